Background: an optimization exercise with open tools, aiming at small area, a short achievable clock period and few clock cycles per item. Do not read the settings as production practice. RTL that was checked went through simulation tests only; none was proved equivalent to the original. Runs are listed by start time; runs that overlapped did not see each other's results, and the first one shown may already differ from the original design. Not every run is shown, and edits may drop behaviour that the tests do not exercise. No functional check of the RTL was part of runs 3 to 5, 11 and 16.

$ cat flow/design.v
package tspsa_pkg;
    localparam int PACKET_BYTES   = 188;
    localparam int LENGTH_BITS    = 20;
    localparam int WORD_LANES     = 8;
    localparam int WORDS          = (PACKET_BYTES + WORD_LANES - 1) / WORD_LANES;
    localparam int ROW_BITS       = $clog2(WORDS);
    localparam int LANE_BITS      = $clog2(WORD_LANES);
    localparam int FILL_BITS      = $clog2(PACKET_BYTES + 1);
    localparam int LAST_BYTES     = PACKET_BYTES - WORD_LANES * (WORDS - 1);
    localparam logic [7:0] SYNC_BYTE = 8'h47;
    localparam logic [63:0] LAST_WORD_MASK = (64'd1 << (8 * LAST_BYTES)) - 64'd1;
    typedef struct packed {
        logic [7:0]             data_byte;
        logic                   first_of_buffer;
        logic [LENGTH_BITS-1:0] buffer_length;
    } in_item_t;
    typedef struct packed {
        logic [63:0] packet_word;
        logic [3:0]  word_bytes;
        logic        last_word;
    } out_item_t;
    typedef struct packed {
        logic                en;
        logic [ROW_BITS-1:0] row;
        logic [LANE_BITS-1:0] lane;
        logic [7:0]          data;
    } store_wr_t;
endpackage
module tspsa_store (
    input  logic                          clk,
    input  tspsa_pkg::store_wr_t          wr,
    input  logic                          rd_en,
    input  logic [tspsa_pkg::ROW_BITS-1:0] rd_row,
    output logic [63:0]                   rd_data
);
    logic [63:0] mem [tspsa_pkg::WORDS];
    logic [63:0] rd_data_reg;
    always_ff @(posedge clk)
    begin
        if (wr.en)
        begin
            mem[wr.row][{wr.lane, 3'b000} +: 8] <= wr.data;
        end
    end
    always_ff @(posedge clk)
    begin
        if (rd_en)
        begin
            rd_data_reg <= mem[rd_row];
        end
    end
    assign rd_data = rd_data_reg;
endmodule
module tspsa_scan (
    input  logic                 clk,
    input  logic                 rst_n,
    input  logic                 accept,
    input  tspsa_pkg::in_item_t  item,
    input  logic                 cfg_we,
    input  logic                 cfg_data,
    output tspsa_pkg::store_wr_t wr,
    output logic                 done
);
    localparam logic [1:0] MODE_SEARCH   = 2'd0;
    localparam logic [1:0] MODE_CAPTURE  = 2'd1;
    localparam logic [1:0] MODE_TAIL     = 2'd2;
    localparam logic [1:0] MODE_COMPLETE = 2'd3;
    localparam int LB = tspsa_pkg::LENGTH_BITS;
    localparam int FB = tspsa_pkg::FILL_BITS;
    localparam logic [LB-1:0] POS_MAX = {LB{1'b1}};
    localparam logic [LB:0]   PKT_LEN = (LB+1)'(tspsa_pkg::PACKET_BYTES);
    localparam logic [FB-1:0] FILL_LAST = FB'(tspsa_pkg::PACKET_BYTES - 1);
    logic          enable_reg;
    logic [FB-1:0] fill_reg, fill_next;
    logic [LB-1:0] pos_reg, pos_next;
    logic [1:0]    mode_reg, mode_next;
    logic          ignored_reg, ignored_next;
    logic [LB-1:0] pos_base;
    logic [1:0]    mode_base;
    logic          room_ok;
    logic          wr_en;
    logic [FB-1:0] wr_addr;
    logic          do_gather;
    logic          do_scan;
    always_comb
    begin
        pos_next     = pos_reg;
        mode_next    = mode_reg;
        fill_next    = fill_reg;
        ignored_next = ignored_reg;
        wr_en        = 1'b0;
        wr_addr      = fill_reg;
        done         = 1'b0;
        do_gather    = 1'b0;
        do_scan      = 1'b0;
        if (item.first_of_buffer)
        begin
            pos_base     = '0;
            mode_base    = MODE_SEARCH;
            ignored_next = !(enable_reg && ({1'b0, item.buffer_length} >= PKT_LEN));
        end
        else
        begin
            pos_base  = pos_reg;
            mode_base = mode_reg;
        end
        room_ok = {1'b0, item.buffer_length} >= ({1'b0, pos_base} + PKT_LEN);
        if (accept)
        begin
            pos_next  = (pos_base < POS_MAX) ? pos_base + LB'(1) : pos_base;
            mode_next = mode_base;
            if (!ignored_next)
            begin
                if (item.first_of_buffer)
                begin
                    if (fill_reg != '0 && item.data_byte != tspsa_pkg::SYNC_BYTE)
                    begin
                        mode_next = MODE_COMPLETE;
                        do_gather = 1'b1;
                    end
                    else
                    begin
                        fill_next = '0;
                        do_scan   = 1'b1;
                    end
                end
                else
                begin
                    case (mode_base)
                        MODE_CAPTURE,
                        MODE_COMPLETE: do_gather = 1'b1;
                        MODE_TAIL:
                        begin
                            if (fill_reg < FILL_LAST)
                            begin
                                wr_en     = 1'b1;
                                fill_next = fill_reg + FB'(1);
                            end
                        end
                        default: do_scan = 1'b1;
                    endcase
                end
                if (do_gather)
                begin
                    wr_en = 1'b1;
                    if (fill_reg == FILL_LAST)
                    begin
                        fill_next = '0;
                        mode_next = MODE_SEARCH;
                        done      = 1'b1;
                    end
                    else
                    begin
                        fill_next = fill_reg + FB'(1);
                    end
                end
                if (do_scan && item.data_byte == tspsa_pkg::SYNC_BYTE)
                begin
                    wr_en     = 1'b1;
                    wr_addr   = '0;
                    fill_next = FB'(1);
                    mode_next = room_ok ? MODE_CAPTURE : MODE_TAIL;
                end
            end
        end
        else
        begin
            ignored_next = ignored_reg;
        end
    end
    assign wr.en   = wr_en;
    assign wr.row  = wr_addr[tspsa_pkg::LANE_BITS +: tspsa_pkg::ROW_BITS];
    assign wr.lane = wr_addr[tspsa_pkg::LANE_BITS-1:0];
    assign wr.data = item.data_byte;
    always_ff @(posedge clk or negedge rst_n)
    begin
        if (!rst_n)
        begin
            enable_reg  <= 1'b0;
            fill_reg    <= '0;
            pos_reg     <= '0;
            mode_reg    <= MODE_SEARCH;
            ignored_reg <= 1'b0;
        end
        else
        begin
            if (cfg_we)
            begin
                enable_reg <= cfg_data;
            end
            fill_reg    <= fill_next;
            pos_reg     <= pos_next;
            mode_reg    <= mode_next;
            ignored_reg <= ignored_next;
        end
    end
endmodule
module tspsa_emit (
    input  logic                           clk,
    input  logic                           rst_n,
    input  logic                           start,
    input  logic [63:0]                    rd_data,
    output logic                           rd_en,
    output logic [tspsa_pkg::ROW_BITS-1:0] rd_row,
    input  logic                           out_ready,
    output logic                           out_valid,
    output tspsa_pkg::out_item_t           out_word,
    output logic                           busy
);
    localparam int RB = tspsa_pkg::ROW_BITS;
    localparam int CB = $clog2(tspsa_pkg::WORDS + 1);
    localparam logic [CB-1:0] ROW_END = CB'(tspsa_pkg::WORDS);
    localparam logic [RB-1:0] ROW_LAST = RB'(tspsa_pkg::WORDS - 1);
    logic                  busy_reg;
    logic [CB-1:0]         next_row_reg;
    logic                  inflight_reg;
    logic [RB-1:0]         ret_row_reg;
    logic                  out_valid_reg;
    tspsa_pkg::out_item_t  out_reg;
    logic                  slot_free;
    logic                  ret_last;
    assign slot_free = !out_valid_reg || out_ready;
    assign rd_en     = busy_reg && (next_row_reg != ROW_END) && !inflight_reg && slot_free;
    assign rd_row    = next_row_reg[RB-1:0];
    assign ret_last  = (ret_row_reg == ROW_LAST);
    always_ff @(posedge clk or negedge rst_n)
    begin
        if (!rst_n)
        begin
            busy_reg      <= 1'b0;
            next_row_reg  <= '0;
            inflight_reg  <= 1'b0;
            ret_row_reg   <= '0;
            out_valid_reg <= 1'b0;
        end
        else
        begin
            if (start)
            begin
                busy_reg     <= 1'b1;
                next_row_reg <= '0;
            end
            else if (rd_en)
            begin
                next_row_reg <= next_row_reg + CB'(1);
            end
            inflight_reg <= rd_en;
            if (rd_en)
            begin
                ret_row_reg <= rd_row;
            end
            if (inflight_reg)
            begin
                out_valid_reg <= 1'b1;
            end
            else if (out_ready)
            begin
                out_valid_reg <= 1'b0;
            end
            if (out_valid_reg && out_ready && out_reg.last_word)
            begin
                busy_reg <= 1'b0;
            end
        end
    end
    always_ff @(posedge clk)
    begin
        if (inflight_reg)
        begin
            out_reg.packet_word <= ret_last ? (rd_data & tspsa_pkg::LAST_WORD_MASK) : rd_data;
            out_reg.word_bytes  <= ret_last ? 4'(tspsa_pkg::LAST_BYTES)
                                            : 4'(tspsa_pkg::WORD_LANES);
            out_reg.last_word   <= ret_last;
        end
    end
    assign out_valid = out_valid_reg;
    assign out_word  = out_reg;
    assign busy      = busy_reg;
endmodule
module ts_packet_sync_aligner_unit (
    input  logic                 clk,
    input  logic                 rst_n,
    input  logic                 in_valid,
    output logic                 in_ready,
    input  tspsa_pkg::in_item_t  in_word,
    output logic                 out_valid,
    input  logic                 out_ready,
    output tspsa_pkg::out_item_t out_word,
    input  logic                 cfg_valid,
    output logic                 cfg_ready,
    input  logic                 cfg_data
);
    tspsa_pkg::store_wr_t          wr;
    logic                          done;
    logic                          busy;
    logic                          rd_en;
    logic [tspsa_pkg::ROW_BITS-1:0] rd_row;
    logic [63:0]                   rd_data;
    assign in_ready  = !busy;
    assign cfg_ready = 1'b1;
    tspsa_scan u_scan (
        .clk      (clk),
        .rst_n    (rst_n),
        .accept   (in_valid && in_ready),
        .item     (in_word),
        .cfg_we   (cfg_valid),
        .cfg_data (cfg_data),
        .wr       (wr),
        .done     (done)
    );
    tspsa_store u_store (
        .clk     (clk),
        .wr      (wr),
        .rd_en   (rd_en),
        .rd_row  (rd_row),
        .rd_data (rd_data)
    );
    tspsa_emit u_emit (
        .clk       (clk),
        .rst_n     (rst_n),
        .start     (done),
        .rd_data   (rd_data),
        .rd_en     (rd_en),
        .rd_row    (rd_row),
        .out_ready (out_ready),
        .out_valid (out_valid),
        .out_word  (out_word),
        .busy      (busy)
    );
endmodule
$ cat flow/run.sh
#!/bin/bash
# synth_recipe.tcl (not shown) runs the flow's synth.tcl, then flattens the netlist and writes it again
# the make line also repeats each setting of config.mk as NAME=value (left out here)
make -C /OpenROAD-flow-scripts/flow DESIGN_CONFIG=/design/flow/config.mk WORK_HOME=/design/flow/orfs CLKGATE_MAP_FILE= SYNTH_SCRIPT=/design/flow/synth_recipe.tcl finish
$ cat flow/config.mk
export PLATFORM = sky130hd
export DESIGN_NAME = ts_packet_sync_aligner_unit
export DESIGN_NICKNAME = ts_packet_sync_aligner_unit
export VERILOG_FILES = /design/flow/design.v
export SDC_FILE = /design/flow/constraint.sdc
export NUM_CORES = 4
export LEC_CHECK = 0
export CAP_MARGIN = 20
export CORE_MARGIN = 2
export CORE_UTILIZATION = 40
export SLEW_MARGIN = 20
$ cat flow/constraint.sdc
create_clock -name core_clock -period 3.6 [get_ports {clk}]
set_input_delay 0.7200 -clock core_clock [delete_from_list [all_inputs] [get_ports {clk}]]
set_output_delay 0.7200 -clock core_clock [all_outputs]
set_load 0.01 [all_outputs]
==> results of run 1 <==
==> worst reg2reg max path: cells and delay by family (launching register included) <==
| family | cells | cell delay, ns |
|---|---|---|
| simple gates | 4 | 0.71 |
| flops | 1 | 0.49 |
| fa+ha+maj | 1 | 0.27 |
| mux | 1 | 0.29 |
| compound gates | 6 | 1.22 |
==> kinds of logic (layout without fill, tap and decap cells) <==
kind of cell | after synthesis | after routing | share of synthesized area (%)
other | 2 | 5 | 0.01121
flip-flops | 1711 | 1711 | 76.36
adder cells (fa/ha/maj) | 26 | 26 | 0.4856
multiplexers | 456 | 456 | 15.19
AND/OR/NAND/NOR | 717 | 717 | 4.847
XOR/XNOR | 34 | 34 | 0.4445
AO/OA/AOI/OAI | 143 | 143 | 1.440
buffers and inverters | 194 | 886 | 1.220
==> cell type report <==
cell class / count / area [sq um]
clock buffers: 218 / 4688
repair buffers: 557 / 5886
inverters: 17 / 67.56
fillers: 13620 / 86040
flip-flops and latches: 1711 / 51180
well taps: 2204 / 2758
multi-input cells: 1379 / 15100
clock inverters: 94 / 944.7
diodes: 2 / 5.005
==> routing by layer <==
layer  up-vias  share of wire [%]  track usage (%)
li1      14420                  -                -
met4         2                2.5            5.856
met1     17570                 42            26.69
met3       230                7.4            4.118
met2      1156                 48            30.00
met5         -             0.0081                0
==> worst min path at each step <==
stage | endpoint | slack (ns) | cells after the start
detailed placement | u_emit.out_reg[8] | 0.40 | 0
CTS | u_scan.pos_reg[10] | 0.05 | 1
floorplan | u_emit.out_reg[10] | 0.40 | 0
global route | u_scan.pos_reg[10] | 0.10 | 1
global placement | u_emit.out_reg[27] | 0.40 | 0
finish | u_scan.pos_reg[10] | 0.07 | 1
==> Yosys cell counts (all sizes together), types with 3 or more instances <==
cell and n:
xor2 19, xnor2 15, mux2i 4, mux2 4, mux4 448, nand3 15, ha 26, a2111oi 5
o21ai 18, nor2 290, nor3b 6, clkbuf 98, nand4 13, buf 79, nand2 215, a211oi 4
o2111ai 3, a21o 3, nor2b 21, inv 16, and2 94, nand2b 17, o2bb2ai 10, dfrtp 45
o21bai 3, a21oi 14, nor3 20, and4 5, edfxtp 1666, or4 4, and3b 3, or2 3
a31oi 72
==> per-stage QoR <==
step / hold WS [ns] / std cells / setup TNS, ns / area, sq um / util [%]
after detailed placement: 0.4045 / 5868 / -366.08 / 74990 / 44.99
after CTS: 0.05294 / 6180 / 0 / 80620 / 48.37
final: 0.07321 / 6182 / 0 / 80620 / 48.38
after floorplan: 0.4003 / 3284 / 0 / 67080 / -
after global routing: 0.1020 / 6180 / 0 / 80620 / 48.37
after global placement: 0.4016 / 5868 / -280.31 / 74980 / 44.99
==> key figures, run 1 <==
Logic synthesis
  • Yosys top cell by area: edfxtp_1
  • Synth warnings: 3
  • Yosys top cell area share: 74.68%
  • EDFF count, synth: 1,666
  • Top cells by area, synth: edfxtp_1 (75%), mux4_2 (15%), dfrtp_1 (1.7%)
  • Mapped Cells: 3,283
  • Syn avg cell area: 20.40 sq um
  • Ys flop type: edfxtp_1
  • Seq/Total Area, Yosys: 76.36%
  • Async SR Flop Fraction: 2.630%
  • Mapped cell area: 0.06699 sq mm
  • Register bit total from synthesis: 1,711
  • Cell variety after synth: 57

Detailed routing
  • Via count: 33,380
  • DR WL/cell: 26.06 microns
  • Drt pass-1 iters: 5
  • First DRT Iteration DRCs: 3,498
  • DRC violations left: 0
  • Drt total wl: 161.1 mm
  • Via-to-Cell Ratio: 5.400
  • Post-DRT Antenna Nets: 0

Worst setup path
  • R2R setup slack: 0.49 ns
  • Worst-path maximum fanout: 8
  • Worst EP required: 4.10 ns
  • CP Launch Type: input pin
  • Reg2Reg Depth: 12
  • CP endpoint kind: register
  • Kind of critical path: in2reg
  • Slowest cell delay on critical path: 0.58 ns
  • Capture point of the worst path: u_store.mem[17][35]
  • Reg2Reg Capture Point: u_scan.mode_reg[0]
  • Arr. time, crit path: 3.73 ns
  • Critical-path cell list: clkdlybuf4s50_1, or4_1, a2111oi_4, buf_4, a211oi_2, buf_4, nor3b_4, nand2_1, buf_4, nor2_1, buf_4
  • WP buf/inv: 5
  • CP max-delay cell: or4_1
  • Crit. path cell count: 11
  • Worst path most repeated cell: buf_4
  • Worst path top cell family by delay: simple AND/OR/NAND/NOR gates
  • RR Startpoint: u_scan.pos_reg[3]
  • Critical path startpoint: in_word[11]

Finish
  • Max FFs per register: 1,536
  • Most common cell after layout, fill and taps aside: edfxtp_1
  • Most frequent cells in the layout: edfxtp_1 (1,666), mux4_2 (448), buf_4 (338), nor2_1 (290), nand2_1 (215)
  • Final #Nets: 3,901
  • Share of layout cells above drive strength 1: 29.58%
  • Layout area overhead: 20.36%

CTS
  • Post-CTS setup buffers: 0
  • Clk slew on worst S/H paths: 0.06 ns
  • CTS Sinks: 1,711
  • Clock Tree Buf Depth: 3
  • H-tree Lvls: 4
  • Post-CTS resize count: 0
  • Skew-Pair Late Insertion Delay: 0.80 ns
  • Hold Buf Count CTS: 0
  • Root Driver: clkbuf_16
  • CTS buffer count: 174
  • CTS tree: done

Global routing
  • Grt ovf: 0
  • Initial antenna violation count: 12
  • GR Util All Layers: 19.06%
  • Vias in the first global route: 34,050
  • Largest net degree at the start of global routing: 74
  • First-pass GRT wire length: 235.7 mm

Run status
  • Outcome: finished clean

STA
  • Hold Violations, Final: 0
  • Setup violators final: 0
  • Worst-Margin Slew: 0.9525 ns
  • Slew HR: 36.50%
  • Final Max Slew Viols: 0
  • Final Cycle Share: 89.87%
  • RSZ-0062 raised after global routing: false
  • FMAX: 0.3091 GHz
  • Tmin final: 3.235 ns
  • Final Skew: 0.01973 ns
  • Final WS setup: 0.3646 ns

Place
  • Place WS: -0.4338 ns
  • DP Wirelength: 102.3 mm
  • Final GP Congestion: 0.8293
  • I/O Buffers: 103

Min path
  • Hold Crit Class: in2async

Floorplanning
  • FP Rows: 150
  • Die Y: 413.2 microns
  • Core Area: 0.1667 sq mm
  • Ports: 107
  • Starting Density: 40.19%
  • Die area: 0.1708 sq mm
  • Die Wd: 413.2 microns

Job
  • Number of max-cap violations: 0
Testbench counts, summed over its fixed seeds: cycles 85,316, packets 359.
Power of run 1 is not shown: the default activity estimate is doubtful for this run.
==> run 2, diff against run 1 <==
==> flow/design.v (replaced) <==
package tspsa_pkg;
    localparam int PACKET_BYTES   = 188;
    localparam int LENGTH_BITS    = 20;
    localparam int WORD_LANES     = 8;
    localparam int WORDS          = (PACKET_BYTES + WORD_LANES - 1) / WORD_LANES;
    localparam int ROW_BITS       = $clog2(WORDS);
    localparam int LANE_BITS      = $clog2(WORD_LANES);
    localparam int FILL_BITS      = $clog2(PACKET_BYTES + 1);
    localparam int LAST_BYTES     = PACKET_BYTES - WORD_LANES * (WORDS - 1);
    localparam logic [7:0] SYNC_BYTE = 8'h47;
    typedef struct packed {
        logic [7:0]             data_byte;
        logic                   first_of_buffer;
        logic [LENGTH_BITS-1:0] buffer_length;
    } in_item_t;
    typedef struct packed {
        logic [63:0] packet_word;
        logic [3:0]  word_bytes;
        logic        last_word;
    } out_item_t;
endpackage
module tspsa_store (
    input  logic                              clk,
    input  logic                              wr_en,
    input  logic [tspsa_pkg::FILL_BITS-1:0]   wr_addr,
    input  logic [7:0]                        wr_data,
    input  logic [tspsa_pkg::ROW_BITS-1:0]    rd_row,
    output logic [63:0]                       rd_data
);
    localparam int PB = tspsa_pkg::PACKET_BYTES;
    localparam int WL = tspsa_pkg::WORD_LANES;
    localparam int NW = tspsa_pkg::WORDS;
    logic [7:0] mem [1:PB-1];
    for (genvar i = 1; i < PB; i++)
    begin : g_byte
        always_ff @(posedge clk)
        begin
            if (wr_en && wr_addr == tspsa_pkg::FILL_BITS'(i))
            begin
                mem[i] <= wr_data;
            end
        end
    end
    logic [63:0] rows [NW];
    for (genvar r = 0; r < NW; r++)
    begin : g_row
        for (genvar k = 0; k < WL; k++)
        begin : g_lane
            if (r * WL + k == 0)
            begin : g_sync
                assign rows[r][8*k +: 8] = tspsa_pkg::SYNC_BYTE;
            end
            else if (r * WL + k < PB)
            begin : g_data
                assign rows[r][8*k +: 8] = mem[r * WL + k];
            end
            else
            begin : g_zero
                assign rows[r][8*k +: 8] = 8'h00;
            end
        end
    end
    assign rd_data = rows[rd_row];
endmodule
module tspsa_scan (
    input  logic                                 clk,
    input  logic                                 rst_n,
    input  logic                                 v0,
    input  logic [7:0]                           d0,
    input  logic                                 f0,
    input  logic [tspsa_pkg::LENGTH_BITS-1:0]    l0,
    input  logic                                 e0,
    output logic                                 wr_en,
    output logic [tspsa_pkg::FILL_BITS-1:0]      wr_addr,
    output logic [7:0]                           wr_data,
    output logic                                 done,
    output logic [tspsa_pkg::FILL_BITS-1:0]      fill
);
    localparam logic [1:0] MODE_SEARCH   = 2'd0;
    localparam logic [1:0] MODE_CAPTURE  = 2'd1;
    localparam logic [1:0] MODE_TAIL     = 2'd2;
    localparam logic [1:0] MODE_COMPLETE = 2'd3;
    localparam int LB = tspsa_pkg::LENGTH_BITS;
    localparam int FB = tspsa_pkg::FILL_BITS;
    localparam logic [LB-1:0] POS_MAX = {LB{1'b1}};
    localparam logic [LB:0]   PKT_LEN = (LB+1)'(tspsa_pkg::PACKET_BYTES);
    localparam logic [FB-1:0] FILL_LAST = FB'(tspsa_pkg::PACKET_BYTES - 1);
    logic [LB-1:0] pos_reg;
    logic          ignored_reg;
    logic [LB-1:0] pos_base;
    logic          ignored_next;
    logic          v1, ig1, f1, room1;
    logic [7:0]    d1;
    always_comb
    begin
        pos_base     = f0 ? '0 : pos_reg;
        ignored_next = f0 ? !(e0 && ({1'b0, l0} >= PKT_LEN)) : ignored_reg;
    end
    always_ff @(posedge clk or negedge rst_n)
    begin
        if (!rst_n)
        begin
            pos_reg     <= '0;
            ignored_reg <= 1'b0;
            v1          <= 1'b0;
        end
        else
        begin
            v1 <= v0;
            if (v0)
            begin
                pos_reg     <= (pos_base < POS_MAX) ? pos_base + LB'(1) : pos_base;
                ignored_reg <= ignored_next;
            end
        end
    end
    always_ff @(posedge clk)
    begin
        ig1   <= ignored_next;
        f1    <= f0;
        d1    <= d0;
        room1 <= {1'b0, l0} >= ({1'b0, pos_base} + PKT_LEN);
    end
    logic [FB-1:0] fill_reg, fill_next;
    logic [1:0]    mode_reg, mode_next, mode_base;
    logic          we_next, done_next, do_gather, do_scan, sync;
    always_comb
    begin
        fill_next = fill_reg;
        mode_next = mode_reg;
        we_next   = 1'b0;
        done_next = 1'b0;
        do_gather = 1'b0;
        do_scan   = 1'b0;
        sync      = (d1 == tspsa_pkg::SYNC_BYTE);
        mode_base = f1 ? MODE_SEARCH : mode_reg;
        if (v1)
        begin
            mode_next = mode_base;
            if (!ig1)
            begin
                if (f1)
                begin
                    if (fill_reg != '0 && !sync)
                    begin
                        mode_next = MODE_COMPLETE;
                        do_gather = 1'b1;
                    end
                    else
                    begin
                        fill_next = '0;
                        do_scan   = 1'b1;
                    end
                end
                else
                begin
                    case (mode_base)
                        MODE_CAPTURE,
                        MODE_COMPLETE: do_gather = 1'b1;
                        MODE_TAIL:
                        begin
                            if (fill_reg < FILL_LAST)
                            begin
                                we_next   = 1'b1;
                                fill_next = fill_reg + FB'(1);
                            end
                        end
                        default: do_scan = 1'b1;
                    endcase
                end
                if (do_gather)
                begin
                    we_next = 1'b1;
                    if (fill_reg == FILL_LAST)
                    begin
                        fill_next = '0;
                        mode_next = MODE_SEARCH;
                        done_next = 1'b1;
                    end
                    else
                    begin
                        fill_next = fill_reg + FB'(1);
                    end
                end
                if (do_scan && sync)
                begin
                    fill_next = FB'(1);
                    mode_next = room1 ? MODE_CAPTURE : MODE_TAIL;
                end
            end
        end
    end
    always_ff @(posedge clk or negedge rst_n)
    begin
        if (!rst_n)
        begin
            fill_reg <= '0;
            mode_reg <= MODE_SEARCH;
            wr_en    <= 1'b0;
            done     <= 1'b0;
        end
        else
        begin
            fill_reg <= fill_next;
            mode_reg <= mode_next;
            wr_en    <= we_next;
            done     <= done_next;
        end
    end
    always_ff @(posedge clk)
    begin
        wr_addr <= fill_reg;
        wr_data <= d1;
    end
    assign fill = fill_reg;
endmodule
module tspsa_emit (
    input  logic                           clk,
    input  logic                           rst_n,
    input  logic                           start,
    input  logic [63:0]                    rd_data,
    output logic [tspsa_pkg::ROW_BITS-1:0] rd_row,
    output logic                           pending,
    input  logic                           out_ready,
    output logic                           out_valid,
    output tspsa_pkg::out_item_t           out_word
);
    localparam int RB = tspsa_pkg::ROW_BITS;
    localparam logic [RB-1:0] ROW_LAST = RB'(tspsa_pkg::WORDS - 1);
    logic                 pend_reg;
    logic [RB-1:0]        row_reg;
    logic                 out_valid_reg;
    tspsa_pkg::out_item_t out_reg;
    logic                 load;
    logic                 row_last;
    assign load     = pend_reg && (!out_valid_reg || out_ready);
    assign row_last = (row_reg == ROW_LAST);
    always_ff @(posedge clk or negedge rst_n)
    begin
        if (!rst_n)
        begin
            pend_reg      <= 1'b0;
            row_reg       <= '0;
            out_valid_reg <= 1'b0;
        end
        else
        begin
            if (start)
            begin
                pend_reg <= 1'b1;
                row_reg  <= '0;
            end
            else if (load)
            begin
                row_reg <= row_reg + RB'(1);
                if (row_last)
                begin
                    pend_reg <= 1'b0;
                end
            end
            if (load)
            begin
                out_valid_reg <= 1'b1;
            end
            else if (out_ready)
            begin
                out_valid_reg <= 1'b0;
            end
        end
    end
    always_ff @(posedge clk)
    begin
        if (load)
        begin
            out_reg.packet_word <= rd_data;
            out_reg.word_bytes  <= row_last ? 4'(tspsa_pkg::LAST_BYTES)
                                            : 4'(tspsa_pkg::WORD_LANES);
            out_reg.last_word   <= row_last;
        end
    end
    assign rd_row    = row_reg;
    assign pending   = pend_reg;
    assign out_valid = out_valid_reg;
    assign out_word  = out_reg;
endmodule
module ts_packet_sync_aligner_unit (
    input  logic                 clk,
    input  logic                 rst_n,
    input  logic                 in_valid,
    output logic                 in_ready,
    input  tspsa_pkg::in_item_t  in_word,
    output logic                 out_valid,
    input  logic                 out_ready,
    output tspsa_pkg::out_item_t out_word,
    input  logic                 cfg_valid,
    output logic                 cfg_ready,
    input  logic                 cfg_data
);
    localparam int FB = tspsa_pkg::FILL_BITS;
    localparam int RB = tspsa_pkg::ROW_BITS;
    localparam int LB = tspsa_pkg::LENGTH_BITS;
    logic          enable_reg;
    logic          in_ready_reg;
    logic          v0;
    logic [7:0]    d0;
    logic          f0;
    logic [LB-1:0] l0;
    logic          e0;
    logic          wr_en;
    logic [FB-1:0] wr_addr;
    logic [7:0]    wr_data;
    logic          done;
    logic [FB-1:0] fill;
    logic [RB-1:0] rd_row;
    logic [63:0]   rd_data;
    logic          pending;
    logic          ready_next;
    logic [FB:0]   fill_ahead;
    assign cfg_ready = 1'b1;
    assign in_ready  = in_ready_reg;
    always_ff @(posedge clk or negedge rst_n)
    begin
        if (!rst_n)
        begin
            enable_reg <= 1'b0;
            v0         <= 1'b0;
        end
        else
        begin
            if (cfg_valid)
            begin
                enable_reg <= cfg_data;
            end
            v0 <= in_valid && in_ready_reg;
        end
    end
    always_ff @(posedge clk)
    begin
        d0 <= in_word.data_byte;
        f0 <= in_word.first_of_buffer;
        l0 <= in_word.buffer_length;
        e0 <= enable_reg;
    end
    assign fill_ahead = {1'b0, fill} + (FB+1)'(3);
    always_comb
    begin
        if (done)
        begin
            ready_next = !out_valid;
        end
        else if (pending)
        begin
            ready_next = ({1'b0, fill_ahead[FB:3]} < ({1'b0, rd_row} + (RB+1)'(!out_valid)));
        end
        else
        begin
            ready_next = (fill < FB'(tspsa_pkg::PACKET_BYTES - 3)) || !out_valid;
        end
    end
    always_ff @(posedge clk or negedge rst_n)
    begin
        if (!rst_n)
        begin
            in_ready_reg <= 1'b1;
        end
        else
        begin
            in_ready_reg <= ready_next;
        end
    end
    tspsa_scan u_scan (
        .clk     (clk),
        .rst_n   (rst_n),
        .v0      (v0),
        .d0      (d0),
        .f0      (f0),
        .l0      (l0),
        .e0      (e0),
        .wr_en   (wr_en),
        .wr_addr (wr_addr),
        .wr_data (wr_data),
        .done    (done),
        .fill    (fill)
    );
    tspsa_store u_store (
        .clk     (clk),
        .wr_en   (wr_en),
        .wr_addr (wr_addr),
        .wr_data (wr_data),
        .rd_row  (rd_row),
        .rd_data (rd_data)
    );
    tspsa_emit u_emit (
        .clk       (clk),
        .rst_n     (rst_n),
        .start     (done),
        .rd_data   (rd_data),
        .rd_row    (rd_row),
        .pending   (pending),
        .out_ready (out_ready),
        .out_valid (out_valid),
        .out_word  (out_word)
    );
endmodule
==> key figures, run 2 <==
Run status
  • Outcome: finished clean

CTS
  • Skew-Pair Late Insertion Delay: 0.82 ns (+0.02 ns)
  • Post-CTS resize count: 0 (unchanged)
  • CTS tree: done
  • CTS Sinks: 1,663 (-2.8%)
  • Clock Tree Buf Depth: 3 (unchanged)
  • Root Driver: clkbuf_16
  • Clk slew on worst S/H paths: 0.06 ns (about the same)
  • CTS buffer count: 167 (-4.0%)
  • H-tree Lvls: 4 (unchanged)
  • Post-CTS setup buffers: 0 (unchanged)
  • Hold Buf Count CTS: 0 (unchanged)

Logic synthesis
  • Yosys top cell by area: edfxtp_1
  • Mapped Cells: 3,779 (+15%)
  • Top cells by area, synth: edfxtp_1 (74%), a22oi_1 (5.5%), mux2_2 (2.7%)
  • Syn avg cell area: 16.82 sq um (-18%)
  • Register bit total from synthesis: 1,663 (-2.8%)
  • Ys flop type: edfxtp_1
  • Synth warnings: 6 (+3)
  • EDFF count, synth: 1,562 (-6.2%)
  • Async SR Flop Fraction: 2.646% (+0.016 points)
  • Cell variety after synth: 88 (+54%)
  • Yosys top cell area share: 73.81% (-0.87 points)
  • Mapped cell area: 0.06354 sq mm (-5.1%)
  • Count leader, synth: edfxtp_1
  • Seq/Total Area, Yosys: 77.34% (+0.98 points)
  • Synth cell count leaders: edfxtp_1 (1,562), a22oi_1 (463), nor2_1 (223)

STA
  • Setup violators final: 0 (unchanged)
  • Final Max Slew Viols: 0 (unchanged)
  • Hold Violations, Final: 0 (unchanged)
  • Tmin final: 3.562 ns (+0.3263 ns)
  • Final Cycle Share: 98.94% (+9.1 points)
  • Final WS setup: 0.03829 ns (-0.3263 ns)
  • Worst-Margin Slew: 1.286 ns (+0.3332 ns)
  • TNS Setup: 0 ns (unchanged)
  • Slew HR: 13.90% (-23 points)
  • FMAX: 0.2808 GHz (-9.2%)
  • Final Skew: 0.02951 ns (+0.009783 ns)
  • RSZ-0062 raised after global routing: false

Floorplanning
  • FP Rows: 146 (-2.7%)
  • Ports: 107 (unchanged)
  • Die Wd: 402.6 microns (-2.6%)
  • Starting Density: 40.21% (about the same)
  • Core Area: 0.1580 sq mm (-5.2%)
  • Die area: 0.1621 sq mm (-5.1%)
  • Die Y: 402.6 microns (-2.6%)

Global routing
  • Largest net degree at the start of global routing: 188 (+150%)
  • First-pass GRT wire length: 299.9 mm (+27%)
  • Grt ovf: 0 (unchanged)
  • Initial antenna violation count: 7 (-5)
  • Vias in the first global route: 37,990 (+12%)
  • GR Util All Layers: 26.42% (+7.4 points)

Place
  • Final GP Congestion: 0.9212 (+11%)
  • Place WS: 0.2586 ns (+0.6924 ns)
  • DP Wirelength: 139.6 mm (+36%)
  • I/O Buffers: 103 (unchanged)

Detailed routing
  • Post-DRT Antenna Nets: 0 (unchanged)
  • DRC violations left: 0 (unchanged)
  • Via count: 40,140 (+20%)
  • Drt pass-1 iters: 8 (+3)
  • Via-to-Cell Ratio: 6.218 (+15%)
  • Drt total wl: 217.8 mm (+35%)
  • First DRT Iteration DRCs: 7,026 (+100%)
  • DR WL/cell: 33.74 microns (+29%)

Worst setup path
  • R2R setup slack: 0.04 ns (-0.45 ns)
  • CP max-delay cell: nor4bb_4
  • Worst path most repeated cell: buf_4
  • CP Launch Type: register
  • Critical-path cell list: inv_1, ha_1, buf_4, nor4bb_4, buf_4, a22oi_1, o2111ai_1, or3_1, mux2_2
  • Arr. time, crit path: 4.24 ns (+0.51 ns)
  • Kind of critical path: reg2reg
  • Worst-path maximum fanout: 15 (+7)
  • Slowest cell delay on critical path: 1.03 ns (+0.45 ns)
  • CP endpoint kind: register
  • Worst EP required: 4.28 ns (+0.18 ns)

Min path
  • Hold Crit Class: in2async

Finish
  • Layout area overhead: 18.03%
  • Fillers: 13,280 (-2.5%)
  • Max FFs per register: 1,496 (-2.6%)
  • Share of layout cells above drive strength 1: 19.49% (-10 points)
  • Most frequent cells in the layout: edfxtp_1 (1,562), a22oi_1 (463), buf_4 (391), nor2_1 (222), clkbuf_16 (168)
  • Most common cell after layout, fill and taps aside: edfxtp_1
  • Final #Nets: 4,320 (+11%)

Job
  • Number of max-cap violations: 0 (unchanged)
-- run 2: area by class of cell --
cell class | instances | area (sq um) | area share [%]
inverters | 46 | 172.7 | 0.2302
multi-input cells | 1842 | 13330 | 17.77
clock inverters | 89 | 686.9 | 0.9158
repair buffers | 527 | 4622 | 6.162
flip-flops and latches | 1663 | 49190 | 65.58
diodes | 3 | 7.507 | 0.01001
clock buffers | 214 | 4407 | 5.875
well taps | 2072 | 2592 | 3.456
-- run 2: cells by family after synthesis --
kind of cell,count (synthesis),share of synthesized area (%)
xor gates and xnor gates,38,0.5238
and+or+nand+nor,790,6.675
muxes,190,3.339
DFF,1663,77.34
other,2,0.01182
buffers and inverters,275,2.105
adders and majority gates,38,0.7482
AOI/OAI and AO/OA,783,9.252
-- run 2: metal layers --
layer	up-vias	routed length [microns]	track usage, %
met2	2944	97860	40.39
met4	10	9254	10.40
li1	16170	-	-
met3	489	26700	5.984
met5	-	54	0
met1	20530	83970	36.74
-- run 2: metrics by stage --
stage | instances | instance area (sq um) | hold WS (ns) | utilization, %
finish | 6456 | 75000 | 0.03480 | 47.47
global route | 6453 | 75000 | 0.07021 | 47.46
CTS | 6453 | 75000 | 0.006704 | 47.46
detailed placement | 6150 | 69900 | 0.3121 | 44.24
global placement | 6150 | 69900 | 0.3146 | 44.24
floorplan | 3780 | 63550 | 0.3096 | -
-- run 2: worst paths after layout --
kind,start,to,cells after the start
setup reg to reg,u_emit.row_reg[1],u_emit.out_reg[23],9
min in group core_clock,d0[5],u_scan.d1[5],0
hold reg to reg,d0[5],u_scan.d1[5],0
hold / removal,rst_n,u_scan.fill_reg[1],1
max in group asynchronous,rst_n,u_scan.pos_reg[7],2
setup / recovery,u_emit.row_reg[1],u_emit.out_reg[23],9
-- run 2: worst max-delay path, delay by kind of cell, from the launching register on --
kind,cells,cell delay [ns]
AOI/OAI and AO/OA,2,0.36
adders and majority gates,1,0.33
buffers and inverters,3,0.92
muxes,1,0.15
DFF,1,0.42
and+or+nand+nor,2,1.24
Testbench counts for the RTL of run 2, summed over its fixed seeds: cycles 67,949, packets 359.
Power of run 2 is not shown: the default activity estimate is doubtful for this run.
==> run 3, diff against run 2 <==
--- a/flow/design.v
+++ b/flow/design.v
@@ -25,5 +25,5 @@
     input  logic [tspsa_pkg::FILL_BITS-1:0]   wr_addr,
     input  logic [7:0]                        wr_data,
-    input  logic [tspsa_pkg::ROW_BITS-1:0]    rd_row,
+    input  logic [tspsa_pkg::WORDS-1:0]       rd_sel,
     output logic [63:0]                       rd_data
 );
@@ -61,5 +61,12 @@
         end
     end
-    assign rd_data = rows[rd_row];
+    always_comb
+    begin
+        rd_data = '0;
+        for (int r = 0; r < NW; r++)
+        begin
+            rd_data = rd_data | (rows[r] & {64{rd_sel[r]}});
+        end
+    end
 endmodule
 module tspsa_scan (
@@ -220,4 +227,5 @@
     input  logic                           start,
     input  logic [63:0]                    rd_data,
+    output logic [tspsa_pkg::WORDS-1:0]    rd_sel,
     output logic [tspsa_pkg::ROW_BITS-1:0] rd_row,
     output logic                           pending,
@@ -227,13 +235,17 @@
 );
     localparam int RB = tspsa_pkg::ROW_BITS;
+    localparam int NW = tspsa_pkg::WORDS;
     localparam logic [RB-1:0] ROW_LAST = RB'(tspsa_pkg::WORDS - 1);
     logic                 pend_reg;
     logic [RB-1:0]        row_reg;
+    logic [NW-1:0]        sel_reg;
     logic                 out_valid_reg;
     tspsa_pkg::out_item_t out_reg;
+    logic [63:0]          word_reg;
+    logic                 last_reg;
     logic                 load;
     logic                 row_last;
     assign load     = pend_reg && (!out_valid_reg || out_ready);
-    assign row_last = (row_reg == ROW_LAST);
+    assign row_last = sel_reg[NW-1];
     always_ff @(posedge clk or negedge rst_n)
     begin
@@ -242,4 +254,5 @@
             pend_reg      <= 1'b0;
             row_reg       <= '0;
+            sel_reg       <= '0;
             out_valid_reg <= 1'b0;
         end
@@ -250,8 +263,10 @@
                 pend_reg <= 1'b1;
                 row_reg  <= '0;
+                sel_reg  <= NW'(1);
             end
             else if (load)
             begin
                 row_reg <= row_reg + RB'(1);
+                sel_reg <= sel_reg << 1;
                 if (row_last)
                 begin
@@ -273,11 +288,14 @@
         if (load)
         begin
-            out_reg.packet_word <= rd_data;
-            out_reg.word_bytes  <= row_last ? 4'(tspsa_pkg::LAST_BYTES)
-                                            : 4'(tspsa_pkg::WORD_LANES);
-            out_reg.last_word   <= row_last;
+            word_reg <= rd_data;
+            last_reg <= row_last;
         end
     end
+    assign out_reg.packet_word = word_reg;
+    assign out_reg.word_bytes  = last_reg ? 4'(tspsa_pkg::LAST_BYTES)
+                                          : 4'(tspsa_pkg::WORD_LANES);
+    assign out_reg.last_word   = last_reg;
     assign rd_row    = row_reg;
+    assign rd_sel    = sel_reg;
     assign pending   = pend_reg;
     assign out_valid = out_valid_reg;
@@ -313,4 +331,5 @@
     logic [FB-1:0] fill;
     logic [RB-1:0] rd_row;
+    logic [tspsa_pkg::WORDS-1:0] rd_sel;
     logic [63:0]   rd_data;
     logic          pending;
@@ -388,5 +407,5 @@
         .wr_addr (wr_addr),
         .wr_data (wr_data),
-        .rd_row  (rd_row),
+        .rd_sel  (rd_sel),
         .rd_data (rd_data)
     );
@@ -396,4 +415,5 @@
         .start     (done),
         .rd_data   (rd_data),
+        .rd_sel    (rd_sel),
         .rd_row    (rd_row),
         .pending   (pending),
==> key figures, run 3 <==
Detailed routing
  • Via-to-Cell Ratio: 6.021 (-3.2%)
  • DR WL/cell: 30.17 microns (-11%)
  • First DRT Iteration DRCs: 5,158 (-27%)
  • Drt pass-1 iters: 6 (-2)
  • Post-DRT Antenna Nets: 0 (unchanged)
  • Drt total wl: 182.7 mm (-16%)
  • DRC violations left: 0 (unchanged)
  • Via count: 36,460 (-9.2%)

Worst setup path
  • CP Launch Type: register
  • Worst-path maximum fanout: 15 (unchanged)
  • Worst EP required: 4.30 ns (+0.02 ns)
  • Arr. time, crit path: 3.70 ns (-0.54 ns)
  • Critical-path cell list: buf_4, nand2b_1, ha_1, nor3b_1, o21a_1, or3_1, a21o_1, ha_1, nand4_1, o41ai_1, o211ai_1, a31oi_1
  • CP max-delay cell: or3_1
  • Worst path most repeated cell: ha_1
  • Kind of critical path: reg2reg
  • CP endpoint kind: register
  • Worst path top cell family by delay: compound AO/OA/AOI/OAI gates
  • Slowest cell delay on critical path: 0.36 ns (-0.67 ns)
  • WP buf/inv: 1 (-2)

CTS
  • Post-CTS resize count: 0 (unchanged)
  • CTS tree: done
  • CTS buffer count: 172 (+3.0%)
  • Hold Buf Count CTS: 0 (unchanged)
  • CTS Sinks: 1,686 (+1.4%)
  • Post-CTS setup buffers: 0 (unchanged)
  • Clk slew on worst S/H paths: 0.06 ns (about the same)
  • H-tree Lvls: 4 (unchanged)
  • Clock Tree Buf Depth: 3 (unchanged)
  • Root Driver: clkbuf_16
  • Skew-Pair Late Insertion Delay: 0.82 ns (about the same)

STA
  • Tmin final: 3.005 ns (-0.5572 ns)
  • Final Max Slew Viols: 0 (unchanged)
  • Final Skew: 0.05974 ns (+0.03024 ns)
  • Final Cycle Share: 83.46% (-15 points)
  • Setup violators final: 0 (unchanged)
  • RSZ-0062 raised after global routing: false
  • Slew HR: 24.14% (+10 points)
  • TNS Setup: 0 ns (unchanged)
  • Worst-Margin Slew: 1.138 ns (-0.1478 ns)
  • Hold Violations, Final: 0 (unchanged)
  • FMAX: 0.3328 GHz (+19%)

Global routing
  • GR Util All Layers: 22.89% (-3.5 points)
  • First-pass GRT wire length: 258.3 mm (-14%)
  • Vias in the first global route: 35,390 (-6.8%)
  • Grt ovf: 0 (unchanged)
  • Largest net degree at the start of global routing: 188 (unchanged)
  • Initial antenna violation count: 3 (-4)

Logic synthesis
  • Count leader, synth: edfxtp_1
  • Syn avg cell area: 17.23 sq um (+2.5%)
  • Register bit total from synthesis: 1,686 (+1.4%)
  • Mapped Cells: 3,573 (-5.5%)
  • Synth cell count leaders: edfxtp_1 (1,561), a22oi_1 (508), nor2_1 (280)
  • EDFF count, synth: 1,561 (-0.064%)
  • Top cells by area, synth: edfxtp_1 (76%), a22oi_1 (6.2%), dfrtp_1 (2.7%)
  • Seq/Total Area, Yosys: 80.76% (+3.4 points)
  • Async SR Flop Fraction: 4.033% (+1.4 points)
  • Mapped cell area: 0.06157 sq mm (-3.1%)
  • Yosys top cell area share: 76.14% (+2.3 points)
  • Cell variety after synth: 75 (-15%)
  • Ys flop type: edfxtp_1
  • Synth warnings: 6 (unchanged)
  • Yosys top cell by area: edfxtp_1

Floorplanning
  • Die area: 0.1571 sq mm (-3.1%)
  • Core Area: 0.1524 sq mm (-3.5%)
  • FP Rows: 143 (-2.1%)
  • Starting Density: 40.39% (+0.17 points)
  • Ports: 107 (unchanged)
  • Die Wd: 396.3 microns (-1.6%)
  • Die Y: 396.3 microns (-1.6%)

Min path
  • Hold Crit Class: in2async

Finish
  • Ant. Diodes: 0 (-3)
  • Max FFs per register: 1,496 (unchanged)
  • Most frequent cells in the layout: edfxtp_1 (1,561), a22oi_1 (508), nor2_1 (280), buf_4 (229), clkbuf_16 (176)
  • Fillers: 12,860 (-3.2%)
  • Layout area overhead: 16.92%
  • Most common cell after layout, fill and taps aside: edfxtp_1
  • Final #Nets: 3,947 (-8.6%)
  • Share of layout cells above drive strength 1: 13.59% (-5.9 points)

Place
  • I/O Buffers: 103 (unchanged)
  • Final GP Congestion: 0.8271 (-10%)
  • DP Wirelength: 102.4 mm (-27%)

Run status
  • Outcome: finished clean

Job
  • Number of max-cap violations: 0 (unchanged)
run 3: cell type report:
cell class	instances	area (sq um)	area share, %
flip-flops and latches	1686	49840	69.24
multi-input cells	1645	10880	15.12
clock buffers	220	4629	6.431
repair buffers	351	3141	4.363
well taps	2030	2540	3.529
clock inverters	101	865.8	1.203
inverters	22	85.08	0.1182
run 3: worst register-to-register path: stages, from the launching register on:
cell	delay, ns
dfxtp_1	0.31
buf_4	0.18
nand2b_1	0.18
ha_1	0.22
nor3b_1	0.16
o21a_1	0.26
or3_1	0.36
a21o_1	0.18
ha_1	0.29
nand4_1	0.15
o41ai_1	0.35
o211ai_1	0.14
a31oi_1	0.14
run 3: cell families (layout without fill, tap and decap cells):
logic type | after synthesis | after routing | share of synthesized area (%)
flip-flops | 1686 | 1686 | 80.76
multiplexers | 2 | 2 | 0.04267
other | 2 | 3 | 0.01220
AO/OA/AOI/OAI | 847 | 847 | 10.68
XOR/XNOR | 42 | 42 | 0.5975
AND/OR/NAND/NOR | 717 | 717 | 5.648
buffers and inverters | 243 | 694 | 1.571
adder cells (fa/ha/maj) | 34 | 34 | 0.6910
run 3: path summary, 6_finish.rpt:
path	startpoint	to	slack [ns]	cells after the start
min in group core_clock	d0[0]	u_scan.d1[0]	0.33	0
min	rst_n	v0	0.08	1
max in group asynchronous	rst_n	u_emit.sel_reg[0]	2.82	1
min reg2reg	d0[0]	u_scan.d1[0]	0.33	0
max	f0	u_scan.room1	0.60	12
max reg2reg	f0	u_scan.room1	0.60	12
run 3: layer usage:
layer	vias to the layer above	track usage (%)	wire length (microns)
li1	15170	-	-
met1	18820	31.95	72780
met5	-	0	13
met3	287	4.227	18350
met2	2173	36.91	87190
met4	2	6.267	4374
run 3: metrics by stage:
stage                     instances  worst slack (ns)  utilization [%]  hold slack [ns]  area (sq um)
after global placement         5734            0.6065            43.61           0.3143         66490
after detailed placement       5734            0.6173            43.62           0.3135         66490
after floorplan                3574           0.03374                -           0.3096         61580
final                          6055            0.5955            47.22          0.07689         71980
after CTS                      6055            0.5959            47.22          0.06720         71980
after global routing           6055            0.3801            47.22           0.1237         71980
Power of run 3 is not shown: the default activity estimate is doubtful for this run.
==> run 4, diff against run 3 <==
--- a/flow/config.mk
+++ b/flow/config.mk
@@ -9,3 +9,4 @@
 export CORE_MARGIN = 2
 export CORE_UTILIZATION = 40
+export SETUP_SLACK_MARGIN = 1.5
 export SLEW_MARGIN = 20
==> key figures, run 4 <==
Run status
  • Outcome: finished clean

STA
  • Final Max Slew Viols: 0 (unchanged)
  • Worst-Margin Slew: 1.117 ns (-0.02084 ns)
  • Hold Violations, Final: 0 (unchanged)
  • Slew HR: 25.53% (+1.4 points)
  • WHS: 0.04174 ns (-0.03515 ns)
  • Final Cycle Share: 74.29% (-9.2 points)
  • TNS Setup: 0 ns (unchanged)
  • Tmin final: 2.675 ns (-0.3300 ns)
  • RSZ-0062 raised after global routing: true
  • FMAX: 0.3739 GHz (+12%)
  • Final Skew: 0.07751 ns (+0.01777 ns)
  • Final WS setup: 0.9255 ns (+0.3300 ns)
  • Setup violators final: 0 (unchanged)

Logic synthesis
  • Seq/Total Area, Yosys: 80.76% (unchanged)
  • Yosys top cell area share: 76.14% (unchanged)
  • Top cells by area, synth: edfxtp_1 (76%), a22oi_1 (6.2%), dfrtp_1 (2.7%)
  • Syn avg cell area: 17.23 sq um (unchanged)
  • Mapped cell area: 0.06157 sq mm (unchanged)
  • Ys flop type: edfxtp_1
  • Register bit total from synthesis: 1,686 (unchanged)
  • Yosys top cell by area: edfxtp_1
  • Count leader, synth: edfxtp_1
  • Mapped Cells: 3,573 (unchanged)
  • Synth warnings: 6 (unchanged)
  • EDFF count, synth: 1,561 (unchanged)
  • Cell variety after synth: 75 (unchanged)
  • Synth cell count leaders: edfxtp_1 (1,561), a22oi_1 (508), nor2_1 (280)
  • Async SR Flop Fraction: 4.033% (unchanged)

Floorplanning
  • FP Rows: 143 (unchanged)
  • Ports: 107 (unchanged)
  • Core Area: 0.1524 sq mm (unchanged)
  • Die area: 0.1571 sq mm (unchanged)
  • Die Wd: 396.3 microns (unchanged)
  • Die Y: 396.3 microns (unchanged)
  • Starting Density: 40.39% (unchanged)

CTS
  • Root Driver: clkbuf_16
  • CTS tree: done
  • CTS Sinks: 1,686 (unchanged)
  • Clock Tree Buf Depth: 3 (unchanged)
  • Clk slew on worst S/H paths: 0.06 ns (about the same)
  • CTS buffer count: 169 (-1.7%)
  • Skew-Pair Late Insertion Delay: 0.83 ns (about the same)
  • H-tree Lvls: 4 (unchanged)

Worst setup path
  • Worst path top cell family by delay: compound AO/OA/AOI/OAI gates
  • Critical-path cell list: nand2b_4, ha_4, nor3b_2, o21a_2, nor3_2, xor2_1, nand2b_1, ha_4, nand4_1, o41ai_2, o211ai_1, a31oi_1
  • Arr. time, crit path: 3.37 ns (-0.33 ns)
  • CP max-delay cell: dfxtp_4
  • Worst EP required: 4.30 ns (about the same)
  • Slowest cell delay on critical path: 0.36 ns (about the same)
  • CP endpoint kind: register
  • Kind of critical path: reg2reg
  • R2R setup slack: 0.93 ns (+0.33 ns)
  • WP buf/inv: 0 (-1)
  • CP Launch Type: register
  • Worst-path maximum fanout: 6 (-9)
  • Worst path most repeated cell: ha_4

Finish
  • Most frequent cells in the layout: edfxtp_1 (1,561), a22oi_1 (503), buf_4 (319), nor2_1 (211), clkbuf_16 (171)
  • Max FFs per register: 1,496 (unchanged)
  • Final #Nets: 4,124 (+4.5%)
  • Share of layout cells above drive strength 1: 22.89% (+9.3 points)
  • Most common cell after layout, fill and taps aside: edfxtp_1
  • Ant. Diodes: 0 (unchanged)
  • Layout area overhead: 21.64%

Detailed routing
  • First DRT Iteration DRCs: 6,397 (+24%)
  • DRC violations left: 0 (unchanged)
  • Post-DRT Antenna Nets: 0 (unchanged)
  • Via count: 38,560 (+5.8%)
  • Via-to-Cell Ratio: 6.200 (+3.0%)
  • DR WL/cell: 33.27 microns (+10%)
  • Drt pass-1 iters: 8 (+2)
  • Drt total wl: 206.9 mm (+13%)

Min path
  • Hold Crit Class: in2async

Job
  • Number of max-cap violations: 0 (unchanged)

Global routing
  • Vias in the first global route: 36,720 (+3.8%)
  • Initial antenna violation count: 4 (+1)
  • GR Util All Layers: 25.63% (+2.7 points)
  • Largest net degree at the start of global routing: 89 (-53%)
  • First-pass GRT wire length: 284.2 mm (+10%)
  • Grt ovf: 0 (unchanged)

Place
  • DP Wirelength: 107.2 mm (+4.7%)
  • Final GP Congestion: 0.8251 (-0.24%)
  • Place WS: 0.5511 ns (-0.06620 ns)
  • I/O Buffers: 103 (unchanged)
run 4: cell counts after synthesis:
No cell type changed its count.
run 4: metrics by stage:
step                      utilization [%]  area (sq um)  cells
final                               49.13         74890   6219
after global routing                49.13         74890   6219
after CTS                           48.35         73700   6169
after detailed placement            43.63         66510   5749
after global placement              43.61         66480   5748
after floorplan                         -         61600   3574
run 4: per-layer routing:
metal	GRT usage, %	wire [microns]	up-vias	share of wire (%)
li1	-	-	15540	-
met1	34.81	77330	19710	37
met2	39.81	94550	2810	46
met3	6.479	26660	497	13
met4	9.764	8361	6	4.0
met5	0	41	-	0.020
run 4: worst paths after layout:
| kind | end | depth (start not counted) | start |
|---|---|---|---|
| max reg2reg | u_scan.room1 | 12 | f0 |
| min reg2reg | u_scan.d1[5] | 0 | d0[5] |
| min in group core_clock | u_scan.d1[5] | 0 | d0[5] |
| min | v0 | 1 | rst_n |
| max | u_scan.room1 | 12 | f0 |
| max in group asynchronous | u_emit.sel_reg[4] | 1 | rst_n |
run 4: cell families after synthesis:
kind of cell	share of synthesized area (%)
adder cells (fa/ha/maj)	0.6910
flip-flops	80.76
AO/OA/AOI/OAI	10.68
other	0.01220
XOR/XNOR	0.5975
AND/OR/NAND/NOR	5.648
multiplexers	0.04267
buffers and inverters	1.571
run 4: final cells by class:
| class | count | area, sq um |
|---|---|---|
| clock buffer | 204 | 4392 |
| clock inverter | 101 | 972.2 |
| fill | 12480 | 77550 |
| inverter | 22 | 90.09 |
| multi-input combinational | 1645 | 11830 |
| sequential | 1686 | 49860 |
| tap | 2030 | 2540 |
| timing repair buffer | 531 | 5216 |
run 4: worst reg2reg max path, cell delays in order, from the launching register on:
cell and delay, ns:
dfxtp_4 0.36, nand2b_4 0.16, ha_4 0.16, nor3b_2 0.15, o21a_2 0.28, nor3_2 0.18, xor2_1 0.17, nand2b_1 0.11
ha_4 0.29, nand4_1 0.12, o41ai_2 0.32, o211ai_1 0.13, a31oi_1 0.16
run 4: timing repair:
item                       in CTS  in global routing
setup endpoints to repair     538                909
setup buffers                 114                 49
gates cloned                    1                  1
pin swaps                      34                 49
hold buffers                    0                  0
resized for setup             423                135
Power of run 4 is not shown: the default activity estimate is doubtful for this run.
==> run 5, diff against run 4 <==
--- a/flow/design.v
+++ b/flow/design.v
@@ -31,10 +31,25 @@
     localparam int WL = tspsa_pkg::WORD_LANES;
     localparam int NW = tspsa_pkg::WORDS;
-    logic [7:0] mem [1:PB-1];
+    localparam int LN = tspsa_pkg::LANE_BITS;
+    localparam int RB = tspsa_pkg::ROW_BITS;
+    logic [7:0]    mem [1:PB-1];
+    logic [NW-1:0] wr_row;
+    logic [WL-1:0] wr_lane;
+    always_comb
+    begin
+        for (int r = 0; r < NW; r++)
+        begin
+            wr_row[r] = wr_en && (wr_addr[LN +: RB] == RB'(r));
+        end
+        for (int k = 0; k < WL; k++)
+        begin
+            wr_lane[k] = (wr_addr[LN-1:0] == LN'(k));
+        end
+    end
     for (genvar i = 1; i < PB; i++)
     begin : g_byte
         always_ff @(posedge clk)
         begin
-            if (wr_en && wr_addr == tspsa_pkg::FILL_BITS'(i))
+            if (wr_row[i / WL] && wr_lane[i % WL])
             begin
                 mem[i] <= wr_data;
@@ -73,9 +88,8 @@
     input  logic                                 clk,
     input  logic                                 rst_n,
-    input  logic                                 v0,
-    input  logic [7:0]                           d0,
-    input  logic                                 f0,
-    input  logic [tspsa_pkg::LENGTH_BITS-1:0]    l0,
-    input  logic                                 e0,
+    input  logic                                 accept,
+    input  tspsa_pkg::in_item_t                  item,
+    input  logic                                 cfg_we,
+    input  logic                                 cfg_data,
     output logic                                 wr_en,
     output logic [tspsa_pkg::FILL_BITS-1:0]      wr_addr,
@@ -93,7 +107,9 @@
     localparam logic [LB:0]   PKT_LEN = (LB+1)'(tspsa_pkg::PACKET_BYTES);
     localparam logic [FB-1:0] FILL_LAST = FB'(tspsa_pkg::PACKET_BYTES - 1);
-    logic [LB-1:0] pos_reg;
+    localparam logic [LB:0]   END_MAX = {1'b0, POS_MAX} + PKT_LEN;
+    logic          enable_reg;
+    logic [LB:0]   end_reg;
     logic          ignored_reg;
-    logic [LB-1:0] pos_base;
+    logic [LB:0]   end_base;
     logic          ignored_next;
     logic          v1, ig1, f1, room1;
@@ -101,6 +117,8 @@
     always_comb
     begin
-        pos_base     = f0 ? '0 : pos_reg;
-        ignored_next = f0 ? !(e0 && ({1'b0, l0} >= PKT_LEN)) : ignored_reg;
+        end_base     = item.first_of_buffer ? PKT_LEN : end_reg;
+        ignored_next = item.first_of_buffer
+                     ? !(enable_reg && ({1'b0, item.buffer_length} >= PKT_LEN))
+                     : ignored_reg;
     end
     always_ff @(posedge clk or negedge rst_n)
@@ -108,5 +126,6 @@
         if (!rst_n)
         begin
-            pos_reg     <= '0;
+            enable_reg  <= 1'b0;
+            end_reg     <= PKT_LEN;
             ignored_reg <= 1'b0;
             v1          <= 1'b0;
@@ -114,8 +133,12 @@
         else
         begin
-            v1 <= v0;
-            if (v0)
+            if (cfg_we)
+            begin
+                enable_reg <= cfg_data;
+            end
+            v1 <= accept;
+            if (accept)
             begin
-                pos_reg     <= (pos_base < POS_MAX) ? pos_base + LB'(1) : pos_base;
+                end_reg     <= (end_base != END_MAX) ? end_base + (LB+1)'(1) : end_base;
                 ignored_reg <= ignored_next;
             end
@@ -125,7 +148,7 @@
     begin
         ig1   <= ignored_next;
-        f1    <= f0;
-        d1    <= d0;
-        room1 <= {1'b0, l0} >= ({1'b0, pos_base} + PKT_LEN);
+        f1    <= item.first_of_buffer;
+        d1    <= item.data_byte;
+        room1 <= {1'b0, item.buffer_length} >= end_base;
     end
     logic [FB-1:0] fill_reg, fill_next;
@@ -204,5 +227,4 @@
             fill_reg <= '0;
             mode_reg <= MODE_SEARCH;
-            wr_en    <= 1'b0;
             done     <= 1'b0;
         end
@@ -211,14 +233,11 @@
             fill_reg <= fill_next;
             mode_reg <= mode_next;
-            wr_en    <= we_next;
             done     <= done_next;
         end
     end
-    always_ff @(posedge clk)
-    begin
-        wr_addr <= fill_reg;
-        wr_data <= d1;
-    end
-    assign fill = fill_reg;
+    assign wr_en   = we_next;
+    assign wr_addr = fill_reg;
+    assign wr_data = d1;
+    assign fill    = fill_reg;
 endmodule
 module tspsa_emit (
@@ -317,49 +336,19 @@
     localparam int FB = tspsa_pkg::FILL_BITS;
     localparam int RB = tspsa_pkg::ROW_BITS;
-    localparam int LB = tspsa_pkg::LENGTH_BITS;
-    logic          enable_reg;
-    logic          in_ready_reg;
-    logic          v0;
-    logic [7:0]    d0;
-    logic          f0;
-    logic [LB-1:0] l0;
-    logic          e0;
-    logic          wr_en;
-    logic [FB-1:0] wr_addr;
-    logic [7:0]    wr_data;
-    logic          done;
-    logic [FB-1:0] fill;
-    logic [RB-1:0] rd_row;
+    logic                        in_ready_reg;
+    logic                        wr_en;
+    logic [FB-1:0]               wr_addr;
+    logic [7:0]                  wr_data;
+    logic                        done;
+    logic [FB-1:0]               fill;
+    logic [RB-1:0]               rd_row;
     logic [tspsa_pkg::WORDS-1:0] rd_sel;
-    logic [63:0]   rd_data;
-    logic          pending;
-    logic          ready_next;
-    logic [FB:0]   fill_ahead;
+    logic [63:0]                 rd_data;
+    logic                        pending;
+    logic                        ready_next;
+    logic [FB:0]                 fill_ahead;
     assign cfg_ready = 1'b1;
     assign in_ready  = in_ready_reg;
-    always_ff @(posedge clk or negedge rst_n)
-    begin
-        if (!rst_n)
-        begin
-            enable_reg <= 1'b0;
-            v0         <= 1'b0;
-        end
-        else
-        begin
-            if (cfg_valid)
-            begin
-                enable_reg <= cfg_data;
-            end
-            v0 <= in_valid && in_ready_reg;
-        end
-    end
-    always_ff @(posedge clk)
-    begin
-        d0 <= in_word.data_byte;
-        f0 <= in_word.first_of_buffer;
-        l0 <= in_word.buffer_length;
-        e0 <= enable_reg;
-    end
-    assign fill_ahead = {1'b0, fill} + (FB+1)'(3);
+    assign fill_ahead = {1'b0, fill} + (FB+1)'(2);
     always_comb
     begin
@@ -374,5 +363,5 @@
         else
         begin
-            ready_next = (fill < FB'(tspsa_pkg::PACKET_BYTES - 3)) || !out_valid;
+            ready_next = (fill != FB'(tspsa_pkg::PACKET_BYTES - 1)) || !out_valid;
         end
     end
@@ -389,16 +378,15 @@
     end
     tspsa_scan u_scan (
-        .clk     (clk),
-        .rst_n   (rst_n),
-        .v0      (v0),
-        .d0      (d0),
-        .f0      (f0),
-        .l0      (l0),
-        .e0      (e0),
-        .wr_en   (wr_en),
-        .wr_addr (wr_addr),
-        .wr_data (wr_data),
-        .done    (done),
-        .fill    (fill)
+        .clk      (clk),
+        .rst_n    (rst_n),
+        .accept   (in_valid && in_ready_reg),
+        .item     (in_word),
+        .cfg_we   (cfg_valid),
+        .cfg_data (cfg_data),
+        .wr_en    (wr_en),
+        .wr_addr  (wr_addr),
+        .wr_data  (wr_data),
+        .done     (done),
+        .fill     (fill)
     );
     tspsa_store u_store (
--- a/flow/config.mk
+++ b/flow/config.mk
@@ -9,4 +9,3 @@
 export CORE_MARGIN = 2
 export CORE_UTILIZATION = 40
-export SETUP_SLACK_MARGIN = 1.5
 export SLEW_MARGIN = 20
==> key figures, run 5 <==
Floorplanning
  • Starting Density: 40.35% (-0.042 points)
  • FP Rows: 142 (-0.70%)
  • Core Area: 0.1501 sq mm (-1.5%)
  • Die area: 0.1546 sq mm (-1.6%)
  • Ports: 107 (unchanged)
  • Die Y: 393.1 microns (-0.80%)
  • Die Wd: 393.1 microns (-0.80%)

Logic synthesis
  • Synth warnings: 6 (unchanged)
  • Async SR Flop Fraction: 4.088% (+0.055 points)
  • Mapped Cells: 3,495 (-2.2%)
  • Cell variety after synth: 66 (-12%)
  • Synth cell count leaders: edfxtp_1 (1,561), a22oi_1 (509), nor2_1 (285)
  • Count leader, synth: edfxtp_1
  • Seq/Total Area, Yosys: 80.53% (-0.22 points)
  • Register bit total from synthesis: 1,639 (-2.8%)
  • EDFF count, synth: 1,561 (unchanged)
  • Yosys top cell by area: edfxtp_1
  • Mapped cell area: 0.06057 sq mm (-1.6%)
  • Yosys top cell area share: 77.39% (+1.3 points)
  • Top cells by area, synth: edfxtp_1 (77%), a22oi_1 (6.3%), dfrtp_1 (2.5%)
  • Ys flop type: edfxtp_1
  • Syn avg cell area: 17.33 sq um (+0.58%)

Finish
  • Ant. Diodes: 0 (unchanged)
  • Max FFs per register: 1,496 (unchanged)
  • Most frequent cells in the layout: edfxtp_1 (1,561), a22oi_1 (509), nor2_1 (283), clkbuf_16 (172), nand4_1 (143)
  • Most common cell after layout, fill and taps aside: edfxtp_1
  • Final #Nets: 3,774 (-8.5%)
  • Fillers: 12,640 (+1.3%)
  • Layout area overhead: 15.67%
  • Share of layout cells above drive strength 1: 11.74% (-11 points)

Global routing
  • Largest net degree at the start of global routing: 188 (+110%)
  • GR Util All Layers: 24.71% (-0.91 points)
  • Initial antenna violation count: 1 (-3)
  • Vias in the first global route: 35,600 (-3.1%)
  • Grt ovf: 0 (unchanged)
  • First-pass GRT wire length: 270.4 mm (-4.8%)

STA
  • Final Max Slew Viols: 0 (unchanged)
  • Tmin final: 3.201 ns (+0.5261 ns)
  • FMAX: 0.3124 GHz (-16%)
  • Worst-Margin Slew: 1.178 ns (+0.06119 ns)
  • Slew HR: 21.45% (-4.1 points)
  • WHS: 0.3829 ns (+0.3412 ns)
  • Final Cycle Share: 88.91% (+15 points)
  • Final Skew: 0.03766 ns (-0.03985 ns)
  • Setup violators final: 0 (unchanged)
  • RSZ-0062 raised after global routing: false
  • Hold Violations, Final: 0 (unchanged)

Worst setup path
  • Worst-path maximum fanout: 15 (+9)
  • Arr. time, crit path: 3.60 ns (+0.23 ns)
  • Worst EP required: 3.99 ns (-0.31 ns)
  • CP Launch Type: register
  • CP endpoint kind: register
  • Kind of critical path: reg2reg

Detailed routing
  • DRC violations left: 0 (unchanged)
  • Drt pass-1 iters: 8 (unchanged)
  • DR WL/cell: 32.90 microns (-1.1%)
  • Via count: 36,780 (-4.6%)
  • Drt total wl: 192.7 mm (-6.9%)
  • Post-DRT Antenna Nets: 0 (unchanged)
  • First DRT Iteration DRCs: 5,816 (-9.1%)
  • Via-to-Cell Ratio: 6.280 (+1.3%)

CTS
  • Post-CTS setup buffers: 0 (-100%)
  • Clock Tree Buf Depth: 3 (unchanged)
  • H-tree Lvls: 4 (unchanged)
  • Skew-Pair Late Insertion Delay: 0.81 ns (-0.02 ns)
  • CTS tree: done
  • CTS Sinks: 1,639 (-2.8%)
  • Clk slew on worst S/H paths: 0.06 ns (about the same)
  • Root Driver: clkbuf_16
  • CTS buffer count: 164 (-3.0%)

Place
  • Final GP Congestion: 0.8885 (+7.7%)
  • I/O Buffers: 103 (unchanged)
  • DP Wirelength: 112.4 mm (+4.8%)

Run status
  • Outcome: finished clean

Min path
  • Hold Crit Class: in2reg

Job
  • Number of max-cap violations: 0 (unchanged)
run 5: cell types whose count changed after synthesis, sizes merged, moves of 7 or more:
| cell | previous run | this run |
|---|---|---|
| buf | 66 | 79 |
| clkbuf | 155 | 141 |
| dfxtp | 57 | 11 |
| inv | 22 | 12 |
| nand3 | 93 | 100 |
| nand4 | 138 | 145 |
| nor2b | 17 | 10 |
| o2111ai | 1 | 9 |
| xnor2 | 25 | 7 |
run 5: worst paths after layout:
check	start	endpoint	slack (ns)	depth (start not counted)
setup / recovery	u_scan.fill_reg[0]	u_store.mem[39][1]	0.40	8
hold / removal	in_word[26]	u_scan.d1[5]	0.38	1
setup reg to reg	u_scan.fill_reg[0]	u_store.mem[39][1]	0.40	8
hold reg to reg	u_scan.d1[0]	u_store.mem[18][0]	0.48	0
max in group asynchronous	rst_n	in_ready_reg	2.27	3
min in group asynchronous	rst_n	u_scan.enable_reg	0.53	2
run 5: cell families (layout without fill, tap and decap cells):
kind of cell               count (synthesis)  in the layout  synth area share (%)
and+or+nand+nor                          722            722                 5.697
xor gates and xnor gates                  25             25                0.3615
adders and majority gates                 35             35                0.7230
buffers and inverters                    233            577                 1.655
AOI/OAI and AO/OA                        834            834                 10.93
muxes                                      5              5               0.08676
other                                      2              3               0.01240
DFF                                     1639           1639                 80.53
run 5: layer usage:
metal	wire length (microns)	global-route usage, %
met1	75380	34.54
met2	89610	38.63
met3	20710	4.860
met5	0	0
met4	6979	8.708
run 5: critical path, cell delays in order (launching register included):
cell	delay (ns)
dfrtp_1	0.44
ha_1	0.24
o2111a_1	0.22
o21ai_0	0.28
nor2b_2	0.24
buf_4	0.18
o2111ai_4	0.13
buf_12	0.19
nor2_1	0.88
run 5: final cells by class:
type / count / area (sq um) / share of cell area, %
inverter: 13 / 51.30 / 0.07322
sequential: 1639 / 48900 / 69.79
tap: 2016 / 2522 / 3.600
clock inverter: 86 / 834.6 / 1.191
timing repair buffer: 262 / 2470 / 3.525
multi-input combinational: 1624 / 10810 / 15.43
clock buffer: 216 / 4479 / 6.393
run 5: repair_timing:
action                    4_1_cts  5_1_grt
hold buffers                    1        0
hold endpoints to repair        3        0
gates resized for setup         0        0
run 5: per-stage QoR:
stage                     utilization (%)  setup TNS (ns)  cell area [sq um]  std cells  setup WS (ns)
after floorplan                         -          -14.46              60580       3496        -0.2043
after CTS                           46.65               0              70030       5855         0.3632
after global placement              43.10               0              64700       5552         0.3832
after global routing                46.67               0              70060       5856         0.2593
final                               46.67               0              70060       5856         0.3993
after detailed placement            43.10               0              64710       5552         0.3981
Power of run 5 is not shown: the default activity estimate is doubtful for this run.
==> run 6, diff against run 5 <==
--- a/flow/design.v
+++ b/flow/design.v
@@ -228,4 +228,5 @@
             mode_reg <= MODE_SEARCH;
             done     <= 1'b0;
+            wr_en    <= 1'b0;
         end
         else
@@ -234,10 +235,13 @@
             mode_reg <= mode_next;
             done     <= done_next;
+            wr_en    <= we_next;
         end
     end
-    assign wr_en   = we_next;
-    assign wr_addr = fill_reg;
-    assign wr_data = d1;
-    assign fill    = fill_reg;
+    always_ff @(posedge clk)
+    begin
+        wr_addr <= fill_reg;
+        wr_data <= d1;
+    end
+    assign fill = fill_reg;
 endmodule
 module tspsa_emit (
--- a/flow/config.mk
+++ b/flow/config.mk
@@ -6,6 +6,8 @@
 export NUM_CORES = 4
 export LEC_CHECK = 0
+export ABC_CLOCK_PERIOD_IN_PS = 2200
 export CAP_MARGIN = 20
 export CORE_MARGIN = 2
 export CORE_UTILIZATION = 40
+export SETUP_SLACK_MARGIN = 1.4
 export SLEW_MARGIN = 20
==> key figures, run 6 <==
Logic synthesis
  • Mapped cell area: 0.06059 sq mm (about the same)
  • Yosys top cell by area: edfxtp_1
  • Ys flop type: edfxtp_1
  • Yosys top cell area share: 77.36% (about the same)
  • Synth warnings: 6 (unchanged)
  • Count leader, synth: edfxtp_1
  • Seq/Total Area, Yosys: 81.07% (+0.54 points)
  • Mapped Cells: 3,489 (-0.17%)
  • Register bit total from synthesis: 1,656 (+1.0%)
  • EDFF count, synth: 1,561 (unchanged)
  • Synth cell count leaders: edfxtp_1 (1,561), a22oi_1 (508), nor2_1 (293)
  • Cell variety after synth: 75 (+14%)
  • Syn avg cell area: 17.37 sq um (+0.21%)
  • Async SR Flop Fraction: 4.106% (+0.018 points)
  • Top cells by area, synth: edfxtp_1 (77%), a22oi_1 (6.3%), dfrtp_1 (2.6%)

Global routing
  • Grt ovf: 0 (unchanged)
  • First-pass GRT wire length: 275.3 mm (+1.8%)
  • Most Crowded Layer GR: met2
  • Initial antenna violation count: 5 (+4)
  • Met1 Resource Use GR: 35.55% (+1.0 points)
  • Met2 usage: 40.06% (+1.4 points)
  • Grt met3 use: 5.647% (+0.79 points)
  • GR Util All Layers: 25.55% (+0.84 points)
  • Largest net degree at the start of global routing: 129 (-31%)
  • Vias in the first global route: 35,290 (-0.87%)

Floorplanning
  • Ports: 107 (unchanged)
  • Core Area: 0.1501 sq mm (unchanged)
  • FP Rows: 142 (unchanged)
  • Die Y: 393.2 microns (about the same)
  • Die area: 0.1546 sq mm (about the same)
  • Starting Density: 40.36% (about the same)
  • Die Wd: 393.2 microns (about the same)

Detailed routing
  • Drt pass-1 iters: 6 (-2)
  • Drt total wl: 202.6 mm (+5.2%)
  • Post-DRT Antenna Nets: 0 (unchanged)
  • Via-to-Cell Ratio: 6.199 (-1.3%)
  • Via count: 37,630 (+2.3%)
  • DRC violations left: 0 (unchanged)
  • DR WL/cell: 33.38 microns (+1.4%)
  • First DRT Iteration DRCs: 6,468 (+11%)

STA
  • Worst-Margin Slew: 1.068 ns (-0.1101 ns)
  • Final Cycle Share: 63.95% (-25 points)
  • Slew HR: 28.80% (+7.3 points)
  • Setup violators final: 0 (unchanged)
  • WHS: 0.3649 ns (-0.01800 ns)
  • FMAX: 0.4343 GHz (+39%)
  • Hold Violations, Final: 0 (unchanged)
  • Final Max Slew Viols: 0 (unchanged)
  • RSZ-0062 raised after global routing: true
  • TNS Setup: 0 ns (unchanged)
  • Tmin final: 2.302 ns (-0.8984 ns)
  • Final Skew: 0.03284 ns (-0.004828 ns)

Place
  • I/O Buffers: 103 (unchanged)
  • Final GP Congestion: 0.8372 (-5.8%)
  • DP Wirelength: 104.9 mm (-6.7%)

Worst setup path
  • Kind of critical path: reg2reg
  • Arr. time, crit path: 2.75 ns (-0.85 ns)
  • Worst EP required: 4.04 ns (+0.05 ns)
  • CP endpoint kind: register
  • CP Launch Type: register
  • Worst-path maximum fanout: 4 (-11)

CTS
  • CTS tree: done
  • Clock Tree Buf Depth: 3 (unchanged)
  • Clk slew on worst S/H paths: 0.06 ns (about the same)
  • CTS buffer count: 165 (+0.61%)
  • Skew-Pair Late Insertion Delay: 0.80 ns (about the same)
  • CTS Sinks: 1,656 (+1.0%)
  • Root Driver: clkbuf_16
  • H-tree Lvls: 4 (unchanged)

Finish
  • Fillers: 12,450 (-1.5%)
  • Max FFs per register: 1,496 (unchanged)
  • Final #Nets: 3,988 (+5.7%)
  • Most frequent cells in the layout: edfxtp_1 (1,561), a22oi_1 (507), buf_4 (286), nor2_1 (239), clkbuf_16 (168)
  • Most common cell after layout, fill and taps aside: edfxtp_1
  • Layout area overhead: 20.32%
  • Share of layout cells above drive strength 1: 18.96% (+7.2 points)

Job
  • Number of max-cap violations: 0 (unchanged)

Min path
  • Hold Crit Class: reg2reg

Run status
  • Outcome: finished clean
## run 6: metrics by stage
stage          utilization, %  cells  setup slack (ns)  area [sq um]
3_5_place_dp            43.65   5648            0.5238         65530
5_1_grt                 48.55   6066             1.283         72890
3_3_place_gp            43.64   5648            0.4838         65520
4_1_cts                 47.91   6011             1.254         71930
2_1_floorplan               -   3490            0.9024         60610
6_report                48.56   6071             1.298         72900
## run 6: cell type report
type                    count  area [sq um]  area share [%]
flip-flops and latches   1656         49260           67.56
multi-input cells        1605         11130           15.26
repair buffers            478          4858           6.664
clock buffers             228          4489           6.158
well taps                2016          2522           3.460
clock inverters            67         575.6          0.7895
inverters                  16         62.56         0.08581
diodes                      5         12.51         0.01716
## run 6: cell families (layout without fill, tap and decap cells)
group / count (synthesis) / after routing / synth area share (%)
AO/OA/AOI/OAI: 826 / 826 / 10.66
multiplexers: 5 / 5 / 0.08673
buffers and inverters: 229 / 789 / 1.476
other: 2 / 8 / 0.01239
flip-flops: 1656 / 1656 / 81.07
AND/OR/NAND/NOR: 716 / 716 / 5.705
adder cells (fa/ha/maj): 31 / 31 / 0.6401
XOR/XNOR: 24 / 24 / 0.3469
## run 6: final timing paths
kind                                    start                   to  slack, ns  cells after the start
max                        u_emit.sel_reg[11]  u_emit.word_reg[15]       1.30                      7
min                              u_scan.d1[6]    u_scan.wr_data[6]       0.36                      0
max reg2reg                u_emit.sel_reg[11]  u_emit.word_reg[15]       1.30                      7
min reg2reg                      u_scan.d1[6]    u_scan.wr_data[6]       0.36                      0
max in group asynchronous               rst_n   u_emit.sel_reg[16]       2.76                      3
min in group asynchronous               rst_n    u_scan.end_reg[9]       0.47                      3
## run 6: worst max-delay path, stage by stage, from the launching register on
cell	delay, ns
dfrtp_4	0.60
buf_12	0.19
buf_4	0.13
a22o_1	0.20
a221oi_1	0.23
nand3_1	0.11
nor2_1	0.21
nand4_1	0.29
## run 6: routing by layer
| layer | vias to the layer above | wire (microns) |
|---|---|---|
| li1 | 15160 | - |
| met1 | 19320 | 76180 |
| met2 | 2755 | 94110 |
| met3 | 397 | 25800 |
| met4 | 0 | 6548 |
| met5 | - | 0 |
## run 6: timing repair
| action | in CTS | in global routing |
|---|---|---|
| hold endpoints to repair | 62 | 0 |
| gates resized for setup | 243 | 99 |
| endpoints found under the setup margin | 952 | 955 |
| setup buffers | 67 | 54 |
| pin swaps | 5 | 16 |
| hold buffers | 1 | 0 |
Testbench counts for the RTL of run 6, summed over its fixed seeds: cycles 67,941, packets 359.
Power of run 6 is not shown: the default activity estimate is doubtful for this run.
==> run 7, diff against run 6 <==
--- a/flow/config.mk
+++ b/flow/config.mk
@@ -6,8 +6,8 @@
 export NUM_CORES = 4
 export LEC_CHECK = 0
-export ABC_CLOCK_PERIOD_IN_PS = 2200
 export CAP_MARGIN = 20
 export CORE_MARGIN = 2
-export CORE_UTILIZATION = 40
+export CORE_UTILIZATION = 60
+export PLACE_DENSITY = 0.75
 export SETUP_SLACK_MARGIN = 1.4
 export SLEW_MARGIN = 20
==> key figures, run 7 <==
Run status
  • Outcome: finished clean

Logic synthesis
  • Mapped cell area: 0.06059 sq mm (unchanged)
  • Top cells by area, synth: edfxtp_1 (77%), a22oi_1 (6.3%), dfrtp_1 (2.6%)
  • EDFF count, synth: 1,561 (unchanged)
  • Synth cell count leaders: edfxtp_1 (1,561), a22oi_1 (508), nor2_1 (293)
  • Synth warnings: 6 (unchanged)
  • Seq/Total Area, Yosys: 81.07% (unchanged)
  • Yosys top cell by area: edfxtp_1
  • Ys flop type: edfxtp_1
  • Mapped Cells: 3,489 (unchanged)
  • Count leader, synth: edfxtp_1
  • Register bit total from synthesis: 1,656 (unchanged)
  • Async SR Flop Fraction: 4.106% (unchanged)
  • Syn avg cell area: 17.37 sq um (unchanged)
  • Cell variety after synth: 75 (unchanged)
  • Yosys top cell area share: 77.36% (unchanged)

Detailed routing
  • Post-DRT Antenna Nets: 0 (unchanged)
  • Via-to-Cell Ratio: 7.391 (+19%)
  • First DRT Iteration DRCs: 7,497 (+16%)
  • DR top layer: met5
  • Via count: 39,430 (+4.8%)
  • DR WL/cell: 36.73 microns (+10%)
  • Metal3 WL: 33.48 mm (+30%)
  • Drt pass-1 iters: 7 (+1)
  • WL met1: 62.84 mm (-18%)
  • DRC violations left: 0 (unchanged)
  • Drt total wl: 196.0 mm (-3.3%)
  • Metal2 WL: 86.72 mm (-7.8%)

Worst setup path
  • Kind of critical path: reg2reg
  • Arr. time, crit path: 2.83 ns (+0.08 ns)
  • Worst EP required: 4.05 ns (about the same)
  • Worst-path maximum fanout: 5 (+1)
  • CP endpoint kind: register
  • CP Launch Type: register

Floorplanning
  • FP Rows: 116 (-18%)
  • Die Wd: 321.8 microns (-18%)
  • Die area: 0.1035 sq mm (-33%)
  • Ports: 107 (unchanged)
  • Die Y: 321.8 microns (-18%)
  • Core Area: 0.1001 sq mm (-33%)
  • Starting Density: 60.50% (+20 points)

Finish
  • Most common cell after layout, fill and taps aside: edfxtp_1
  • Storage element area: 0.04925 sq mm (about the same)
  • Share of layout cells above drive strength 1: 18.88% (-0.080 points)
  • Max FFs per register: 1,496 (unchanged)
  • Final #Nets: 3,968 (-0.50%)
  • Layout area overhead: 18.53%
  • Fillers: 5,795 (-53%)
  • Area occupied by multi-input gates: 0.01118 sq mm (+0.52%)
  • Most frequent cells in the layout: edfxtp_1 (1,561), a22oi_1 (507), buf_4 (292), nor2_1 (236), clkbuf_16 (163)

CTS
  • Clock Tree Buf Depth: 3 (unchanged)
  • Root Driver: clkbuf_16
  • Clk slew on worst S/H paths: 0.07 ns (about the same)
  • CTS tree: done
  • CTS Sinks: 1,656 (unchanged)
  • Skew-Pair Late Insertion Delay: 0.81 ns (about the same)
  • CTS buffer count: 158 (-4.2%)
  • Hold Buf Count CTS: 0 (-1)
  • H-tree Lvls: 4 (unchanged)

STA
  • WHS: 0.06401 ns (-0.3009 ns)
  • Worst-Margin Slew: 1.104 ns (+0.03601 ns)
  • Final Skew: 0.04122 ns (+0.008386 ns)
  • Hold Violations, Final: 0 (unchanged)
  • Final Max Slew Viols: 0 (unchanged)
  • Final WS setup: 1.217 ns (-0.08118 ns)
  • TNS Setup: 0 ns (unchanged)
  • Setup violators final: 0 (unchanged)
  • RSZ-0062 raised after global routing: true
  • FMAX: 0.4196 GHz (-3.4%)
  • Tmin final: 2.383 ns (+0.08118 ns)
  • Slew HR: 26.39% (-2.4 points)
  • Final Cycle Share: 66.21% (+2.3 points)

Global routing
  • Vias in the first global route: 37,060 (+5.0%)
  • Largest net degree at the start of global routing: 188 (+46%)
  • Initial antenna violation count: 7 (+2)
  • Grt ovf: 0 (unchanged)
  • First-pass GRT wire length: 266.1 mm (-3.3%)
  • GR Util All Layers: 36.78% (+11 points)

Place
  • DP Wirelength: 97.62 mm (-6.9%)
  • Final GP Congestion: 0.8608 (+2.8%)
  • I/O Buffers: 103 (unchanged)
  • Place WS: 0.6014 ns (+0.07758 ns)

Min path
  • Hold Crit Class: in2async

Job
  • Number of max-cap violations: 0 (unchanged)
run 7: cell types whose count changed in the layout (fill, tap and decap cells not counted), sizes merged, moves of 2 or more:
| cell | delta |
|---|---|
| diode | +2 |
| clkinv | +19 |
| dlygate4sd2 | +54 |
| clkbuf | -33 |
| inv | -2 |
| clkdlybuf4s15 | -41 |
| bufinv | +9 |
| buf | -26 |
run 7: area by class of cell:
class / instances / share of cell area [%]
flip-flops and latches: 1656 / 68.58
clock buffers: 196 / 5.864
repair buffers: 464 / 6.366
well taps: 1298 / 2.261
diodes: 7 / 0.02439
multi-input cells: 1606 / 15.57
clock inverters: 92 / 1.249
inverters: 16 / 0.08710
run 7: per-stage QoR:
stage	std cells	utilization, %	cell area (sq um)
floorplan	3490	-	60610
detailed placement	4930	64.51	64600
global placement	4930	64.51	64600
global route	5328	71.70	71800
CTS	5269	70.74	70840
finish	5335	71.72	71820
run 7: path summary, 6_finish.rpt:
kind | end | depth (start not counted) | slack (ns) | from
setup / recovery | u_emit.word_reg[10] | 6 | 1.22 | u_emit.sel_reg[3]
hold / removal | u_emit.pend_reg | 1 | 0.06 | rst_n
setup reg to reg | u_emit.word_reg[10] | 6 | 1.22 | u_emit.sel_reg[3]
hold reg to reg | u_scan.wr_data[0] | 0 | 0.34 | u_scan.d1[0]
max in group asynchronous | u_emit.sel_reg[19] | 1 | 2.83 | rst_n
min in group core_clock | u_scan.f1 | 1 | 0.24 | in_word[20]
run 7: critical path: stages, from the launching register on:
cell and delay [ns]:
dfrtp_4 0.55, buf_4 0.20, a22o_1 0.22, a221oi_1 0.30
nand3_1 0.19, nor2_1 0.30, nand4_1 0.28
run 7: repair_timing:
item,CTS,global route
setup endpoints to repair,1059,1366
setup buffers,51,58
resized for setup,179,87
pin swaps,4,14
gates cloned,0,1
run 7: kinds of logic after synthesis:
logic type | count (synthesis) | share of synthesized area [%]
AO/OA/AOI/OAI | 826 | 10.66
XOR/XNOR | 24 | 0.3469
adder cells (fa/ha/maj) | 31 | 0.6401
buffers and inverters | 229 | 1.476
flip-flops | 1656 | 81.07
multiplexers | 5 | 0.08673
other | 2 | 0.01239
AND/OR/NAND/NOR | 716 | 5.705
run 7: metal layers:
metal / track usage, % / up-vias
met5: 0 / -
li1: - / 15110
met2: 54.55 / 4175
met3: 12.53 / 819
met1: 48.33 / 19320
met4: 19.99 / 4
Power of run 7 is not shown: the default activity estimate is doubtful for this run.
==> run 8, diff against run 7 <==
--- a/flow/design.v
+++ b/flow/design.v
@@ -22,6 +22,6 @@
 module tspsa_store (
     input  logic                              clk,
-    input  logic                              wr_en,
-    input  logic [tspsa_pkg::FILL_BITS-1:0]   wr_addr,
+    input  logic [tspsa_pkg::WORDS-1:0]       wr_row_n,
+    input  logic [tspsa_pkg::WORD_LANES-1:0]  wr_lane_n,
     input  logic [7:0]                        wr_data,
     input  logic [tspsa_pkg::WORDS-1:0]       rd_sel,
@@ -31,25 +31,10 @@
     localparam int WL = tspsa_pkg::WORD_LANES;
     localparam int NW = tspsa_pkg::WORDS;
-    localparam int LN = tspsa_pkg::LANE_BITS;
-    localparam int RB = tspsa_pkg::ROW_BITS;
     logic [7:0]    mem [1:PB-1];
-    logic [NW-1:0] wr_row;
-    logic [WL-1:0] wr_lane;
-    always_comb
-    begin
-        for (int r = 0; r < NW; r++)
-        begin
-            wr_row[r] = wr_en && (wr_addr[LN +: RB] == RB'(r));
-        end
-        for (int k = 0; k < WL; k++)
-        begin
-            wr_lane[k] = (wr_addr[LN-1:0] == LN'(k));
-        end
-    end
     for (genvar i = 1; i < PB; i++)
     begin : g_byte
         always_ff @(posedge clk)
         begin
-            if (wr_row[i / WL] && wr_lane[i % WL])
+            if (!wr_row_n[i / WL] && !wr_lane_n[i % WL])
             begin
                 mem[i] <= wr_data;
@@ -92,6 +77,6 @@
     input  logic                                 cfg_we,
     input  logic                                 cfg_data,
-    output logic                                 wr_en,
-    output logic [tspsa_pkg::FILL_BITS-1:0]      wr_addr,
+    output logic [tspsa_pkg::WORDS-1:0]          wr_row_n,
+    output logic [tspsa_pkg::WORD_LANES-1:0]     wr_lane_n,
     output logic [7:0]                           wr_data,
     output logic                                 done,
@@ -228,5 +213,4 @@
             mode_reg <= MODE_SEARCH;
             done     <= 1'b0;
-            wr_en    <= 1'b0;
         end
         else
@@ -235,10 +219,17 @@
             mode_reg <= mode_next;
             done     <= done_next;
-            wr_en    <= we_next;
         end
     end
     always_ff @(posedge clk)
     begin
-        wr_addr <= fill_reg;
+        for (int r = 0; r < tspsa_pkg::WORDS; r++)
+        begin
+            wr_row_n[r] <= !(we_next && (fill_reg[tspsa_pkg::LANE_BITS +: tspsa_pkg::ROW_BITS]
+                                         == tspsa_pkg::ROW_BITS'(r)));
+        end
+        for (int k = 0; k < tspsa_pkg::WORD_LANES; k++)
+        begin
+            wr_lane_n[k] <= (fill_reg[tspsa_pkg::LANE_BITS-1:0] != tspsa_pkg::LANE_BITS'(k));
+        end
         wr_data <= d1;
     end
@@ -267,4 +258,5 @@
     logic [63:0]          word_reg;
     logic                 last_reg;
+    logic                 wide_reg;
     logic                 load;
     logic                 row_last;
@@ -277,5 +269,4 @@
             pend_reg      <= 1'b0;
             row_reg       <= '0;
-            sel_reg       <= '0;
             out_valid_reg <= 1'b0;
         end
@@ -286,10 +277,8 @@
                 pend_reg <= 1'b1;
                 row_reg  <= '0;
-                sel_reg  <= NW'(1);
             end
             else if (load)
             begin
                 row_reg <= row_reg + RB'(1);
-                sel_reg <= sel_reg << 1;
                 if (row_last)
                 begin
@@ -309,13 +298,24 @@
     always_ff @(posedge clk)
     begin
+        if (start)
+        begin
+            sel_reg <= NW'(1);
+        end
+        else if (load)
+        begin
+            sel_reg <= sel_reg << 1;
+        end
+    end
+    always_ff @(posedge clk)
+    begin
         if (load)
         begin
-            word_reg <= rd_data;
-            last_reg <= row_last;
+            word_reg  <= rd_data;
+            last_reg  <= row_last;
+            wide_reg  <= !row_last;
         end
     end
     assign out_reg.packet_word = word_reg;
-    assign out_reg.word_bytes  = last_reg ? 4'(tspsa_pkg::LAST_BYTES)
-                                          : 4'(tspsa_pkg::WORD_LANES);
+    assign out_reg.word_bytes  = {wide_reg, last_reg, 2'b00};
     assign out_reg.last_word   = last_reg;
     assign rd_row    = row_reg;
@@ -341,6 +341,6 @@
     localparam int RB = tspsa_pkg::ROW_BITS;
     logic                        in_ready_reg;
-    logic                        wr_en;
-    logic [FB-1:0]               wr_addr;
+    logic [tspsa_pkg::WORDS-1:0] wr_row_n;
+    logic [7:0]                  wr_lane_n;
     logic [7:0]                  wr_data;
     logic                        done;
@@ -388,6 +388,6 @@
         .cfg_we   (cfg_valid),
         .cfg_data (cfg_data),
-        .wr_en    (wr_en),
-        .wr_addr  (wr_addr),
+        .wr_row_n (wr_row_n),
+        .wr_lane_n(wr_lane_n),
         .wr_data  (wr_data),
         .done     (done),
@@ -396,6 +396,6 @@
     tspsa_store u_store (
         .clk     (clk),
-        .wr_en   (wr_en),
-        .wr_addr (wr_addr),
+        .wr_row_n  (wr_row_n),
+        .wr_lane_n (wr_lane_n),
         .wr_data (wr_data),
         .rd_sel  (rd_sel),
--- a/flow/config.mk
+++ b/flow/config.mk
@@ -8,6 +8,5 @@
 export CAP_MARGIN = 20
 export CORE_MARGIN = 2
-export CORE_UTILIZATION = 60
-export PLACE_DENSITY = 0.75
+export CORE_UTILIZATION = 40
 export SETUP_SLACK_MARGIN = 1.4
 export SLEW_MARGIN = 20
==> key figures, run 8 <==
Run status
  • Outcome: finished clean

STA
  • Final Skew: 0.05144 ns (+0.01022 ns)
  • Tmin final: 2.252 ns (-0.1316 ns)
  • Final Max Slew Viols: 0 (unchanged)
  • Worst-Margin Slew: 1.307 ns (+0.2025 ns)
  • Slew HR: 12.77% (-14 points)
  • RSZ-0062 raised after global routing: true
  • TNS Setup: 0 ns (unchanged)
  • FMAX: 0.4441 GHz (+5.8%)
  • Hold Violations, Final: 0 (unchanged)
  • Setup violators final: 0 (unchanged)
  • Final Cycle Share: 62.55% (-3.7 points)

Logic synthesis
  • Async SR Flop Fraction: 2.560% (-1.5 points)
  • Synth cell count leaders: edfxtp_1 (1,562), a22oi_1 (511), nor2_1 (300)
  • Top cells by area, synth: edfxtp_1 (77%), a22oi_1 (6.3%), dfxtp_1 (2.5%)
  • Cell variety after synth: 62 (-17%)
  • Mapped Cells: 3,532 (+1.2%)
  • Synth warnings: 6 (unchanged)
  • Yosys top cell by area: edfxtp_1
  • Register bit total from synthesis: 1,680 (+1.4%)
  • Mapped cell area: 0.06097 sq mm (+0.63%)
  • Seq/Total Area, Yosys: 81.16% (+0.092 points)
  • Yosys top cell area share: 76.93% (-0.43 points)
  • Syn avg cell area: 17.26 sq um (-0.60%)
  • Count leader, synth: edfxtp_1
  • Ys flop type: edfxtp_1
  • EDFF count, synth: 1,562 (+0.064%)

Worst setup path
  • Critical-path cell list: nor2_1
  • Slowest cell delay on critical path: 1.10 ns (+0.55 ns)
  • Worst-path maximum fanout: 8 (+3)
  • Kind of critical path: reg2reg
  • Arr. time, crit path: 2.67 ns (-0.16 ns)
  • CP endpoint kind: register
  • CP max-delay cell: nor2_1
  • Worst path top cell family by delay: simple AND/OR/NAND/NOR gates
  • WP buf/inv: 0 (-1)
  • CP Launch Type: register
  • Worst EP required: 4.01 ns (-0.04 ns)

CTS
  • CTS buffer count: 169 (+7.0%)
  • Clk slew on worst S/H paths: 0.06 ns (about the same)
  • Root Driver: clkbuf_16
  • Skew-Pair Late Insertion Delay: 0.83 ns (+0.02 ns)
  • CTS tree: done
  • CTS Sinks: 1,680 (+1.4%)
  • H-tree Lvls: 4 (unchanged)
  • Clock Tree Buf Depth: 3 (unchanged)

Floorplanning
  • Die area: 0.1556 sq mm (+50%)
  • FP Rows: 143 (+23%)
  • Die Wd: 394.4 microns (+23%)
  • Ports: 107 (unchanged)
  • Starting Density: 40.19% (-20 points)
  • Core Area: 0.1517 sq mm (+52%)
  • Die Y: 394.4 microns (+23%)

Global routing
  • Largest net degree at the start of global routing: 188 (unchanged)
  • First-pass GRT wire length: 267.4 mm (+0.48%)
  • GR Util All Layers: 24.16% (-13 points)
  • Initial antenna violation count: 4 (-3)
  • Grt ovf: 0 (unchanged)
  • Vias in the first global route: 34,980 (-5.6%)

Detailed routing
  • Drt total wl: 195.9 mm (about the same)
  • First DRT Iteration DRCs: 5,970 (-20%)
  • Via count: 36,670 (-7.0%)
  • Drt pass-1 iters: 6 (-1)
  • DR WL/cell: 33.15 microns (-9.8%)
  • Via-to-Cell Ratio: 6.204 (-16%)
  • Post-DRT Antenna Nets: 0 (unchanged)
  • DRC violations left: 0 (unchanged)

Finish
  • Storage element area: 0.04962 sq mm (+0.74%)
  • Final #Nets: 3,811 (-4.0%)
  • Most frequent cells in the layout: edfxtp_1 (1,562), a22oi_1 (511), nor2_1 (284), clkbuf_16 (175), nand4_1 (145)
  • Area occupied by multi-input gates: 0.01062 sq mm (-5.0%)
  • Layout area overhead: 16.25%
  • Most common cell after layout, fill and taps aside: edfxtp_1
  • Share of layout cells above drive strength 1: 13.15% (-5.7 points)
  • Fillers: 12,840 (+120%)
  • Max FFs per register: 1,496 (unchanged)

Place
  • I/O Buffers: 103 (unchanged)
  • Final GP Congestion: 0.8133 (-5.5%)
  • DP Wirelength: 100.9 mm (+3.3%)

Min path
  • Hold Crit Class: reg2reg

Job
  • Number of max-cap violations: 0 (unchanged)
==> run 8: cell count changes after synthesis, moves of 8 or more <==
cell,delta
dfxtp_1,+48
buf_1,+27
nand2_1,-26
dfrtp_1,-25
o21ai_0,+12
nand4_1,+8
==> run 8: final timing paths <==
| path | startpoint | end | slack [ns] | cells past startpoint |
|---|---|---|---|---|
| worst max-delay path | u_scan.wr_row_n[5] | u_store.mem[47][1] | 1.35 | 1 |
| worst min register to register | u_scan.d1[3] | u_scan.wr_data[3] | 0.35 | 0 |
| worst max register to register | u_scan.wr_row_n[5] | u_store.mem[47][1] | 1.35 | 1 |
| worst min-delay path | u_scan.d1[3] | u_scan.wr_data[3] | 0.35 | 0 |
| min in group asynchronous | rst_n | u_scan.fill_reg[2] | 0.47 | 2 |
| max in group asynchronous | rst_n | u_scan.fill_reg[5] | 2.66 | 2 |
==> run 8: kinds of logic (layout without fill, tap and decap cells) <==
| family | Yosys count | after routing | share of synthesized area (%) |
|---|---|---|---|
| buffers and inverters | 255 | 600 | 1.617 |
| muxes | 4 | 4 | 0.06977 |
| DFF | 1680 | 1680 | 81.16 |
| AOI/OAI and AO/OA | 834 | 834 | 10.58 |
| xor gates and xnor gates | 25 | 25 | 0.3591 |
| adders and majority gates | 35 | 35 | 0.7182 |
| other | 2 | 5 | 0.01232 |
| and+or+nand+nor | 697 | 697 | 5.477 |
==> run 8: area by class of cell <==
type,count,share of cell area [%]
Clock inverter,86,0.9391
Timing Repair Buffer,272,3.919
Sequential cell,1680,70.00
Multi-Input combinational cell,1598,14.99
Tap cell,2030,3.583
Clock buffer,222,6.455
Antenna cell,2,0.007061
Inverter,20,0.1094
==> run 8: stage by stage <==
step | setup WS, ns | hold WS, ns | cell area, sq um | instances | util, %
after floorplan | 0.9261 | 0.3228 | 61000 | 3533 | -
after global placement | 0.3950 | 0.3314 | 64760 | 5544 | 42.69
after detailed placement | 0.3764 | 0.3369 | 64800 | 5547 | 42.71
after CTS | 1.189 | 0.1182 | 70440 | 5882 | 46.43
after global routing | 1.364 | 0.3408 | 70880 | 5908 | 46.71
final | 1.348 | 0.3492 | 70880 | 5910 | 46.72
==> run 8: layer usage <==
layer  up-vias  wire length [microns]  global-route usage (%)
met5         -                     13                       0
li1      14850                      -                       -
met3       358                  23990                   5.178
met4         2                   6666                   8.438
met1     18910                  74700                   33.69
met2      2549                  90520                   37.60
==> run 8: what timing repair did <==
action,4_1_cts,5_1_grt
setup buffers,27,21
hold buffers,0,1
resized for setup,197,27
gates cloned,0,0
pin swaps,0,4
hold endpoints to repair,0,37
setup endpoints to repair,120,65
Testbench counts for the RTL of run 8, summed over its fixed seeds: cycles 67,941, packets 359.
Power of run 8 is not shown: the default activity estimate is doubtful for this run.
==> run 9, diff against run 8 <==
--- a/flow/config.mk
+++ b/flow/config.mk
@@ -9,4 +9,6 @@
 export CORE_MARGIN = 2
 export CORE_UTILIZATION = 40
+export CTS_CLUSTER_DIAMETER = 100
+export CTS_CLUSTER_SIZE = 25
 export SETUP_SLACK_MARGIN = 1.4
 export SLEW_MARGIN = 20
==> key figures, run 9 <==
Floorplanning
  • Die Wd: 394.4 microns (unchanged)
  • Starting Density: 40.19% (unchanged)
  • Ports: 107 (unchanged)
  • Core Area: 0.1517 sq mm (unchanged)
  • Die area: 0.1556 sq mm (unchanged)
  • Die Y: 394.4 microns (unchanged)
  • FP Rows: 143 (unchanged)

CTS
  • CTS tree: done
  • Root Driver: clkbuf_16
  • CTS Sinks: 1,680 (unchanged)
  • CTS buffer count: 77 (-54%)
  • Skew-Pair Late Insertion Delay: 0.73 ns (-0.10 ns)
  • Clock Tree Buf Depth: 3 (unchanged)
  • H-tree Lvls: 3 (-1)
  • Clk slew on worst S/H paths: 0.10 ns (+0.04 ns)
  • Hold Buf Count CTS: 0 (unchanged)

Logic synthesis
  • Mux share of post-synthesis cell area: 0.06977% (unchanged)
  • Synth cell count leaders: edfxtp_1 (1,562), a22oi_1 (511), nor2_1 (300)
  • Count leader, synth: edfxtp_1
  • Mapped cell area: 0.06097 sq mm (unchanged)
  • Yosys top cell by area: edfxtp_1
  • Seq/Total Area, Yosys: 81.16% (unchanged)
  • Combinational family with the most area after synthesis: compound AO/OA/AOI/OAI gates
  • Register bit total from synthesis: 1,680 (unchanged)
  • EDFF count, synth: 1,562 (unchanged)
  • Ys flop type: edfxtp_1
  • Async SR Flop Fraction: 2.560% (unchanged)
  • Top cells by area, synth: edfxtp_1 (77%), a22oi_1 (6.3%), dfxtp_1 (2.5%)
  • Compound-Gate Fraction of Synth Area: 10.58% (unchanged)
  • Adder-Cell Fraction of Synth Area: 0.7182% (unchanged)
  • Cell variety after synth: 62 (unchanged)
  • Area share of and/or/nand/nor cells after synthesis: 5.477% (unchanged)
  • Yosys top cell area share: 76.93% (unchanged)
  • Post-synthesis xor/xnor area fraction: 0.3591% (unchanged)
  • Syn avg cell area: 17.26 sq um (unchanged)
  • Mapped Cells: 3,532 (unchanged)
  • Synth warnings: 6 (unchanged)

Finish
  • Most common cell after layout, fill and taps aside: edfxtp_1
  • Fillers: 13,160 (+2.5%)
  • Max FFs per register: 1,496 (unchanged)
  • Final non-filler cell total: 5,728 (-3.1%)
  • Share of layout cells above drive strength 1: 9.699% (-3.5 points)
  • Area occupied by multi-input gates: 0.01064 sq mm (+0.20%)
  • Storage element area: 0.04962 sq mm (about the same)
  • Layout area overhead: 11.40%
  • Most frequent cells in the layout: edfxtp_1 (1,562), a22oi_1 (511), nor2_1 (285), nand4_1 (145), buf_4 (128)
  • Final #Nets: 3,723 (-2.3%)

Worst setup path
  • WP buf/inv: 1 (+1)
  • Kind of critical path: reg2reg
  • Slowest cell delay on critical path: 0.57 ns (-0.53 ns)
  • RR Startpoint: u_emit.sel_reg[0]
  • Reg2Reg Depth: 5 (+4)
  • Worst EP required: 3.98 ns (-0.03 ns)
  • CP max-delay cell: dfxtp_4
  • Capture point of the worst path: u_emit.word_reg[25]
  • Worst-path maximum fanout: 38 (+30)
  • Critical-path cell list: buf_4, a22oi_1, nand4_1, nor2_1, nand4_1
  • Arr. time, crit path: 2.65 ns (-0.02 ns)
  • Critical path startpoint: u_emit.sel_reg[0]
  • CP endpoint kind: register
  • CP Launch Type: register
  • Reg2Reg Capture Point: u_emit.word_reg[25]
  • Crit. path cell count: 5 (+4)
  • Worst path top cell family by delay: simple AND/OR/NAND/NOR gates
  • R2R setup slack: 1.33 ns (-0.02 ns)
  • Worst path most repeated cell: nand4_1

Global routing
  • First-pass GRT wire length: 263.4 mm (-1.5%)
  • GR Util All Layers: 23.79% (-0.37 points)
  • Grt ovf: 0 (unchanged)
  • Largest net degree at the start of global routing: 188 (unchanged)
  • Vias in the first global route: 33,880 (-3.1%)
  • Initial antenna violation count: 4 (unchanged)

Detailed routing
  • WL met1: 75.53 mm (+1.1%)
  • Post-DRT Antenna Nets: 0 (unchanged)
  • Via count: 35,750 (-2.5%)
  • First DRT Iteration DRCs: 6,054 (+1.4%)
  • Drt pass-1 iters: 8 (+2)
  • Metal3 WL: 21.23 mm (-12%)
  • Via-to-Cell Ratio: 6.242 (+0.61%)
  • DR top layer: met5
  • Drt total wl: 192.4 mm (-1.8%)
  • Metal2 WL: 88.66 mm (-2.1%)
  • DR WL/cell: 33.60 microns (+1.4%)
  • DRC violations left: 0 (unchanged)

Job
  • Number of max-cap violations: 0 (unchanged)

Place
  • Final GP Congestion: 0.8133 (unchanged)
  • Placed Cells: 5,547 (unchanged)
  • DP Wirelength: 100.9 mm (unchanged)
  • I/O Buffers: 103 (unchanged)

Min path
  • Hold Crit Class: in2async

STA
  • Worst-Margin Slew: 1.300 ns (-0.006672 ns)
  • Final Cycle Share: 63.00% (+0.45 points)
  • Final Max Slew Viols: 0 (unchanged)
  • Setup violators final: 0 (unchanged)
  • Hold Violations, Final: 0 (unchanged)
  • TNS Setup: 0 ns (unchanged)
  • RSZ-0062 raised after global routing: true
  • FMAX: 0.4409 GHz (-0.71%)
  • Final Skew: 0.03697 ns (-0.01447 ns)
  • Slew HR: 13.22% (+0.45 points)
  • Tmin final: 2.268 ns (+0.01609 ns)

Run status
  • Outcome: finished clean
## run 9: cell counts after synthesis
Identical to the previous run, type by type.
## run 9: cells by family (layout without fill, tap and decap cells)
logic type | Yosys count | count (layout)
AOI/OAI and AO/OA | 834 | 834
adders and majority gates | 35 | 35
DFF | 1680 | 1680
muxes | 4 | 4
and+or+nand+nor | 697 | 697
other | 2 | 10
xor gates and xnor gates | 25 | 25
buffers and inverters | 255 | 413
## run 9: layout make-up
cell class / count / share of cell area (%)
Sequential cell: 1680 / 73.05
Antenna cell: 7 / 0.02579
Tap cell: 2030 / 3.739
Inverter: 20 / 0.1142
Multi-Input combinational cell: 1598 / 15.67
Clock buffer: 110 / 3.144
Clock inverter: 7 / 0.1050
Timing Repair Buffer: 276 / 4.150
## run 9: through the flow
| stage | hold WS (ns) | util (%) | area (sq um) | setup slack [ns] |
|---|---|---|---|---|
| after floorplan | 0.3228 | - | 61000 | 0.9261 |
| after global placement | 0.3314 | 42.69 | 64760 | 0.3950 |
| after detailed placement | 0.3369 | 42.71 | 64800 | 0.3764 |
| after CTS | 0.1997 | 44.47 | 67480 | 1.291 |
| after global routing | 0.03168 | 44.76 | 67910 | 1.378 |
| final | 0.0007150 | 44.77 | 67920 | 1.332 |
## run 9: worst min path at each step
stage                        end  slack [ns]    startpoint
4_1_cts        u_scan.end_reg[1]        0.20         rst_n
3_5_place_dp   u_scan.wr_data[2]        0.34  u_scan.d1[2]
3_3_place_gp   u_scan.wr_data[2]        0.33  u_scan.d1[2]
2_1_floorplan  u_scan.wr_data[6]        0.32  u_scan.d1[6]
5_1_grt        u_scan.end_reg[1]        0.03         rst_n
6_report       u_scan.end_reg[1]      0.0007         rst_n
## run 9: repair_timing
item	in CTS	in global routing
setup endpoints to repair	124	65
setup buffers	33	20
pin swaps	0	2
gates resized for setup	93	33
## run 9: worst register-to-register path, delay by kind of cell, from the launching register on
kind | cells | cell delay, ns
buf+inv | 1 | 0.50
compound gates | 1 | 0.21
simple gates | 3 | 0.64
flops | 1 | 0.57
## run 9: metal layers
| layer | GRT usage (%) | up-vias |
|---|---|---|
| met1 | 33.69 | 18610 |
| met2 | 37.11 | 2285 |
| li1 | - | 14540 |
| met3 | 4.261 | 321 |
| met5 | 0 | - |
| met4 | 8.247 | 2 |
Power of run 9 is not shown: the default activity estimate is doubtful for this run.
==> run 10, diff against run 9 <==
--- a/flow/config.mk
+++ b/flow/config.mk
@@ -10,5 +10,5 @@
 export CORE_UTILIZATION = 40
 export CTS_CLUSTER_DIAMETER = 100
-export CTS_CLUSTER_SIZE = 25
-export SETUP_SLACK_MARGIN = 1.4
+export CTS_CLUSTER_SIZE = 30
+export SETUP_SLACK_MARGIN = 1.55
 export SLEW_MARGIN = 20
==> key figures, run 10 <==
Place
  • DP Wirelength: 101.1 mm (+0.20%)
  • Placed inst area: 0.06479 sq mm (about the same)
  • Final GP Congestion: 0.8197 (+0.79%)
  • I/O Buffers: 103 (unchanged)

CTS
  • CTS tree: done
  • Root Driver: clkbuf_16
  • Skew-Pair Late Insertion Delay: 0.70 ns (-0.03 ns)
  • Hold Buf Count CTS: 0 (unchanged)
  • Clock Tree Buf Depth: 3 (unchanged)
  • CTS buffer count: 68 (-12%)
  • H-tree Lvls: 3 (unchanged)
  • CTS Sinks: 1,680 (unchanged)
  • Clk slew on worst S/H paths: 0.11 ns (about the same)

Worst setup path
  • Reg2Reg Capture Point: u_store.mem[167][0]
  • Arr. time, crit path: 1.44 ns (-1.21 ns)
  • Slowest cell delay on critical path: 0.53 ns (-0.04 ns)
  • Reg2Reg Depth: 2 (-3)
  • RR Startpoint: u_scan.wr_row_n[20]
  • WP buf/inv: 1 (unchanged)
  • CP max-delay cell: edfxtp_1
  • Critical-path cell list: buf_2
  • R2R setup slack: 1.47 ns (+0.14 ns)
  • Worst path top cell family by delay: flip-flops
  • Kind of critical path: reg2out
  • CP Launch Type: register
  • Worst EP required: 2.88 ns (-1.10 ns)
  • CP endpoint kind: primary output
  • Worst-path maximum fanout: 1 (-97%)

Logic synthesis
  • Yosys top cell by area: edfxtp_1
  • Ys flop type: edfxtp_1
  • Count leader, synth: edfxtp_1
  • Mapped cell area: 0.06097 sq mm (unchanged)
  • Synth warnings: 6 (unchanged)
  • Area share of and/or/nand/nor cells after synthesis: 5.477% (unchanged)
  • Adder-Cell Fraction of Synth Area: 0.7182% (unchanged)
  • Compound-Gate Fraction of Synth Area: 10.58% (unchanged)
  • Synth cell count leaders: edfxtp_1 (1,562), a22oi_1 (511), nor2_1 (300)
  • Post-synthesis xor/xnor area fraction: 0.3591% (unchanged)
  • Cell variety after synth: 62 (unchanged)
  • Register bit total from synthesis: 1,680 (unchanged)
  • Syn avg cell area: 17.26 sq um (unchanged)
  • Top cells by area, synth: edfxtp_1 (77%), a22oi_1 (6.3%), dfxtp_1 (2.5%)
  • Combinational family with the most area after synthesis: compound AO/OA/AOI/OAI gates
  • Async SR Flop Fraction: 2.560% (unchanged)
  • EDFF count, synth: 1,562 (unchanged)
  • Yosys top cell area share: 76.93% (unchanged)
  • Mapped Cells: 3,532 (unchanged)
  • Seq/Total Area, Yosys: 81.16% (unchanged)
  • Mux share of post-synthesis cell area: 0.06977% (unchanged)

Detailed routing
  • Drt pass-1 iters: 6 (-2)
  • Post-DRT Antenna Nets: 0 (unchanged)
  • Via count: 36,100 (+0.97%)
  • Drt total wl: 196.8 mm (+2.3%)
  • DR WL/cell: 34.25 microns (+1.9%)
  • Via-to-Cell Ratio: 6.281 (+0.64%)
  • First DRT Iteration DRCs: 6,151 (+1.6%)
  • DRC violations left: 0 (unchanged)

Global routing
  • Grt ovf: 0 (unchanged)
  • Vias in the first global route: 33,730 (-0.45%)
  • Initial antenna violation count: 6 (+2)
  • First-pass GRT wire length: 267.7 mm (+1.6%)
  • GR Util All Layers: 24.37% (+0.58 points)
  • Largest net degree at the start of global routing: 88 (-53%)

Floorplanning
  • Die Wd: 394.4 microns (unchanged)
  • Starting Density: 40.19% (unchanged)
  • Die area: 0.1556 sq mm (unchanged)
  • Die Y: 394.4 microns (unchanged)
  • FP Rows: 143 (unchanged)
  • Core Area: 0.1517 sq mm (unchanged)
  • Ports: 107 (unchanged)

STA
  • Slew HR: 18.47% (+5.3 points)
  • Setup violators final: 0 (unchanged)
  • Worst-Margin Slew: 1.221 ns (-0.07865 ns)
  • Final Skew: 0.03307 ns (-0.003900 ns)
  • Final Cycle Share: 60.10% (-2.9 points)
  • RSZ-0062 raised after global routing: true
  • Tmin final: 2.163 ns (-0.1045 ns)
  • FMAX: 0.4622 GHz (+4.8%)
  • TNS Setup: 0 ns (unchanged)
  • Final Max Slew Viols: 0 (unchanged)
  • Hold Violations, Final: 0 (unchanged)

Finish
  • Design area: 0.06802 sq mm (+0.15%)
  • Fillers: 13,200 (+0.36%)
  • Max FFs per register: 1,496 (unchanged)
  • Most frequent cells in the layout: edfxtp_1 (1,562), a22oi_1 (511), nor2_1 (265), nand4_1 (145), buf_4 (142)
  • Layout area overhead: 11.56%
  • Final #Nets: 3,747 (+0.64%)
  • Share of layout cells above drive strength 1: 13.00% (+3.3 points)
  • Most common cell after layout, fill and taps aside: edfxtp_1

Min path
  • Hold Crit Class: in2async

Job
  • Number of max-cap violations: 0 (unchanged)

Run status
  • Outcome: finished clean
run 10: repair_timing:
action	in CTS	in global routing
pin swaps	4	19
gates resized for setup	321	53
setup buffers	46	43
cloned	0	0
setup endpoints to repair	201	209
run 10: worst max-delay path by stage:
stage	endpoint	start	cells past startpoint	slack [ns]
after detailed placement	u_scan.end_reg[12]	in_word[20]	9	0.44
after global routing	out_word[67]	u_emit.word_reg[62]	1	1.39
after floorplan	u_scan.end_reg[12]	in_word[20]	10	0.93
after global placement	u_scan.end_reg[12]	in_word[20]	10	0.44
after CTS	out_word[68]	u_emit.word_reg[63]	1	1.41
final	out_word[67]	u_emit.word_reg[62]	1	1.44
run 10: final cells by class:
class / instances / area (sq um) / share of cell area, %
diodes: 3 / 7.507 / 0.01104
clock buffers: 98 / 1836 / 2.698
clock inverters: 9 / 142.6 / 0.2097
inverters: 20 / 77.57 / 0.1140
multi-input cells: 1598 / 10790 / 15.86
flip-flops and latches: 1680 / 49630 / 72.96
well taps: 2030 / 2540 / 3.734
repair buffers: 309 / 3007 / 4.420
run 10: kinds of logic (layout without fill, tap and decap cells):
kind of cell | Yosys count | after routing
buf+inv | 255 | 436
compound gates | 834 | 834
flops | 1680 | 1680
xor+xnor | 25 | 25
mux | 4 | 4
fa+ha+maj | 35 | 35
simple gates | 697 | 697
other cells | 2 | 6
run 10: layer usage:
metal  vias to the layer above  wire, microns  GRT usage (%)
li1                      14570              -              -
met1                     18710          75310          34.17
met2                      2433          90590          38.02
met3                       379          22680          4.422
met4                         2           8233          9.174
met5                         -             13              0
run 10: stage by stage:
step | utilization [%] | std cells | setup WS (ns) | hold slack, ns
floorplan | - | 3533 | 0.9261 | 0.3228
global placement | 42.67 | 5540 | 0.4355 | 0.3289
detailed placement | 42.70 | 5543 | 0.4412 | 0.3342
CTS | 44.40 | 5696 | 1.409 | 0.1547
global route | 44.83 | 5744 | 1.387 | 0.2146
finish | 44.83 | 5747 | 1.437 | 0.1602
Power of run 10 is not shown: the default activity estimate is doubtful for this run.
==> run 11, diff against run 10 <==
--- a/flow/design.v
+++ b/flow/design.v
@@ -22,6 +22,6 @@
 module tspsa_store (
     input  logic                              clk,
-    input  logic [tspsa_pkg::WORDS-1:0]       wr_row_n,
-    input  logic [tspsa_pkg::WORD_LANES-1:0]  wr_lane_n,
+    input  logic [tspsa_pkg::WORDS-1:0]       wr_row,
+    input  logic [tspsa_pkg::WORD_LANES-1:0]  wr_lane,
     input  logic [7:0]                        wr_data,
     input  logic [tspsa_pkg::WORDS-1:0]       rd_sel,
@@ -36,5 +36,5 @@
         always_ff @(posedge clk)
         begin
-            if (!wr_row_n[i / WL] && !wr_lane_n[i % WL])
+            if (wr_row[i / WL] && wr_lane[i % WL])
             begin
                 mem[i] <= wr_data;
@@ -77,6 +77,6 @@
     input  logic                                 cfg_we,
     input  logic                                 cfg_data,
-    output logic [tspsa_pkg::WORDS-1:0]          wr_row_n,
-    output logic [tspsa_pkg::WORD_LANES-1:0]     wr_lane_n,
+    output logic [tspsa_pkg::WORDS-1:0]          wr_row,
+    output logic [tspsa_pkg::WORD_LANES-1:0]     wr_lane,
     output logic [7:0]                           wr_data,
     output logic                                 done,
@@ -225,10 +225,10 @@
         for (int r = 0; r < tspsa_pkg::WORDS; r++)
         begin
-            wr_row_n[r] <= !(we_next && (fill_reg[tspsa_pkg::LANE_BITS +: tspsa_pkg::ROW_BITS]
+            wr_row[r] <= (we_next && (fill_reg[tspsa_pkg::LANE_BITS +: tspsa_pkg::ROW_BITS]
                                          == tspsa_pkg::ROW_BITS'(r)));
         end
         for (int k = 0; k < tspsa_pkg::WORD_LANES; k++)
         begin
-            wr_lane_n[k] <= (fill_reg[tspsa_pkg::LANE_BITS-1:0] != tspsa_pkg::LANE_BITS'(k));
+            wr_lane[k] <= (fill_reg[tspsa_pkg::LANE_BITS-1:0] == tspsa_pkg::LANE_BITS'(k));
         end
         wr_data <= d1;
@@ -309,5 +309,11 @@
     always_ff @(posedge clk)
     begin
-        if (load)
+        if (!rst_n)
+        begin
+            word_reg  <= '0;
+            last_reg  <= 1'b0;
+            wide_reg  <= 1'b0;
+        end
+        else if (load)
         begin
             word_reg  <= rd_data;
@@ -341,6 +347,6 @@
     localparam int RB = tspsa_pkg::ROW_BITS;
     logic                        in_ready_reg;
-    logic [tspsa_pkg::WORDS-1:0] wr_row_n;
-    logic [7:0]                  wr_lane_n;
+    logic [tspsa_pkg::WORDS-1:0] wr_row;
+    logic [7:0]                  wr_lane;
     logic [7:0]                  wr_data;
     logic                        done;
@@ -388,6 +394,6 @@
         .cfg_we   (cfg_valid),
         .cfg_data (cfg_data),
-        .wr_row_n (wr_row_n),
-        .wr_lane_n(wr_lane_n),
+        .wr_row   (wr_row),
+        .wr_lane  (wr_lane),
         .wr_data  (wr_data),
         .done     (done),
@@ -396,6 +402,6 @@
     tspsa_store u_store (
         .clk     (clk),
-        .wr_row_n  (wr_row_n),
-        .wr_lane_n (wr_lane_n),
+        .wr_row  (wr_row),
+        .wr_lane (wr_lane),
         .wr_data (wr_data),
         .rd_sel  (rd_sel),
==> key figures, run 11 <==
Logic synthesis
  • Mapped cell area: 0.06139 sq mm (+0.67%)
  • Cell variety after synth: 66 (+6.5%)
  • EDFF count, synth: 1,496 (-4.2%)
  • Yosys top cell area share: 73.18% (-3.7 points)
  • Synth warnings: 6 (unchanged)
  • Seq/Total Area, Yosys: 79.55% (-1.6 points)
  • Register bit total from synthesis: 1,680 (unchanged)
  • Top cells by area, synth: edfxtp_1 (73%), a22oi_1 (5.7%), dfxtp_1 (4.6%)
  • Yosys top cell by area: edfxtp_1
  • Mapped Cells: 3,626 (+2.7%)
  • Count leader, synth: edfxtp_1
  • Syn avg cell area: 16.93 sq um (-1.9%)
  • Ys flop type: edfxtp_1
  • Async SR Flop Fraction: 2.560% (unchanged)
  • Synth cell count leaders: edfxtp_1 (1,496), a22oi_1 (462), and2_1 (192)

Worst setup path
  • R2R setup slack: 1.43 ns (-0.04 ns)
  • Worst EP required: 3.95 ns (+1.07 ns)
  • Critical-path cell list: and2_1
  • Kind of critical path: reg2reg
  • CP max-delay cell: dfxtp_1
  • CP endpoint kind: register
  • Worst-path maximum fanout: 9 (+8)
  • RR Startpoint: u_scan.wr_row[21]
  • Reg2Reg Capture Point: u_store.mem[168][1]
  • CP Launch Type: register
  • Arr. time, crit path: 2.52 ns (+1.08 ns)
  • Worst path top cell family by delay: flip-flops
  • Reg2Reg Depth: 1 (-1)
  • WP buf/inv: 0 (-1)
  • Crit. path cell count: 1 (unchanged)
  • Slowest cell delay on critical path: 1.04 ns (+0.51 ns)

Place
  • Placed inst area: 0.06500 sq mm (+0.32%)
  • Final GP Congestion: 0.8263 (+0.81%)
  • DP Wirelength: 104.4 mm (+3.3%)
  • I/O Buffers: 103 (unchanged)

Finish
  • Max FFs per register: 1,496 (unchanged)
  • Final #Nets: 3,792 (+1.2%)
  • Layout area overhead: 12.05%
  • Share of layout cells above drive strength 1: 12.86% (-0.14 points)
  • Design area: 0.06878 sq mm (+1.1%)
  • Most common cell after layout, fill and taps aside: edfxtp_1
  • Most frequent cells in the layout: edfxtp_1 (1,496), a22oi_1 (462), and2_1 (189), nand3_1 (147), a22o_1 (114)

STA
  • RSZ-0062 raised after global routing: true
  • Slew HR: 26.08% (+7.6 points)
  • TNS Setup: 0 ns (unchanged)
  • FMAX: 0.4609 GHz (-0.28%)
  • Final Cycle Share: 60.27% (+0.17 points)
  • Worst-Margin Slew: 1.109 ns (-0.1124 ns)
  • Setup violators final: 0 (unchanged)
  • Hold Violations, Final: 0 (unchanged)
  • WHS: 0.1436 ns (-0.01659 ns)
  • Tmin final: 2.170 ns (+0.006090 ns)
  • Final Max Slew Viols: 0 (unchanged)
  • Final Skew: 0.05273 ns (+0.01966 ns)

Global routing
  • Vias in the first global route: 34,780 (+3.1%)
  • First-pass GRT wire length: 277.7 mm (+3.7%)
  • Initial antenna violation count: 20 (+14)
  • GR Util All Layers: 25.21% (+0.84 points)
  • Grt ovf: 0 (unchanged)
  • Largest net degree at the start of global routing: 124 (+41%)

Detailed routing
  • DRC violations left: 0 (unchanged)
  • First DRT Iteration DRCs: 6,608 (+7.4%)
  • DR WL/cell: 35.37 microns (+3.3%)
  • Post-DRT Antenna Nets: 0 (unchanged)
  • Drt pass-1 iters: 6 (unchanged)
  • Via count: 37,280 (+3.3%)
  • Drt total wl: 206.4 mm (+4.9%)
  • Via-to-Cell Ratio: 6.388 (+1.7%)

Floorplanning
  • Starting Density: 40.36% (+0.18 points)
  • Die Wd: 395.7 microns (+0.33%)
  • FP Rows: 143 (unchanged)
  • Ports: 107 (unchanged)
  • Core Area: 0.1521 sq mm (+0.24%)
  • Die Y: 395.7 microns (+0.33%)
  • Die area: 0.1566 sq mm (+0.67%)

CTS
  • Root Driver: clkbuf_16
  • H-tree Lvls: 3 (unchanged)
  • Clk slew on worst S/H paths: 0.12 ns (about the same)
  • CTS Sinks: 1,680 (unchanged)
  • CTS tree: done
  • CTS buffer count: 68 (unchanged)
  • Skew-Pair Late Insertion Delay: 0.73 ns (+0.03 ns)
  • Clock Tree Buf Depth: 3 (unchanged)

Run status
  • Outcome: finished clean

Min path
  • Hold Crit Class: in2async

Job
  • Number of max-cap violations: 0 (unchanged)
## run 11: cell count changes after synthesis, moves of 51 or more
cell / before / now
nor2_1: 300 / 36
and2_1: 3 / 192
dfxtp_1: 75 / 141
o21ai_0: 16 / 72
edfxtp_1: 1562 / 1496
a21oi_1: 50 / 102
nand4_1: 145 / 64
nand3_1: 97 / 148
nor3_1: 6 / 77
## run 11: layer usage
| metal | vias to the layer above | track usage, % | part of all wire [%] |
|---|---|---|---|
| li1 | 14940 | - | - |
| met1 | 19400 | 34.86 | 38 |
| met2 | 2557 | 38.83 | 45 |
| met3 | 378 | 5.758 | 12 |
| met4 | 2 | 9.709 | 4.1 |
| met5 | - | 0 | 0.0053 |
## run 11: worst max path at each step
| stage | startpoint | to | slack [ns] |
|---|---|---|---|
| floorplan | in_word[20] | u_scan.room1 | 1.30 |
| global placement | in_word[20] | u_scan.end_reg[7] | 0.28 |
| detailed placement | in_word[20] | u_scan.end_reg[7] | 0.30 |
| CTS | u_emit.out_valid_reg | in_ready_reg | 1.40 |
| global route | u_scan.fill_reg[3] | in_ready_reg | 1.40 |
| finish | u_scan.wr_row[21] | u_store.mem[168][1] | 1.43 |
## run 11: timing repair
action                     CTS  global route
hold buffers                 0             0
pin swaps                    2            17
cloned                       0             1
gates resized for setup    301            67
setup buffers               36            41
setup endpoints to repair  206           120
## run 11: cell families (layout without fill, tap and decap cells)
kind of cell	count (synthesis)	after routing	share of synthesized area [%]
AO/OA/AOI/OAI	949	950	11.66
XOR/XNOR	28	28	0.3995
adder cells (fa/ha/maj)	35	35	0.7134
buffers and inverters	248	398	1.569
flip-flops	1680	1680	79.55
multiplexers	6	6	0.1019
other	2	30	0.01223
AND/OR/NAND/NOR	678	678	6.001
## run 11: metrics by stage
| stage | worst slack (ns) | instances | utilization (%) |
|---|---|---|---|
| after floorplan | 1.305 | 3627 | - |
| after global placement | 0.2789 | 5604 | 42.74 |
| after detailed placement | 0.3000 | 5604 | 42.74 |
| after global routing | 1.397 | 5815 | 45.19 |
| final | 1.430 | 5835 | 45.23 |
| after CTS | 1.398 | 5766 | 44.74 |
## run 11: final cells by class
cell class,count,area (sq um)
timing repair buffer,255,2907
antenna,27,67.56
sequential,1680,49030
fill,13100,83300
tap,2030,2540
multi-input combinational,1700,12050
clock buffer,112,1931
clock inverter,14,190.2
inverter,17,68.82
Power of run 11 is not shown: the default activity estimate is doubtful for this run.
==> run 12, diff against run 11 <==
==> flow/design.v: back to that of run 8 <==
==> flow/flow/run.sh (new file) <==
#!/bin/bash
# Layout flow: the standard flow (standard.sh, unchanged synthesis and
# steps), with the port buffers made of a plain buffer cell
# (sky130_fd_sc_hd__buf_4) instead of the default pick, a delay cell.
# Every input and output port still gets its buffer. The make output goes
# to standard.log; ORFS keeps each step's log under orfs/logs/.
set -e
echo 'export BUFFER_PORTS_ARGS = -buffer_cell sky130_fd_sc_hd__buf_4' >> config.mk
bash standard.sh > standard.log 2>&1
==> flow/standard.sh (new file) <==
#!/bin/bash
# synth_recipe.tcl (not shown) runs the flow's synth.tcl, then flattens the netlist and writes it again
# the make line also repeats each setting of config.mk as NAME=value (left out here)
make -C /OpenROAD-flow-scripts/flow DESIGN_CONFIG=/design/flow/config.mk WORK_HOME=/design/flow/orfs CLKGATE_MAP_FILE= SYNTH_SCRIPT=/design/flow/synth_recipe.tcl "${@:-finish}"
--- a/flow/config.mk
+++ b/flow/config.mk
@@ -13,2 +13,3 @@
 export SETUP_SLACK_MARGIN = 1.55
 export SLEW_MARGIN = 20
+export BUFFER_PORTS_ARGS = -buffer_cell sky130_fd_sc_hd__buf_4
removed: flow/run.sh
==> key figures, run 12 <==
Floorplanning
  • Ports: 107 (unchanged)
  • Starting Density: 40.19% (-0.18 points)
  • FP Rows: 143 (unchanged)
  • Die Y: 394.4 microns (-0.33%)
  • Die Wd: 394.4 microns (-0.33%)
  • Core Area: 0.1517 sq mm (-0.23%)
  • Die area: 0.1556 sq mm (-0.66%)

Worst setup path
  • Kind of critical path: reg2reg
  • CP endpoint kind: register
  • Worst path top cell family by delay: simple AND/OR/NAND/NOR gates
  • R2R setup slack: 1.43 ns (about the same)
  • Reg2Reg Capture Point: u_store.mem[109][7]
  • Worst EP required: 3.91 ns (-0.04 ns)
  • Arr. time, crit path: 2.47 ns (-0.05 ns)
  • Slowest cell delay on critical path: 1.05 ns (about the same)
  • Reg2Reg Depth: 1 (unchanged)
  • Critical-path cell list: nor2_1
  • WP buf/inv: 0 (unchanged)
  • CP max-delay cell: nor2_1
  • Worst-path maximum fanout: 8 (-1)
  • RR Startpoint: u_scan.wr_row_n[13]
  • CP Launch Type: register

Logic synthesis
  • Top cells by area, synth: edfxtp_1 (77%), a22oi_1 (6.3%), dfxtp_1 (2.5%)
  • Seq/Total Area, Yosys: 81.16% (+1.6 points)
  • Cell variety after synth: 62 (-6.1%)
  • Mapped cell area: 0.06097 sq mm (-0.67%)
  • Count leader, synth: edfxtp_1
  • Yosys top cell by area: edfxtp_1
  • Yosys top cell area share: 76.93% (+3.7 points)
  • Mapped Cells: 3,532 (-2.6%)
  • EDFF count, synth: 1,562 (+4.4%)
  • Synth cell count leaders: edfxtp_1 (1,562), a22oi_1 (511), nor2_1 (300)
  • Ys flop type: edfxtp_1
  • Async SR Flop Fraction: 2.560% (unchanged)
  • Register bit total from synthesis: 1,680 (unchanged)
  • Syn avg cell area: 17.26 sq um (+2.0%)
  • Synth warnings: 6 (unchanged)

Run status
  • Outcome: finished clean

Detailed routing
  • Drt pass-1 iters: 6 (unchanged)
  • Drt total wl: 197.2 mm (-4.5%)
  • Via-to-Cell Ratio: 6.353 (-0.55%)
  • First DRT Iteration DRCs: 6,358 (-3.8%)
  • DR WL/cell: 34.38 microns (-2.8%)
  • Via count: 36,430 (-2.3%)
  • DRC violations left: 0 (unchanged)
  • Post-DRT Antenna Nets: 0 (unchanged)

CTS
  • H-tree Lvls: 3 (unchanged)
  • Clk slew on worst S/H paths: 0.12 ns (about the same)
  • CTS tree: done
  • Hold Buf Count CTS: 0 (unchanged)
  • Skew-Pair Late Insertion Delay: 0.71 ns (-0.02 ns)
  • CTS Sinks: 1,680 (unchanged)
  • CTS buffer count: 67 (-1.5%)
  • Clock Tree Buf Depth: 3 (unchanged)
  • Root Driver: clkbuf_16

Finish
  • Layout area overhead: 11.69%
  • Most common cell after layout, fill and taps aside: edfxtp_1
  • Share of layout cells above drive strength 1: 13.91% (+1.0 points)
  • Most frequent cells in the layout: edfxtp_1 (1,562), a22oi_1 (511), nor2_1 (257), buf_4 (233), nand4_1 (145)
  • Final #Nets: 3,743 (-1.3%)
  • Design area: 0.06810 sq mm (-0.99%)
  • Max FFs per register: 1,496 (unchanged)

STA
  • FMAX: 0.4618 GHz (+0.19%)
  • Hold Violations, Final: 0 (unchanged)
  • TNS Setup: 0 ns (unchanged)
  • Slew HR: 13.17% (-13 points)
  • Tmin final: 2.165 ns (-0.004170 ns)
  • Final Cycle Share: 60.15% (-0.12 points)
  • Final Skew: 0.03925 ns (-0.01348 ns)
  • RSZ-0062 raised after global routing: true
  • Final Max Slew Viols: 0 (unchanged)
  • Worst-Margin Slew: 1.301 ns (+0.1918 ns)
  • Setup violators final: 0 (unchanged)

Min path
  • Hold Crit Class: in2async

Global routing
  • Initial antenna violation count: 4 (-80%)
  • Grt ovf: 0 (unchanged)
  • Largest net degree at the start of global routing: 188 (+52%)
  • First-pass GRT wire length: 267.0 mm (-3.9%)
  • Vias in the first global route: 33,980 (-2.3%)
  • GR Util All Layers: 24.26% (-0.95 points)

Place
  • Placed inst area: 0.06459 sq mm (-0.63%)
  • DP Wirelength: 101.9 mm (-2.4%)
  • Final GP Congestion: 0.8122 (-1.7%)
  • I/O Buffers: 103 (unchanged)

Job
  • Number of max-cap violations: 0 (unchanged)
==> run 12: changes by cell type after synthesis, moves of 52 or more <==
cell | previous run | this run
nor2_1 | 36 | 300
nor3_1 | 77 | 6
dfxtp_1 | 141 | 75
a21oi_1 | 102 | 50
nand4_1 | 64 | 145
edfxtp_1 | 1496 | 1562
and2_1 | 192 | 3
o21ai_0 | 72 | 16
==> run 12: area by class of cell <==
class | count | area, sq um
Antenna cell | 3 | 7.507
Multi-Input combinational cell | 1598 | 10800
Clock buffer | 90 | 1794
Inverter | 20 | 82.58
Clock inverter | 8 | 95.09
Fill cell | 13140 | 83630
Timing Repair Buffer | 306 | 3157
Sequential cell | 1680 | 49630
Tap cell | 2030 | 2540
==> run 12: worst max path at each step <==
stage	from	endpoint	slack (ns)	cells past startpoint
final	u_scan.wr_row_n[13]	u_store.mem[109][7]	1.43	1
after global routing	u_emit.word_reg[62]	out_word[67]	1.42	1
after CTS	u_emit.word_reg[4]	out_word[9]	1.41	1
after detailed placement	in_word[20]	u_scan.end_reg[12]	0.79	9
after global placement	in_word[20]	u_scan.end_reg[12]	0.74	10
after floorplan	in_word[20]	u_scan.end_reg[12]	0.93	10
==> run 12: metrics by stage <==
step / hold WS, ns / util (%) / worst slack [ns] / std cells
floorplan: 0.3228 / - / 0.9261 / 3533
global placement: 0.3304 / 42.54 / 0.7384 / 5547
detailed placement: 0.3391 / 42.57 / 0.7867 / 5549
CTS: 0.01120 / 44.44 / 1.412 / 5691
global route: 0.04631 / 44.88 / 1.415 / 5733
finish: 0.004360 / 44.88 / 1.435 / 5735
==> run 12: cells by family (layout without fill, tap and decap cells) <==
group | Yosys count | after routing | synth area share [%]
other | 2 | 6 | 0.01232
multiplexers | 4 | 4 | 0.06977
XOR/XNOR | 25 | 25 | 0.3591
flip-flops | 1680 | 1680 | 81.16
AND/OR/NAND/NOR | 697 | 697 | 5.477
adder cells (fa/ha/maj) | 35 | 35 | 0.7182
buffers and inverters | 255 | 424 | 1.617
AO/OA/AOI/OAI | 834 | 834 | 10.58
==> run 12: what timing repair did <==
action | in CTS | in global routing
gates resized for setup | 50 | 55
pin swaps | 4 | 13
setup endpoints to repair | 145 | 214
setup buffers | 44 | 40
==> run 12: routing by layer <==
| layer | wire (microns) | vias up | track usage, % |
|---|---|---|---|
| met2 | 89260 | 2597 | 37.70 |
| met5 | 51 | - | 0.3079 |
| met3 | 23750 | 398 | 4.166 |
| met1 | 76000 | 18850 | 34.32 |
| li1 | - | 14580 | - |
| met4 | 8107 | 4 | 9.024 |
Testbench counts for the RTL of run 12, summed over its fixed seeds: cycles 67,941, packets 359.
Power of run 12 is not shown: the default activity estimate is doubtful for this run.
==> run 13, diff against run 12 <==
==> flow/run.sh (new file) <==
#!/bin/bash
# synth_recipe.tcl (not shown) runs the flow's synth.tcl, then flattens the netlist and writes it again
# the make line also repeats each setting of config.mk as NAME=value (left out here)
make -C /OpenROAD-flow-scripts/flow DESIGN_CONFIG=/design/flow/config.mk WORK_HOME=/design/flow/orfs CLKGATE_MAP_FILE= SYNTH_SCRIPT=/design/flow/synth_recipe.tcl finish
--- a/flow/config.mk
+++ b/flow/config.mk
@@ -11,5 +11,4 @@
 export CTS_CLUSTER_DIAMETER = 100
 export CTS_CLUSTER_SIZE = 30
-export SETUP_SLACK_MARGIN = 1.55
+export SETUP_SLACK_MARGIN = 1.7
 export SLEW_MARGIN = 20
-export BUFFER_PORTS_ARGS = -buffer_cell sky130_fd_sc_hd__buf_4
removed: flow/flow/run.sh
removed: flow/standard.sh
==> key figures, run 13 <==
Detailed routing
  • Post-DRT Antenna Nets: 0 (unchanged)
  • DRC violations left: 0 (unchanged)
  • Via-to-Cell Ratio: 6.359 (about the same)
  • Drt pass-1 iters: 6 (unchanged)
  • Via count: 37,180 (+2.0%)
  • First DRT Iteration DRCs: 6,278 (-1.3%)
  • DR WL/cell: 35.08 microns (+2.0%)
  • Drt total wl: 205.1 mm (+4.0%)

Worst setup path
  • RR Startpoint: u_scan.fill_reg[0]
  • Worst-path maximum fanout: 1 (-7)
  • Reg2Reg Depth: 7 (+6)
  • CP endpoint kind: primary output
  • R2R setup slack: 1.51 ns (+0.08 ns)
  • CP max-delay cell: edfxtp_1
  • Worst EP required: 2.88 ns (-1.03 ns)
  • Slowest cell delay on critical path: 0.52 ns (-0.53 ns)
  • Arr. time, crit path: 1.45 ns (-1.02 ns)
  • Reg2Reg Capture Point: u_scan.fill_reg[6]
  • CP Launch Type: register
  • Kind of critical path: reg2out
  • Worst path top cell family by delay: flip-flops
  • WP buf/inv: 1 (+1)
  • Critical-path cell list: buf_2

CTS
  • Clk slew on worst S/H paths: 0.12 ns (about the same)
  • CTS tree: done
  • Skew-Pair Late Insertion Delay: 0.73 ns (+0.02 ns)
  • Clock Tree Buf Depth: 3 (unchanged)
  • Hold Buf Count CTS: 0 (unchanged)
  • CTS buffer count: 69 (+3.0%)
  • H-tree Lvls: 3 (unchanged)
  • CTS Sinks: 1,680 (unchanged)
  • Root Driver: clkbuf_16

Logic synthesis
  • Register bit total from synthesis: 1,680 (unchanged)
  • Synth warnings: 6 (unchanged)
  • Top cells by area, synth: edfxtp_1 (77%), a22oi_1 (6.3%), dfxtp_1 (2.5%)
  • Async SR Flop Fraction: 2.560% (unchanged)
  • EDFF count, synth: 1,562 (unchanged)
  • Mapped cell area: 0.06097 sq mm (unchanged)
  • Syn avg cell area: 17.26 sq um (unchanged)
  • Cell variety after synth: 62 (unchanged)
  • Ys flop type: edfxtp_1
  • Yosys top cell by area: edfxtp_1
  • Mapped Cells: 3,532 (unchanged)
  • Yosys top cell area share: 76.93% (unchanged)
  • Synth cell count leaders: edfxtp_1 (1,562), a22oi_1 (511), nor2_1 (300)
  • Count leader, synth: edfxtp_1
  • Seq/Total Area, Yosys: 81.16% (unchanged)

Place
  • DP Wirelength: 102.3 mm (+0.39%)
  • I/O Buffers: 103 (unchanged)
  • Final GP Congestion: 0.8272 (+1.8%)

Finish
  • Most common cell after layout, fill and taps aside: edfxtp_1
  • Most frequent cells in the layout: edfxtp_1 (1,562), a22oi_1 (503), buf_4 (188), nor2_2 (157), nand4_1 (145)
  • Layout area overhead: 15.30%
  • Fillers: 12,900 (-1.8%)
  • Final #Nets: 3,851 (+2.9%)
  • Max FFs per register: 1,496 (unchanged)
  • Share of layout cells above drive strength 1: 21.26% (+7.3 points)

STA
  • Tmin final: 2.169 ns (+0.003160 ns)
  • Final Cycle Share: 60.24% (+0.088 points)
  • FMAX: 0.4611 GHz (-0.15%)
  • Final Max Slew Viols: 0 (unchanged)
  • WHS: 0.1064 ns (+0.1020 ns)
  • Setup violators final: 0 (unchanged)
  • TNS Setup: 0 ns (unchanged)
  • RSZ-0062 raised after global routing: true
  • Slew HR: 17.04% (+3.9 points)
  • Hold Violations, Final: 0 (unchanged)
  • Final Skew: 0.04372 ns (+0.004475 ns)
  • Worst-Margin Slew: 1.243 ns (-0.05791 ns)

Floorplanning
  • FP Rows: 143 (unchanged)
  • Ports: 107 (unchanged)
  • Die area: 0.1556 sq mm (unchanged)
  • Die Wd: 394.4 microns (unchanged)
  • Core Area: 0.1517 sq mm (unchanged)
  • Starting Density: 40.19% (unchanged)
  • Die Y: 394.4 microns (unchanged)

Min path
  • Hold Crit Class: in2async

Run status
  • Outcome: finished clean

Job
  • Number of max-cap violations: 0 (unchanged)

Global routing
  • Largest net degree at the start of global routing: 188 (unchanged)
  • Vias in the first global route: 34,480 (+1.5%)
  • Initial antenna violation count: 11 (+7)
  • GR Util All Layers: 25.26% (+1.0 points)
  • Grt ovf: 0 (unchanged)
  • First-pass GRT wire length: 276.2 mm (+3.5%)
run 13: cell counts after synthesis:
Identical to the previous run, type by type.
run 13: how the worst max path moves through the flow:
stage	start	to	slack, ns	depth (start not counted)
floorplan	in_word[20]	u_scan.end_reg[12]	1.29	10
global placement	in_word[20]	u_scan.room1	0.61	9
detailed placement	in_word[20]	u_scan.end_reg[19]	0.54	7
CTS	u_emit.word_reg[4]	out_word[9]	1.39	1
global route	u_emit.word_reg[59]	out_word[64]	1.43	1
finish	u_emit.word_reg[62]	out_word[67]	1.43	1
run 13: cells by family after synthesis:
kind of cell             share of synthesized area (%)
flip-flops                                       81.16
AO/OA/AOI/OAI                                    10.58
AND/OR/NAND/NOR                                  5.477
buffers and inverters                            1.617
adder cells (fa/ha/maj)                         0.7182
XOR/XNOR                                        0.3591
multiplexers                                   0.06977
other                                          0.01232
run 13: layer usage:
layer / vias up / global-route usage, % / wire, microns
met1: 19270 / 35.02 / 76590
li1: 14810 / - / -
met2: 2623 / 38.75 / 91770
met4: 14 / 10.09 / 9816
met5: - / 0 / 86
met3: 461 / 5.677 / 26850
run 13: what timing repair did:
item | in CTS | in global routing
setup buffers | 128 | 52
pin swaps | 40 | 68
cloned | 0 | 5
gates resized for setup | 473 | 186
endpoints found under the setup margin | 809 | 571
run 13: stage by stage:
stage / worst slack [ns] / std cells / utilization [%] / area (sq um)
floorplan: 1.290 / 3533 / - / 61120
global placement: 0.6059 / 5555 / 42.77 / 64900
detailed placement: 0.5419 / 5555 / 42.78 / 64910
CTS: 1.395 / 5788 / 45.46 / 68970
global route: 1.427 / 5845 / 46.33 / 70300
finish: 1.431 / 5847 / 46.34 / 70310
run 13: layout make-up:
type	count	area [sq um]	area share (%)
diodes	2	5.005	0.007119
clock buffers	94	1906	2.710
clock inverters	11	183.9	0.2616
inverters	20	80.08	0.1139
multi-input cells	1598	11620	16.53
flip-flops and latches	1680	49640	70.61
well taps	2030	2540	3.613
repair buffers	412	4327	6.154
Power of run 13 is not shown: the default activity estimate is doubtful for this run.
==> run 14, diff against run 13 <==
--- a/flow/config.mk
+++ b/flow/config.mk
@@ -8,7 +8,7 @@
 export CAP_MARGIN = 20
 export CORE_MARGIN = 2
-export CORE_UTILIZATION = 40
+export CORE_UTILIZATION = 50
 export CTS_CLUSTER_DIAMETER = 100
 export CTS_CLUSTER_SIZE = 30
-export SETUP_SLACK_MARGIN = 1.7
+export SETUP_SLACK_MARGIN = 1.55
 export SLEW_MARGIN = 20
==> key figures, run 14 <==
Detailed routing
  • WL met1: 73.30 mm (-4.3%)
  • DR top layer: met5
  • Metal3 WL: 25.33 mm (-5.7%)
  • Drt pass-1 iters: 6 (unchanged)
  • Metal2 WL: 90.46 mm (-1.4%)
  • Post-DRT Antenna Nets: 0 (unchanged)
  • Drt total wl: 196.8 mm (-4.0%)
  • Via count: 36,700 (-1.3%)
  • DR WL/cell: 37.09 microns (+5.7%)
  • Via-to-Cell Ratio: 6.916 (+8.8%)
  • DRC violations left: 0 (unchanged)
  • First DRT Iteration DRCs: 6,733 (+7.2%)

STA
  • Final Skew: 0.03831 ns (-0.005411 ns)
  • Setup violators final: 0 (unchanged)
  • Hold Violations, Final: 0 (unchanged)
  • Worst-Margin Slew: 1.315 ns (+0.07198 ns)
  • Final WS setup: 1.466 ns (+0.03420 ns)
  • WHS: 0.02205 ns (-0.08434 ns)
  • Tmin final: 2.134 ns (-0.03420 ns)
  • Final Max Slew Viols: 0 (unchanged)
  • Final Cycle Share: 59.29% (-0.95 points)
  • RSZ-0062 raised after global routing: true
  • TNS Setup: 0 ns (unchanged)
  • Slew HR: 12.23% (-4.8 points)
  • FMAX: 0.4685 GHz (+1.6%)

Finish
  • Layout area overhead: 10.68%
  • Most frequent cells in the layout: edfxtp_1 (1,562), a22oi_1 (510), nor2_1 (247), nand4_1 (145), buf_4 (106)
  • Final #Nets: 3,708 (-3.7%)
  • Max FFs per register: 1,496 (unchanged)
  • Fillers: 9,393 (-27%)
  • Design area: 0.06749 sq mm (-4.0%)
  • Most common cell after layout, fill and taps aside: edfxtp_1
  • Share of layout cells above drive strength 1: 12.04% (-9.2 points)

CTS
  • Root Driver: clkbuf_16
  • Clk slew on worst S/H paths: 0.11 ns (about the same)
  • CTS tree: done
  • CTS buffer count: 66 (-4.3%)
  • Skew-Pair Late Insertion Delay: 0.69 ns (-0.04 ns)
  • Clock Tree Buf Depth: 3 (unchanged)
  • CTS Sinks: 1,680 (unchanged)
  • H-tree Lvls: 3 (unchanged)

Place
  • Final GP Congestion: 0.8221 (-0.62%)
  • Place WS: 0.3521 ns (-0.1898 ns)
  • Placed inst area: 0.06394 sq mm (-1.5%)
  • I/O Buffers: 103 (unchanged)
  • DP Wirelength: 97.18 mm (-5.0%)

Worst setup path
  • Arr. time, crit path: 2.44 ns (+0.99 ns)
  • CP Launch Type: register
  • Slowest cell delay on critical path: 1.22 ns (+0.70 ns)
  • CP endpoint kind: register
  • Worst-path maximum fanout: 8 (+7)
  • Critical-path cell list: nor2_1
  • Worst path top cell family by delay: flip-flops
  • Worst EP required: 3.90 ns (+1.02 ns)
  • Kind of critical path: reg2reg
  • CP max-delay cell: dfxtp_1
  • WP buf/inv: 0 (-1)

Logic synthesis
  • Ys flop type: edfxtp_1
  • Yosys top cell by area: edfxtp_1
  • Yosys top cell area share: 76.93% (unchanged)
  • Synth warnings: 6 (unchanged)
  • Synth cell count leaders: edfxtp_1 (1,562), a22oi_1 (511), nor2_1 (300)
  • Async SR Flop Fraction: 2.560% (unchanged)
  • Cell variety after synth: 62 (unchanged)
  • Seq/Total Area, Yosys: 81.16% (unchanged)
  • Mapped cell area: 0.06097 sq mm (unchanged)
  • Register bit total from synthesis: 1,680 (unchanged)
  • Syn avg cell area: 17.26 sq um (unchanged)
  • Mapped Cells: 3,532 (unchanged)
  • Count leader, synth: edfxtp_1
  • EDFF count, synth: 1,562 (unchanged)
  • Top cells by area, synth: edfxtp_1 (77%), a22oi_1 (6.3%), dfxtp_1 (2.5%)

Floorplanning
  • Starting Density: 50.23% (+10 points)
  • Die area: 0.1248 sq mm (-20%)
  • Core Area: 0.1214 sq mm (-20%)
  • Die Wd: 353.2 microns (-10%)
  • FP Rows: 128 (-10%)
  • Die Y: 353.2 microns (-10%)
  • Ports: 107 (unchanged)

Run status
  • Outcome: finished clean

Job
  • Number of max-cap violations: 0 (unchanged)

Global routing
  • Initial antenna violation count: 4 (-7)
  • Grt ovf: 0 (unchanged)
  • Vias in the first global route: 34,740 (+0.73%)
  • GR Util All Layers: 30.70% (+5.4 points)
  • First-pass GRT wire length: 268.5 mm (-2.8%)
  • Largest net degree at the start of global routing: 101 (-46%)

Min path
  • Hold Crit Class: in2async
run 14: path summary, 6_finish.rpt:
path	from	depth (start not counted)	slack [ns]	end
worst max-delay path	u_scan.wr_row_n[16]	1	1.47	u_store.mem[131][6]
worst min-delay path	rst_n	1	0.02	u_scan.end_reg[14]
worst max register to register	u_scan.wr_row_n[16]	1	1.47	u_store.mem[131][6]
worst min register to register	u_scan.d1[2]	0	0.34	u_scan.wr_data[2]
max in group asynchronous	rst_n	1	3.15	u_scan.fill_reg[3]
min in group core_clock	u_scan.d1[2]	0	0.34	u_scan.wr_data[2]
run 14: per-stage QoR:
stage          util, %  instances
2_1_floorplan        -       3533
3_3_place_gp     52.65       5098
3_5_place_dp     52.67       5100
4_1_cts          55.10       5260
5_1_grt          55.59       5304
6_report         55.59       5307
run 14: area by class of cell:
class | count | area [sq um] | share of cell area, %
timing repair buffer | 272 | 2945 | 4.364
clock buffer | 105 | 1904 | 2.822
multi-input combinational | 1598 | 10820 | 16.04
antenna | 3 | 7.507 | 0.01112
inverter | 20 | 80.08 | 0.1187
sequential | 1680 | 49630 | 73.53
clock inverter | 4 | 67.56 | 0.1001
tap | 1625 | 2033 | 3.013
run 14: cell families (layout without fill, tap and decap cells):
logic type                 Yosys count  count (layout)  share of synthesized area, %
DFF                               1680            1680                         81.16
AOI/OAI and AO/OA                  834             834                         10.58
and+or+nand+nor                    697             697                         5.477
buffers and inverters              255             401                         1.617
adders and majority gates           35              35                        0.7182
xor gates and xnor gates            25              25                        0.3591
muxes                                4               4                       0.06977
other                                2               6                       0.01232
run 14: metal layers:
metal,global-route usage (%),vias up
li1,-,14520
met1,43.31,19060
met2,47.31,2735
met3,6.517,385
met4,11.69,4
met5,0,-
run 14: repair_timing:
| action | in CTS | in global routing |
|---|---|---|
| endpoints found under the setup margin | 248 | 234 |
| setup buffers | 51 | 43 |
| pin swaps | 3 | 9 |
| gates resized for setup | 267 | 78 |
| hold buffers | 0 | 0 |
Power of run 14 is not shown: the default activity estimate is doubtful for this run.
==> run 15, diff against run 14 <==
--- a/flow/config.mk
+++ b/flow/config.mk
@@ -8,7 +8,7 @@
 export CAP_MARGIN = 20
 export CORE_MARGIN = 2
-export CORE_UTILIZATION = 50
-export CTS_CLUSTER_DIAMETER = 100
-export CTS_CLUSTER_SIZE = 30
+export CORE_UTILIZATION = 40
+export CTS_CLUSTER_DIAMETER = 90
+export CTS_CLUSTER_SIZE = 28
 export SETUP_SLACK_MARGIN = 1.55
 export SLEW_MARGIN = 20
==> key figures, run 15 <==
Global routing
  • Grt met3 use: 4.405% (-2.1 points)
  • Vias in the first global route: 33,850 (-2.5%)
  • Most Crowded Layer GR: met2
  • GR Util All Layers: 24.32% (-6.4 points)
  • First-pass GRT wire length: 267.0 mm (-0.53%)
  • Initial antenna violation count: 3 (-1)
  • Met2 usage: 38.28% (-9.0 points)
  • Largest net degree at the start of global routing: 88 (-13%)
  • Met1 Resource Use GR: 34.07% (-9.2 points)
  • Grt ovf: 0 (unchanged)

Logic synthesis
  • Yosys top cell by area: edfxtp_1
  • Count leader, synth: edfxtp_1
  • Cell variety after synth: 62 (unchanged)
  • Register bit total from synthesis: 1,680 (unchanged)
  • Ys flop type: edfxtp_1
  • Async SR Flop Fraction: 2.560% (unchanged)
  • Synth warnings: 6 (unchanged)
  • Mapped Cells: 3,532 (unchanged)
  • Synth cell count leaders: edfxtp_1 (1,562), a22oi_1 (511), nor2_1 (300)
  • EDFF count, synth: 1,562 (unchanged)
  • Seq/Total Area, Yosys: 81.16% (unchanged)
  • Mapped cell area: 0.06097 sq mm (unchanged)
  • Yosys top cell area share: 76.93% (unchanged)
  • Top cells by area, synth: edfxtp_1 (77%), a22oi_1 (6.3%), dfxtp_1 (2.5%)
  • Syn avg cell area: 17.26 sq um (unchanged)

Floorplanning
  • Die Y: 394.4 microns (+12%)
  • FP Rows: 143 (+12%)
  • Die Wd: 394.4 microns (+12%)
  • Starting Density: 40.19% (-10 points)
  • Core Area: 0.1517 sq mm (+25%)
  • Ports: 107 (unchanged)
  • Die area: 0.1556 sq mm (+25%)

CTS
  • H-tree Lvls: 3 (unchanged)
  • Hold Buf Count CTS: 0 (unchanged)
  • CTS Sinks: 1,680 (unchanged)
  • Clock Tree Buf Depth: 3 (unchanged)
  • Skew-Pair Late Insertion Delay: 0.73 ns (+0.04 ns)
  • Clk slew on worst S/H paths: 0.11 ns (about the same)
  • CTS tree: done
  • Root Driver: clkbuf_16
  • CTS buffer count: 73 (+11%)

Finish
  • Share of layout cells above drive strength 1: 13.40% (+1.4 points)
  • Most frequent cells in the layout: edfxtp_1 (1,562), a22oi_1 (511), nor2_1 (262), buf_4 (146), nand4_1 (145)
  • Most common cell after layout, fill and taps aside: edfxtp_1
  • Layout area overhead: 11.94%
  • Final #Nets: 3,755 (+1.3%)
  • Max FFs per register: 1,496 (unchanged)

STA
  • Hold Violations, Final: 0 (unchanged)
  • RSZ-0062 raised after global routing: true
  • Slew HR: 10.23% (-2.0 points)
  • Final Skew: 0.03722 ns (-0.001096 ns)
  • Worst-Margin Slew: 1.345 ns (+0.03002 ns)
  • Tmin final: 2.223 ns (+0.08884 ns)
  • Final Cycle Share: 61.76% (+2.5 points)
  • Setup violators final: 0 (unchanged)
  • Final WS setup: 1.377 ns (-0.08884 ns)
  • Final Max Slew Viols: 0 (unchanged)
  • FMAX: 0.4498 GHz (-4.0%)
  • TNS Setup: 0 ns (unchanged)

Detailed routing
  • Via count: 36,340 (-1.0%)
  • Drt pass-1 iters: 6 (unchanged)
  • Via-to-Cell Ratio: 6.313 (-8.7%)
  • DR WL/cell: 34.26 microns (-7.6%)
  • First DRT Iteration DRCs: 6,064 (-9.9%)
  • DRC violations left: 0 (unchanged)
  • Drt total wl: 197.2 mm (+0.18%)
  • Post-DRT Antenna Nets: 0 (unchanged)

Place
  • Place WS: 0.4412 ns (+0.08917 ns)
  • I/O Buffers: 103 (unchanged)
  • DP Wirelength: 101.1 mm (+4.0%)
  • Final GP Congestion: 0.8197 (-0.29%)

Worst setup path
  • CP Launch Type: register
  • Critical-path cell list: nor2_1, buf_4
  • CP max-delay cell: dfxtp_1
  • Reg2Reg Depth: 2 (+1)
  • Slowest cell delay on critical path: 1.24 ns (+0.02 ns)
  • Worst-path maximum fanout: 8 (unchanged)
  • Kind of critical path: reg2reg
  • Worst EP required: 4.10 ns (+0.20 ns)
  • CP endpoint kind: register
  • Arr. time, crit path: 2.72 ns (+0.28 ns)

Min path
  • Hold Crit Class: in2async

Run status
  • Outcome: finished clean

Job
  • Number of max-cap violations: 0 (unchanged)
## run 15: cell counts after synthesis
Identical to the previous run, type by type.
## run 15: final timing paths
path,from,to,slack (ns)
setup / recovery,u_scan.wr_row_n[22],u_store.mem[183][7],1.38
hold / removal,rst_n,u_scan.fill_reg[2],0.15
setup reg to reg,u_scan.wr_row_n[22],u_store.mem[183][7],1.38
hold reg to reg,u_scan.d1[2],u_scan.wr_data[2],0.34
max in group asynchronous,rst_n,u_emit.row_reg[0],2.78
min in group core_clock,in_word[20],u_scan.f1,0.24
## run 15: worst max-delay path, delay by kind of cell (launching register included)
kind | cells | cell delay, ns
simple gates | 1 | 0.44
flops | 1 | 1.24
buf+inv | 1 | 0.31
## run 15: cell type report
cell class,instances,area (sq um)
Clock buffer,101,1974
Timing Repair Buffer,312,3030
Fill cell,13180,83470
Tap cell,2030,2540
Sequential cell,1680,49630
Inverter,20,80.08
Multi-Input combinational cell,1598,10790
Antenna cell,2,5.005
Clock inverter,13,205.2
## run 15: cell families (layout without fill, tap and decap cells)
kind of cell               Yosys count  after routing  share of synthesized area (%)
other                                2              5                        0.01232
adders and majority gates           35             35                         0.7182
and+or+nand+nor                    697            697                          5.477
AOI/OAI and AO/OA                  834            834                          10.58
buffers and inverters              255            446                          1.617
DFF                               1680           1680                          81.16
muxes                                4              4                        0.06977
xor gates and xnor gates            25             25                         0.3591
## run 15: repair_timing
action / in CTS / in global routing
resized for setup: 323 / 57
gates cloned: 0 / 0
setup buffers: 41 / 50
pin swaps: 4 / 10
endpoints found under the setup margin: 198 / 219
## run 15: per-stage QoR
stage / std cells / cell area (sq um) / hold WS (ns) / utilization [%]
global placement: 5540 / 64750 / 0.3289 / 42.67
CTS: 5698 / 67530 / 0.1508 / 44.51
finish: 5756 / 68250 / 0.1481 / 44.99
floorplan: 3533 / 61010 / 0.3228 / -
global route: 5754 / 68250 / 0.2072 / 44.98
detailed placement: 5543 / 64790 / 0.3342 / 42.70
## run 15: layer usage
layer / vias up / share of wire (%)
li1: 14590 / -
met1: 18840 / 38
met2: 2559 / 47
met3: 346 / 12
met4: 2 / 3.5
met5: - / 0.0056
Power of run 15 is not shown: the default activity estimate is doubtful for this run.
==> run 16, diff against run 15 <==
--- a/flow/design.v
+++ b/flow/design.v
@@ -23,4 +23,5 @@
     input  logic                              clk,
     input  logic [tspsa_pkg::WORDS-1:0]       wr_row_n,
+    input  logic [tspsa_pkg::WORDS-1:0]       wr_row_hi_n,
     input  logic [tspsa_pkg::WORD_LANES-1:0]  wr_lane_n,
     input  logic [7:0]                        wr_data,
@@ -36,5 +37,5 @@
         always_ff @(posedge clk)
         begin
-            if (!wr_row_n[i / WL] && !wr_lane_n[i % WL])
+            if (!((i % WL < WL / 2) ? wr_row_n[i / WL] : wr_row_hi_n[i / WL]) && !wr_lane_n[i % WL])
             begin
                 mem[i] <= wr_data;
@@ -78,4 +79,5 @@
     input  logic                                 cfg_data,
     output logic [tspsa_pkg::WORDS-1:0]          wr_row_n,
+    output logic [tspsa_pkg::WORDS-1:0]          wr_row_hi_n,
     output logic [tspsa_pkg::WORD_LANES-1:0]     wr_lane_n,
     output logic [7:0]                           wr_data,
@@ -225,6 +227,8 @@
         for (int r = 0; r < tspsa_pkg::WORDS; r++)
         begin
-            wr_row_n[r] <= !(we_next && (fill_reg[tspsa_pkg::LANE_BITS +: tspsa_pkg::ROW_BITS]
-                                         == tspsa_pkg::ROW_BITS'(r)));
+            wr_row_n[r]    <= !(we_next && (fill_reg[tspsa_pkg::LANE_BITS +: tspsa_pkg::ROW_BITS]
+                                            == tspsa_pkg::ROW_BITS'(r)));
+            wr_row_hi_n[r] <= !(we_next && (fill_reg[tspsa_pkg::LANE_BITS +: tspsa_pkg::ROW_BITS]
+                                            == tspsa_pkg::ROW_BITS'(r)));
         end
         for (int k = 0; k < tspsa_pkg::WORD_LANES; k++)
@@ -309,5 +313,11 @@
     always_ff @(posedge clk)
     begin
-        if (load)
+        if (!rst_n)
+        begin
+            word_reg  <= '0;
+            last_reg  <= 1'b0;
+            wide_reg  <= 1'b0;
+        end
+        else if (load)
         begin
             word_reg  <= rd_data;
@@ -342,4 +352,5 @@
     logic                        in_ready_reg;
     logic [tspsa_pkg::WORDS-1:0] wr_row_n;
+    logic [tspsa_pkg::WORDS-1:0] wr_row_hi_n;
     logic [7:0]                  wr_lane_n;
     logic [7:0]                  wr_data;
@@ -389,4 +400,5 @@
         .cfg_data (cfg_data),
         .wr_row_n (wr_row_n),
+        .wr_row_hi_n (wr_row_hi_n),
         .wr_lane_n(wr_lane_n),
         .wr_data  (wr_data),
@@ -397,4 +409,5 @@
         .clk     (clk),
         .wr_row_n  (wr_row_n),
+        .wr_row_hi_n (wr_row_hi_n),
         .wr_lane_n (wr_lane_n),
         .wr_data (wr_data),
--- a/flow/config.mk
+++ b/flow/config.mk
@@ -9,6 +9,6 @@
 export CORE_MARGIN = 2
 export CORE_UTILIZATION = 40
-export CTS_CLUSTER_DIAMETER = 90
-export CTS_CLUSTER_SIZE = 28
+export CTS_CLUSTER_DIAMETER = 100
+export CTS_CLUSTER_SIZE = 30
 export SETUP_SLACK_MARGIN = 1.55
 export SLEW_MARGIN = 20
==> key figures, run 16 <==
Run status
  • Outcome: finished clean

Detailed routing
  • Drt total wl: 207.2 mm (+5.1%)
  • DR WL/cell: 35.29 microns (+3.0%)
  • First DRT Iteration DRCs: 6,355 (+4.8%)
  • Via count: 37,380 (+2.9%)
  • DRC violations left: 0 (unchanged)
  • Via-to-Cell Ratio: 6.366 (+0.85%)
  • Drt pass-1 iters: 8 (+2)
  • Post-DRT Antenna Nets: 0 (unchanged)

Finish
  • Most common cell after layout, fill and taps aside: edfxtp_1
  • Most frequent cells in the layout: edfxtp_1 (1,496), a22oi_1 (483), nor2_1 (205), buf_4 (151), nand2_1 (125)
  • Final #Nets: 3,854 (+2.6%)
  • Share of layout cells above drive strength 1: 15.50% (+2.1 points)
  • Layout area overhead: 12.49%
  • Max FFs per register: 1,496 (unchanged)

Floorplanning
  • Starting Density: 40.20% (about the same)
  • Core Area: 0.1517 sq mm (unchanged)
  • Die Y: 394.5 microns (about the same)
  • Ports: 107 (unchanged)
  • Die Wd: 394.5 microns (about the same)
  • FP Rows: 143 (unchanged)
  • Die area: 0.1556 sq mm (about the same)

Global routing
  • GR Util All Layers: 25.69% (+1.4 points)
  • First-pass GRT wire length: 281.2 mm (+5.3%)
  • Largest net degree at the start of global routing: 159 (+81%)
  • Initial antenna violation count: 5 (+2)
  • Grt ovf: 0 (unchanged)
  • Vias in the first global route: 34,870 (+3.0%)

Worst setup path
  • Reg2Reg Capture Point: u_store.mem[169][6]
  • CP Launch Type: register
  • Crit. path cell count: 1 (-1)
  • RR Startpoint: u_scan.wr_row_n[21]
  • R2R setup slack: 1.46 ns (+0.08 ns)
  • Arr. time, crit path: 1.44 ns (-1.28 ns)
  • Critical path startpoint: in_ready_reg
  • Slowest cell delay on critical path: 0.60 ns (-0.64 ns)
  • CP endpoint kind: primary output
  • CP max-delay cell: dfstp_2
  • Worst EP required: 2.88 ns (-1.22 ns)
  • Capture point of the worst path: in_ready
  • WP buf/inv: 1 (unchanged)
  • Worst-path maximum fanout: 2 (-6)
  • Kind of critical path: reg2out
  • Worst path top cell family by delay: flip-flops
  • Critical-path cell list: buf_6
  • Reg2Reg Depth: 1 (-1)

Logic synthesis
  • Top cells by area, synth: edfxtp_1 (74%), a22oi_1 (5.9%), dfxtp_1 (4.6%)
  • Yosys top cell by area: edfxtp_1
  • Ys flop type: edfxtp_1
  • Count leader, synth: edfxtp_1
  • Mapped Cells: 3,652 (+3.4%)
  • Synth cell count leaders: edfxtp_1 (1,496), a22oi_1 (483), nor2_1 (245)
  • Cell variety after synth: 65 (+4.8%)
  • Seq/Total Area, Yosys: 80.06% (-1.1 points)
  • Synth warnings: 6 (unchanged)
  • Async SR Flop Fraction: 2.560% (unchanged)
  • EDFF count, synth: 1,496 (-4.2%)
  • Syn avg cell area: 16.70 sq um (-3.3%)
  • Yosys top cell area share: 73.66% (-3.3 points)
  • Mapped cell area: 0.06099 sq mm (about the same)
  • Register bit total from synthesis: 1,680 (unchanged)

Job
  • Number of max-cap violations: 0 (unchanged)

STA
  • Final Cycle Share: 60.05% (-1.7 points)
  • Slew HR: 14.11% (+3.9 points)
  • Final Max Slew Viols: 0 (unchanged)
  • Hold Violations, Final: 0 (unchanged)
  • TNS Setup: 0 ns (unchanged)
  • Tmin final: 2.162 ns (-0.06151 ns)
  • RSZ-0062 raised after global routing: true
  • Final Skew: 0.05363 ns (+0.01642 ns)
  • Setup violators final: 0 (unchanged)
  • Worst-Margin Slew: 1.287 ns (-0.05818 ns)
  • FMAX: 0.4626 GHz (+2.8%)

CTS
  • CTS tree: done
  • Hold Buf Count CTS: 0 (unchanged)
  • CTS buffer count: 69 (-5.5%)
  • Root Driver: clkbuf_16
  • Skew-Pair Late Insertion Delay: 0.73 ns (about the same)
  • Clock Tree Buf Depth: 3 (unchanged)
  • H-tree Lvls: 3 (unchanged)
  • CTS Sinks: 1,680 (unchanged)
  • Clk slew on worst S/H paths: 0.11 ns (about the same)

Place
  • Final GP Congestion: 0.8147 (-0.61%)
  • I/O Buffers: 103 (unchanged)
  • DP Wirelength: 107.4 mm (+6.3%)

Min path
  • Hold Crit Class: in2async
## run 16: how the worst min path moves through the flow
stage               cells after the start                end  slack (ns)
floorplan                               0  u_scan.wr_data[3]        0.32
global placement                        0  u_scan.wr_data[2]        0.33
detailed placement                      0  u_scan.wr_data[2]        0.33
CTS                                     2  u_emit.row_reg[2]        0.26
global route                            2  u_emit.row_reg[3]        0.28
finish                                  2  u_emit.row_reg[2]        0.23
## run 16: through the flow
stage | cell area, sq um | util [%] | setup slack (ns) | hold slack (ns) | std cells
6_report | 68610 | 45.22 | 1.438 | 0.2277 | 5872
5_1_grt | 68600 | 45.21 | 1.405 | 0.2808 | 5869
4_1_cts | 68120 | 44.90 | 1.385 | 0.2556 | 5849
3_5_place_dp | 64970 | 42.82 | 0.5194 | 0.3331 | 5672
3_3_place_gp | 64950 | 42.81 | 0.5418 | 0.3317 | 5671
2_1_floorplan | 61130 | - | 1.302 | 0.3224 | 3653
## run 16: repair_timing
action / in CTS / in global routing
endpoints found under the setup margin: 217 / 170
cloned: 1 / 0
gates resized for setup: 395 / 66
setup buffers: 50 / 17
pin swaps: 5 / 21
## run 16: cell families (layout without fill, tap and decap cells)
group | Yosys count | in the layout | synth area share [%]
xor+xnor | 29 | 29 | 0.4164
flops | 1680 | 1680 | 80.06
other cells | 2 | 6 | 0.01231
buf+inv | 266 | 452 | 1.754
simple gates | 708 | 708 | 5.531
mux | 4 | 4 | 0.06975
fa+ha+maj | 35 | 35 | 0.7180
compound gates | 928 | 928 | 11.44
## run 16: cell type report
class	count	area [sq um]
clock inverters	11	196.4
repair inverters	1	7.507
diodes	3	7.507
flip-flops and latches	1680	49060
multi-input cells	1707	11650
clock buffers	115	1984
repair buffers	311	3098
fillers	13230	83120
well taps	2030	2540
inverters	14	58.81
## run 16: routing by layer
metal  up-vias  GRT usage [%]  wire [microns]
met5         -              0              75
met2      2559          40.25           94980
met3       392          5.710           25410
met1     19420          35.30           78470
li1      15000              -               -
met4         8          9.222            8300
Power of run 16 is not shown: the default activity estimate is doubtful for this run.

-- port drivers added, routing unchanged --
In the flow no input, the clock included, has a driving cell. The finished layouts below were timed again as built, in two steps.
Step 1 (the two cells are an assumption about what drives the block):
set clk [get_ports {clk}]
set_driving_cell -lib_cell sky130_fd_sc_hd__clkbuf_16 $clk
set_driving_cell -lib_cell sky130_fd_sc_hd__buf_2 [delete_from_list [all_inputs] $clk]
Step 2 moves the port delays by t, midway between the first and last clock arrival at a register: inputs arrive t later, outputs are due t later. That takes back most of the time a late clock gives input paths.
Three values: ideal, step 1, step 2; two values: the first two.
| run | shift t [ns] | slack for setup (ns) | hold WS [ns] | clock arrival spread, ns |
|---|---|---|---|---|
| run 1 | 0.873 | 0.365 / 0.423 / -0.450 | 0.073 / 0.015 / 0.418 | 0.026 / 0.026 |
| run 2 | 0.878 | 0.038 / 0.038 / 0.038 | 0.035 / -0.017 / 0.326 | 0.035 / 0.034 |
| run 3 | 0.860 | 0.595 / 0.595 / 0.595 | 0.077 / 0.043 / 0.327 | 0.060 / 0.060 |
| run 4 | 0.859 | 0.925 / 0.925 / 0.925 | 0.042 / 0.021 / 0.304 | 0.079 / 0.079 |
| run 5 | 0.863 | 0.399 / 0.399 / 0.399 | 0.383 / 0.339 / 0.475 | 0.039 / 0.039 |
| run 6 | 0.865 | 1.298 / 1.298 / 0.788 | 0.365 / 0.319 / 0.365 | 0.034 / 0.035 |
| run 7 | 0.862 | 1.217 / 1.217 / 1.008 | 0.064 / 0.022 / 0.336 | 0.041 / 0.042 |
| run 8 | 0.877 | 1.348 / 1.344 / 0.789 | 0.349 / 0.312 / 0.349 | 0.053 / 0.053 |
| run 9 | 0.788 | 1.332 / 1.332 / 0.819 | 0.001 / -0.035 / 0.346 | 0.044 / 0.044 |
| run 10 | 0.764 | 1.437 / 1.363 / 0.962 | 0.160 / 0.136 / 0.352 | 0.050 / 0.050 |
| run 11 | 0.793 | 1.430 / 1.409 / 0.942 | 0.144 / 0.081 / 0.354 | 0.054 / 0.053 |
| run 12 | 0.766 | 1.435 / 1.386 / 0.986 | 0.004 / -0.027 / 0.347 | 0.043 / 0.043 |
| run 13 | 0.788 | 1.431 / 1.357 / 1.076 | 0.106 / 0.064 / 0.335 | 0.049 / 0.049 |
| run 14 | 0.754 | 1.466 / 1.386 / 0.945 | 0.022 / -0.033 / 0.344 | 0.041 / 0.041 |
| run 15 | 0.797 | 1.377 / 1.328 / 0.939 | 0.148 / 0.111 / 0.344 | 0.061 / 0.060 |
| run 16 | 0.797 | 1.438 / 1.354 / 0.819 | 0.228 / 0.198 / 0.348 | 0.072 / 0.072 |
Met with ideal ports but missed after step 2: setup timing in run 1. For run 1, which loses most, drivers alone change the setup slack by +0.058 ns; drivers and shift together by -0.815 ns.
